What follows belongs to an exercise in optimizing a design on an open flow for small area, a short achievable clock period and few clock cycles per item; a production flow would make more cautious choices.
The RTL was checked by simulation tests, not by an equivalence proof against the original design.
Runs are listed by start time; runs that overlapped did not see each other's results, and the first one shown may already differ from the original design.
Not every run is shown, and edits may drop behaviour that the tests do not exercise.

==> design/flow/design.v <==
`timescale 1ns / 1ps
`default_nettype none
package ptle_pkg;
	typedef enum logic [2:0] {
		OP_FIND   = 3'd0,
		OP_ADD    = 3'd1,
		OP_REMOVE = 3'd2,
		OP_TOUCH  = 3'd3,
		OP_UNLINK = 3'd4,
		OP_EVICT  = 3'd5
	} op_t;
	localparam logic [1:0] ST_OK      = 2'd0;
	localparam logic [1:0] ST_MISS    = 2'd1;
	localparam logic [1:0] ST_EMPTY   = 2'd2;
	localparam logic [1:0] ST_PINNED  = 2'd3;
	localparam int FILE_W = 8;
	localparam int PAGE_W = 16;
	localparam int MASK_W = 16;
endpackage
`default_nettype wire
`timescale 1ns / 1ps
`default_nettype none
module ptle_cell #(
	parameter int LW = 5,
	parameter int IDX = 0
) (
	input  wire                            clk,
	input  wire                            arst_n,
	input  wire [ptle_pkg::FILE_W-1:0]     file_id,
	input  wire [ptle_pkg::PAGE_W-1:0]     page_number,
	input  wire                            wr_key,
	input  wire                            clr_valid,
	input  wire                            wr_next,
	input  wire [LW-1:0]                   next_d,
	input  wire                            wr_prev,
	input  wire [LW-1:0]                   prev_d,
	input  wire                            wr_on,
	input  wire                            on_d,
	input  wire                            hit_in,
	output logic                           hit_out,
	output logic                           match,
	output logic                           valid,
	output logic                           on,
	output logic [ptle_pkg::FILE_W-1:0]    kfile,
	output logic [ptle_pkg::PAGE_W-1:0]    kpage,
	output logic [LW-1:0]                  nxt,
	output logic [LW-1:0]                  prv
);
	logic valid_q, on_q;
	logic [ptle_pkg::FILE_W-1:0] file_q;
	logic [ptle_pkg::PAGE_W-1:0] page_q;
	logic [LW-1:0] next_q, prev_q;
	always_ff @(posedge clk or negedge arst_n) begin
		if (!arst_n) begin
			valid_q <= 1'b0;
			on_q    <= 1'b0;
		end else begin
			if (wr_key) valid_q <= 1'b1;
			else if (clr_valid) valid_q <= 1'b0;
			if (wr_on) on_q <= on_d;
		end
	end
	always_ff @(posedge clk) begin
		if (wr_key) begin
			file_q <= file_id;
			page_q <= page_number;
		end
		if (wr_next) next_q <= next_d;
		if (wr_prev) prev_q <= prev_d;
	end
	assign match   = valid_q && file_q == file_id && page_q == page_number && !hit_in;
	assign hit_out = hit_in || (valid_q && file_q == file_id && page_q == page_number);
	assign valid   = valid_q;
	assign on      = on_q;
	assign kfile   = file_q;
	assign kpage   = page_q;
	assign nxt     = next_q;
	assign prv     = prev_q;
endmodule
`default_nettype wire
`timescale 1ns / 1ps
`default_nettype none
module page_table_lru_evictor_top #(
	parameter int FRAMES = 16,
	parameter int BUCKETS = 16
) (
	input  wire         clk,
	input  wire         arst_n,
	input  wire         in_valid,
	output logic        in_ready,
	input  wire  [2:0]  opcode,
	input  wire  [7:0]  file_id,
	input  wire  [15:0] page_number,
	input  wire  [3:0]  frame,
	input  wire  [15:0] pinned_mask,
	input  wire  [15:0] dirty_mask,
	output logic        out_valid,
	input  wire         out_ready,
	output logic [1:0]  status,
	output logic [3:0]  frame_out,
	output logic [7:0]  victim_file_id,
	output logic [15:0] victim_page_number,
	output logic        needs_writeback
);
	localparam int LW = $clog2(FRAMES + 1);
	localparam int FW = $clog2(FRAMES);
	localparam logic [LW-1:0] NIL = LW'(FRAMES);
	typedef enum logic [2:0] {S_IDLE, S_EXEC, S_TAKE, S_PUSH, S_WALK, S_OUT} state_t;
	state_t state_q;
	logic [2:0]  op_q;
	logic [7:0]  file_q;
	logic [15:0] page_q;
	logic [3:0]  frame_q;
	logic [15:0] pin_q, dirty_q;
	logic [LW-1:0] head_q, tail_q, cur_q, tgt_q;
	logic [LW:0] steps_q;
	logic [FRAMES-1:0] wr_key, clr_valid, wr_next, wr_prev, wr_on;
	logic [LW-1:0] next_d [FRAMES];
	logic [LW-1:0] prev_d [FRAMES];
	logic [FRAMES-1:0] on_d;
	logic [FRAMES:0] hit_chain;
	logic [FRAMES-1:0] match, valid, on;
	logic [7:0]  kfile [FRAMES];
	logic [15:0] kpage [FRAMES];
	logic [LW-1:0] nxt [FRAMES];
	logic [LW-1:0] prv [FRAMES];
	assign hit_chain[0] = 1'b0;
	for (genvar g = 0; g < FRAMES; g++) begin : g_cell
		ptle_cell #(.LW(LW), .IDX(g)) u_cell (
			.clk(clk), .arst_n(arst_n),
			.file_id(file_q), .page_number(page_q),
			.wr_key(wr_key[g]), .clr_valid(clr_valid[g]),
			.wr_next(wr_next[g]), .next_d(next_d[g]),
			.wr_prev(wr_prev[g]), .prev_d(prev_d[g]),
			.wr_on(wr_on[g]), .on_d(on_d[g]),
			.hit_in(hit_chain[g]), .hit_out(hit_chain[g+1]),
			.match(match[g]), .valid(valid[g]), .on(on[g]),
			.kfile(kfile[g]), .kpage(kpage[g]), .nxt(nxt[g]), .prv(prv[g])
		);
	end
	logic [FW-1:0] hit_idx;
	always_comb begin
		hit_idx = '0;
		for (int i = 0; i < FRAMES; i++)
			if (match[i]) hit_idx = FW'(i);
	end
	logic frame_ok;
	assign frame_ok = 32'(frame_q) < FRAMES;
	logic [FW-1:0] tgt_i, cur_i;
	assign tgt_i = tgt_q[FW-1:0];
	assign cur_i = cur_q[FW-1:0];
	logic cur_pinned;
	assign cur_pinned = 32'(cur_q) < 16 && pin_q[4'(cur_q)];
	logic tgt_listed;
	assign tgt_listed = on[tgt_i];
	logic [LW-1:0] tp, tn;
	assign tp = prv[tgt_i];
	assign tn = nxt[tgt_i];
	logic do_take, do_push;
	assign do_take = state_q == S_TAKE && tgt_listed;
	assign do_push = state_q == S_PUSH;
	always_comb begin
		wr_key = '0; clr_valid = '0; wr_next = '0; wr_prev = '0; wr_on = '0; on_d = '0;
		for (int i = 0; i < FRAMES; i++) begin
			next_d[i] = NIL;
			prev_d[i] = NIL;
		end
		if (state_q == S_EXEC) begin
			if (op_q == ptle_pkg::OP_ADD && frame_ok) wr_key[FW'(frame_q)] = 1'b1;
			if (op_q == ptle_pkg::OP_REMOVE && hit_chain[FRAMES]) clr_valid[hit_idx] = 1'b1;
		end
		if (state_q == S_TAKE && op_q == ptle_pkg::OP_EVICT) clr_valid[tgt_i] = 1'b1;
		if (do_take) begin
			if (tp != NIL) begin
				wr_next[tp[FW-1:0]] = 1'b1;
				next_d[tp[FW-1:0]] = tn;
			end
			if (tn != NIL) begin
				wr_prev[tn[FW-1:0]] = 1'b1;
				prev_d[tn[FW-1:0]] = tp;
			end
			wr_on[tgt_i] = 1'b1;
		end
		if (do_push) begin
			if (head_q != NIL) begin
				wr_prev[head_q[FW-1:0]] = 1'b1;
				prev_d[head_q[FW-1:0]] = tgt_q;
			end
			wr_next[tgt_i] = 1'b1;
			next_d[tgt_i] = head_q;
			wr_prev[tgt_i] = 1'b1;
			prev_d[tgt_i] = NIL;
			wr_on[tgt_i] = 1'b1;
			on_d[tgt_i] = 1'b1;
		end
	end
	assign in_ready = state_q == S_IDLE;
	always_ff @(posedge clk or negedge arst_n) begin
		if (!arst_n) begin
			state_q   <= S_IDLE;
			head_q    <= NIL;
			tail_q    <= NIL;
			out_valid <= 1'b0;
			op_q      <= '0;
			file_q    <= '0;
			page_q    <= '0;
			frame_q   <= '0;
			pin_q     <= '0;
			dirty_q   <= '0;
			cur_q     <= NIL;
			tgt_q     <= NIL;
			steps_q   <= '0;
			status    <= ptle_pkg::ST_OK;
			frame_out <= '0;
			victim_file_id <= '0;
			victim_page_number <= '0;
			needs_writeback <= 1'b0;
		end else begin
			unique case (state_q)
				S_IDLE: if (in_valid) begin
					op_q    <= opcode;
					file_q  <= file_id;
					page_q  <= page_number;
					frame_q <= frame;
					pin_q   <= pinned_mask;
					dirty_q <= dirty_mask;
					state_q <= S_EXEC;
				end
				S_EXEC: begin
					status <= ptle_pkg::ST_OK;
					frame_out <= '0;
					victim_file_id <= '0;
					victim_page_number <= '0;
					needs_writeback <= 1'b0;
					tgt_q <= LW'(frame_q);
					state_q <= S_OUT;
					case (op_q)
						ptle_pkg::OP_FIND, ptle_pkg::OP_REMOVE: begin
							if (!hit_chain[FRAMES]) status <= ptle_pkg::ST_MISS;
							else if (op_q == ptle_pkg::OP_FIND) frame_out <= 4'(hit_idx);
						end
						ptle_pkg::OP_TOUCH, ptle_pkg::OP_UNLINK:
							if (frame_ok) state_q <= S_TAKE;
						ptle_pkg::OP_EVICT: begin
							if (head_q == NIL) status <= ptle_pkg::ST_EMPTY;
							else begin
								cur_q <= tail_q;
								steps_q <= '0;
								state_q <= S_WALK;
							end
						end
						default: ;
					endcase
				end
				S_WALK: begin
					if (cur_q == NIL || 32'(steps_q) >= FRAMES) begin
						status <= ptle_pkg::ST_PINNED;
						state_q <= S_OUT;
					end else if (cur_pinned) begin
						cur_q <= prv[cur_i];
						steps_q <= steps_q + 1'b1;
					end else begin
						frame_out <= 4'(cur_i);
						if (valid[cur_i]) begin
							victim_file_id <= kfile[cur_i];
							victim_page_number <= kpage[cur_i];
						end
						needs_writeback <= 32'(cur_q) < 16 && dirty_q[4'(cur_q)];
						tgt_q <= cur_q;
						state_q <= S_TAKE;
					end
				end
				S_TAKE: begin
					if (tgt_listed) begin
						if (tp == NIL) head_q <= tn;
						if (tn == NIL) tail_q <= tp;
					end
					state_q <= op_q == ptle_pkg::OP_TOUCH ? S_PUSH : S_OUT;
				end
				S_PUSH: begin
					if (head_q == NIL) tail_q <= tgt_q;
					head_q <= tgt_q;
					state_q <= S_OUT;
				end
				S_OUT: begin
					if (!out_valid) out_valid <= 1'b1;
					else if (out_ready) begin
						out_valid <= 1'b0;
						state_q <= S_IDLE;
					end
				end
				default: state_q <= S_IDLE;
			endcase
		end
	end
endmodule
`default_nettype wire
==> design/flow/run.sh <==
#!/bin/bash
# synth_recipe.tcl (not shown) runs the flow's synth.tcl, then flattens the netlist and writes it again
# the make line also repeats each setting of config.mk as NAME=value (left out here)
make -C /OpenROAD-flow-scripts/flow DESIGN_CONFIG=/design/flow/config.mk WORK_HOME=/design/flow/orfs CLKGATE_MAP_FILE= SYNTH_SCRIPT=/design/flow/synth_recipe.tcl finish
==> design/flow/config.mk <==
export PLATFORM = sky130hd
export DESIGN_NAME = page_table_lru_evictor_top
export DESIGN_NICKNAME = page_table_lru_evictor_top
export VERILOG_FILES = /design/flow/design.v
export SDC_FILE = /design/flow/constraint.sdc
export NUM_CORES = 4
export LEC_CHECK = 0
export CAP_MARGIN = 20
export CORE_MARGIN = 2
export CORE_UTILIZATION = 30
export SLEW_MARGIN = 20
==> design/flow/constraint.sdc <==
create_clock -name core_clock -period 7.0 [get_ports {clk}]
set_input_delay 1.4000 -clock core_clock [delete_from_list [all_inputs] [get_ports {clk}]]
set_output_delay 1.4000 -clock core_clock [all_outputs]
set_load 0.01 [all_outputs]
==> run summary, run 1 <==
status finished clean; worst slew pin tran 1.14 ns; drt pass-1 iters 6; Layout area overhead 14.9%; CP Capture Type register; dpl cell area 40000 µm²; Die W 356 µm; Worst-Skew Late Latency around 0.7 ns; fraction of layout cells with a size suffix above 1 about 11%; number of flops mapped to enable cells by yosys about 540; 1st-iter DRT viols 4837; worst hold start victim_page_number[6]$_DFFE_PN0P_; Hold Buf Count CTS 0; Post-Route Skew 0.0307 ns; Synth Register Bits 700; Warnings, synthesis 25; H-Tree Depth 3; CTS tree done; All-Layer GR Usage 25.5%; R2R Setup Slk roughly 1.4 ns; fin nets 3405; clock slew seen by the registers of the worst setup and hold paths 0.06 ns; row count 128; Hold Path Sink victim_page_number[6]$_DFFE_PN0P_; number of global-route vias before repair 29000; Die Y 356 µm; Final Util 34.9%; Highest Clock Rate between 150 and 200 MHz; area occupied by registers about 20000 µm²; Post-Syn Area 37100 µm²; fin area 42600 µm²; drt drc 0; total grt overflow 0; Worst Path Required 7.29 ns; Mapped Nets 3343; CTS root buffer clkbuf_16; Reg2Reg Depth 13; post-synthesis sequential area ratio 54.6%; port bufs approximately 100; vias 30500; ys flop type edfxtp_1; routed vias/inst 6.12; maximum number of pins on one net before global-route repair 120; WL final 165000 µm; worst hold path class register to register; initial antenna violation count 4; cts bufs inserted 77; Starting Density between 30 and 40%; Final GP Congestion 1.06; Hold Path Depth 2; critical path class register to register; CP Launch Type register; final slew viol count 0; Boundary Pins 100; Setup-failing EPs final 0; post-synth cell types 90; data arrival time of the worst path 5.87 ns; max-cap viol count 0; Final Hold Viols 0; setup TNS 0 ns; crit share post-route 79.8%; post-route ant nets 0; Cells after Synth 3244; multi-input logic area 15800 µm²; die area 126000 µm²; reg2reg end g_cell[14].u_cell.next_q[2]$_DFFE_PP_; number of setup buffers added after CTS 0; CTS resizes 0; Clock Path Buffers 3; Reg-to-Reg Start tgt_q[1]$_DFFE_PN0P_; mean post-synth cell area approximately 11 µm²; RSZ-0062 raised after global routing no; Slew HR 23.4%; DR WL/cell 33.1 µm; first-pass GRT wire length between 200000 and 250000 µm; Post-Layout Cell Count 4993; fill cell total of the finished layout ~12000; Tmin final between 5 and 6 ns; Async SR Flop Fraction 22.3%; placed cells 4852; CTS sink cnt 700; CP Max Fanout 32; DP HPWL 121000 µm; core area 122000 µm²
## cells by family (layout without fill, tap and decap cells)
group | count (synthesis) | in the layout | share of synthesized area [%]
AO/OA/AOI/OAI | 814 | 814 | 15.1
XOR/XNOR | 394 | 394 | 9.31
adder cells (fa/ha/maj) | 32 | 32 | 1.08
buffers and inverters | 263 | 385 | 3.18
flip-flops | 700 | 700 | 54.6
multiplexers | 98 | 98 | 3.68
other | 0 | 2 | 0
AND/OR/NAND/NOR | 943 | 943 | 13.0
## critical path, cell delays in order (launching register included)
cell and delay [ns]:
dfrtp_1 0.32, buf_4 0.32, inv_1 0.16, ha_2 0.44, or3_1 0.54, a21oi_2 0.56
a2111o_1 0.21, o21a_1 0.32, inv_1 0.27, ha_1 0.41, and3_1 0.32, nor2_2 0.18
nand2b_1 0.21, o32ai_1 0.90
## synthesized netlist by cell type (all sizes together), types with 64 or more instances
| master | n | area [µm²] |
|---|---|---|
| clkbuf | 116 | 435 |
| a21oi | 103 | 534 |
| nor2 | 129 | 489 |
| a22oi | 178 | 1340 |
| buf | 101 | 571 |
| dfrtp | 152 | 3800 |
| mux2 | 68 | 766 |
| edfxtp | 544 | 16300 |
| xor2 | 173 | 1520 |
| nand2 | 291 | 1090 |
| nand4 | 135 | 851 |
| o21ai | 208 | 1040 |
| xnor2 | 221 | 1940 |
| nor4 | 64 | 400 |
| nand3 | 97 | 490 |
## flip-flops by register name, indices dropped and copies added (netlist names), 2 cells and up
name,cells
g_cell.u_cell.next_q,80
g_cell.u_cell.prev_q,80
head_q,5
file_q,8
g_cell.u_cell.on_q,16
g_cell.u_cell.file_q,128
state_q,3
g_cell.u_cell.valid_q,16
cur_q,5
op_q,3
dirty_q,16
pin_q,16
victim_file_id,8
tgt_q,5
status,2
page_q,16
frame_out,4
tail_q,5
steps_q,6
frame_q,4
g_cell.u_cell.page_q,256
victim_page_number,16
## metal layers
metal	part of all wire [%]	vias to the layer above	global-route usage, %
met5	0.020	-	0
met4	6.3	4	13.4
met3	11	447	6.16
met2	45	2322	39.9
met1	37	15200	32.7
li1	-	12600	-
## how the worst max path moves through the flow
stage / endpoint / slack, ns / cells past startpoint / start
after floorplan: g_cell[5].u_cell.prev_q[0]$_DFFE_PP_ / 2.36 / 18 / tgt_q[0]$_DFFE_PN0P_
after global placement: g_cell[10].u_cell.prev_q[4]$_DFFE_PP_ / 1.75 / 13 / tgt_q[1]$_DFFE_PN0P_
after detailed placement: g_cell[14].u_cell.next_q[2]$_DFFE_PP_ / 1.66 / 13 / tgt_q[1]$_DFFE_PN0P_
after CTS: g_cell[10].u_cell.prev_q[4]$_DFFE_PP_ / 1.61 / 13 / tgt_q[1]$_DFFE_PN0P_
after global routing: g_cell[6].u_cell.prev_q[4]$_DFFE_PP_ / 1.16 / 14 / tgt_q[1]$_DFFE_PN0P_
final: g_cell[14].u_cell.next_q[2]$_DFFE_PP_ / 1.41 / 13 / tgt_q[1]$_DFFE_PN0P_
## stage by stage
| stage | worst slack [ns] | hold WS [ns] |
|---|---|---|
| 6_report | 1.41 | 0.477 |
| 5_1_grt | 1.16 | 0.505 |
| 4_1_cts | 1.61 | 0.484 |
| 3_5_place_dp | 1.66 | 0.470 |
| 3_3_place_gp | 1.75 | 0.464 |
| 2_1_floorplan | 2.36 | 0.457 |
## cell type report
class	count	area share, %
tap	1625	4.77
clock buffer	99	5.08
clock inverter	40	1.05
timing repair buffer	200	4.14
antenna	2	0.0117
multi-input combinational	2281	37.0
inverter	46	0.405
sequential	700	47.5
## cell usage in the layout, fill, tap and decap left out, types with 116 or more instances in the layout
cell	n
nand2_1	291
xor2_1	173
nand4_1	134
xnor2_1	221
nor2_1	116
a22oi_1	178
edfxtp_1	544
dfrtp_1	150
o21ai_0	194
Testbench counts, summed over its fixed seeds: cycles 169,786, items 32,000.
Power of run 1 is not shown: the default activity estimate is doubtful for this run.
==> inputs of run 2 (changes only) <==
==> design/flow/design.v (replaced) <==
`timescale 1ns / 1ps
`default_nettype none
package ptle_pkg;
	typedef enum logic [2:0] {
		OP_FIND   = 3'd0,
		OP_ADD    = 3'd1,
		OP_REMOVE = 3'd2,
		OP_TOUCH  = 3'd3,
		OP_UNLINK = 3'd4,
		OP_EVICT  = 3'd5
	} op_t;
	localparam logic [1:0] ST_OK      = 2'd0;
	localparam logic [1:0] ST_MISS    = 2'd1;
	localparam logic [1:0] ST_EMPTY   = 2'd2;
	localparam logic [1:0] ST_PINNED  = 2'd3;
	localparam int FILE_W = 8;
	localparam int PAGE_W = 16;
	localparam int MASK_W = 16;
endpackage
`default_nettype wire
`timescale 1ns / 1ps
`default_nettype none
module ptle_cell (
	input  wire                            clk,
	input  wire                            arst_n,
	input  wire [ptle_pkg::FILE_W-1:0]     file_id,
	input  wire [ptle_pkg::PAGE_W-1:0]     page_number,
	input  wire                            wr_key,
	input  wire                            clr_valid,
	output logic                           match,
	output logic                           valid,
	output logic [ptle_pkg::FILE_W-1:0]    kfile,
	output logic [ptle_pkg::PAGE_W-1:0]    kpage
);
	logic valid_q;
	logic [ptle_pkg::FILE_W-1:0] file_q;
	logic [ptle_pkg::PAGE_W-1:0] page_q;
	always_ff @(posedge clk or negedge arst_n) begin
		if (!arst_n) valid_q <= 1'b0;
		else if (wr_key) valid_q <= 1'b1;
		else if (clr_valid) valid_q <= 1'b0;
	end
	always_ff @(posedge clk) begin
		if (wr_key) begin
			file_q <= file_id;
			page_q <= page_number;
		end
	end
	assign match = valid_q && file_q == file_id && page_q == page_number;
	assign valid = valid_q;
	assign kfile = file_q;
	assign kpage = page_q;
endmodule
`default_nettype wire
`timescale 1ns / 1ps
`default_nettype none
module page_table_lru_evictor_top (
	input  wire         clk,
	input  wire         arst_n,
	input  wire         in_valid,
	output logic        in_ready,
	input  wire  [2:0]  opcode,
	input  wire  [7:0]  file_id,
	input  wire  [15:0] page_number,
	input  wire  [3:0]  frame,
	input  wire  [15:0] pinned_mask,
	input  wire  [15:0] dirty_mask,
	output logic        out_valid,
	input  wire         out_ready,
	output logic [1:0]  status,
	output logic [3:0]  frame_out,
	output logic [7:0]  victim_file_id,
	output logic [15:0] victim_page_number,
	output logic        needs_writeback
);
	localparam int N = 16;
	logic accept;
	assign in_ready = !out_valid || out_ready;
	assign accept = in_valid && in_ready;
	logic is_find, is_add, is_remove, is_touch, is_unlink, is_evict;
	assign is_find   = opcode == ptle_pkg::OP_FIND;
	assign is_add    = opcode == ptle_pkg::OP_ADD;
	assign is_remove = opcode == ptle_pkg::OP_REMOVE;
	assign is_touch  = opcode == ptle_pkg::OP_TOUCH;
	assign is_unlink = opcode == ptle_pkg::OP_UNLINK;
	assign is_evict  = opcode == ptle_pkg::OP_EVICT;
	logic [N-1:0] fsel;
	assign fsel = N'(1) << frame;
	logic [N-1:0] match, kvalid, wr_key, clr_valid;
	logic [7:0]  kfile [N];
	logic [15:0] kpage [N];
	for (genvar g = 0; g < N; g++) begin : g_cell
		ptle_cell u_cell (
			.clk(clk), .arst_n(arst_n),
			.file_id(file_id), .page_number(page_number),
			.wr_key(wr_key[g]), .clr_valid(clr_valid[g]),
			.match(match[g]), .valid(kvalid[g]), .kfile(kfile[g]), .kpage(kpage[g])
		);
	end
	logic [N-1:0] first;
	logic hit;
	assign first = match & ~(match - 1'b1);
	assign hit = |match;
	logic [3:0] hit_idx;
	always_comb begin
		hit_idx = '0;
		for (int i = 0; i < N; i++)
			if (first[i]) hit_idx = hit_idx | 4'(i);
	end
	logic [N-1:0] on_q;
	logic [N*N-1:0] newer_q, newer;
	always_comb begin
		newer = '0;
		for (int i = 0; i < N; i++)
			for (int j = 0; j < N; j++)
				if (i < j) newer[i*N+j] = newer_q[i*N+j];
				else if (i > j) newer[i*N+j] = !newer_q[j*N+i];
	end
	logic [N-1:0] cand, victim;
	assign cand = on_q & ~pinned_mask;
	always_comb begin
		for (int v = 0; v < N; v++) begin
			victim[v] = cand[v];
			for (int j = 0; j < N; j++)
				if (j != v && cand[j] && !newer[j*N+v]) victim[v] = 1'b0;
		end
	end
	logic listed, found;
	assign listed = |on_q;
	assign found = |cand;
	logic [3:0]  vidx;
	logic [7:0]  vfile;
	logic [15:0] vpage;
	logic        vdirty;
	always_comb begin
		vidx = '0; vfile = '0; vpage = '0;
		for (int i = 0; i < N; i++) begin
			if (victim[i]) vidx = vidx | 4'(i);
			if (victim[i] && kvalid[i]) begin
				vfile = vfile | kfile[i];
				vpage = vpage | kpage[i];
			end
		end
	end
	assign vdirty = |(victim & dirty_mask);
	logic ev_ok;
	assign ev_ok = is_evict && found;
	assign wr_key = accept && is_add ? fsel : '0;
	assign clr_valid = accept && is_remove ? first : accept && ev_ok ? victim : '0;
	logic touch;
	assign touch = accept && is_touch;
	always_ff @(posedge clk or negedge arst_n) begin
		if (!arst_n) on_q <= '0;
		else if (accept) begin
			if (is_touch) on_q <= on_q | fsel;
			else if (is_unlink) on_q <= on_q & ~fsel;
			else if (ev_ok) on_q <= on_q & ~victim;
		end
	end
	for (genvar i = 0; i < N; i++) begin : g_row
		for (genvar j = i + 1; j < N; j++) begin : g_col
			always_ff @(posedge clk)
				if (touch && (fsel[i] || fsel[j])) newer_q[i*N+j] <= fsel[i];
		end
	end
	always_ff @(posedge clk or negedge arst_n) begin
		if (!arst_n) out_valid <= 1'b0;
		else out_valid <= accept || (out_valid && !out_ready);
	end
	always_ff @(posedge clk) begin
		if (accept) begin
			status <= ptle_pkg::ST_OK;
			frame_out <= '0;
			victim_file_id <= '0;
			victim_page_number <= '0;
			needs_writeback <= 1'b0;
			if (is_find || is_remove) begin
				if (!hit) status <= ptle_pkg::ST_MISS;
				else if (is_find) frame_out <= hit_idx;
			end else if (is_evict) begin
				if (!listed) status <= ptle_pkg::ST_EMPTY;
				else if (!found) status <= ptle_pkg::ST_PINNED;
				else begin
					frame_out <= vidx;
					victim_file_id <= vfile;
					victim_page_number <= vpage;
					needs_writeback <= vdirty;
				end
			end
		end
	end
endmodule
`default_nettype wire
==> run 2 against run 1 <==
Effect of this change:
- hold slack gained 0.082 ns
- synthesized cell count shrank 26%
- die area shrank 21%
- via count shrank 23%
- worst setup slack gained 0.87 ns
- design area shrank 21%
- area after synthesis shrank 22%
- wire length shrank 20%
- sequential share of layout area grew 2.5 points
- count of clock-buffer cells in the layout shrank 19
- critical path type is now input port to register
- critical endpoint is now victim_page_number[12]$_SDFFCE_PP0P_
- largest cell class unchanged
==> run summary, run 2 <==
status finished clean; fin nets 2572 (-24%); Setup-failing EPs final 0 (unchanged); die area 99500 µm² (-21%); H-Tree Depth 3 (unchanged); Post-Route Skew 0.0405 ns (+0.00979 ns); row count 114 (-11%); Clock Path Buffers 3 (unchanged); WL final 132000 µm (-20%); CP Capture Type register; worst slew pin tran 1.21 ns (+0.0675 ns); most frequent cells after synthesis edfxtp_1 (535), xnor2_1 (260), nor2_1 (154); Final Util 35.0% (+0.14 points); hold slack 0.559 ns (+0.0818 ns); Hold Buf Count CTS 0 (unchanged); Final GP Congestion 1.05 (-1.7%); most frequent cells in the layout edfxtp_1 (535), xnor2_1 (260), nor2_1 (133), xor2_1 (130), nand4_1 (129); most flop-heavy register g_cell.u_cell.page_q; port bufs 99 (unchanged); Boundary Pins 100 (unchanged); RSZ-0062 raised after global routing no; drt pass-1 iters 6 (unchanged); 1st-iter DRT viols 4263 (-12%); initial antenna violation count 12 (+8); number of flops mapped to enable cells by yosys 535 (-1.7%); CTS sink cnt 568 (-19%); Layout area overhead 16.0%; CTS root buffer clkbuf_16; CTS resizes 0 (unchanged); Worst Path Required 7.36 ns (+0.07 ns); multi-input logic area 11300 µm² (-28%); mean post-synth cell area 12.1 µm² (+5.9%); reg2reg end victim_page_number[3]$_SDFFCE_PP0P_; Slew HR 18.7% (-4.7 points); leading area contributor after synthesis edfxtp_1; critical path launch point pinned_mask[10]; final slew viol count 0 (unchanged); Synth Register Bits 568 (-19%); maximum number of pins on one net before global-route repair 37 (-69%); Starting Density 30.2% (-0.16 points); number of global-route vias before repair 21800 (-25%); cts bufs inserted 66 (-14%); drt drc 0 (unchanged); max FFs per register 256 (unchanged); ys flop type edfxtp_1; Warnings, synthesis 4 (-84%); clock slew seen by the registers of the worst setup and hold paths 0.06 ns (about the same); number of setup buffers added after CTS 0 (unchanged); All-Layer GR Usage 25.9% (+0.43 points); Die W 315 µm (-11%); Highest Clock Rate 212 MHz (+18%); DP HPWL 99200 µm (-18%); post-route ant nets 0 (unchanged); CTS tree done; share of the synthesized area in the top cell type 55.2% (+11 points); DR WL/cell 34.4 µm (+3.9%); R2R Setup Slk 2.98 ns (+1.57 ns); critical path class input port to register; count leader, synth edfxtp_1; CP Max Fanout 19 (-41%); max-cap viol count 0 (unchanged); Die Y 315 µm (-11%); Synth area leaders edfxtp_1 (55%), xnor2_1 (7.8%), xor2_1 (3.9%); routed vias/inst 6.12 (about the same); worst hold path class register to register; data arrival time of the worst path 5.08 ns (-0.79 ns); commonest non-fill, non-tap cell in the layout edfxtp_1; placed cells 3712 (-23%); Reg2Reg Depth 9 (-4); Cells after Synth 2404 (-26%); fill cell total of the finished layout 9594 (-21%); Reg-to-Reg Start on_q[4]$_DFFE_PN0P_; post-synthesis sequential area ratio 58.0% (+3.4 points); CP Launch Type input port; Tmin final 4.72 ns (-0.868 ns); core area 96400 µm² (-21%); crit share post-route 67.4% (-12 points); setup TNS 0 ns (unchanged); Final Hold Viols 0 (unchanged); Post-Layout Cell Count 3835 (-23%); Post-Syn Area 29100 µm² (-22%); Worst-Skew Late Latency 0.65 ns (-0.03 ns); Mapped Nets 2471 (-26%); total grt overflow 0 (unchanged); post-synth cell types 68 (-24%); end point of the critical path victim_page_number[12]$_SDFFCE_PP0P_; Async SR Flop Fraction 5.81% (-16 points); vias 23500 (-23%); area occupied by registers 16900 µm² (-17%); first-pass GRT wire length 181000 µm (-21%); fraction of layout cells with a size suffix above 1 10.5% (-0.69 points)
-- run 2: worst min-delay path by stage --
stage                                               startpoint                              endpoint  cells past startpoint
final                                      out_valid$_DFF_PN0_                   out_valid$_DFF_PN0_                      2
after global routing      g_cell[5].u_cell.valid_q$_DFFE_PN0P_  g_cell[5].u_cell.valid_q$_DFFE_PN0P_                      1
after CTS                                  out_valid$_DFF_PN0_                   out_valid$_DFF_PN0_                      2
after detailed placement                   out_valid$_DFF_PN0_                   out_valid$_DFF_PN0_                      2
after global placement                     out_valid$_DFF_PN0_                   out_valid$_DFF_PN0_                      2
after floorplan           g_cell[5].u_cell.valid_q$_DFFE_PN0P_  g_cell[5].u_cell.valid_q$_DFFE_PN0P_                      1
-- run 2: cell families (layout without fill, tap and decap cells) --
family / Yosys count / after routing / synth area share, %
AND/OR/NAND/NOR: 746 / 746 / 14.5
other: 0 / 3 / 0
XOR/XNOR: 390 / 390 / 11.7
buffers and inverters: 199 / 351 / 3.37
AO/OA/AOI/OAI: 499 / 499 / 12.2
flip-flops: 568 / 568 / 58.0
multiplexers: 2 / 2 / 0.0688
-- run 2: layout make-up --
cell class	instances	area share, %
Antenna cell	3	0.0222
Clock inverter	39	1.43
Multi-Input combinational cell	1637	33.5
Clock buffer	80	5.17
Sequential cell	568	50.1
Tap cell	1276	4.73
Inverter	44	0.489
Timing Repair Buffer	188	4.60
-- run 2: through the flow --
stage               worst slack [ns]  area [µm²]
detailed placement              1.65       31500
floorplan                       2.80       29100
global route                    2.21       33700
CTS                             2.33       33700
finish                          2.28       33700
global placement                1.67       31500
-- run 2: critical path, stage by stage --
cell             delay, ns
clkdlybuf4s50_1       0.67
nor2b_1               0.60
a2bb2oi_1             0.14
nand4_1               0.11
nor3_1                0.07
buf_4                 0.17
and2_1                0.47
a22o_1                0.39
a221oi_1              0.86
a31oi_1               0.18
-- run 2: layer usage --
layer	vias to the layer above	routed length, µm	track usage [%]
li1	9524	-	-
met1	11800	55300	37.3
met2	1770	54900	37.3
met3	311	15200	6.28
met4	24	6260	10.5
met5	-	165	0
Testbench counts for the RTL of run 2, summed over its fixed seeds: cycles 32,008, items 32,000.
Power of run 2 is not shown: the default activity estimate is doubtful for this run.
==> inputs of run 3 (changes only) <==
--- a/design/flow/design.v
+++ b/design/flow/design.v
@@ -74,25 +74,43 @@
 	output logic        needs_writeback
 );
 	localparam int N = 16;
-	logic accept;
-	assign in_ready = !out_valid || out_ready;
-	assign accept = in_valid && in_ready;
+	localparam int RW = 31;
+	logic        s1_v;
+	logic [2:0]  op_q;
+	logic [7:0]  fid_q;
+	logic [15:0] pg_q;
+	logic [3:0]  fr_q;
+	logic [15:0] pin_q, dirty_q;
+	logic        ready_q;    
+	logic        exec;       
+	assign in_ready = ready_q;
+	assign exec = s1_v && ready_q;
+	always_ff @(posedge clk) begin
+		if (ready_q) begin
+			op_q    <= opcode;
+			fid_q   <= file_id;
+			pg_q    <= page_number;
+			fr_q    <= frame;
+			pin_q   <= pinned_mask;
+			dirty_q <= dirty_mask;
+		end
+	end
 	logic is_find, is_add, is_remove, is_touch, is_unlink, is_evict;
-	assign is_find   = opcode == ptle_pkg::OP_FIND;
-	assign is_add    = opcode == ptle_pkg::OP_ADD;
-	assign is_remove = opcode == ptle_pkg::OP_REMOVE;
-	assign is_touch  = opcode == ptle_pkg::OP_TOUCH;
-	assign is_unlink = opcode == ptle_pkg::OP_UNLINK;
-	assign is_evict  = opcode == ptle_pkg::OP_EVICT;
+	assign is_find   = op_q == ptle_pkg::OP_FIND;
+	assign is_add    = op_q == ptle_pkg::OP_ADD;
+	assign is_remove = op_q == ptle_pkg::OP_REMOVE;
+	assign is_touch  = op_q == ptle_pkg::OP_TOUCH;
+	assign is_unlink = op_q == ptle_pkg::OP_UNLINK;
+	assign is_evict  = op_q == ptle_pkg::OP_EVICT;
 	logic [N-1:0] fsel;
-	assign fsel = N'(1) << frame;
+	assign fsel = N'(1) << fr_q;
 	logic [N-1:0] match, kvalid, wr_key, clr_valid;
 	logic [7:0]  kfile [N];
 	logic [15:0] kpage [N];
 	for (genvar g = 0; g < N; g++) begin : g_cell
 		ptle_cell u_cell (
 			.clk(clk), .arst_n(arst_n),
-			.file_id(file_id), .page_number(page_number),
+			.file_id(fid_q), .page_number(pg_q),
 			.wr_key(wr_key[g]), .clr_valid(clr_valid[g]),
 			.match(match[g]), .valid(kvalid[g]), .kfile(kfile[g]), .kpage(kpage[g])
 		);
@@ -117,7 +135,7 @@
 				else if (i > j) newer[i*N+j] = !newer_q[j*N+i];
 	end
 	logic [N-1:0] cand, victim;
-	assign cand = on_q & ~pinned_mask;
+	assign cand = on_q & ~pin_q;
 	always_comb begin
 		for (int v = 0; v < N; v++) begin
 			victim[v] = cand[v];
@@ -142,16 +160,16 @@
 			end
 		end
 	end
-	assign vdirty = |(victim & dirty_mask);
+	assign vdirty = |(victim & dirty_q);
 	logic ev_ok;
 	assign ev_ok = is_evict && found;
-	assign wr_key = accept && is_add ? fsel : '0;
-	assign clr_valid = accept && is_remove ? first : accept && ev_ok ? victim : '0;
+	assign wr_key = exec && is_add ? fsel : '0;
+	assign clr_valid = exec && is_remove ? first : exec && ev_ok ? victim : '0;
 	logic touch;
-	assign touch = accept && is_touch;
+	assign touch = exec && is_touch;
 	always_ff @(posedge clk or negedge arst_n) begin
 		if (!arst_n) on_q <= '0;
-		else if (accept) begin
+		else if (exec) begin
 			if (is_touch) on_q <= on_q | fsel;
 			else if (is_unlink) on_q <= on_q & ~fsel;
 			else if (ev_ok) on_q <= on_q & ~victim;
@@ -163,31 +181,67 @@
 				if (touch && (fsel[i] || fsel[j])) newer_q[i*N+j] <= fsel[i];
 		end
 	end
+	logic [1:0]  r_st;
+	logic [3:0]  r_fr;
+	logic [7:0]  r_vf;
+	logic [15:0] r_vp;
+	logic        r_wb;
+	always_comb begin
+		r_st = ptle_pkg::ST_OK;
+		r_fr = '0;
+		r_vf = '0;
+		r_vp = '0;
+		r_wb = 1'b0;
+		if (is_find || is_remove) begin
+			if (!hit) r_st = ptle_pkg::ST_MISS;
+			else if (is_find) r_fr = hit_idx;
+		end else if (is_evict) begin
+			if (!listed) r_st = ptle_pkg::ST_EMPTY;
+			else if (!found) r_st = ptle_pkg::ST_PINNED;
+			else begin
+				r_fr = vidx;
+				r_vf = vfile;
+				r_vp = vpage;
+				r_wb = vdirty;
+			end
+		end
+	end
+	logic skid_v;
+	logic [RW-1:0] skid_q, res;
+	assign res = {r_st, r_fr, r_vf, r_vp, r_wb};
+	logic pop;
+	assign pop = out_valid && out_ready;
+	logic s1_v_n, out_valid_n, skid_v_n;
+	always_comb begin
+		s1_v_n = ready_q ? in_valid : s1_v;
+		out_valid_n = out_valid;
+		skid_v_n = skid_v;
+		if (pop) begin
+			out_valid_n = skid_v || exec;
+			skid_v_n = 1'b0;
+		end else if (exec) begin
+			if (out_valid) skid_v_n = 1'b1;
+			else out_valid_n = 1'b1;
+		end
+	end
 	always_ff @(posedge clk or negedge arst_n) begin
-		if (!arst_n) out_valid <= 1'b0;
-		else out_valid <= accept || (out_valid && !out_ready);
+		if (!arst_n) begin
+			s1_v      <= 1'b0;
+			ready_q   <= 1'b1;
+			out_valid <= 1'b0;
+			skid_v    <= 1'b0;
+		end else begin
+			s1_v      <= s1_v_n;
+			ready_q   <= !s1_v_n || !(out_valid_n && skid_v_n);
+			out_valid <= out_valid_n;
+			skid_v    <= skid_v_n;
+		end
 	end
 	always_ff @(posedge clk) begin
-		if (accept) begin
-			status <= ptle_pkg::ST_OK;
-			frame_out <= '0;
-			victim_file_id <= '0;
-			victim_page_number <= '0;
-			needs_writeback <= 1'b0;
-			if (is_find || is_remove) begin
-				if (!hit) status <= ptle_pkg::ST_MISS;
-				else if (is_find) frame_out <= hit_idx;
-			end else if (is_evict) begin
-				if (!listed) status <= ptle_pkg::ST_EMPTY;
-				else if (!found) status <= ptle_pkg::ST_PINNED;
-				else begin
-					frame_out <= vidx;
-					victim_file_id <= vfile;
-					victim_page_number <= vpage;
-					needs_writeback <= vdirty;
-				end
-			end
-		end
+		if (!out_valid || out_ready)
+			{status, frame_out, victim_file_id, victim_page_number, needs_writeback} <=
+				skid_v ? skid_q : res;
+		if (!skid_v && out_valid && !out_ready) skid_q <= res;
 	end
 endmodule
 `default_nettype wire
==> run 3 against run 2 <==
Effect of this change:
- still clean
- count of clock-buffer cells in the layout rose by 13
- design area grew 13%
- via count rose by 3.9%
- global-route usage shrank 1.1 points
- synthesized cell count rose by 4.2%
- area after synthesis increased by 14%
- register-to-register slack worse by 0.75 ns
- sequential share of layout area is 1.9 points higher
- sequential cell count increased by 97
- critical endpoint is now victim_page_number[14]$_DFFE_PP_
==> run summary, run 3 <==
max FFs per register 256 (unchanged); H-Tree Depth 3 (unchanged); fin worst setup slack 2.23 ns (-0.0446 ns); first-pass GRT wire length 195000 µm (+7.8%); CTS sink cnt 665 (+17%); vias 24400 (+3.9%); CP Launch Type register; fraction of layout cells with a size suffix above 1 12.9% (+2.4 points); Starting Density 30.3% (+0.12 points); Final GP Congestion 1.01 (-3.4%); CP Capture Type register; Async SR Flop Fraction 5.41% (-0.40 points); Mapped Nets 2573 (+4.1%); simple-gate share of the synthesized area 15.0% (+0.44 points); Compound-Gate Fraction of Synth Area 10.2% (-2.0 points); Setup-failing EPs final 0 (unchanged); Layout area overhead 15.3%; post-route ant nets 0 (unchanged); number of global-route vias before repair 23000 (+5.7%); die area 113000 µm² (+13%); maximum number of pins on one net before global-route repair 52 (+41%); CP Max Fanout 24 (+5); Post-Syn Area 33100 µm² (+14%); share of the synthesized area in the top cell type 57.1% (+1.9 points); placed cells 3989 (+7.5%); Post-Layout Cell Count 4131 (+7.7%); critical path class register to register; leading area contributor after synthesis edfxtp_1; most flop-heavy register g_cell.u_cell.page_q; Boundary Pins 100 (unchanged); DP HPWL 103000 µm (+4.0%); largest family of logic cells by synthesized area simple AND/OR/NAND/NOR gates; Worst Path Required 7.38 ns (+0.02 ns); DP Worst Slack 2.52 ns (+0.864 ns); Final Hold Viols 0 (unchanged); drt drc 0 (unchanged); number of setup buffers added after CTS 0 (unchanged); data arrival time of the worst path 5.15 ns (+0.07 ns); Cells after Synth 2506 (+4.2%); row count 121 (+6.1%); WL final 143000 µm (+8.6%); commonest non-fill, non-tap cell in the layout edfxtp_1; CTS root buffer clkbuf_16; DR WL/cell 34.7 µm (+0.83%); status finished clean; drt pass-1 iters 8 (+2); Worst-Skew Late Latency 0.66 ns (about the same); setup TNS 0 ns (unchanged); number of flops mapped to enable cells by yosys 629 (+18%); initial antenna violation count 6 (-6); RSZ-0062 raised after global routing no; count leader, synth edfxtp_1; CTS resizes 0 (unchanged); mux contribution to synthesized area 0.980% (+0.91 points); final slew viol count 0 (unchanged); Warnings, synthesis 4 (unchanged); max-cap viol count 0 (unchanged); CTS tree done; Hold Buf Count CTS 0 (unchanged); Synth Register Bits 665 (+17%); mean post-synth cell area 13.2 µm² (+9.0%); hold slack 0.540 ns (-0.0195 ns); XOR/XNOR Fraction of Synth Area 10.2% (-1.5 points); Tmin final 4.77 ns (+0.0446 ns); Highest Clock Rate 210 MHz (-0.94%); worst slew pin tran 1.19 ns (-0.0231 ns); cts bufs inserted 76 (+15%); clock slew seen by the registers of the worst setup and hold paths 0.06 ns (about the same); ys flop type edfxtp_1; 1st-iter DRT viols 4092 (-4.0%); Synth area leaders edfxtp_1 (57%), xor2_1 (5.4%), xnor2_1 (4.8%); post-synthesis adder-cell area fraction 0% (unchanged); All-Layer GR Usage 24.9% (-1.1 points); crit share post-route 68.1% (+0.64 points); port bufs 99 (unchanged); total grt overflow 0 (unchanged); Slew HR 20.8% (+2.1 points); core area 109000 µm² (+13%); routed vias/inst 5.90 (-3.6%); most frequent cells in the layout edfxtp_1 (629), xor2_1 (204), xnor2_1 (182), nor2_1 (114), clkdlybuf4s50_1 (98); Clock Path Buffers 3 (unchanged); fin nets 2658 (+3.3%); post-synthesis sequential area ratio 59.8% (+1.8 points); post-synth cell types 78 (+15%); worst hold path class register to register; Die W 336 µm (+6.5%); most frequent cells after synthesis edfxtp_1 (629), xor2_1 (204), xnor2_1 (182); Die Y 336 µm (+6.5%); Post-Route Skew 0.0294 ns (-0.0111 ns)
==> run 3: cell types whose count changed after synthesis, sizes merged, moves of 26 or more <==
cell	change
a221oi	-27
and3	+43
buf	+35
edfxtp	+94
mux2	+27
nand3b	+49
nand4	-63
o2111ai	+26
or3b	+42
xnor2	-78
xor2	+74
==> run 3: layer usage <==
layer	part of all wire, %	GRT usage [%]	vias up
li1	-	-	9853
met1	42	36.0	12500
met2	42	35.9	1757
met3	12	6.35	261
met4	3.7	8.67	4
met5	0.019	0	-
==> run 3: worst paths after layout <==
check / start / end / slack (ns) / depth (start not counted)
setup / recovery: on_q[15]$_DFFE_PN0P_ / victim_page_number[14]$_DFFE_PP_ / 2.23 / 8
max in group asynchronous: arst_n / g_cell[5].u_cell.valid_q$_DFFE_PN0P_ / 5.66 / 2
hold / removal: skid_q[5]$_DFFE_PP_ / victim_page_number[4]$_DFFE_PP_ / 0.54 / 1
min in group asynchronous: arst_n / on_q[12]$_DFFE_PN0P_ / 0.87 / 2
setup reg to reg: on_q[15]$_DFFE_PN0P_ / victim_page_number[14]$_DFFE_PP_ / 2.23 / 8
hold reg to reg: skid_q[5]$_DFFE_PP_ / victim_page_number[4]$_DFFE_PP_ / 0.54 / 1
==> run 3: final cells by class <==
cell class              count  area [µm²]
multi-input cells        1635       12100
well taps                1476        1850
clock inverters            47         568
flip-flops and latches    665       19800
fillers                 10600       71000
diodes                      2        5.00
clock buffers              93        2020
inverters                  32         120
repair buffers            181        1630
==> run 3: worst max-delay path: stages (launching register included) <==
cell and delay (ns):
dfrtp_1 0.95, and2b_1 0.53, a2111oi_0 0.21, and4_4 0.28, and2_2 0.51, a2111oi_1 1.18, and3_1 0.30, a31oi_1 0.15
mux2_1 0.35
==> run 3: stage by stage <==
| stage | instance area, µm² | util [%] |
|---|---|---|
| floorplan | 33100 | - |
| global placement | 35500 | 32.5 |
| detailed placement | 35500 | 32.6 |
| CTS | 38100 | 34.9 |
| global route | 38100 | 34.9 |
| finish | 38100 | 34.9 |
==> run 3: logic make-up (layout without fill, tap and decap cells) <==
| family | after synthesis | count (layout) |
|---|---|---|
| mux | 29 | 29 |
| xor+xnor | 386 | 386 |
| compound gates | 431 | 431 |
| flops | 665 | 665 |
| buf+inv | 206 | 353 |
| simple gates | 789 | 789 |
| other cells | 0 | 2 |
Testbench counts for the RTL of run 3, summed over its fixed seeds: cycles 32,016, items 32,000.
Power of run 3 is not shown: the default activity estimate is doubtful for this run.
==> inputs of run 4 (changes only) <==
--- a/design/flow/config.mk
+++ b/design/flow/config.mk
@@ -8,4 +8,5 @@
 export CAP_MARGIN = 20
 export CORE_MARGIN = 2
 export CORE_UTILIZATION = 30
+export SETUP_SLACK_MARGIN = 4.0
 export SLEW_MARGIN = 20
==> run 4 against run 3 <==
Effect of this change:
- area after synthesis unchanged
- critical endpoint is now skid_q[25]$_DFFE_PP_
- die area did not move
- non-clock buffer count rose by 311
- still clean on timing, DRC and antenna
- utilization increased by 5.7 points
==> run summary, run 4 <==
setup TNS 0 ns (unchanged); RSZ-0062 raised after global routing yes; Starting Density 30.3% (unchanged); Clock Path Buffers 3 (unchanged); worst slew pin tran 1.13 ns (-0.0595 ns); commonest non-fill, non-tap cell in the layout edfxtp_1; CP Max Fanout 32 (+33%); data arrival time of the worst path 3.60 ns (-1.55 ns); Hold Buf Count CTS 0 (unchanged); core area 109000 µm² (unchanged); Post-Syn Area 33100 µm² (unchanged); fraction of layout cells with a size suffix above 1 32.2% (+19 points); DR WL/cell 35.9 µm (+3.6%); count leader, synth edfxtp_1; cts bufs inserted 74 (-2.6%); Worst Path Required 7.40 ns (+0.02 ns); Setup-failing EPs final 0 (unchanged); leading area contributor after synthesis edfxtp_1; CP Capture Type register; Post-Route Skew 0.0363 ns (+0.00691 ns); Cells after Synth 2506 (unchanged); Slew HR 24.8% (+4.0 points); Warnings, synthesis 4 (unchanged); mean post-synth cell area 13.2 µm² (unchanged); number of flops mapped to enable cells by yosys 629 (unchanged); drt pass-1 iters 6 (-2); post-synth cell types 78 (unchanged); total grt overflow 0 (unchanged); max-cap viol count 0 (unchanged); initial antenna violation count 3 (-3); ys flop type edfxtp_1; Highest Clock Rate 312 MHz (+49%); number of global-route vias before repair 24700 (+7.1%); CTS sink cnt 665 (unchanged); Synth area leaders edfxtp_1 (57%), xor2_1 (5.4%), xnor2_1 (4.8%); DP HPWL 101000 µm (-1.8%); vias 27000 (+11%); fin worst setup slack 3.80 ns (+1.56 ns); status finished clean; maximum number of pins on one net before global-route repair 42 (-19%); Synth Register Bits 665 (unchanged); Die W 336 µm (unchanged); Layout area overhead 34.1%; DP Worst Slack 2.34 ns (-0.174 ns); worst hold path class register to register; Tmin final 3.20 ns (-1.56 ns); post-synthesis sequential area ratio 59.8% (unchanged); port bufs 99 (unchanged); crit share post-route 45.8% (-22 points); max FFs per register 256 (unchanged); Worst-Skew Late Latency 0.67 ns (about the same); share of the synthesized area in the top cell type 57.1% (unchanged); Boundary Pins 100 (unchanged); All-Layer GR Usage 27.1% (+2.2 points); CP Launch Type register; CTS tree done; Final Hold Viols 0 (unchanged); CTS root buffer clkbuf_16; routed vias/inst 6.07 (+2.8%); Die Y 336 µm (unchanged); first-pass GRT wire length 211000 µm (+8.1%); most frequent cells after synthesis edfxtp_1 (629), xor2_1 (204), xnor2_1 (182); die area 113000 µm² (unchanged); WL final 160000 µm (+12%); fin nets 2980 (+12%); row count 121 (unchanged); most flop-heavy register g_cell.u_cell.page_q; Mapped Nets 2573 (unchanged); Final GP Congestion 1.02 (+0.62%); drt drc 0 (unchanged); post-route ant nets 0 (unchanged); Async SR Flop Fraction 5.41% (unchanged); H-Tree Depth 3 (unchanged); final slew viol count 0 (unchanged); clock slew seen by the registers of the worst setup and hold paths 0.06 ns (about the same); most frequent cells in the layout edfxtp_1 (629), buf_4 (249), xor2_1 (196), xnor2_1 (172), nor2_1 (110); critical path class register to register; 1st-iter DRT viols 5331 (+30%)
==> run 4: critical path: stages (launching register included) <==
cell and delay [ns]:
edfxtp_1 0.37, clkbuf_8 0.25, xnor2_1 0.46, nand4_1 0.34
nor4_4 0.38, nand4_1 0.29, nand3b_1 0.22, nor2_2 0.07
a2111oi_4 0.43, o21ai_1 0.13
==> run 4: layout make-up <==
type                       count  area (µm²)
sequential                   665       19800
tap                         1476        1850
clock inverter                43         409
antenna                        1        2.50
inverter                      32         120
multi-input combinational   1648       14900
timing repair buffer         492        5260
clock buffer                  93        1980
fill                       10000       64800
==> run 4: stage by stage <==
stage | util (%) | instance area [µm²] | cells | hold slack, ns
floorplan | - | 33100 | 2506 | 0.487
global placement | 32.5 | 35500 | 3991 | 0.516
detailed placement | 32.6 | 35600 | 3992 | 0.520
CTS | 38.8 | 42300 | 4359 | 0.533
global route | 40.6 | 44400 | 4449 | 0.567
finish | 40.7 | 44400 | 4450 | 0.538
==> run 4: final timing paths <==
check                      cells past startpoint  slack (ns)                        end           startpoint
max                                            9        3.80       skid_q[25]$_DFFE_PP_    pg_q[1]$_DFFE_PP_
min                                            2        0.54  needs_writeback$_DFFE_PP_  skid_q[0]$_DFFE_PP_
max reg2reg                                    9        3.80       skid_q[25]$_DFFE_PP_    pg_q[1]$_DFFE_PP_
min reg2reg                                    2        0.54  needs_writeback$_DFFE_PP_  skid_q[0]$_DFFE_PP_
max in group asynchronous                      1        5.71        on_q[2]$_DFFE_PN0P_               arst_n
min in group asynchronous                      1        0.74        on_q[9]$_DFFE_PN0P_               arst_n
==> run 4: kinds of logic after synthesis <==
| logic type | count (synthesis) | synth area share [%] |
|---|---|---|
| AND/OR/NAND/NOR | 789 | 15.0 |
| flip-flops | 665 | 59.8 |
| buffers and inverters | 206 | 3.77 |
| AO/OA/AOI/OAI | 431 | 10.2 |
| multiplexers | 29 | 0.980 |
| XOR/XNOR | 386 | 10.2 |
==> run 4: layer usage <==
metal,GRT usage (%),up-vias,routed length [µm]
met5,0.0851,-,45
met2,38.4,2387,65000
li1,-,10500,-
met1,36.8,13600,60200
met4,12.9,4,10400
met3,9.41,527,24000
==> run 4: what timing repair did <==
action / in CTS / in global routing
pin swaps: 105 / 117
setup buffers: 208 / 80
setup endpoints to repair: 327 / 93
cloned: 23 / 10
resized for setup: 453 / 207
Power of run 4 is not shown: the default activity estimate is doubtful for this run.
==> inputs of run 5 (changes only) <==
--- a/design/flow/design.v
+++ b/design/flow/design.v
@@ -23,11 +23,13 @@
 module ptle_cell (
 	input  wire                            clk,
 	input  wire                            arst_n,
-	input  wire [ptle_pkg::FILE_W-1:0]     file_id,
-	input  wire [ptle_pkg::PAGE_W-1:0]     page_number,
+	input  wire [ptle_pkg::FILE_W-1:0]     wr_file,
+	input  wire [ptle_pkg::PAGE_W-1:0]     wr_page,
+	input  wire [ptle_pkg::FILE_W-1:0]     cmp_file,
+	input  wire [ptle_pkg::PAGE_W-1:0]     cmp_page,
 	input  wire                            wr_key,
 	input  wire                            clr_valid,
-	output logic                           match,
+	output logic                           eq,
 	output logic                           valid,
 	output logic [ptle_pkg::FILE_W-1:0]    kfile,
 	output logic [ptle_pkg::PAGE_W-1:0]    kpage
@@ -42,11 +44,11 @@
 	end
 	always_ff @(posedge clk) begin
 		if (wr_key) begin
-			file_q <= file_id;
-			page_q <= page_number;
-		end
-	end
-	assign match = valid_q && file_q == file_id && page_q == page_number;
+			file_q <= wr_file;
+			page_q <= wr_page;
+		end
+	end
+	assign eq    = file_q == cmp_file && page_q == cmp_page;
 	assign valid = valid_q;
 	assign kfile = file_q;
 	assign kpage = page_q;
@@ -80,21 +82,18 @@
 	logic [7:0]  fid_q;
 	logic [15:0] pg_q;
 	logic [3:0]  fr_q;
-	logic [15:0] pin_q, dirty_q;
+	logic [15:0] dirty_q;
+	logic [N-1:0] eq_q;       
+	logic        peq_q;      
+	logic        padd_q;     
+	logic [3:0]  pfr_q;      
+	logic [N-1:0] vic_q;      
+	logic        vfound_q;   
+	logic        vlisted_q;  
 	logic        ready_q;    
 	logic        exec;       
 	assign in_ready = ready_q;
 	assign exec = s1_v && ready_q;
-	always_ff @(posedge clk) begin
-		if (ready_q) begin
-			op_q    <= opcode;
-			fid_q   <= file_id;
-			pg_q    <= page_number;
-			fr_q    <= frame;
-			pin_q   <= pinned_mask;
-			dirty_q <= dirty_mask;
-		end
-	end
 	logic is_find, is_add, is_remove, is_touch, is_unlink, is_evict;
 	assign is_find   = op_q == ptle_pkg::OP_FIND;
 	assign is_add    = op_q == ptle_pkg::OP_ADD;
@@ -104,19 +103,24 @@
 	assign is_evict  = op_q == ptle_pkg::OP_EVICT;
 	logic [N-1:0] fsel;
 	assign fsel = N'(1) << fr_q;
-	logic [N-1:0] match, kvalid, wr_key, clr_valid;
+	logic [N-1:0] eq_in, kvalid, wr_key, clr_valid;
 	logic [7:0]  kfile [N];
 	logic [15:0] kpage [N];
 	for (genvar g = 0; g < N; g++) begin : g_cell
 		ptle_cell u_cell (
 			.clk(clk), .arst_n(arst_n),
-			.file_id(fid_q), .page_number(pg_q),
+			.wr_file(fid_q), .wr_page(pg_q),
+			.cmp_file(file_id), .cmp_page(page_number),
 			.wr_key(wr_key[g]), .clr_valid(clr_valid[g]),
-			.match(match[g]), .valid(kvalid[g]), .kfile(kfile[g]), .kpage(kpage[g])
+			.eq(eq_in[g]), .valid(kvalid[g]), .kfile(kfile[g]), .kpage(kpage[g])
 		);
 	end
-	logic [N-1:0] first;
+	logic [N-1:0] match, first;
 	logic hit;
+	always_comb begin
+		for (int i = 0; i < N; i++)
+			match[i] = kvalid[i] && (padd_q && pfr_q == 4'(i) ? peq_q : eq_q[i]);
+	end
 	assign first = match & ~(match - 1'b1);
 	assign hit = |match;
 	logic [3:0] hit_idx;
@@ -125,27 +129,66 @@
 		for (int i = 0; i < N; i++)
 			if (first[i]) hit_idx = hit_idx | 4'(i);
 	end
-	logic [N-1:0] on_q;
-	logic [N*N-1:0] newer_q, newer;
-	always_comb begin
+	logic ev_ok;
+	assign ev_ok = is_evict && vfound_q;
+	logic [N-1:0] on_q, on_n;
+	always_comb begin
+		on_n = on_q;
+		if (exec) begin
+			if (is_touch) on_n = on_q | fsel;
+			else if (is_unlink) on_n = on_q & ~fsel;
+			else if (ev_ok) on_n = on_q & ~vic_q;
+		end
+	end
+	logic [N-1:0] tsel;
+	logic [N*N-1:0] newer_q, newer_n, newer;
+	assign tsel = exec && is_touch ? fsel : '0;
+	always_comb begin
+		newer_n = newer_q;
 		newer = '0;
 		for (int i = 0; i < N; i++)
 			for (int j = 0; j < N; j++)
-				if (i < j) newer[i*N+j] = newer_q[i*N+j];
-				else if (i > j) newer[i*N+j] = !newer_q[j*N+i];
-	end
-	logic [N-1:0] cand, victim;
-	assign cand = on_q & ~pin_q;
+				if (i < j) begin
+					newer_n[i*N+j] = tsel[i] || (newer_q[i*N+j] && !tsel[j]);
+					newer[i*N+j] = newer_n[i*N+j];
+				end else if (i > j) begin
+					newer[i*N+j] = !newer_n[j*N+i];
+				end
+	end
+	logic [N-1:0] cand, vic_in;
+	assign cand = on_n & ~pinned_mask;
 	always_comb begin
 		for (int v = 0; v < N; v++) begin
-			victim[v] = cand[v];
+			vic_in[v] = cand[v];
 			for (int j = 0; j < N; j++)
-				if (j != v && cand[j] && !newer[j*N+v]) victim[v] = 1'b0;
-		end
-	end
-	logic listed, found;
-	assign listed = |on_q;
-	assign found = |cand;
+				if (j != v && cand[j] && !newer[j*N+v]) vic_in[v] = 1'b0;
+		end
+	end
+	always_ff @(posedge clk or negedge arst_n) begin
+		if (!arst_n) on_q <= '0;
+		else on_q <= on_n;
+	end
+	for (genvar i = 0; i < N; i++) begin : g_row
+		for (genvar j = i + 1; j < N; j++) begin : g_col
+			always_ff @(posedge clk) newer_q[i*N+j] <= newer_n[i*N+j];
+		end
+	end
+	always_ff @(posedge clk) begin
+		if (ready_q) begin
+			op_q      <= opcode;
+			fid_q     <= file_id;
+			pg_q      <= page_number;
+			fr_q      <= frame;
+			dirty_q   <= dirty_mask;
+			eq_q      <= eq_in;
+			peq_q     <= fid_q == file_id && pg_q == page_number;
+			padd_q    <= s1_v && is_add;
+			pfr_q     <= fr_q;
+			vic_q     <= vic_in;
+			vfound_q  <= |cand;
+			vlisted_q <= |on_n;
+		end
+	end
 	logic [3:0]  vidx;
 	logic [7:0]  vfile;
 	logic [15:0] vpage;
@@ -153,34 +196,16 @@
 	always_comb begin
 		vidx = '0; vfile = '0; vpage = '0;
 		for (int i = 0; i < N; i++) begin
-			if (victim[i]) vidx = vidx | 4'(i);
-			if (victim[i] && kvalid[i]) begin
+			if (vic_q[i]) vidx = vidx | 4'(i);
+			if (vic_q[i] && kvalid[i]) begin
 				vfile = vfile | kfile[i];
 				vpage = vpage | kpage[i];
 			end
 		end
 	end
-	assign vdirty = |(victim & dirty_q);
-	logic ev_ok;
-	assign ev_ok = is_evict && found;
+	assign vdirty = |(vic_q & dirty_q);
 	assign wr_key = exec && is_add ? fsel : '0;
-	assign clr_valid = exec && is_remove ? first : exec && ev_ok ? victim : '0;
-	logic touch;
-	assign touch = exec && is_touch;
-	always_ff @(posedge clk or negedge arst_n) begin
-		if (!arst_n) on_q <= '0;
-		else if (exec) begin
-			if (is_touch) on_q <= on_q | fsel;
-			else if (is_unlink) on_q <= on_q & ~fsel;
-			else if (ev_ok) on_q <= on_q & ~victim;
-		end
-	end
-	for (genvar i = 0; i < N; i++) begin : g_row
-		for (genvar j = i + 1; j < N; j++) begin : g_col
-			always_ff @(posedge clk)
-				if (touch && (fsel[i] || fsel[j])) newer_q[i*N+j] <= fsel[i];
-		end
-	end
+	assign clr_valid = exec && is_remove ? first : exec && ev_ok ? vic_q : '0;
 	logic [1:0]  r_st;
 	logic [3:0]  r_fr;
 	logic [7:0]  r_vf;
@@ -196,8 +221,8 @@
 			if (!hit) r_st = ptle_pkg::ST_MISS;
 			else if (is_find) r_fr = hit_idx;
 		end else if (is_evict) begin
-			if (!listed) r_st = ptle_pkg::ST_EMPTY;
-			else if (!found) r_st = ptle_pkg::ST_PINNED;
+			if (!vlisted_q) r_st = ptle_pkg::ST_EMPTY;
+			else if (!vfound_q) r_st = ptle_pkg::ST_PINNED;
 			else begin
 				r_fr = vidx;
 				r_vf = vfile;
--- a/design/flow/config.mk
+++ b/design/flow/config.mk
@@ -8,5 +8,7 @@
 export CAP_MARGIN = 20
 export CORE_MARGIN = 2
 export CORE_UTILIZATION = 30
-export SETUP_SLACK_MARGIN = 4.0
+export CTS_BUF_LIST = sky130_fd_sc_hd__clkbuf_4 sky130_fd_sc_hd__clkbuf_8
+export SETUP_SLACK_MARGIN = 4.3
 export SLEW_MARGIN = 20
+export TNS_END_PERCENT = 5
==> run 5 against run 4 <==
Effect of this change:
- critical path depth shrank 3
- worst setup slack improved by 0.035 ns
- count of clock-buffer cells in the layout rose by 63
- non-clock buffer count decreased by 227
- largest cell class unchanged
- first-iteration DRC count shrank 34%
- clock skew rose by 0.0048 ns
- critical path type is now input port to register
- critical endpoint is now eq_q[5]$_DFFE_PP_
- die area decreased by 4.6%
- sequential cell count grew 24
- cell count is 5.8% lower
- register-to-register slack better by 0.18 ns
==> run summary, run 5 <==
CP Capture Type register; Post-Syn Area 31600 µm² (-4.6%); Async SR Flop Fraction 5.22% (-0.19 points); RSZ-0062 raised after global routing yes; status finished clean; die area 108000 µm² (-4.6%); row count 118 (-2.5%); largest family of logic cells by synthesized area compound AO/OA/AOI/OAI gates; commonest non-fill, non-tap cell in the layout edfxtp_1; data arrival time of the worst path 3.70 ns (+0.10 ns); post-route ant nets 0 (unchanged); placed cells 3880 (-2.8%); hold slack 0.471 ns (-0.0670 ns); initial antenna violation count 7 (+4); core area 104000 µm² (-4.8%); fraction of layout cells with a size suffix above 1 19.6% (-13 points); post-synth cell types 89 (+14%); Final Hold Viols 0 (unchanged); Worst Path Required 7.54 ns (+0.14 ns); drt pass-1 iters 6 (unchanged); fill cell total of the finished layout 10100 (+0.51%); setup TNS 0 ns (unchanged); Die W 328 µm (-2.3%); Layout area overhead 21.4%; ys flop type edfxtp_1; port bufs 99 (unchanged); crit share post-route 45.3% (-0.50 points); number of flops mapped to enable cells by yosys 533 (-15%); Highest Clock Rate 316 MHz (+1.1%); total grt overflow 0 (unchanged); Compound-Gate Fraction of Synth Area 13.0% (+2.8 points); worst hold path class register to register; count leader, synth edfxtp_1; critical path class input port to register; most frequent cells in the layout edfxtp_1 (533), xor2_1 (272), nand2_1 (166), buf_4 (139), xnor2_1 (136); post-synthesis adder-cell area fraction 0% (unchanged); 1st-iter DRT viols 3540 (-34%); Die Y 328 µm (-2.3%); H-Tree Depth 3 (unchanged); max-cap viol count 0 (unchanged); WL final 130000 µm (-19%); clock slew seen by the registers of the worst setup and hold paths 0.07 ns (about the same); Boundary Pins 100 (unchanged); CTS root buffer clkbuf_8; Setup-failing EPs final 0 (unchanged); leading area contributor after synthesis edfxtp_1; Post-Layout Cell Count 4192 (-5.8%); simple-gate share of the synthesized area 9.84% (-5.1 points); mean post-synth cell area 12.7 µm² (-4.1%); Slew HR 25.0% (+0.22 points); most flop-heavy register g_cell.u_cell.page_q; max FFs per register 256 (unchanged); worst slew pin tran 1.13 ns (-0.000690 ns); most frequent cells after synthesis edfxtp_1 (533), xor2_1 (272), nand2_1 (169); Tmin final 3.17 ns (-0.0353 ns); Worst-Skew Late Latency 0.78 ns (+0.11 ns); maximum number of pins on one net before global-route repair 40 (-4.8%); final slew viol count 0 (unchanged); CP Max Fanout 18 (-44%); Cells after Synth 2494 (-0.48%); CP Launch Type input port; Synth area leaders edfxtp_1 (51%), dfxtp_1 (7.6%), xor2_1 (7.5%); routed vias/inst 5.81 (-4.2%); Clock Path Buffers 3 (unchanged); DP HPWL 85000 µm (-16%); mux contribution to synthesized area 1.53% (+0.55 points); All-Layer GR Usage 23.4% (-3.7 points); vias 24400 (-9.8%); number of global-route vias before repair 23500 (-5.0%); Post-Route Skew 0.0411 ns (+0.00484 ns); CTS tree done; CTS sink cnt 689 (+3.6%); Starting Density 30.4% (+0.056 points); Hold Buf Count CTS 0 (unchanged); XOR/XNOR Fraction of Synth Area 11.3% (+1.1 points); Synth Register Bits 689 (+3.6%); Warnings, synthesis 4 (unchanged); DR WL/cell 30.9 µm (-14%); Mapped Nets 2561 (-0.47%); first-pass GRT wire length 180000 µm (-15%); share of the synthesized area in the top cell type 50.7% (-6.4 points); drt drc 0 (unchanged); cts bufs inserted 112 (+51%); post-synthesis sequential area ratio 61.2% (+1.4 points); Final GP Congestion 1.01 (-0.92%); fin nets 2786 (-6.5%)
[run 5: metal layers]
layer	share of wire, %	up-vias	GRT usage (%)
met5	0.053	-	0
met4	5.3	10	11.5
met3	11	390	5.99
met2	45	1758	36.3
met1	39	12200	30.4
li1	-	10000	-
[run 5: logic make-up (layout without fill, tap and decap cells)]
group	count (synthesis)	in the layout
flip-flops	689	689
AO/OA/AOI/OAI	542	542
buffers and inverters	247	559
other	0	2
multiplexers	44	44
AND/OR/NAND/NOR	564	568
XOR/XNOR	408	408
[run 5: worst paths after layout]
check / cells after the start / end / slack (ns) / from
max reg2reg: 7 / vic_q[12]$_SDFFCE_PP0P_ / 3.98 / ready_q$_DFF_PN1_
max in group asynchronous: 1 / skid_v$_DFF_PN0_ / 5.54 / arst_n
min: 2 / newer_q[109]$_DFF_P_ / 0.47 / newer_q[109]$_DFF_P_
min reg2reg: 2 / newer_q[109]$_DFF_P_ / 0.47 / newer_q[109]$_DFF_P_
min in group asynchronous: 1 / s1_v$_DFF_PN0_ / 0.80 / arst_n
max: 6 / eq_q[5]$_DFFE_PP_ / 3.83 / page_number[5]
[run 5: area by class of cell]
cell class	count	area (µm²)	area share, %
diodes	2	5.00	0.0131
clock buffers	156	1900	4.95
repair buffers	265	2410	6.30
inverters	89	334	0.872
well taps	1380	1730	4.51
clock inverters	49	482	1.26
multi-input cells	1562	12100	31.7
flip-flops and latches	689	19300	50.4
[run 5: repair_timing]
| action | 4_1_cts | 5_1_grt |
|---|---|---|
| gates cloned | 5 | 0 |
| endpoints found under the setup margin | 291 | 200 |
| gates resized for setup | 164 | 18 |
| setup buffers | 85 | 15 |
| pin swaps | 39 | 5 |
[run 5: stage by stage]
stage | utilization, % | area (µm²) | setup slack [ns]
after floorplan | - | 31800 | 4.07
after global placement | 33.0 | 34300 | 2.37
after detailed placement | 33.0 | 34300 | 2.59
after CTS | 36.6 | 38100 | 3.95
after global routing | 36.8 | 38300 | 3.90
final | 36.8 | 38300 | 3.83
[run 5: worst max-delay path: stages]
cell,delay [ns]
clkdlybuf4s50_1,0.45
buf_4,0.31
xor2_1,0.28
nor4_2,0.53
nand4_1,0.30
nor3_1,0.41
Testbench counts for the RTL of run 5, summed over its fixed seeds: cycles 32,016, items 32,000.
Power of run 5 is not shown: the default activity estimate is doubtful for this run.
==> inputs of run 6 (changes only) <==
--- a/design/flow/config.mk
+++ b/design/flow/config.mk
@@ -8,7 +8,5 @@
 export CAP_MARGIN = 20
 export CORE_MARGIN = 2
 export CORE_UTILIZATION = 30
-export CTS_BUF_LIST = sky130_fd_sc_hd__clkbuf_4 sky130_fd_sc_hd__clkbuf_8
 export SETUP_SLACK_MARGIN = 4.3
 export SLEW_MARGIN = 20
-export TNS_END_PERCENT = 5
==> run 6 against run 5 <==
Effect of this change:
- global-route usage rose by 0.39 points
- worst setup slack improved by 0.25 ns
- wire length is 2.8% higher
- cell count rose by 1.7%
- die area is the same
- register-to-register slack improved by 0.10 ns
- count of clock-buffer cells in the layout decreased by 65
- clock skew is 0.0054 ns lower
- critical endpoint is now vic_q[12]$_SDFFCE_PP0P_
- largest cell class unchanged
==> run summary, run 6 <==
count leader, synth edfxtp_1; most frequent cells in the layout edfxtp_1 (533), xor2_1 (269), buf_4 (237), nand2_1 (165), xnor2_1 (132); die area 108000 µm² (unchanged); CP Launch Type register; Tmin final 2.92 ns (-0.248 ns); cts bufs inserted 76 (-32%); Post-Syn Area 31600 µm² (unchanged); max FFs per register 256 (unchanged); max-cap viol count 0 (unchanged); Async SR Flop Fraction 5.22% (unchanged); Die W 328 µm (unchanged); crit share post-route 41.7% (-3.5 points); fraction of layout cells with a size suffix above 1 26.1% (+6.4 points); hold slack 0.461 ns (-0.00992 ns); Slew HR 32.1% (+7.1 points); placed cells 3878 (-0.052%); Worst-Skew Late Latency 0.64 ns (-0.14 ns); CP Max Fanout 9 (-9); Cells after Synth 2494 (unchanged); routed vias/inst 5.82 (about the same); RSZ-0062 raised after global routing yes; CP Capture Type register; Clock Path Buffers 3 (unchanged); port bufs 99 (unchanged); vias 24800 (+1.8%); Synth Register Bits 689 (unchanged); CTS tree done; number of global-route vias before repair 23400 (-0.24%); post-synth cell types 89 (unchanged); Max stage delay on crit path 0.55 ns (+0.02 ns); XOR/XNOR Fraction of Synth Area 11.3% (unchanged); Highest Clock Rate 343 MHz (+8.5%); CP dominant cell by count buf_6; post-synthesis sequential area ratio 61.2% (unchanged); post-synthesis adder-cell area fraction 0% (unchanged); WL final 133000 µm (+2.8%); Setup-failing EPs final 0 (unchanged); Post-Route Skew 0.0357 ns (-0.00541 ns); Post-Layout Cell Count 4264 (+1.7%); worst slew pin tran 1.02 ns (-0.106 ns); simple-gate share of the synthesized area 9.84% (unchanged); crit path cell chain buf_6 -> or4b_4 -> a221o_1 -> a21oi_4 -> buf_6 -> nor2_4 -> a21oi_2 -> o211ai_1 -> nor4_4; final slew viol count 0 (unchanged); number of flops mapped to enable cells by yosys 533 (unchanged); maximum number of pins on one net before global-route repair 40 (unchanged); row count 118 (unchanged); status finished clean; post-route ant nets 0 (unchanged); CP max stage cell or4b_4; Compound-Gate Fraction of Synth Area 13.0% (unchanged); All-Layer GR Usage 23.8% (+0.39 points); DR WL/cell 31.2 µm (+1.1%); ys flop type edfxtp_1; Boundary Pins 100 (unchanged); fin worst setup slack 4.08 ns (+0.248 ns); first-pass GRT wire length 182000 µm (+1.2%); largest family of logic cells by synthesized area compound AO/OA/AOI/OAI gates; CTS sink cnt 689 (unchanged); total grt overflow 0 (unchanged); setup TNS 0 ns (unchanged); Layout area overhead 30.1%; share of the synthesized area in the top cell type 50.7% (unchanged); most frequent cells after synthesis edfxtp_1 (533), xor2_1 (272), nand2_1 (169); drt drc 0 (unchanged); CTS root buffer clkbuf_16; core area 104000 µm² (unchanged); DP Worst Slack 2.66 ns (+0.0652 ns); clock slew seen by the registers of the worst setup and hold paths 0.06 ns (about the same); 1st-iter DRT viols 3574 (+0.96%); data arrival time of the worst path 3.34 ns (-0.36 ns); mux contribution to synthesized area 1.53% (unchanged); Critical path buffers and inverters 2 (unchanged); initial antenna violation count 4 (-3); worst hold path class register to register; Synth area leaders edfxtp_1 (51%), dfxtp_1 (7.6%), xor2_1 (7.5%); Starting Density 30.4% (unchanged); Final GP Congestion 1.00 (-0.24%); Die Y 328 µm (unchanged); leading area contributor after synthesis edfxtp_1; Mapped Nets 2561 (unchanged); Warnings, synthesis 4 (unchanged); most flop-heavy register g_cell.u_cell.page_q; Worst Path Required 7.42 ns (-0.12 ns); DP HPWL 86100 µm (+1.3%); Final Hold Viols 0 (unchanged); H-Tree Depth 3 (unchanged); drt pass-1 iters 6 (unchanged); critical path class register to register; fin nets 2889 (+3.7%); commonest non-fill, non-tap cell in the layout edfxtp_1; mean post-synth cell area 12.7 µm² (unchanged); critical path's top delay family simple AND/OR/NAND/NOR gates
[run 6: kinds of logic (layout without fill, tap and decap cells)]
family	Yosys count	in the layout
xor+xnor	408	408
compound gates	542	543
simple gates	564	569
other cells	0	2
mux	44	44
buf+inv	247	629
flops	689	689
[run 6: metrics by stage]
stage          utilization, %  area, µm²
6_report                 39.5      41000
3_3_place_gp             33.1      34400
3_5_place_dp             33.2      34500
2_1_floorplan               -      32100
5_1_grt                  39.5      41000
4_1_cts                  37.9      39400
[run 6: timing repair]
item | 4_1_cts | 5_1_grt
setup endpoints to repair | 302 | 113
pin swaps | 48 | 70
cloned | 5 | 3
hold buffers | 0 | 0
endpoints found under the hold margin | 0 | 0
setup buffers | 136 | 102
gates resized for setup | 294 | 148
[run 6: worst paths after layout]
path,endpoint,slack [ns],cells past startpoint,start
max in group asynchronous,out_valid$_DFF_PN0_,5.36,1,arst_n
hold / removal,newer_q[38]$_DFF_P_,0.46,2,newer_q[38]$_DFF_P_
hold reg to reg,newer_q[38]$_DFF_P_,0.46,2,newer_q[38]$_DFF_P_
setup reg to reg,vic_q[12]$_SDFFCE_PP0P_,4.08,9,fr_q[3]$_DFFE_PP_
min in group asynchronous,g_cell[9].u_cell.valid_q$_DFFE_PN0P_,0.95,1,arst_n
setup / recovery,vic_q[12]$_SDFFCE_PP0P_,4.08,9,fr_q[3]$_DFFE_PP_
[run 6: area by class of cell]
| cell class | count | area, µm² |
|---|---|---|
| multi-input combinational | 1564 | 13100 |
| inverter | 89 | 334 |
| clock buffer | 91 | 2100 |
| fill | 9789 | 62900 |
| clock inverter | 47 | 569 |
| tap | 1380 | 1730 |
| antenna | 2 | 5.00 |
| timing repair buffer | 402 | 3900 |
| sequential | 689 | 19300 |
[run 6: metal layers]
layer	GRT usage, %	wire (µm)	part of all wire (%)
met1	31.6	50600	38
met2	36.6	59200	44
met3	5.16	15500	12
met4	12.1	7830	5.9
met5	0	24	0.018
[run 6: worst register-to-register path: cells and delay by family, from the launching register on]
family / cells / cell delay [ns]
buffers and inverters: 2 / 0.32
AOI/OAI and AO/OA: 4 / 0.96
and+or+nand+nor: 3 / 1.01
DFF: 1 / 0.43
Power of run 6 is not shown: the default activity estimate is doubtful for this run.
==> inputs of run 7 (changes only) <==
--- a/design/flow/design.v
+++ b/design/flow/design.v
@@ -76,7 +76,6 @@
 	output logic        needs_writeback
 );
 	localparam int N = 16;
-	localparam int RW = 31;
 	logic        s1_v;
 	logic [2:0]  op_q;
 	logic [7:0]  fid_q;
@@ -90,10 +89,13 @@
 	logic [N-1:0] vic_q;      
 	logic        vfound_q;   
 	logic        vlisted_q;  
-	logic        ready_q;    
+	logic        busy_q;     
+	logic        ready;      
 	logic        exec;       
-	assign in_ready = ready_q;
-	assign exec = s1_v && ready_q;
+	logic        skid_v;
+	assign in_ready = !busy_q;
+	assign ready = !(s1_v && out_valid && skid_v);
+	assign exec = s1_v && ready;
 	logic is_find, is_add, is_remove, is_touch, is_unlink, is_evict;
 	assign is_find   = op_q == ptle_pkg::OP_FIND;
 	assign is_add    = op_q == ptle_pkg::OP_ADD;
@@ -174,7 +176,7 @@
 		end
 	end
 	always_ff @(posedge clk) begin
-		if (ready_q) begin
+		if (ready) begin
 			op_q      <= opcode;
 			fid_q     <= file_id;
 			pg_q      <= page_number;
@@ -189,6 +191,15 @@
 			vlisted_q <= |on_n;
 		end
 	end
+	logic skid_kv;
+	logic [1:0] skid_st;
+	logic [3:0] skid_fr;
+	logic       skid_wb;
+	logic [N-1:0] ksel;
+	always_comb begin
+		if (skid_v) ksel = skid_kv ? N'(1) << skid_fr : '0;
+		else ksel = is_evict ? vic_q & kvalid : '0;
+	end
 	logic [3:0]  vidx;
 	logic [7:0]  vfile;
 	logic [15:0] vpage;
@@ -197,7 +208,7 @@
 		vidx = '0; vfile = '0; vpage = '0;
 		for (int i = 0; i < N; i++) begin
 			if (vic_q[i]) vidx = vidx | 4'(i);
-			if (vic_q[i] && kvalid[i]) begin
+			if (ksel[i]) begin
 				vfile = vfile | kfile[i];
 				vpage = vpage | kpage[i];
 			end
@@ -208,14 +219,10 @@
 	assign clr_valid = exec && is_remove ? first : exec && ev_ok ? vic_q : '0;
 	logic [1:0]  r_st;
 	logic [3:0]  r_fr;
-	logic [7:0]  r_vf;
-	logic [15:0] r_vp;
 	logic        r_wb;
 	always_comb begin
 		r_st = ptle_pkg::ST_OK;
 		r_fr = '0;
-		r_vf = '0;
-		r_vp = '0;
 		r_wb = 1'b0;
 		if (is_find || is_remove) begin
 			if (!hit) r_st = ptle_pkg::ST_MISS;
@@ -225,20 +232,15 @@
 			else if (!vfound_q) r_st = ptle_pkg::ST_PINNED;
 			else begin
 				r_fr = vidx;
-				r_vf = vfile;
-				r_vp = vpage;
 				r_wb = vdirty;
 			end
 		end
 	end
-	logic skid_v;
-	logic [RW-1:0] skid_q, res;
-	assign res = {r_st, r_fr, r_vf, r_vp, r_wb};
 	logic pop;
 	assign pop = out_valid && out_ready;
 	logic s1_v_n, out_valid_n, skid_v_n;
 	always_comb begin
-		s1_v_n = ready_q ? in_valid : s1_v;
+		s1_v_n = ready ? in_valid : s1_v;
 		out_valid_n = out_valid;
 		skid_v_n = skid_v;
 		if (pop) begin
@@ -252,21 +254,27 @@
 	always_ff @(posedge clk or negedge arst_n) begin
 		if (!arst_n) begin
 			s1_v      <= 1'b0;
-			ready_q   <= 1'b1;
+			busy_q    <= 1'b0;
 			out_valid <= 1'b0;
 			skid_v    <= 1'b0;
 		end else begin
 			s1_v      <= s1_v_n;
-			ready_q   <= !s1_v_n || !(out_valid_n && skid_v_n);
+			busy_q    <= s1_v_n && out_valid_n && skid_v_n;
 			out_valid <= out_valid_n;
 			skid_v    <= skid_v_n;
 		end
 	end
 	always_ff @(posedge clk) begin
-		if (!out_valid || out_ready)
-			{status, frame_out, victim_file_id, victim_page_number, needs_writeback} <=
-				skid_v ? skid_q : res;
-		if (!skid_v && out_valid && !out_ready) skid_q <= res;
+		if (!out_valid || out_ready) begin
+			if (skid_v) {status, frame_out, needs_writeback} <= {skid_st, skid_fr, skid_wb};
+			else {status, frame_out, needs_writeback} <= {r_st, r_fr, r_wb};
+			victim_file_id <= vfile;
+			victim_page_number <= vpage;
+		end
+		if (!skid_v && out_valid && !out_ready) begin
+			{skid_st, skid_fr, skid_wb} <= {r_st, r_fr, r_wb};
+			skid_kv <= |ksel;
+		end
 	end
 endmodule
 `default_nettype wire
--- a/design/flow/config.mk
+++ b/design/flow/config.mk
@@ -8,5 +8,5 @@
 export CAP_MARGIN = 20
 export CORE_MARGIN = 2
 export CORE_UTILIZATION = 30
-export SETUP_SLACK_MARGIN = 4.3
+export SETUP_SLACK_MARGIN = 4.4
 export SLEW_MARGIN = 20
==> run 7 against run 6 <==
Effect of this change:
- clock skew grew 0.0028 ns
- sequential share of layout area shrank 0.42 points
- utilization shrank 0.19 points
- highest routed layer unchanged
- via count is essentially flat
- still clean on timing, DRC and antenna
- worst setup slack gained 0.065 ns
- first-iteration DRC count grew 8.1%
- fmax grew 2.3%
- count of clock-buffer cells in the layout grew 6
==> run summary, run 7 <==
area occupied by registers 18600 µm² (-3.6%); hold slack 0.464 ns (+0.00314 ns); post-route ant nets 0 (unchanged); CP Capture Type register; CP max stage cell or4_1; Final Hold Viols 0 (unchanged); Final GP Congestion 1.02 (+1.6%); post-synthesis sequential area ratio 60.7% (-0.47 points); most frequent cells after synthesis edfxtp_1 (510), xor2_1 (272), nand2_1 (205); Layout area overhead 30.2%; leading area contributor after synthesis edfxtp_1; reg2reg end vlisted_q$_DFFE_PN_; post-synth cell types 91 (+2.2%); cts bufs inserted 74 (-2.6%); final slew viol count 0 (unchanged); Cells after Synth 2430 (-2.6%); H-Tree Depth 3 (unchanged); most frequent cells in the layout edfxtp_1 (510), xor2_1 (263), buf_4 (239), nand2_1 (196), xnor2_1 (133); data arrival time of the worst path 3.19 ns (-0.15 ns); Boundary Pins 100 (unchanged); Hold Path Depth 2 (unchanged); R2R Setup Slk 4.15 ns (+0.06 ns); Die Y 324 µm (-1.4%); Starting Density 30.2% (-0.18 points); DP HPWL 83500 µm (-3.0%); max FFs per register 256 (unchanged); Mapped Nets 2497 (-2.5%); Global Route met2 Usage 37.3% (+0.78 points); Reg-to-Reg Start fr_q[0]$_DFFE_PN_; worst slew pin tran 0.966 ns (-0.0529 ns); core area 102000 µm² (-2.3%); Async SR Flop Fraction 5.41% (+0.18 points); Worst-Skew Late Latency 0.65 ns (about the same); Reg2Reg Depth 8 (-1); Tmin final 2.85 ns (-0.0648 ns); Highest Clock Rate 350 MHz (+2.3%); Synth area leaders edfxtp_1 (50%), dfxtp_1 (7.8%), xor2_1 (7.8%); most flop-heavy register g_cell.u_cell.page_q; drt drc 0 (unchanged); CTS root buffer clkbuf_16; crit path cell chain buf_12 -> nor4b_4 -> a22oi_1 -> o21ai_0 -> nand2_1 -> or4_1 -> nor4_2 -> nand4_1; ys flop type edfxtp_1; crit share post-route 40.8% (-0.93 points); met3 Use GR 5.44% (+0.29 points); max-cap viol count 0 (unchanged); total grt overflow 0 (unchanged); Slew HR 35.6% (+3.5 points); CTS tree done; multi-input logic area 13200 µm² (+0.60%); number of global-route vias before repair 22900 (-2.2%); Warnings, synthesis 4 (unchanged); row count 117 (-0.85%); RSZ-0062 raised after global routing yes; Hold Buf Count CTS 0 (unchanged); WL final 131000 µm (-1.4%); setup TNS 0 ns (unchanged); met1 GRT Util 31.3% (-0.27 points); fin nets 2842 (-1.6%); mean post-synth cell area 12.6 µm² (-0.28%); clock slew seen by the registers of the worst setup and hold paths 0.06 ns (about the same); critical path class register to register; DR WL/cell 31.3 µm (about the same); commonest non-fill, non-tap cell in the layout edfxtp_1; worst hold path class register to register; count leader, synth edfxtp_1; Clock Path Buffers 3 (unchanged); number of flops mapped to enable cells by yosys 510 (-4.3%); CP Launch Type register; Synth Register Bits 666 (-3.3%); CP Max Fanout 16 (+7); port bufs 99 (unchanged); Worst Path Required 7.34 ns (-0.08 ns); Post-Syn Area 30700 µm² (-2.8%); Post-Route Skew 0.0385 ns (+0.00276 ns); share of the synthesized area in the top cell type 49.9% (-0.77 points); initial antenna violation count 9 (+5); worst hold start newer_q[188]$_DFF_P_; maximum number of pins on one net before global-route repair 37 (-7.5%); die area 105000 µm² (-2.8%); Max stage delay on crit path 0.55 ns (about the same); status finished clean; fraction of layout cells with a size suffix above 1 26.8% (+0.73 points); first-pass GRT wire length 178000 µm (-2.6%); Hold Path Sink newer_q[188]$_DFF_P_; Die W 324 µm (-1.4%); All-Layer GR Usage 24.0% (+0.16 points); 1st-iter DRT viols 3863 (+8.1%); CTS sink cnt 666 (-3.3%); vias 24800 (-0.0040%); routed vias/inst 5.90 (+1.4%); Setup-failing EPs final 0 (unchanged); drt pass-1 iters 7 (+1); fill cell total of the finished layout 9597 (-2.0%); gr busiest metal met2
## run 7: changes by cell type in the layout (fill, tap and decap cells not counted), moves of 14 or more
cell | before | now
nand2_1 | 165 | 196
a22o_1 | 61 | 101
a21o_1 | 17 | 31
mux2_2 | 34 | 4
a31oi_1 | 18 | 3
and2_1 | 16 | 2
and3_1 | 19 | 4
nand4_1 | 72 | 86
a221oi_1 | 59 | 91
buf_2 | 7 | 35
a22oi_1 | 118 | 28
inv_1 | 89 | 63
clkdlybuf4s15_1 | 21 | 0
edfxtp_1 | 533 | 510
## run 7: cells by family after synthesis
| family | count (synthesis) | synth area share (%) |
|---|---|---|
| and+or+nand+nor | 581 | 10.3 |
| DFF | 666 | 60.7 |
| buffers and inverters | 209 | 2.79 |
| AOI/OAI and AO/OA | 557 | 14.2 |
| xor gates and xnor gates | 408 | 11.7 |
| muxes | 9 | 0.318 |
## run 7: cell type report
type,instances,share of cell area [%]
multi-input cells,1559,33.0
repair buffers,410,9.51
clock inverters,37,0.859
flip-flops and latches,666,46.6
diodes,2,0.0125
inverters,64,0.602
clock buffers,97,5.12
well taps,1368,4.29
## run 7: worst max-delay path: cells and delay by family (launching register included)
family          cells  cell delay (ns)
compound gates      2             0.49
flops               1             0.43
buf+inv             1             0.18
simple gates        5             1.45
## run 7: how the worst max path moves through the flow
stage / startpoint / to / slack, ns / cells past startpoint
after detailed placement: page_number[3] / eq_q[8]$_DFFE_PN_ / 2.45 / 5
after global routing: fr_q[0]$_DFFE_PN_ / vlisted_q$_DFFE_PN_ / 4.07 / 8
after floorplan: out_valid$_DFF_PN0_ / g_cell[6].u_cell.file_q[0]$_DFFE_PP_ / 4.05 / 6
after CTS: fr_q[0]$_DFFE_PN_ / vic_q[14]$_SDFFCE_PP0N_ / 4.26 / 9
final: fr_q[0]$_DFFE_PN_ / vlisted_q$_DFFE_PN_ / 4.15 / 8
after global placement: page_number[3] / eq_q[8]$_DFFE_PN_ / 2.43 / 5
## run 7: timing repair
| item | in CTS | in global routing |
|---|---|---|
| setup buffers | 125 | 115 |
| endpoints found under the setup margin | 595 | 134 |
| pin swaps | 62 | 69 |
| gates resized for setup | 439 | 175 |
| cloned | 3 | 4 |
## run 7: metrics by stage
step                      instance area [µm²]  utilization, %  setup WS [ns]  instances
after global placement                  33500            33.0           2.43       3820
after detailed placement                33500            33.0           2.45       3820
final                                   39900            39.3           4.15       4203
after global routing                    39900            39.3           4.07       4201
after CTS                               38100            37.5           4.26       4082
after floorplan                         30900               -           4.05       2430
## run 7: layer usage
layer  wire [µm]  up-vias
met3       15200      451
met1       49500    12300
met2       58200     1879
li1            -    10100
met4        8320       14
met5          81        -
Testbench counts for the RTL of run 7, summed over its fixed seeds: cycles 32,016, items 32,000.
Power of run 7 is not shown: the default activity estimate is doubtful for this run.
==> inputs of run 8 (changes only) <==
--- a/design/flow/design.v
+++ b/design/flow/design.v
@@ -80,12 +80,11 @@
 	logic [2:0]  op_q;
 	logic [7:0]  fid_q;
 	logic [15:0] pg_q;
-	logic [3:0]  fr_q;
+	logic [N-1:0] fsel;       
 	logic [15:0] dirty_q;
 	logic [N-1:0] eq_q;       
 	logic        peq_q;      
-	logic        padd_q;     
-	logic [3:0]  pfr_q;      
+	logic [N-1:0] padd_q;     
 	logic [N-1:0] vic_q;      
 	logic        vfound_q;   
 	logic        vlisted_q;  
@@ -103,8 +102,6 @@
 	assign is_touch  = op_q == ptle_pkg::OP_TOUCH;
 	assign is_unlink = op_q == ptle_pkg::OP_UNLINK;
 	assign is_evict  = op_q == ptle_pkg::OP_EVICT;
-	logic [N-1:0] fsel;
-	assign fsel = N'(1) << fr_q;
 	logic [N-1:0] eq_in, kvalid, wr_key, clr_valid;
 	logic [7:0]  kfile [N];
 	logic [15:0] kpage [N];
@@ -121,7 +118,7 @@
 	logic hit;
 	always_comb begin
 		for (int i = 0; i < N; i++)
-			match[i] = kvalid[i] && (padd_q && pfr_q == 4'(i) ? peq_q : eq_q[i]);
+			match[i] = kvalid[i] && (padd_q[i] ? peq_q : eq_q[i]);
 	end
 	assign first = match & ~(match - 1'b1);
 	assign hit = |match;
@@ -180,12 +177,11 @@
 			op_q      <= opcode;
 			fid_q     <= file_id;
 			pg_q      <= page_number;
-			fr_q      <= frame;
+			fsel      <= N'(1) << frame;
 			dirty_q   <= dirty_mask;
 			eq_q      <= eq_in;
 			peq_q     <= fid_q == file_id && pg_q == page_number;
-			padd_q    <= s1_v && is_add;
-			pfr_q     <= fr_q;
+			padd_q    <= s1_v && is_add ? fsel : '0;
 			vic_q     <= vic_in;
 			vfound_q  <= |cand;
 			vlisted_q <= |on_n;
==> run 8 against run 7 <==
Effect of this change:
- hold slack better by 0.00072 ns
- design area rose by 3.8%
- first-iteration DRC count increased by 2.0%
- wire length grew 6.8%
- worst setup slack lost 0.0095 ns
- sequential cell count increased by 23
- area after synthesis grew 2.3%
- still clean on timing, DRC and antenna
- register-to-register slack barely moved
- non-clock buffer count fell by 11
- die area rose by 2.3%
- count of clock-buffer cells in the layout decreased by 9
==> run summary, run 8 <==
WL final 140000 µm (+6.8%); Post-Layout Cell Count 4211 (+0.19%); All-Layer GR Usage 24.8% (+0.82 points); leading area contributor after synthesis edfxtp_1; clock slew seen by the registers of the worst setup and hold paths 0.06 ns (about the same); Starting Density 30.3% (+0.090 points); Cells after Synth 2403 (-1.1%); Hold Path Sink newer_q[106]$_DFF_P_; CP Max Fanout 25 (+9); Setup-failing EPs final 0 (unchanged); first-pass GRT wire length 187000 µm (+5.4%); post-synthesis sequential area ratio 61.5% (+0.82 points); max-cap viol count 0 (unchanged); core area 104000 µm² (+2.0%); Die Y 327 µm (+1.1%); critical path class register to register; CTS root buffer clkbuf_16; Synth Register Bits 689 (+3.5%); commonest non-fill, non-tap cell in the layout edfxtp_1; Boundary Pins 100 (unchanged); die area 107000 µm² (+2.3%); DP HPWL 84700 µm (+1.5%); final slew viol count 0 (unchanged); post-synth cell types 76 (-16%); CP Capture Type register; Worst Path Required 7.33 ns (about the same); Reg2Reg Depth 8 (unchanged); Clock Path Buffers 3 (unchanged); Highest Clock Rate 349 MHz (-0.33%); worst slew pin tran 0.817 ns (-0.149 ns); number of global-route vias before repair 23500 (+2.5%); number of flops mapped to enable cells by yosys 533 (+4.5%); status finished clean; cts bufs inserted 77 (+4.1%); fill cell total of the finished layout 9551 (-0.48%); Mapped Nets 2470 (-1.1%); worst hold start newer_q[106]$_DFF_P_; worst hold path class register to register; Layout area overhead 32.1%; fin nets 2832 (-0.35%); most flop-heavy register g_cell.u_cell.page_q; Tmin final 2.86 ns (+0.00947 ns); Async SR Flop Fraction 5.22% (-0.18 points); mean post-synth cell area 13.1 µm² (+3.5%); vias 25100 (+1.4%); CTS tree done; Post-Syn Area 31400 µm² (+2.3%); Final Hold Viols 0 (unchanged); most frequent cells in the layout edfxtp_1 (533), xor2_1 (256), buf_4 (199), xnor2_1 (131), dfxtp_1 (120); H-Tree Depth 3 (unchanged); share of the synthesized area in the top cell type 51.0% (+1.1 points); drt drc 0 (unchanged); initial antenna violation count 3 (-6); post-route ant nets 0 (unchanged); R2R Setup Slk 4.14 ns (about the same); 1st-iter DRT viols 3942 (+2.0%); fraction of layout cells with a size suffix above 1 28.5% (+1.7 points); count leader, synth edfxtp_1; Hold Path Depth 2 (unchanged); drt pass-1 iters 9 (+2); routed vias/inst 5.97 (+1.2%); Slew HR 45.5% (+9.9 points); Reg-to-Reg Start skid_v$_DFF_PN0_; maximum number of pins on one net before global-route repair 81 (+120%); crit share post-route 40.9% (+0.14 points); port bufs 99 (unchanged); total grt overflow 0 (unchanged); CP Launch Type register; Die W 327 µm (+1.1%); Warnings, synthesis 4 (unchanged); row count 118 (+0.85%); ys flop type edfxtp_1; reg2reg end victim_page_number[15]$_DFFE_PP_; Synth area leaders edfxtp_1 (51%), dfxtp_1 (7.7%), xor2_1 (7.6%); data arrival time of the worst path 3.20 ns (about the same); Final GP Congestion 1.00 (-2.1%); setup TNS 0 ns (unchanged); CTS sink cnt 689 (+3.5%); placed cells 3792 (-0.73%); DR WL/cell 33.3 µm (+6.6%); max FFs per register 256 (unchanged); Worst-Skew Late Latency 0.68 ns (+0.03 ns); Post-Route Skew 0.0564 ns (+0.0179 ns); RSZ-0062 raised after global routing yes; most frequent cells after synthesis edfxtp_1 (533), xor2_1 (272), xnor2_1 (136)
-- run 8: worst max-delay path: stages, from the launching register on --
cell	delay (ns)
dfrtp_2	0.53
inv_2	0.19
nand3_4	0.23
buf_4	0.16
o22ai_2	0.05
buf_4	0.31
a22o_1	0.36
a221oi_1	0.36
nand4_1	0.32
-- run 8: layout make-up --
class,count,area (µm²),area share [%]
Antenna cell,2,5.00,0.0121
Clock buffer,88,2020,4.87
Clock inverter,55,562,1.36
Inverter,85,319,0.770
Multi-Input combinational cell,1513,13300,32.1
Sequential cell,689,19300,46.6
Tap cell,1380,1730,4.17
Timing Repair Buffer,399,4190,10.1
-- run 8: metal layers --
layer,share of wire [%],vias to the layer above,track usage [%]
li1,-,10100,-
met1,36,12500,31.6
met2,45,2016,38.8
met3,12,544,5.42
met4,7.4,4,14.3
met5,0.021,-,0
-- run 8: logic make-up after synthesis --
family | after synthesis | synth area share [%]
AO/OA/AOI/OAI | 563 | 14.4
XOR/XNOR | 408 | 11.4
buffers and inverters | 229 | 3.15
flip-flops | 689 | 61.5
multiplexers | 22 | 0.766
AND/OR/NAND/NOR | 492 | 8.71
-- run 8: stage by stage --
step	instance area [µm²]	hold slack [ns]	util, %	setup WS, ns
floorplan	31600	0.426	-	4.38
global placement	34000	0.443	32.8	2.31
detailed placement	34000	0.448	32.8	2.75
CTS	39300	0.459	37.9	4.33
global route	41400	0.482	40.0	4.13
finish	41400	0.465	40.0	4.14
-- run 8: what timing repair did --
item,in CTS,in global routing
endpoints found under the hold margin,0,0
gates resized for setup,466,128
setup buffers,125,111
setup endpoints to repair,552,400
hold buffers,0,0
cloned,27,11
pin swaps,85,93
-- run 8: worst max-delay path by stage --
stage / cells past startpoint / start / endpoint / slack [ns]
6_report: 8 / skid_v$_DFF_PN0_ / victim_page_number[15]$_DFFE_PP_ / 4.14
5_1_grt: 8 / skid_v$_DFF_PN0_ / victim_page_number[15]$_DFFE_PP_ / 4.13
4_1_cts: 7 / out_valid$_DFF_PN0_ / vic_q[10]$_SDFFCE_PP0N_ / 4.33
3_5_place_dp: 5 / page_number[7] / eq_q[7]$_DFFE_PN_ / 2.75
3_3_place_gp: 5 / page_number[7] / eq_q[7]$_DFFE_PN_ / 2.31
2_1_floorplan: 6 / page_number[4] / eq_q[12]$_DFFE_PN_ / 4.38
Testbench counts for the RTL of run 8, summed over its fixed seeds: cycles 32,016, items 32,000.
Power of run 8 is not shown: the default activity estimate is doubtful for this run.
==> inputs of run 9 (changes only) <==
--- a/design/flow/design.v
+++ b/design/flow/design.v
@@ -80,11 +80,12 @@
 	logic [2:0]  op_q;
 	logic [7:0]  fid_q;
 	logic [15:0] pg_q;
-	logic [N-1:0] fsel;       
+	logic [3:0]  fr_q;
 	logic [15:0] dirty_q;
 	logic [N-1:0] eq_q;       
 	logic        peq_q;      
-	logic [N-1:0] padd_q;     
+	logic        padd_q;     
+	logic [3:0]  pfr_q;      
 	logic [N-1:0] vic_q;      
 	logic        vfound_q;   
 	logic        vlisted_q;  
@@ -102,6 +103,8 @@
 	assign is_touch  = op_q == ptle_pkg::OP_TOUCH;
 	assign is_unlink = op_q == ptle_pkg::OP_UNLINK;
 	assign is_evict  = op_q == ptle_pkg::OP_EVICT;
+	logic [N-1:0] fsel;
+	assign fsel = N'(1) << fr_q;
 	logic [N-1:0] eq_in, kvalid, wr_key, clr_valid;
 	logic [7:0]  kfile [N];
 	logic [15:0] kpage [N];
@@ -118,7 +121,7 @@
 	logic hit;
 	always_comb begin
 		for (int i = 0; i < N; i++)
-			match[i] = kvalid[i] && (padd_q[i] ? peq_q : eq_q[i]);
+			match[i] = kvalid[i] && (padd_q && pfr_q == 4'(i) ? peq_q : eq_q[i]);
 	end
 	assign first = match & ~(match - 1'b1);
 	assign hit = |match;
@@ -177,11 +180,12 @@
 			op_q      <= opcode;
 			fid_q     <= file_id;
 			pg_q      <= page_number;
-			fsel      <= N'(1) << frame;
+			fr_q      <= frame;
 			dirty_q   <= dirty_mask;
 			eq_q      <= eq_in;
 			peq_q     <= fid_q == file_id && pg_q == page_number;
-			padd_q    <= s1_v && is_add ? fsel : '0;
+			padd_q    <= s1_v && is_add;
+			pfr_q     <= fr_q;
 			vic_q     <= vic_in;
 			vfound_q  <= |cand;
 			vlisted_q <= |on_n;
--- a/design/flow/config.mk
+++ b/design/flow/config.mk
@@ -10,3 +10,4 @@
 export CORE_UTILIZATION = 30
 export SETUP_SLACK_MARGIN = 4.4
 export SLEW_MARGIN = 20
+export TNS_END_PERCENT = 20
==> run 9 against run 8 <==
Effect of this change:
- count of clock-buffer cells in the layout is 5 higher
- via count is 0.44% lower
- non-clock buffer count up 44
- synthesized cell count up 1.1%
- still clean on timing, DRC and antenna
- critical path type unchanged
- design area fell by 0.65%
- highest routed layer unchanged
- hold slack got worse by 0.0050 ns
==> run summary, run 9 <==
DR WL/cell 31.4 µm (-5.7%); routed vias/inst 5.89 (-1.3%); Cells after Synth 2430 (+1.1%); Critical path buffers and inverters 2 (-1); initial antenna violation count 7 (+4); leading area contributor after synthesis edfxtp_1; All-Layer GR Usage 23.8% (-1.0 points); fin nets 2883 (+1.8%); Final GP Congestion 0.973 (-2.7%); Warnings, synthesis 4 (unchanged); crit path cell chain buf_6 -> buf_6 -> and4b_4 -> o2111ai_4 -> a21o_1 -> nor2b_4 -> a222oi_1 -> nand3_2 -> nor4_4; data arrival time of the worst path 3.38 ns (+0.18 ns); status finished clean; total grt overflow 0 (unchanged); post-synth cell types 91 (+20%); core area 102000 µm² (-2.0%); Starting Density 30.2% (-0.090 points); Layout area overhead 34.3%; Setup-failing EPs final 0 (unchanged); Hold Buf Count CTS 0 (unchanged); count leader, synth edfxtp_1; number of global-route vias before repair 23000 (-2.1%); row count 117 (-0.85%); Clock Path Buffers 3 (unchanged); WL final 133000 µm (-4.9%); H-Tree Depth 3 (unchanged); Synth area leaders edfxtp_1 (50%), dfxtp_1 (7.8%), xor2_1 (7.8%); CTS root buffer clkbuf_16; clock slew seen by the registers of the worst setup and hold paths 0.06 ns (about the same); Synth Register Bits 666 (-3.3%); commonest non-fill, non-tap cell in the layout edfxtp_1; multi-input logic area 13400 µm² (+0.63%); maximum number of pins on one net before global-route repair 51 (-37%); Post-Route Skew 0.0324 ns (-0.0239 ns); critical path's top delay family simple AND/OR/NAND/NOR gates; Async SR Flop Fraction 5.41% (+0.18 points); Final Hold Viols 0 (unchanged); mean post-synth cell area 12.6 µm² (-3.4%); max-cap viol count 0 (unchanged); Worst Path Required 7.45 ns (+0.12 ns); number of flops mapped to enable cells by yosys 510 (-4.3%); Boundary Pins 100 (unchanged); RSZ-0062 raised after global routing yes; Slew HR 21.6% (-24 points); cts bufs inserted 78 (+1.3%); Max stage delay on crit path 0.50 ns (-0.03 ns); worst hold path class register to register; share of the synthesized area in the top cell type 49.9% (-1.1 points); critical path class register to register; most flop-heavy register g_cell.u_cell.page_q; first-pass GRT wire length 177000 µm (-5.6%); Die Y 324 µm (-1.1%); crit share post-route 41.8% (+0.92 points); area occupied by registers 18600 µm² (-3.6%); post-route ant nets 0 (unchanged); 1st-iter DRT viols 3860 (-2.1%); vias 25000 (-0.44%); CTS tree done; Worst-Skew Late Latency 0.66 ns (-0.02 ns); CP Max Fanout 8 (-68%); fill cell total of the finished layout 9435 (-1.2%); drt drc 0 (unchanged); port bufs 99 (unchanged); drt pass-1 iters 6 (-3); setup TNS 0 ns (unchanged); CP dominant cell by count buf_6; worst slew pin tran 1.18 ns (+0.358 ns); Tmin final 2.93 ns (+0.0646 ns); ys flop type edfxtp_1; post-synthesis sequential area ratio 60.7% (-0.82 points); CTS sink cnt 666 (-3.3%); die area 105000 µm² (-2.2%); Die W 324 µm (-1.1%); Post-Syn Area 30700 µm² (-2.3%); Highest Clock Rate 341 MHz (-2.2%); CP max stage cell a222oi_1; Mapped Nets 2497 (+1.1%); CP Launch Type register; final slew viol count 0 (unchanged); most frequent cells in the layout edfxtp_1 (510), xor2_1 (265), buf_4 (248), nand2_1 (191), xnor2_1 (134); max FFs per register 256 (unchanged); fraction of layout cells with a size suffix above 1 27.7% (-0.80 points); DP HPWL 82500 µm (-2.6%); CP Capture Type register; most frequent cells after synthesis edfxtp_1 (510), xor2_1 (272), nand2_1 (205)
## run 9: changes by cell type after synthesis, moves of 18 or more
| cell | delta |
|---|---|
| a21o_1 | -19 |
| a21oi_1 | -22 |
| edfxtp_1 | -23 |
| inv_1 | -19 |
| nand2_1 | +95 |
| o211ai_1 | +18 |
| or3_1 | -22 |
## run 9: repair_timing
action                                  in CTS  in global routing
resized for setup                          365                204
gates cloned                                 7                 12
endpoints found under the setup margin     320                182
pin swaps                                   80                 83
setup buffers                              147                117
## run 9: layout make-up
| type | instances | area share, % |
|---|---|---|
| Antenna cell | 3 | 0.0182 |
| Clock buffer | 93 | 5.09 |
| Inverter | 64 | 0.584 |
| Tap cell | 1368 | 4.16 |
| Sequential cell | 666 | 45.2 |
| Clock inverter | 49 | 1.53 |
| Timing Repair Buffer | 443 | 10.9 |
| Multi-Input combinational cell | 1563 | 32.5 |
## run 9: kinds of logic after synthesis
kind of cell	count (synthesis)	synth area share, %
xor gates and xnor gates	408	11.7
and+or+nand+nor	581	10.3
DFF	666	60.7
AOI/OAI and AO/OA	557	14.2
muxes	9	0.318
buffers and inverters	209	2.79
## run 9: final timing paths
check	from	end	slack (ns)	depth (start not counted)
worst max-delay path	fr_q[3]$_DFFE_PN_	vic_q[1]$_SDFFCE_PP0N_	4.07	9
worst min-delay path	newer_q[106]$_DFF_P_	newer_q[106]$_DFF_P_	0.46	2
worst max register to register	fr_q[3]$_DFFE_PN_	vic_q[1]$_SDFFCE_PP0N_	4.07	9
worst min register to register	newer_q[106]$_DFF_P_	newer_q[106]$_DFF_P_	0.46	2
max in group asynchronous	arst_n	s1_v$_DFF_PN0_	5.45	1
min in group asynchronous	arst_n	on_q[9]$_DFF_PN0_	0.88	1
## run 9: stage by stage
| step | worst slack (ns) | hold slack [ns] | cell area, µm² | instances | util, % |
|---|---|---|---|---|---|
| 2_1_floorplan | 4.05 | 0.430 | 30800 | 2430 | - |
| 3_3_place_gp | 2.28 | 0.451 | 33500 | 3820 | 33.0 |
| 3_5_place_dp | 2.60 | 0.455 | 33500 | 3821 | 33.0 |
| 4_1_cts | 4.24 | 0.466 | 39000 | 4117 | 38.4 |
| 5_1_grt | 4.01 | 0.480 | 41200 | 4247 | 40.5 |
| 6_report | 4.07 | 0.460 | 41200 | 4249 | 40.5 |
## run 9: worst reg2reg max path, stage by stage (launching register included)
cell and delay, ns:
edfxtp_1 0.41, buf_6 0.17, buf_6 0.13, and4b_4 0.43, o2111ai_4 0.15, a21o_1 0.20, nor2b_4 0.16, a222oi_1 0.51
nand3_2 0.17, nor4_4 0.39
## run 9: metal layers
metal,GRT usage (%),vias up,part of all wire [%]
li1,-,10200,-
met1,31.3,12500,38
met2,37.9,1847,45
met3,5.09,446,11
met4,9.78,8,6.0
met5,0,-,0.040
Testbench counts for the RTL of run 9, summed over its fixed seeds: cycles 32,016, items 32,000.
Power of run 9 is not shown: the default activity estimate is doubtful for this run.
==> inputs of run 10 (changes only) <==
--- a/design/flow/design.v
+++ b/design/flow/design.v
@@ -132,14 +132,14 @@
 			if (first[i]) hit_idx = hit_idx | 4'(i);
 	end
 	logic ev_ok;
-	assign ev_ok = is_evict && vfound_q;
+	assign ev_ok = vfound_q;
 	logic [N-1:0] on_q, on_n;
 	always_comb begin
 		on_n = on_q;
 		if (exec) begin
 			if (is_touch) on_n = on_q | fsel;
 			else if (is_unlink) on_n = on_q & ~fsel;
-			else if (ev_ok) on_n = on_q & ~vic_q;
+			else on_n = on_q & ~vic_q;
 		end
 	end
 	logic [N-1:0] tsel;
@@ -158,7 +158,7 @@
 				end
 	end
 	logic [N-1:0] cand, vic_in;
-	assign cand = on_n & ~pinned_mask;
+	assign cand = opcode == ptle_pkg::OP_EVICT ? on_n & ~pinned_mask : '0;
 	always_comb begin
 		for (int v = 0; v < N; v++) begin
 			vic_in[v] = cand[v];
@@ -191,14 +191,14 @@
 			vlisted_q <= |on_n;
 		end
 	end
-	logic skid_kv;
+	logic [N-1:0] skid_sel;   
 	logic [1:0] skid_st;
 	logic [3:0] skid_fr;
 	logic       skid_wb;
 	logic [N-1:0] ksel;
 	always_comb begin
-		if (skid_v) ksel = skid_kv ? N'(1) << skid_fr : '0;
-		else ksel = is_evict ? vic_q & kvalid : '0;
+		if (skid_v) ksel = skid_sel;
+		else ksel = vic_q & kvalid;
 	end
 	logic [3:0]  vidx;
 	logic [7:0]  vfile;
@@ -216,7 +216,7 @@
 	end
 	assign vdirty = |(vic_q & dirty_q);
 	assign wr_key = exec && is_add ? fsel : '0;
-	assign clr_valid = exec && is_remove ? first : exec && ev_ok ? vic_q : '0;
+	assign clr_valid = exec && is_remove ? first : exec ? vic_q : '0;
 	logic [1:0]  r_st;
 	logic [3:0]  r_fr;
 	logic        r_wb;
@@ -273,7 +273,7 @@
 		end
 		if (!skid_v && out_valid && !out_ready) begin
 			{skid_st, skid_fr, skid_wb} <= {r_st, r_fr, r_wb};
-			skid_kv <= |ksel;
+			skid_sel <= ksel;
 		end
 	end
 endmodule
--- a/design/flow/config.mk
+++ b/design/flow/config.mk
@@ -10,4 +10,3 @@
 export CORE_UTILIZATION = 30
 export SETUP_SLACK_MARGIN = 4.4
 export SLEW_MARGIN = 20
-export TNS_END_PERCENT = 20
==> run 10 against run 9 <==
Effect of this change:
- still clean
- critical path depth is the same
- first-iteration DRC count shrank 5.9%
- non-clock buffer count grew 6
- area after synthesis shrank 0.36%
- count of clock-buffer cells in the layout shrank 4
- clock skew shrank 0.0029 ns
- cell count shrank 0.35%
- hold slack gained 0.0087 ns
- die area shrank 0.35%
- design area shrank 0.97%
- register-to-register slack lost 0.17 ns
- critical path type unchanged
- critical endpoint is now g_cell[10].u_cell.valid_q$_DFFE_PN0P_
- largest cell class unchanged
==> run summary, run 10 <==
data arrival time of the worst path 3.61 ns (+0.23 ns); most flop-heavy register g_cell.u_cell.page_q; Slew HR 35.5% (+14 points); DP Worst Slack 2.37 ns (-0.224 ns); number of flops mapped to enable cells by yosys 525 (+2.9%); Worst-Skew Late Latency 0.64 ns (-0.02 ns); drt drc 0 (unchanged); final slew viol count 0 (unchanged); ys flop type edfxtp_1; CP Launch Type register; fin nets 2879 (-0.14%); Clock Path Buffers 3 (unchanged); status finished clean; Warnings, synthesis 4 (unchanged); CP Capture Type register; critical path class register to register; count leader, synth edfxtp_1; Max stage delay on crit path 0.47 ns (-0.03 ns); fin area 40800 µm² (-0.97%); clock slew seen by the registers of the worst setup and hold paths 0.06 ns (about the same); CP max stage cell edfxtp_1; H-Tree Depth 3 (unchanged); CP Max Fanout 5 (-3); max FFs per register 256 (unchanged); fin worst setup slack 3.90 ns (-0.167 ns); critical path's top delay family simple AND/OR/NAND/NOR gates; CTS root buffer clkbuf_16; dpl cell area 33500 µm² (about the same); Final Hold Viols 0 (unchanged); fill cell total of the finished layout 9345 (-0.95%); Critical path buffers and inverters 1 (-1); Final GP Congestion 0.990 (+1.8%); total grt overflow 0 (unchanged); core area 101000 µm² (-0.14%); WL final 131000 µm (-2.0%); commonest non-fill, non-tap cell in the layout edfxtp_1; Hold Buf Count CTS 0 (unchanged); Setup-failing EPs final 0 (unchanged); number of global-route vias before repair 23300 (+1.2%); Synth Register Bits 681 (+2.3%); port bufs 99 (unchanged); Mapped Nets 2504 (+0.28%); Tmin final 3.10 ns (+0.167 ns); fraction of layout cells with a size suffix above 1 30.4% (+2.8 points); CTS sink cnt 681 (+2.3%); Worst Path Required 7.51 ns (+0.06 ns); Async SR Flop Fraction 5.29% (-0.12 points); row count 117 (unchanged); Starting Density 30.1% (-0.064 points); mean post-synth cell area 12.5 µm² (-0.64%); Boundary Pins 100 (unchanged); worst hold path class register to register; post-synth cell types 76 (-16%); most frequent cells after synthesis edfxtp_1 (525), xor2_1 (272), nand2_1 (237); worst slew pin tran 0.968 ns (-0.207 ns); Die Y 323 µm (-0.17%); Highest Clock Rate 323 MHz (-5.4%); All-Layer GR Usage 24.2% (+0.39 points); most frequent cells in the layout edfxtp_1 (525), xor2_1 (261), buf_4 (252), nand2_1 (205), xnor2_1 (136); drt pass-1 iters 5 (-1); Post-Syn Area 30600 µm² (-0.36%); crit path cell chain or3b_4 -> buf_4 -> o311ai_4 -> o41ai_4 -> nor4_4 -> nand3_4 -> or3_4 -> or4_1 -> a31o_1; Die W 323 µm (-0.17%); post-route ant nets 0 (unchanged); die area 104000 µm² (-0.35%); Post-Route Skew 0.0295 ns (-0.00292 ns); Layout area overhead 33.4%; initial antenna violation count 11 (+4); Cells after Synth 2437 (+0.29%); DP HPWL 81100 µm (-1.7%); DR WL/cell 30.9 µm (-1.7%); 1st-iter DRT viols 3631 (-5.9%); share of the synthesized area in the top cell type 51.6% (+1.7 points); vias 24600 (-1.9%); CTS tree done; max-cap viol count 0 (unchanged); maximum number of pins on one net before global-route repair 46 (-9.8%); post-synthesis sequential area ratio 62.4% (+1.7 points); Synth area leaders edfxtp_1 (52%), dfxtp_1 (7.9%), xor2_1 (7.8%); crit share post-route 44.2% (+2.4 points); first-pass GRT wire length 179000 µm (+1.3%); setup TNS 0 ns (unchanged); RSZ-0062 raised after global routing yes; leading area contributor after synthesis edfxtp_1; cts bufs inserted 68 (-13%); routed vias/inst 5.80 (-1.6%)
-- run 10: cell count changes after synthesis, moves of 9 or more --
cell | before | now
a21o_1 | 33 | 6
a211oi_1 | 5 | 16
nor3_1 | 36 | 26
clkbuf_1 | 98 | 139
inv_1 | 64 | 74
edfxtp_1 | 510 | 525
nand2_1 | 205 | 237
nor2_1 | 53 | 71
o21ai_0 | 16 | 33
o2111ai_1 | 13 | 0
o31ai_1 | 12 | 3
buf_2 | 41 | 5
and2_1 | 2 | 12
-- run 10: cells by family (layout without fill, tap and decap cells) --
logic type / after synthesis / after routing / synth area share, %
flip-flops: 681 / 681 / 62.4
AND/OR/NAND/NOR: 603 / 605 / 10.0
buffers and inverters: 220 / 645 / 2.75
AO/OA/AOI/OAI: 506 / 506 / 12.4
other: 0 / 2 / 0
XOR/XNOR: 408 / 408 / 11.7
multiplexers: 19 / 19 / 0.668
-- run 10: final timing paths --
kind,start,end,cells after the start,slack [ns]
min in group asynchronous,arst_n,g_cell[5].u_cell.valid_q$_DFFE_PN0P_,1,0.93
max reg2reg,padd_q$_DFFE_PN_,g_cell[10].u_cell.valid_q$_DFFE_PN0P_,9,3.90
min reg2reg,newer_q[30]$_DFF_P_,newer_q[30]$_DFF_P_,2,0.47
min,newer_q[30]$_DFF_P_,newer_q[30]$_DFF_P_,2,0.47
max,padd_q$_DFFE_PN_,g_cell[10].u_cell.valid_q$_DFFE_PN0P_,9,3.90
max in group asynchronous,arst_n,skid_v$_DFF_PN0_,1,5.41
-- run 10: layout make-up --
class / count / area [µm²] / area share [%]
well taps: 1368 / 1710 / 4.20
flip-flops and latches: 681 / 19100 / 46.8
multi-input cells: 1538 / 13200 / 32.3
inverters: 74 / 278 / 0.681
clock inverters: 33 / 345 / 0.847
clock buffers: 89 / 1910 / 4.67
repair buffers: 449 / 4280 / 10.5
diodes: 2 / 5.00 / 0.0123
-- run 10: stage by stage --
step | cells | hold slack (ns) | utilization, %
after CTS | 4162 | 0.470 | 38.7
after detailed placement | 3822 | 0.460 | 33.1
after floorplan | 2437 | 0.432 | -
final | 4234 | 0.468 | 40.2
after global routing | 4232 | 0.490 | 40.2
after global placement | 3822 | 0.452 | 33.1
-- run 10: worst min-delay path, stage by stage (launching register included) --
cell	delay, ns
dfxtp_1	0.32
a21oi_2	0.07
inv_1	0.05
-- run 10: per-layer routing --
| layer | part of all wire, % | vias to the layer above | GRT usage [%] | wire length (µm) |
|---|---|---|---|---|
| met3 | 12 | 463 | 6.30 | 15700 |
| met4 | 6.4 | 16 | 11.8 | 8360 |
| li1 | - | 10000 | - | - |
| met5 | 0.078 | - | 0 | 102 |
| met1 | 38 | 12300 | 31.4 | 49100 |
| met2 | 44 | 1767 | 37.4 | 57500 |
-- run 10: repair_timing --
action | in CTS | in global routing
setup buffers | 211 | 67
resized for setup | 594 | 198
cloned | 7 | 3
pin swaps | 130 | 100
setup endpoints to repair | 568 | 445
Testbench counts for the RTL of run 10, summed over its fixed seeds: cycles 32,016, items 32,000.
Power of run 10 is not shown: the default activity estimate is doubtful for this run.
==> inputs of run 11 (changes only) <==
--- a/design/flow/config.mk
+++ b/design/flow/config.mk
@@ -8,5 +8,8 @@
 export CAP_MARGIN = 20
 export CORE_MARGIN = 2
 export CORE_UTILIZATION = 30
+export CTS_BUF_LIST = sky130_fd_sc_hd__clkbuf_16
+export CTS_CLUSTER_DIAMETER = 80
+export CTS_CLUSTER_SIZE = 30
 export SETUP_SLACK_MARGIN = 4.4
 export SLEW_MARGIN = 20
==> run 11 against run 10 <==
Effect of this change:
- first-iteration DRC count up 0.91%
- critical endpoint unchanged
- still clean
- hold slack gained 0.020 ns
- fmax up 2.2%
- via count shrank 0.31%
==> run summary, run 11 <==
Die W 323 µm (unchanged); R2R Setup Slk 3.97 ns (+0.07 ns); most frequent cells after synthesis edfxtp_1 (525), xor2_1 (272), nand2_1 (237); Layout area overhead 30.2%; Hold Path Sink newer_q[46]$_DFF_P_; critical path class register to register; Warnings, synthesis 4 (unchanged); port bufs 99 (unchanged); die area 104000 µm² (unchanged); Starting Density 30.1% (unchanged); post-synth cell types 76 (unchanged); Synth area leaders edfxtp_1 (52%), dfxtp_1 (7.9%), xor2_1 (7.8%); Critical Path Stages 9 (unchanged); Boundary Pins 100 (unchanged); worst slew pin tran 0.982 ns (+0.0137 ns); worst hold start newer_q[46]$_DFF_P_; largest family of logic cells by synthesized area compound AO/OA/AOI/OAI gates; Worst-Skew Late Latency 0.69 ns (+0.05 ns); Post-Route Skew 0.0339 ns (+0.00445 ns); Mapped Nets 2504 (unchanged); fill cell total of the finished layout 9474 (+1.4%); row count 117 (unchanged); Final GP Congestion 0.990 (unchanged); Post-Syn Area 30600 µm² (unchanged); Synth Register Bits 681 (unchanged); leading area contributor after synthesis edfxtp_1; Cells after Synth 2437 (unchanged); number of flops mapped to enable cells by yosys 525 (unchanged); CP Launch Type register; All-Layer GR Usage 24.0% (-0.14 points); CP max stage cell edfxtp_1; Tmin final 3.03 ns (-0.0669 ns); fin nets 2874 (-0.17%); Async SR Flop Fraction 5.29% (unchanged); clock slew seen by the registers of the worst setup and hold paths 0.12 ns (+0.06 ns); post-synthesis adder-cell area fraction 0% (unchanged); post-route ant nets 0 (unchanged); CTS tree done; area occupied by registers 19100 µm² (unchanged); final slew viol count 0 (unchanged); CTS sink cnt 681 (unchanged); CP Max Fanout 4 (-1); Highest Clock Rate 330 MHz (+2.2%); reg2reg end g_cell[10].u_cell.valid_q$_DFFE_PN0P_; Setup-failing EPs final 0 (unchanged); Clock Path Buffers 3 (unchanged); XOR/XNOR Fraction of Synth Area 11.7% (unchanged); mux contribution to synthesized area 0.668% (unchanged); count leader, synth edfxtp_1; data arrival time of the worst path 3.61 ns (about the same); Die Y 323 µm (unchanged); max FFs per register 256 (unchanged); Slew HR 34.6% (-0.91 points); Worst Path Required 7.58 ns (+0.07 ns); total grt overflow 0 (unchanged); worst hold path class register to register; commonest non-fill, non-tap cell in the layout edfxtp_1; DR WL/cell 31.1 µm (+0.63%); setup TNS 0 ns (unchanged); multi-input logic area 13300 µm² (+0.61%); status finished clean; maximum number of pins on one net before global-route repair 46 (unchanged); Reg2Reg Depth 9 (unchanged); 1st-iter DRT viols 3664 (+0.91%); critical path's top delay family simple AND/OR/NAND/NOR gates; WL final 130000 µm (-0.20%); dpl cell area 33500 µm² (unchanged); Reg-to-Reg Start padd_q$_DFFE_PN_; most frequent cells in the layout edfxtp_1 (525), xor2_1 (264), buf_4 (261), nand2_1 (200), xnor2_1 (136); CP Capture Type register; mean post-synth cell area 12.5 µm² (unchanged); cts bufs inserted 28 (-59%); Critical path buffers and inverters 1 (unchanged); CTS root buffer clkbuf_16; share of the synthesized area in the top cell type 51.6% (unchanged); initial antenna violation count 11 (unchanged); RSZ-0062 raised after global routing yes; fraction of layout cells with a size suffix above 1 30.1% (-0.32 points); H-Tree Depth 1 (-2); drt drc 0 (unchanged); core area 101000 µm² (unchanged); DP HPWL 81100 µm (unchanged); max-cap viol count 0 (unchanged); drt pass-1 iters 5 (unchanged); Final Hold Viols 0 (unchanged); crit path cell chain or3b_4 -> buf_6 -> o311ai_4 -> o41ai_4 -> nor4_4 -> nand3_4 -> or3_4 -> or4_1 -> a31o_1; most flop-heavy register g_cell.u_cell.page_q; crit share post-route 43.3% (-0.96 points); simple-gate share of the synthesized area 10.0% (unchanged); Hold Path Depth 2 (unchanged); first-pass GRT wire length 179000 µm (-0.14%); Compound-Gate Fraction of Synth Area 12.4% (unchanged); Max stage delay on crit path 0.51 ns (+0.04 ns); post-synthesis sequential area ratio 62.4% (unchanged); vias 24500 (-0.31%); fin area 39800 µm² (-2.4%); ys flop type edfxtp_1; routed vias/inst 5.83 (+0.53%); number of global-route vias before repair 23000 (-1.1%)
==> run 11: worst max-delay path by stage <==
stage	endpoint	slack [ns]	start
final	g_cell[10].u_cell.valid_q$_DFFE_PN0P_	3.97	padd_q$_DFFE_PN_
after global routing	g_cell[10].u_cell.valid_q$_DFFE_PN0P_	3.92	padd_q$_DFFE_PN_
after CTS	g_cell[10].u_cell.valid_q$_DFFE_PN0P_	3.98	padd_q$_DFFE_PN_
after detailed placement	vic_q[2]$_SDFFCE_PP0N_	2.37	opcode[0]
after global placement	eq_q[8]$_DFFE_PN_	2.35	file_id[4]
after floorplan	g_cell[4].u_cell.file_q[0]$_DFFE_PP_	3.97	out_valid$_DFF_PN0_
==> run 11: cells by family (layout without fill, tap and decap cells) <==
family,Yosys count,after routing
AO/OA/AOI/OAI,506,506
other,0,3
XOR/XNOR,408,408
multiplexers,19,19
AND/OR/NAND/NOR,603,609
flip-flops,681,681
buffers and inverters,220,605
==> run 11: cell type report <==
cell class | count | area share, %
multi-input combinational | 1542 | 33.3
clock inverter | 23 | 0.387
inverter | 74 | 0.698
clock buffer | 28 | 1.76
tap | 1368 | 4.30
sequential | 681 | 48.0
timing repair buffer | 480 | 11.5
antenna | 3 | 0.0189
==> run 11: what timing repair did <==
item / 4_1_cts / 5_1_grt
pin swaps: 115 / 113
resized for setup: 595 / 189
setup buffers: 217 / 94
hold buffers: 0 / 0
gates cloned: 11 / 1
setup endpoints to repair: 567 / 327
==> run 11: tightest hold or removal path, delay by kind of cell (launching register included) <==
kind | cells | cell delay [ns]
flip-flops | 1 | 0.34
buffers and inverters | 1 | 0.05
AO/OA/AOI/OAI | 1 | 0.08
==> run 11: through the flow <==
| stage | setup slack [ns] | hold WS, ns | cells | utilization (%) |
|---|---|---|---|---|
| after floorplan | 3.97 | 0.432 | 2437 | - |
| after global placement | 2.35 | 0.452 | 3822 | 33.1 |
| after detailed placement | 2.37 | 0.460 | 3822 | 33.1 |
| after CTS | 3.98 | 0.490 | 4101 | 37.6 |
| after global routing | 3.92 | 0.507 | 4196 | 39.2 |
| final | 3.97 | 0.488 | 4199 | 39.2 |
==> run 11: routing by layer <==
layer  GRT usage (%)  vias to the layer above  wire length, µm
met5               0                        -               69
met4            11.6                       12             8040
met3            5.86                      412            16000
met2            36.9                     1846            57400
met1            31.8                    12300            49000
li1                -                     9959                -
Power of run 11 is not shown: the default activity estimate is doubtful for this run.
==> inputs of run 12 (changes only) <==
--- a/design/flow/design.v
+++ b/design/flow/design.v
@@ -123,7 +123,14 @@
 		for (int i = 0; i < N; i++)
 			match[i] = kvalid[i] && (padd_q && pfr_q == 4'(i) ? peq_q : eq_q[i]);
 	end
-	assign first = match & ~(match - 1'b1);
+	always_comb begin
+		logic seen;
+		seen = 1'b0;
+		for (int i = 0; i < N; i++) begin
+			first[i] = match[i] && !seen;
+			seen = seen || match[i];
+		end
+	end
 	assign hit = |match;
 	logic [3:0] hit_idx;
 	always_comb begin
--- a/design/flow/config.mk
+++ b/design/flow/config.mk
@@ -8,8 +8,5 @@
 export CAP_MARGIN = 20
 export CORE_MARGIN = 2
 export CORE_UTILIZATION = 30
-export CTS_BUF_LIST = sky130_fd_sc_hd__clkbuf_16
-export CTS_CLUSTER_DIAMETER = 80
-export CTS_CLUSTER_SIZE = 30
 export SETUP_SLACK_MARGIN = 4.4
 export SLEW_MARGIN = 20
==> run 12 against run 11 <==
Effect of this change:
- die area grew 0.85%
- critical path type unchanged
- global-route usage decreased by 0.41 points
- critical path depth decreased by 2
- still clean
- synthesized cell count is 1.5% lower
- sequential share of layout area is 0.22 points lower
- register-to-register slack improved by 0.32 ns
==> run summary, run 12 <==
Worst-Skew Late Latency 0.63 ns (-0.06 ns); critical path class register to register; worst hold start newer_q[42]$_DFF_P_; Die Y 325 µm (+0.42%); row count 117 (unchanged); met3 Use GR 5.12% (-0.74 points); Synth area leaders edfxtp_1 (51%), dfxtp_1 (7.8%), xor2_1 (7.7%); multi-input logic area 13000 µm² (-1.7%); Post-Route Skew 0.0225 ns (-0.0114 ns); post-route ant nets 0 (unchanged); drt drc 0 (unchanged); Max stage delay on crit path 0.60 ns (+0.09 ns); number of flops mapped to enable cells by yosys 525 (unchanged); leading area contributor after synthesis edfxtp_1; setup TNS 0 ns (unchanged); Tmin final 2.71 ns (-0.318 ns); mean post-synth cell area 12.8 µm² (+2.4%); Global Route met2 Usage 36.0% (-0.86 points); Async SR Flop Fraction 5.29% (unchanged); most frequent cells in the layout edfxtp_1 (525), xor2_1 (265), nand2_1 (187), buf_4 (174), xnor2_1 (134); Slew HR 37.7% (+3.1 points); Boundary Pins 100 (unchanged); drt pass-1 iters 6 (+1); CTS sink cnt 681 (unchanged); most frequent cells after synthesis edfxtp_1 (525), xor2_1 (272), nand2_1 (207); worst slew pin tran 0.935 ns (-0.0464 ns); met1 GRT Util 32.1% (+0.37 points); most flop-heavy register g_cell.u_cell.page_q; Mapped Nets 2468 (-1.4%); max FFs per register 256 (unchanged); Reg-to-Reg Start pfr_q[0]$_DFFE_PN_; H-Tree Depth 3 (+2); Final GP Congestion 0.999 (+0.92%); CP Launch Type register; Worst Path Required 7.52 ns (-0.06 ns); status finished clean; routed vias/inst 5.84 (+0.17%); 1st-iter DRT viols 3808 (+3.9%); Layout area overhead 29.6%; clock slew seen by the registers of the worst setup and hold paths 0.06 ns (-0.06 ns); RSZ-0062 raised after global routing yes; data arrival time of the worst path 3.23 ns (-0.38 ns); ys flop type edfxtp_1; first-pass GRT wire length 179000 µm (about the same); fraction of layout cells with a size suffix above 1 26.6% (-3.5 points); Clock Path Buffers 3 (unchanged); crit path cell chain or3b_4 -> nor3_4 -> mux2i_4 -> or4b_4 -> buf_12 -> or3_1 -> a31o_2; max-cap viol count 0 (unchanged); Cells after Synth 2401 (-1.5%); total grt overflow 0 (unchanged); DR WL/cell 31.5 µm (+1.5%); Final Util 39.2% (about the same); Synth Register Bits 681 (unchanged); CP Capture Type register; initial antenna violation count 7 (-4); Final Hold Viols 0 (unchanged); number of global-route vias before repair 22800 (-0.90%); share of the synthesized area in the top cell type 51.2% (-0.44 points); area occupied by registers 19100 µm² (unchanged); CTS tree done; core area 102000 µm² (+0.43%); Setup-failing EPs final 0 (unchanged); DP HPWL 83300 µm (+2.7%); CP Max Fanout 4 (unchanged); Post-Syn Area 30800 µm² (+0.86%); gr busiest metal met2; Die W 325 µm (+0.42%); CTS root buffer clkbuf_16; WL final 130000 µm (-0.17%); port bufs 99 (unchanged); CP max stage cell or4b_4; count leader, synth edfxtp_1; Warnings, synthesis 4 (unchanged); post-synthesis sequential area ratio 61.9% (-0.53 points); post-synth cell types 82 (+7.9%); final slew viol count 0 (unchanged); die area 105000 µm² (+0.85%); fin nets 2770 (-3.6%); All-Layer GR Usage 23.6% (-0.41 points); critical path launch point pfr_q[0]$_DFFE_PN_; vias 24100 (-1.5%); maximum number of pins on one net before global-route repair 46 (unchanged); fill cell total of the finished layout 9620 (+1.5%); cts bufs inserted 70 (+150%); placed cells 3799 (-0.60%); worst hold path class register to register; crit share post-route 38.7% (-4.5 points); Highest Clock Rate 369 MHz (+12%); Post-Layout Cell Count 4129 (-1.7%); commonest non-fill, non-tap cell in the layout edfxtp_1; Starting Density 30.2% (+0.13 points)
==> run 12: cell types whose count changed after synthesis, sizes merged, moves of 8 or more <==
cell	delta
a211o	+8
a21boi	+10
a21o	+24
and2	-12
buf	+19
clkbuf	-28
inv	-8
mux2i	+19
nand2	-30
nor2	-19
nor4	+10
o21ai	-10
o221ai	+26
o22ai	-31
==> run 12: final timing paths <==
kind	to	slack, ns	depth (start not counted)
worst max register to register	g_cell[5].u_cell.valid_q$_DFFE_PN0P_	4.29	7
max in group asynchronous	s1_v$_DFF_PN0_	5.45	1
worst min-delay path	newer_q[42]$_DFF_P_	0.48	2
worst max-delay path	g_cell[5].u_cell.valid_q$_DFFE_PN0P_	4.29	7
worst min register to register	newer_q[42]$_DFF_P_	0.48	2
min in group asynchronous	g_cell[5].u_cell.valid_q$_DFFE_PN0P_	0.92	1
==> run 12: critical path: cells and delay by family, from the launching register on <==
family                 cells  cell delay (ns)
AND/OR/NAND/NOR            4             1.66
AO/OA/AOI/OAI              1             0.23
flip-flops                 1             0.43
buffers and inverters      1             0.15
multiplexers               1             0.13
==> run 12: area by class of cell <==
class	instances	area share, %
Sequential cell	681	47.7
Multi-Input combinational cell	1523	32.6
Timing Repair Buffer	361	8.88
Clock buffer	95	5.01
Tap cell	1368	4.28
Clock inverter	34	0.830
Inverter	66	0.636
Antenna cell	1	0.00626
==> run 12: routing by layer <==
metal	wire length, µm	up-vias	part of all wire (%)
met5	36	-	0.028
met4	7590	6	5.8
met3	14300	428	11
met2	57000	1783	44
met1	51300	12000	39
li1	-	9856	-
==> run 12: stage by stage <==
step	cell area, µm²	hold WS, ns	setup WS, ns
2_1_floorplan	31400	0.430	4.12
3_3_place_gp	33800	0.464	2.26
3_5_place_dp	33800	0.468	2.20
4_1_cts	38500	0.483	4.30
5_1_grt	39900	0.490	4.22
6_report	39900	0.476	4.29
==> run 12: repair_timing <==
| item | 4_1_cts | 5_1_grt |
|---|---|---|
| setup endpoints to repair | 625 | 234 |
| gates resized for setup | 487 | 178 |
| hold buffers | 0 | 0 |
| hold endpoints to repair | 0 | 0 |
| pin swaps | 86 | 74 |
| setup buffers | 105 | 79 |
| gates cloned | 15 | 1 |
==> run 12: kinds of logic (layout without fill, tap and decap cells) <==
logic type,count (synthesis),in the layout,synth area share (%)
flip-flops,681,681,61.9
AND/OR/NAND/NOR,544,547,9.31
AO/OA/AOI/OAI,526,529,13.3
XOR/XNOR,408,408,11.6
buffers and inverters,203,556,2.64
multiplexers,39,39,1.33
other,0,1,0
Testbench counts for the RTL of run 12, summed over its fixed seeds: cycles 32,016, items 32,000.
Power of run 12 is not shown: the default activity estimate is doubtful for this run.
==> inputs of run 13 (changes only) <==
--- a/design/flow/design.v
+++ b/design/flow/design.v
@@ -139,14 +139,14 @@
 			if (first[i]) hit_idx = hit_idx | 4'(i);
 	end
 	logic ev_ok;
-	assign ev_ok = vfound_q;
+	assign ev_ok = is_evict && vfound_q;
 	logic [N-1:0] on_q, on_n;
 	always_comb begin
 		on_n = on_q;
 		if (exec) begin
 			if (is_touch) on_n = on_q | fsel;
 			else if (is_unlink) on_n = on_q & ~fsel;
-			else on_n = on_q & ~vic_q;
+			else if (ev_ok) on_n = on_q & ~vic_q;
 		end
 	end
 	logic [N-1:0] tsel;
@@ -165,7 +165,7 @@
 				end
 	end
 	logic [N-1:0] cand, vic_in;
-	assign cand = opcode == ptle_pkg::OP_EVICT ? on_n & ~pinned_mask : '0;
+	assign cand = on_n & ~pinned_mask;
 	always_comb begin
 		for (int v = 0; v < N; v++) begin
 			vic_in[v] = cand[v];
@@ -198,14 +198,14 @@
 			vlisted_q <= |on_n;
 		end
 	end
-	logic [N-1:0] skid_sel;   
+	logic skid_kv;
 	logic [1:0] skid_st;
 	logic [3:0] skid_fr;
 	logic       skid_wb;
 	logic [N-1:0] ksel;
 	always_comb begin
-		if (skid_v) ksel = skid_sel;
-		else ksel = vic_q & kvalid;
+		if (skid_v) ksel = skid_kv ? N'(1) << skid_fr : '0;
+		else ksel = is_evict ? vic_q & kvalid : '0;
 	end
 	logic [3:0]  vidx;
 	logic [7:0]  vfile;
@@ -223,7 +223,7 @@
 	end
 	assign vdirty = |(vic_q & dirty_q);
 	assign wr_key = exec && is_add ? fsel : '0;
-	assign clr_valid = exec && is_remove ? first : exec ? vic_q : '0;
+	assign clr_valid = exec && is_remove ? first : exec && ev_ok ? vic_q : '0;
 	logic [1:0]  r_st;
 	logic [3:0]  r_fr;
 	logic        r_wb;
@@ -280,7 +280,7 @@
 		end
 		if (!skid_v && out_valid && !out_ready) begin
 			{skid_st, skid_fr, skid_wb} <= {r_st, r_fr, r_wb};
-			skid_sel <= ksel;
+			skid_kv <= |ksel;
 		end
 	end
 endmodule
==> run 13 against run 12 <==
Effect of this change:
- die area shrank 0.70%
- global-route usage grew 0.74 points
- sequential share of layout area shrank 3.3 points
- clock skew grew 0.016 ns
- highest routed layer unchanged
==> run summary, run 13 <==
status finished clean; Synth area leaders edfxtp_1 (50%), dfxtp_1 (7.9%), xor2_1 (7.8%); Reg-to-Reg Start op_q[0]$_DFFE_PN_; Final Hold Viols 0 (unchanged); total grt overflow 0 (unchanged); Die Y 323 µm (-0.35%); post-route ant nets 0 (unchanged); Die W 323 µm (-0.35%); XOR/XNOR Fraction of Synth Area 11.7% (+0.083 points); vias 26000 (+7.9%); Async SR Flop Fraction 5.41% (+0.12 points); reg2reg end vic_q[8]$_SDFFCE_PP0N_; routed vias/inst 6.05 (+3.7%); Global Route met2 Usage 37.4% (+1.4 points); Compound-Gate Fraction of Synth Area 14.1% (+0.81 points); Reg2Reg Depth 12 (+5); cts bufs inserted 74 (+5.7%); crit path cell chain buf_6 -> nor3b_4 -> buf_12 -> buf_8 -> a22oi_2 -> o21ai_4 -> buf_6 -> buf_12 -> a211oi_2 -> a2111oi_4 -> o2111ai_2 -> nor4_2; worst hold start newer_q[2]$_DFF_P_; All-Layer GR Usage 24.4% (+0.74 points); fraction of layout cells with a size suffix above 1 31.6% (+4.9 points); gr busiest metal met2; max-cap viol count 0 (unchanged); CTS root buffer clkbuf_16; post-synthesis sequential area ratio 60.8% (-1.0 points); CTS tree done; first-pass GRT wire length 180000 µm (+0.77%); clock slew seen by the registers of the worst setup and hold paths 0.07 ns (about the same); data arrival time of the worst path 3.52 ns (+0.29 ns); row count 117 (unchanged); Synth Register Bits 666 (-2.2%); die area 105000 µm² (-0.70%); R2R Setup Slk 3.98 ns (-0.31 ns); initial antenna violation count 12 (+5); Hold Path Sink newer_q[2]$_DFF_P_; final slew viol count 0 (unchanged); core area 101000 µm² (-0.43%); setup TNS 0 ns (unchanged); Setup-failing EPs final 0 (unchanged); mean post-synth cell area 12.6 µm² (-1.8%); Layout area overhead 36.8%; Final Util 41.3% (+2.1 points); port bufs 99 (unchanged); Tmin final 3.02 ns (+0.308 ns); fill cell total of the finished layout 9140 (-5.0%); fin nets 2936 (+6.0%); DP Worst Slack 2.76 ns (+0.561 ns); post-synthesis adder-cell area fraction 0% (unchanged); maximum number of pins on one net before global-route repair 47 (+2.2%); critical path's top delay family compound AO/OA/AOI/OAI gates; fin worst setup slack 3.98 ns (-0.308 ns); Max stage delay on crit path 0.53 ns (-0.07 ns); CTS sink cnt 666 (-2.2%); Cells after Synth 2427 (+1.1%); Warnings, synthesis 4 (unchanged); drt pass-1 iters 9 (+3); DP HPWL 83300 µm (about the same); most frequent cells after synthesis edfxtp_1 (510), xor2_1 (272), nand2_1 (164); CP max stage cell a2111oi_4; Worst-Skew Late Latency 0.67 ns (+0.04 ns); number of global-route vias before repair 23600 (+3.8%); ys flop type edfxtp_1; Clock Path Buffers 3 (unchanged); Post-Syn Area 30600 µm² (-0.71%); leading area contributor after synthesis edfxtp_1; RSZ-0062 raised after global routing yes; worst hold path class register to register; Worst Path Required 7.50 ns (-0.02 ns); Critical path buffers and inverters 5 (+4); mux contribution to synthesized area 0.593% (-0.73 points); worst slew pin tran 0.954 ns (+0.0187 ns); most frequent cells in the layout edfxtp_1 (510), buf_4 (269), xor2_1 (261), nand2_1 (151), xnor2_1 (128); Boundary Pins 100 (unchanged); crit share post-route 43.1% (+4.4 points); met3 Use GR 6.20% (+1.1 points); Starting Density 30.2% (-0.084 points); Highest Clock Rate 331 MHz (-10%); most flop-heavy register g_cell.u_cell.page_q; met1 GRT Util 31.3% (-0.86 points); CP Max Fanout 7 (+3); H-Tree Depth 3 (unchanged); DR WL/cell 32.7 µm (+3.8%); largest family of logic cells by synthesized area compound AO/OA/AOI/OAI gates; Slew HR 36.4% (-1.2 points); CP Capture Type register; simple-gate share of the synthesized area 9.90% (+0.60 points); number of flops mapped to enable cells by yosys 510 (-2.9%); CP Launch Type register; commonest non-fill, non-tap cell in the layout edfxtp_1; drt drc 0 (unchanged); count leader, synth edfxtp_1; 1st-iter DRT viols 4295 (+13%); max FFs per register 256 (unchanged); share of the synthesized area in the top cell type 50.1% (-1.1 points); Mapped Nets 2494 (+1.1%); Final GP Congestion 0.997 (-0.24%); post-synth cell types 85 (+3.7%); Hold Path Depth 2 (unchanged); critical path class register to register; Post-Route Skew 0.0382 ns (+0.0157 ns); WL final 141000 µm (+8.1%)
run 13: cell count changes in the layout (fill, tap and decap cells not counted), sizes merged, moves of 12 or more:
cell | before | now
a2111oi | 0 | 18
a211o | 12 | 0
a21oi | 66 | 112
a22oi | 44 | 60
buf | 293 | 423
clkbuf | 108 | 120
edfxtp | 525 | 510
inv | 65 | 80
mux2i | 27 | 8
nand2 | 208 | 165
nand3 | 23 | 43
o221ai | 41 | 10
run 13: worst max-delay path by stage:
stage | startpoint | cells past startpoint | endpoint | slack, ns
6_report | op_q[0]$_DFFE_PN_ | 12 | vic_q[8]$_SDFFCE_PP0N_ | 3.98
3_5_place_dp | file_id[5] | 5 | eq_q[5]$_DFFE_PN_ | 2.76
4_1_cts | fr_q[0]$_DFFE_PN_ | 10 | vic_q[8]$_SDFFCE_PP0N_ | 4.21
3_3_place_gp | page_number[1] | 5 | eq_q[14]$_DFFE_PN_ | 2.40
2_1_floorplan | pinned_mask[13] | 6 | vic_q[4]$_SDFFCE_PP0N_ | 4.26
5_1_grt | op_q[2]$_DFFE_PN_ | 11 | vic_q[6]$_SDFFCE_PP0N_ | 3.93
run 13: layout make-up:
cell class	count	area, µm²	share of cell area (%)
diodes	7	17.5	0.0418
multi-input cells	1548	13700	32.7
flip-flops and latches	666	18600	44.5
inverters	77	302	0.720
well taps	1368	1710	4.09
repair buffers	502	5180	12.4
clock inverters	29	273	0.652
clock buffers	102	2080	4.97
run 13: per-stage QoR:
step	cells	hold WS [ns]	area, µm²
2_1_floorplan	2427	0.426	30800
3_3_place_gp	3819	0.445	33500
3_5_place_dp	3821	0.454	33500
4_1_cts	4152	0.452	39300
5_1_grt	4292	0.481	41800
6_report	4299	0.463	41900
run 13: repair_timing:
item | CTS | global route
pin swaps | 100 | 124
gates resized for setup | 552 | 253
endpoints found under the setup margin | 472 | 248
gates cloned | 11 | 18
hold buffers | 0 | 0
setup buffers | 189 | 122
run 13: kinds of logic (layout without fill, tap and decap cells):
family	Yosys count	count (layout)
AO/OA/AOI/OAI	571	574
multiplexers	17	17
AND/OR/NAND/NOR	544	549
other	0	7
flip-flops	666	666
buffers and inverters	221	710
XOR/XNOR	408	408
run 13: per-layer routing:
metal / vias to the layer above / wire length (µm)
li1: 10300 / -
met1: 12800 / 49500
met2: 2327 / 60400
met3: 635 / 19300
met4: 10 / 11400
met5: - / 58
run 13: tightest hold or removal path, delay by kind of cell, from the launching register on:
kind	cells	cell delay, ns
flops	1	0.32
compound gates	1	0.07
buf+inv	1	0.04
Testbench counts for the RTL of run 13, summed over its fixed seeds: cycles 32,016, items 32,000.
Power of run 13 is not shown: the default activity estimate is doubtful for this run.
==> inputs of run 14 (changes only) <==
--- a/design/flow/design.v
+++ b/design/flow/design.v
@@ -139,14 +139,14 @@
 			if (first[i]) hit_idx = hit_idx | 4'(i);
 	end
 	logic ev_ok;
-	assign ev_ok = is_evict && vfound_q;
+	assign ev_ok = vfound_q;
 	logic [N-1:0] on_q, on_n;
 	always_comb begin
 		on_n = on_q;
 		if (exec) begin
 			if (is_touch) on_n = on_q | fsel;
 			else if (is_unlink) on_n = on_q & ~fsel;
-			else if (ev_ok) on_n = on_q & ~vic_q;
+			else on_n = on_q & ~vic_q;
 		end
 	end
 	logic [N-1:0] tsel;
@@ -165,7 +165,7 @@
 				end
 	end
 	logic [N-1:0] cand, vic_in;
-	assign cand = on_n & ~pinned_mask;
+	assign cand = opcode == ptle_pkg::OP_EVICT ? on_n & ~pinned_mask : '0;
 	always_comb begin
 		for (int v = 0; v < N; v++) begin
 			vic_in[v] = cand[v];
@@ -198,14 +198,14 @@
 			vlisted_q <= |on_n;
 		end
 	end
-	logic skid_kv;
+	logic [N-1:0] skid_sel;   
 	logic [1:0] skid_st;
 	logic [3:0] skid_fr;
 	logic       skid_wb;
 	logic [N-1:0] ksel;
 	always_comb begin
-		if (skid_v) ksel = skid_kv ? N'(1) << skid_fr : '0;
-		else ksel = is_evict ? vic_q & kvalid : '0;
+		if (skid_v) ksel = skid_sel;
+		else ksel = vic_q & kvalid;
 	end
 	logic [3:0]  vidx;
 	logic [7:0]  vfile;
@@ -223,7 +223,7 @@
 	end
 	assign vdirty = |(vic_q & dirty_q);
 	assign wr_key = exec && is_add ? fsel : '0;
-	assign clr_valid = exec && is_remove ? first : exec && ev_ok ? vic_q : '0;
+	assign clr_valid = exec && is_remove ? first : exec ? vic_q : '0;
 	logic [1:0]  r_st;
 	logic [3:0]  r_fr;
 	logic        r_wb;
@@ -280,7 +280,7 @@
 		end
 		if (!skid_v && out_valid && !out_ready) begin
 			{skid_st, skid_fr, skid_wb} <= {r_st, r_fr, r_wb};
-			skid_kv <= |ksel;
+			skid_sel <= ksel;
 		end
 	end
 endmodule
--- a/design/flow/config.mk
+++ b/design/flow/config.mk
@@ -8,5 +8,5 @@
 export CAP_MARGIN = 20
 export CORE_MARGIN = 2
 export CORE_UTILIZATION = 30
-export SETUP_SLACK_MARGIN = 4.4
+export SETUP_SLACK_MARGIN = 4.6
 export SLEW_MARGIN = 20
==> run 14 against run 13 <==
Effect of this change:
- still clean
- area after synthesis grew 0.71%
- non-clock buffer count fell by 69
- global-route usage shrank 0.19 points
- sequential share of layout area rose by 1.5 points
- highest routed layer unchanged
==> run summary, run 14 <==
status finished clean; H-Tree Depth 3 (unchanged); n_diodes 0 (-7); WL final 132000 µm (-6.1%); ys flop type edfxtp_1; die area 105000 µm² (+0.70%); row count 117 (unchanged); Starting Density 30.2% (+0.084 points); DR WL/cell 31.5 µm (-3.9%); CP dominant cell by count buf_6; Clock Path Buffers 3 (unchanged); All-Layer GR Usage 24.2% (-0.19 points); Setup-failing EPs final 0 (unchanged); post-synth cell types 82 (-3.5%); drt pass-1 iters 6 (-3); most flop-heavy register g_cell.u_cell.page_q; Tmin final 2.83 ns (-0.192 ns); CTS root buffer clkbuf_16; fraction of layout cells with a size suffix above 1 30.7% (-0.88 points); Slew HR 31.9% (-4.5 points); Async SR Flop Fraction 5.29% (-0.12 points); Warnings, synthesis 4 (unchanged); number of flops mapped to enable cells by yosys 525 (+2.9%); Worst Path Required 7.31 ns (-0.19 ns); Post-Syn Area 30800 µm² (+0.71%); CP Capture Type register; DP HPWL 82300 µm (-1.3%); mean post-synth cell area 12.8 µm² (+1.8%); critical path class register to register; Mapped Nets 2468 (-1.0%); core area 102000 µm² (+0.43%); Hold Path Depth 1 (-1); crit path cell chain nor3b_2 -> buf_6 -> buf_12 -> buf_6 -> mux2i_4 -> o21ai_2 -> buf_4 -> a211oi_4 -> nor4_1 -> nand4_1; Die Y 325 µm (+0.35%); Synth Register Bits 681 (+2.3%); CP max stage cell edfxtp_1; CTS tree done; Reg2Reg Depth 10 (-2); drt drc 0 (unchanged); CP Max Fanout 6 (-1); Worst-Skew Late Latency 0.65 ns (-0.02 ns); final slew viol count 0 (unchanged); Boundary Pins 100 (unchanged); clock slew seen by the registers of the worst setup and hold paths 0.06 ns (about the same); Layout area overhead 34.7%; routed vias/inst 5.88 (-2.8%); Highest Clock Rate 354 MHz (+6.8%); Synth area leaders edfxtp_1 (51%), dfxtp_1 (7.8%), xor2_1 (7.7%); CTS sink cnt 681 (+2.3%); DR top layer met5; commonest non-fill, non-tap cell in the layout edfxtp_1; setup TNS 0 ns (unchanged); count leader, synth edfxtp_1; post-route ant nets 0 (unchanged); fin nets 2847 (-3.0%); total grt overflow 0 (unchanged); cts bufs inserted 73 (-1.4%); leading area contributor after synthesis edfxtp_1; most frequent cells in the layout edfxtp_1 (525), xor2_1 (251), buf_4 (200), nand2_1 (183), xnor2_1 (133); Max stage delay on crit path 0.48 ns (-0.05 ns); Die W 325 µm (+0.35%); RSZ-0062 raised after global routing yes; share of the synthesized area in the top cell type 51.2% (+1.1 points); initial antenna violation count 5 (-7); maximum number of pins on one net before global-route repair 60 (+28%); post-synthesis sequential area ratio 61.9% (+1.0 points); max-cap viol count 0 (unchanged); Post-Route Skew 0.0371 ns (-0.00115 ns); Cells after Synth 2401 (-1.1%); worst slew pin tran 1.02 ns (+0.0673 ns); first-pass GRT wire length 183000 µm (+1.5%); vias 24700 (-5.0%); port bufs 99 (unchanged); fill cell total of the finished layout 9386 (+2.7%); 1st-iter DRT viols 3911 (-8.9%); met1 WL 50300 µm (+1.5%); crit share post-route 40.4% (-2.7 points); Final GP Congestion 0.997 (about the same); worst hold path class register to register; max FFs per register 256 (unchanged); CP Launch Type register; most frequent cells after synthesis edfxtp_1 (525), xor2_1 (272), nand2_1 (207); met3 wire len 15500 µm (-20%); number of global-route vias before repair 23400 (-1.2%); met2 wire length 58700 µm (-2.9%); Hold Buf Count CTS 0 (unchanged); Final Hold Viols 0 (unchanged); data arrival time of the worst path 3.14 ns (-0.38 ns)
-- run 14: changes by cell type after synthesis, sizes merged, moves of 15 or more --
cell     delta
nand2      +42
nand3      -17
a2111oi    -18
o221ai     +31
a22oi      -16
mux2i      +19
edfxtp     +15
a21oi      -44
-- run 14: area by class of cell --
type | instances | area (µm²) | share of cell area (%)
timing repair buffer | 433 | 4490 | 10.8
sequential | 681 | 19100 | 45.9
clock inverter | 37 | 295 | 0.711
multi-input combinational | 1525 | 13700 | 33.1
inverter | 66 | 254 | 0.612
clock buffer | 90 | 1940 | 4.68
tap | 1368 | 1710 | 4.12
-- run 14: critical path: cells and delay by family (launching register included) --
kind            cells  cell delay, ns
simple gates        3            0.95
buf+inv             4            0.57
flops               1            0.48
compound gates      2            0.32
mux                 1            0.18
-- run 14: kinds of logic after synthesis --
kind of cell / Yosys count / synth area share, %
buffers and inverters: 203 / 2.64
DFF: 681 / 61.9
AOI/OAI and AO/OA: 526 / 13.3
and+or+nand+nor: 544 / 9.31
muxes: 39 / 1.33
xor gates and xnor gates: 408 / 11.6
-- run 14: path summary, 6_finish.rpt --
| check | from | endpoint | slack [ns] |
|---|---|---|---|
| max in group asynchronous | arst_n | skid_v$_DFF_PN0_ | 5.37 |
| max reg2reg | op_q[2]$_DFFE_PN_ | vfound_q$_DFFE_PN_ | 4.17 |
| min | newer_q[87]$_DFF_P_ | newer_q[87]$_DFF_P_ | 0.48 |
| min reg2reg | newer_q[87]$_DFF_P_ | newer_q[87]$_DFF_P_ | 0.48 |
| max | op_q[2]$_DFFE_PN_ | vfound_q$_DFFE_PN_ | 4.17 |
| min in group asynchronous | arst_n | busy_q$_DFF_PN0_ | 0.94 |
-- run 14: repair_timing --
action / in CTS / in global routing
resized for setup: 699 / 144
cloned: 17 / 2
pin swaps: 119 / 83
setup buffers: 207 / 40
endpoints found under the setup margin: 559 / 263
-- run 14: per-stage QoR --
| stage | worst slack (ns) | cells | instance area [µm²] | utilization (%) | hold WS [ns] |
|---|---|---|---|---|---|
| floorplan | 4.12 | 2401 | 31900 | - | 0.430 |
| global placement | 2.01 | 3807 | 33900 | 33.3 | 0.457 |
| detailed placement | 2.29 | 3807 | 33900 | 33.3 | 0.458 |
| CTS | 4.30 | 4158 | 40400 | 39.7 | 0.474 |
| global route | 4.15 | 4200 | 41500 | 40.7 | 0.497 |
| finish | 4.17 | 4200 | 41500 | 40.7 | 0.477 |
-- run 14: metal layers --
metal	up-vias	track usage (%)
met4	8	11.7
li1	10000	-
met2	1851	37.4
met3	438	5.36
met1	12400	32.0
met5	-	0
Testbench counts for the RTL of run 14, summed over its fixed seeds: cycles 32,016, items 32,000.
Power of run 14 is not shown: the default activity estimate is doubtful for this run.
==> inputs of run 15 (changes only) <==
--- a/design/flow/config.mk
+++ b/design/flow/config.mk
@@ -8,5 +8,8 @@
 export CAP_MARGIN = 20
 export CORE_MARGIN = 2
 export CORE_UTILIZATION = 30
-export SETUP_SLACK_MARGIN = 4.6
+export CTS_BUF_LIST = sky130_fd_sc_hd__clkbuf_16
+export CTS_CLUSTER_DIAMETER = 60
+export CTS_CLUSTER_SIZE = 20
+export SETUP_SLACK_MARGIN = 4.4
 export SLEW_MARGIN = 20
==> run 15 against run 14 <==
Effect of this change:
- cell count shrank 3.3%
- area after synthesis unchanged
- sequential share of layout area rose by 3.4 points
- via count is 4.1% lower
- design area shrank 6.9%
- critical path depth down 2
- critical path type unchanged
==> run summary, run 15 <==
max FFs per register 256 (unchanged); number of flops mapped to enable cells by yosys 525 (unchanged); met1 WL 50900 µm (+1.4%); Post-Syn Area 30800 µm² (unchanged); fraction of layout cells with a size suffix above 1 24.3% (-6.4 points); fin nets 2725 (-4.3%); Worst Path Required 7.45 ns (+0.14 ns); max-cap viol count 0 (unchanged); CP Launch Type register; WL final 128000 µm (-2.8%); data arrival time of the worst path 3.15 ns (about the same); Final Hold Viols 0 (unchanged); DP HPWL 83300 µm (+1.3%); CP Max Fanout 11 (+5); Reg2Reg Depth 8 (-2); All-Layer GR Usage 23.4% (-0.79 points); Slew HR 37.1% (+5.2 points); CTS root buffer clkbuf_16; critical path class register to register; vias 23700 (-4.1%); cts bufs inserted 47 (-36%); commonest non-fill, non-tap cell in the layout edfxtp_1; Die W 325 µm (unchanged); worst hold path class register to register; RSZ-0062 raised after global routing yes; number of global-route vias before repair 22500 (-3.7%); most flop-heavy register g_cell.u_cell.page_q; mean post-synth cell area 12.8 µm² (unchanged); CTS sink cnt 681 (unchanged); Hold Path Depth 2 (+1); 1st-iter DRT viols 3663 (-6.3%); routed vias/inst 5.83 (-0.83%); worst slew pin tran 0.943 ns (-0.0778 ns); area occupied by registers 19100 µm² (unchanged); Setup-failing EPs final 0 (unchanged); Boundary Pins 100 (unchanged); maximum number of pins on one net before global-route repair 49 (-18%); DR WL/cell 31.6 µm (+0.58%); Mapped Nets 2468 (unchanged); total grt overflow 0 (unchanged); Post-Route Skew 0.0385 ns (+0.00143 ns); H-Tree Depth 2 (-1); status finished clean; final slew viol count 0 (unchanged); core area 102000 µm² (unchanged); Die Y 325 µm (unchanged); leading area contributor after synthesis edfxtp_1; met2 wire length 56900 µm (-3.1%); drt drc 0 (unchanged); CTS tree done; CP Capture Type register; Cells after Synth 2401 (unchanged); initial antenna violation count 8 (+3); row count 117 (unchanged); Highest Clock Rate 371 MHz (+4.8%); Clock Path Buffers 3 (unchanged); ys flop type edfxtp_1; port bufs 99 (unchanged); Final Util 37.9% (-2.8 points); Starting Density 30.2% (unchanged); count leader, synth edfxtp_1; Tmin final 2.70 ns (-0.129 ns); Async SR Flop Fraction 5.29% (unchanged); multi-input logic area 12800 µm² (-7.1%); Worst-Skew Late Latency 0.64 ns (about the same); Synth area leaders edfxtp_1 (51%), dfxtp_1 (7.8%), xor2_1 (7.7%); clock slew seen by the registers of the worst setup and hold paths 0.09 ns (+0.03 ns); post-synth cell types 82 (unchanged); fill cell total of the finished layout 9780 (+4.2%); Final GP Congestion 0.999 (+0.19%); Synth Register Bits 681 (unchanged); Layout area overhead 25.3%; crit share post-route 38.5% (-1.8 points); post-synthesis sequential area ratio 61.9% (unchanged); die area 105000 µm² (unchanged); setup TNS 0 ns (unchanged); drt pass-1 iters 8 (+2); post-route ant nets 0 (unchanged); first-pass GRT wire length 177000 µm (-3.0%); Warnings, synthesis 4 (unchanged); most frequent cells after synthesis edfxtp_1 (525), xor2_1 (272), nand2_1 (207); met3 wire len 14100 µm (-9.1%); DR top layer met5; most frequent cells in the layout edfxtp_1 (525), xor2_1 (262), nand2_1 (190), buf_4 (178), xnor2_1 (134); share of the synthesized area in the top cell type 51.2% (unchanged)
## run 15: cell counts after synthesis
Identical to the previous run, type by type.
## run 15: final timing paths
kind	end	from	slack, ns
worst max register to register	vic_q[1]$_SDFFCE_PP0N_	fr_q[0]$_DFFE_PN_	4.30
min in group asynchronous	g_cell[8].u_cell.valid_q$_DFFE_PN0P_	arst_n	0.92
worst max-delay path	vic_q[1]$_SDFFCE_PP0N_	fr_q[0]$_DFFE_PN_	4.30
worst min-delay path	newer_q[105]$_DFF_P_	newer_q[105]$_DFF_P_	0.49
max in group asynchronous	out_valid$_DFF_PN0_	arst_n	5.44
worst min register to register	newer_q[105]$_DFF_P_	newer_q[105]$_DFF_P_	0.49
## run 15: per-stage QoR
step	cells	instance area [µm²]	worst slack, ns	hold slack (ns)
3_3_place_gp	3799	33800	2.26	0.464
2_1_floorplan	2401	31400	4.12	0.430
4_1_cts	4005	37800	4.29	0.487
5_1_grt	4059	38600	4.22	0.511
3_5_place_dp	3799	33800	2.20	0.468
6_report	4060	38600	4.30	0.491
## run 15: cells by family after synthesis
group | Yosys count | synth area share [%]
simple gates | 544 | 9.31
buf+inv | 203 | 2.64
xor+xnor | 408 | 11.6
flops | 681 | 61.9
mux | 39 | 1.33
compound gates | 526 | 13.3
## run 15: area by class of cell
class / count / area share [%]
Antenna cell: 2 / 0.0130
Clock buffer: 50 / 3.24
Clock inverter: 31 / 0.716
Inverter: 66 / 0.651
Multi-Input combinational cell: 1519 / 33.0
Sequential cell: 681 / 49.4
Tap cell: 1368 / 4.43
Timing Repair Buffer: 343 / 8.54
## run 15: per-layer routing
| layer | vias up | global-route usage, % |
|---|---|---|
| met5 | - | 0 |
| met4 | 8 | 10.5 |
| met3 | 361 | 4.82 |
| met2 | 1715 | 35.8 |
| met1 | 11900 | 31.9 |
| li1 | 9718 | - |
## run 15: worst max-delay path: stages (launching register included)
cell	delay, ns
edfxtp_1	0.45
buf_4	0.24
nor4b_2	0.40
nand2_2	0.35
a21oi_1	0.29
inv_1	0.11
a22oi_1	0.18
o221ai_1	0.17
nor4_1	0.33
## run 15: what timing repair did
item,in CTS,in global routing
setup buffers,116,52
cloned,9,1
endpoints found under the setup margin,624,292
pin swaps,81,46
hold buffers,0,0
gates resized for setup,493,106
Power of run 15 is not shown: the default activity estimate is doubtful for this run.
==> inputs of run 16 (changes only) <==
--- a/design/flow/config.mk
+++ b/design/flow/config.mk
@@ -11,5 +11,5 @@
 export CTS_BUF_LIST = sky130_fd_sc_hd__clkbuf_16
 export CTS_CLUSTER_DIAMETER = 60
 export CTS_CLUSTER_SIZE = 20
-export SETUP_SLACK_MARGIN = 4.4
+export SETUP_SLACK_MARGIN = 4.2
 export SLEW_MARGIN = 20
==> run 16 against run 15 <==
Effect of this change:
- sequential cell count did not move
- worst setup slack got worse by 0.18 ns
- cell count decreased by 0.34%
- largest cell class unchanged
- global-route usage is 0.23 points lower
==> run summary, run 16 <==
status finished clean; cts bufs inserted 45 (-4.3%); DR WL/cell 31.7 µm (+0.16%); Clock Path Buffers 3 (unchanged); initial antenna violation count 4 (-4); Hold Buf Count CTS 0 (unchanged); number of global-route vias before repair 22400 (-0.46%); max FFs per register 256 (unchanged); critical path's top delay family simple AND/OR/NAND/NOR gates; Post-Syn Area 30800 µm² (unchanged); CP max stage cell clkdlybuf4s50_1; Cells after Synth 2401 (unchanged); Boundary Pins 100 (unchanged); Final GP Congestion 0.992 (-0.65%); CP Capture Type register; CP Max Fanout 18 (+7); Reg-to-Reg Start op_q[1]$_DFFE_PN_; Highest Clock Rate 347 MHz (-6.3%); reg2reg end vic_q[10]$_SDFFCE_PP0N_; Hold Path Depth 2 (unchanged); CTS sink cnt 681 (unchanged); most frequent cells in the layout edfxtp_1 (525), xor2_1 (271), nand2_1 (189), buf_4 (169), xnor2_1 (136); Slew HR 32.6% (-4.5 points); setup TNS 0 ns (unchanged); worst slew pin tran 1.01 ns (+0.0675 ns); number of flops mapped to enable cells by yosys 525 (unchanged); DP HPWL 82900 µm (-0.47%); die area 105000 µm² (unchanged); final slew viol count 0 (unchanged); mean post-synth cell area 12.8 µm² (unchanged); CP Launch Type input port; Post-Layout Cell Count 4046 (-0.34%); routed vias/inst 5.87 (+0.66%); CTS root buffer clkbuf_16; clock slew seen by the registers of the worst setup and hold paths 0.09 ns (about the same); Max stage delay on crit path 0.52 ns (+0.07 ns); data arrival time of the worst path 3.33 ns (+0.18 ns); WL final 128000 µm (-0.19%); drt pass-1 iters 6 (-2); row count 117 (unchanged); R2R Setup Slk 4.17 ns (-0.13 ns); vias 23800 (+0.31%); fin worst setup slack 4.12 ns (-0.182 ns); fin nets 2712 (-0.48%); Reg2Reg Depth 11 (+3); most frequent cells after synthesis edfxtp_1 (525), xor2_1 (272), nand2_1 (207); most flop-heavy register g_cell.u_cell.page_q; critical path class input port to register; Die Y 325 µm (unchanged); drt drc 0 (unchanged); share of the synthesized area in the top cell type 51.2% (unchanged); RSZ-0062 raised after global routing yes; Die W 325 µm (unchanged); post-synthesis sequential area ratio 61.9% (unchanged); post-route ant nets 0 (unchanged); total grt overflow 0 (unchanged); first-pass GRT wire length 176000 µm (-0.72%); port bufs 99 (unchanged); 1st-iter DRT viols 3776 (+3.1%); Critical path buffers and inverters 2 (unchanged); placed cells 3801 (+0.053%); crit share post-route 41.1% (+2.6 points); worst hold path class register to register; Warnings, synthesis 4 (unchanged); max-cap viol count 0 (unchanged); Async SR Flop Fraction 5.29% (unchanged); Post-Route Skew 0.0480 ns (+0.00947 ns); Hold Path Sink newer_q[3]$_DFF_P_; crit path cell chain clkdlybuf4s50_1 -> buf_12 -> xor2_1 -> nor4_2 -> nand4_1 -> nor3_2; H-Tree Depth 2 (unchanged); DP Worst Slack 2.46 ns (+0.261 ns); count leader, synth edfxtp_1; Worst-Skew Late Latency 0.66 ns (+0.02 ns); CTS tree done; worst hold start newer_q[3]$_DFF_P_; commonest non-fill, non-tap cell in the layout edfxtp_1; Synth Register Bits 681 (unchanged); Critical Path Stages 6 (-2); Worst Path Required 7.45 ns (about the same); fraction of layout cells with a size suffix above 1 21.3% (-2.9 points); Mapped Nets 2468 (unchanged); Layout area overhead 23.8%; All-Layer GR Usage 23.1% (-0.23 points); Final Hold Viols 0 (unchanged); Tmin final 2.88 ns (+0.182 ns); maximum number of pins on one net before global-route repair 46 (-6.1%); post-synth cell types 82 (unchanged); ys flop type edfxtp_1; Setup-failing EPs final 0 (unchanged); core area 102000 µm² (unchanged); Starting Density 30.2% (unchanged); Synth area leaders edfxtp_1 (51%), dfxtp_1 (7.8%), xor2_1 (7.7%); leading area contributor after synthesis edfxtp_1
## run 16: cell types whose count changed in the layout (fill, tap and decap cells not counted), moves of 8 or more
cell and delta:
buf_4 -9, buf_2 -18, nor4_1 +13, clkdlybuf4s50_1 +10
nor4_2 -9, dlygate4sd2_1 +24, xor2_1 +9, nor3_1 +8
## run 16: cells by family after synthesis
family / synth area share, %
xor+xnor: 11.6
buf+inv: 2.64
compound gates: 13.3
flops: 61.9
simple gates: 9.31
mux: 1.33
## run 16: worst max-delay path by stage
stage | startpoint | to | slack [ns]
global route | fr_q[0]$_DFFE_PN_ | vic_q[15]$_SDFFCE_PP0N_ | 4.11
CTS | page_number[13] | eq_q[4]$_DFFE_PN_ | 4.05
global placement | file_id[0] | eq_q[2]$_DFFE_PN_ | 2.36
finish | page_number[5] | eq_q[6]$_DFFE_PN_ | 4.12
detailed placement | page_number[13] | eq_q[4]$_DFFE_PN_ | 2.46
floorplan | out_valid$_DFF_PN0_ | g_cell[15].u_cell.file_q[0]$_DFFE_PP_ | 3.82
## run 16: per-stage QoR
stage	hold WS, ns	cell area [µm²]	util (%)
floorplan	0.430	31100	-
global placement	0.457	33800	33.2
detailed placement	0.453	33800	33.2
CTS	0.473	36900	36.2
global route	0.495	38100	37.4
finish	0.477	38100	37.4
## run 16: layout make-up
cell class | count | area (µm²)
Antenna cell | 3 | 7.51
Clock buffer | 46 | 1150
Clock inverter | 31 | 249
Fill cell | 9796 | 63700
Inverter | 66 | 251
Multi-Input combinational cell | 1517 | 12500
Sequential cell | 681 | 19100
Tap cell | 1368 | 1710
Timing Repair Buffer | 334 | 3220
## run 16: worst register-to-register path, cell delays in order (launching register included)
cell and delay [ns]:
edfxtp_1 0.48, buf_4 0.19, nand3b_1 0.16, buf_4 0.17, nand2_8 0.12, buf_4 0.20
o21ai_2 0.23, a211oi_4 0.10, buf_6 0.16, buf_4 0.14, a221o_1 0.34, nor4_4 0.33
## run 16: metal layers
metal	GRT usage, %	share of wire, %	wire (µm)	vias up
met5	0	0.021	27	-
met3	4.60	12	14800	378
met1	31.3	39	49600	11900
met2	35.8	44	56500	1833
li1	-	-	-	9683
met4	10.4	5.7	7260	4
## run 16: repair_timing
item	in CTS	in global routing
gates cloned	4	3
setup buffers	90	68
pin swaps	37	40
gates resized for setup	261	140
setup endpoints to repair	477	166
endpoints found under the hold margin	0	0
Power of run 16 is not shown: the default activity estimate is doubtful for this run.
==> inputs of run 17 (changes only) <==
--- a/design/flow/config.mk
+++ b/design/flow/config.mk
@@ -9,7 +9,7 @@
 export CORE_MARGIN = 2
 export CORE_UTILIZATION = 30
 export CTS_BUF_LIST = sky130_fd_sc_hd__clkbuf_16
-export CTS_CLUSTER_DIAMETER = 60
-export CTS_CLUSTER_SIZE = 20
-export SETUP_SLACK_MARGIN = 4.2
+export CTS_CLUSTER_DIAMETER = 70
+export CTS_CLUSTER_SIZE = 26
+export SETUP_SLACK_MARGIN = 4.4
 export SLEW_MARGIN = 20
==> run 17 against run 16 <==
Effect of this change:
- still clean on timing, DRC and antenna
- first-iteration DRC count is 1.1% higher
- hold slack better by 0.023 ns
- via count grew 1.1%
- wire length increased by 1.7%
- area after synthesis did not move
- sequential cell count unchanged
==> run summary, run 17 <==
final slew viol count 0 (unchanged); Post-Layout Cell Count 4055 (+0.22%); CTS sink cnt 681 (unchanged); leading area contributor after synthesis edfxtp_1; DP Worst Slack 2.20 ns (-0.261 ns); post-route ant nets 0 (unchanged); CTS tree done; count leader, synth edfxtp_1; cts bufs inserted 36 (-20%); Post-Syn Area 30800 µm² (unchanged); Hold Path Depth 2 (unchanged); drt pass-1 iters 6 (unchanged); Layout area overhead 25.9%; Clock Path Buffers 3 (unchanged); mean post-synth cell area 12.8 µm² (unchanged); 1st-iter DRT viols 3818 (+1.1%); commonest non-fill, non-tap cell in the layout edfxtp_1; Starting Density 30.2% (unchanged); CP Launch Type register; most flop-heavy register g_cell.u_cell.page_q; drt drc 0 (unchanged); first-pass GRT wire length 177000 µm (+0.65%); maximum number of pins on one net before global-route repair 46 (unchanged); CP Capture Type register; Slew HR 38.0% (+5.4 points); total grt overflow 0 (unchanged); core area 102000 µm² (unchanged); WL final 130000 µm (+1.7%); Die Y 325 µm (unchanged); status finished clean; Highest Clock Rate 361 MHz (+4.0%); share of the synthesized area in the top cell type 51.2% (unchanged); fraction of layout cells with a size suffix above 1 25.3% (+3.9 points); crit share post-route 39.6% (-1.6 points); Mapped Nets 2468 (unchanged); Tmin final 2.77 ns (-0.110 ns); Async SR Flop Fraction 5.29% (unchanged); vias 24000 (+1.1%); most frequent cells after synthesis edfxtp_1 (525), xor2_1 (272), nand2_1 (207); worst hold path class register to register; Cells after Synth 2401 (unchanged); placed cells 3799 (-0.053%); Worst Path Required 7.28 ns (-0.17 ns); CTS root buffer clkbuf_16; RSZ-0062 raised after global routing yes; DR WL/cell 32.2 µm (+1.5%); max FFs per register 256 (unchanged); initial antenna violation count 6 (+2); data arrival time of the worst path 3.05 ns (-0.28 ns); ys flop type edfxtp_1; post-synth cell types 82 (unchanged); worst slew pin tran 0.930 ns (-0.0805 ns); fin worst setup slack 4.23 ns (+0.110 ns); Die W 325 µm (unchanged); number of global-route vias before repair 22400 (-0.045%); post-synthesis sequential area ratio 61.9% (unchanged); Worst-Skew Late Latency 0.63 ns (-0.03 ns); Setup-failing EPs final 0 (unchanged); Post-Route Skew 0.0299 ns (-0.0180 ns); Hold Buf Count CTS 0 (unchanged); fin nets 2730 (+0.66%); die area 105000 µm² (unchanged); critical path class register to register; DP HPWL 83300 µm (+0.48%); Boundary Pins 100 (unchanged); number of flops mapped to enable cells by yosys 525 (unchanged); setup TNS 0 ns (unchanged); CP Max Fanout 6 (-12); clock slew seen by the registers of the worst setup and hold paths 0.11 ns (+0.02 ns); All-Layer GR Usage 23.4% (+0.26 points); Final Hold Viols 0 (unchanged); routed vias/inst 5.92 (+0.85%); row count 117 (unchanged); Reg2Reg Depth 10 (-1); H-Tree Depth 2 (unchanged); most frequent cells in the layout edfxtp_1 (525), xor2_1 (264), nand2_1 (187), buf_4 (180), xnor2_1 (136); Final GP Congestion 0.999 (+0.65%); max-cap viol count 0 (unchanged); port bufs 99 (unchanged); Synth Register Bits 681 (unchanged); Warnings, synthesis 4 (unchanged); Synth area leaders edfxtp_1 (51%), dfxtp_1 (7.8%), xor2_1 (7.7%)
[run 17: cell counts after synthesis]
No cell type changed its count.
[run 17: worst paths after layout]
check	endpoint	slack, ns	start
max	vfound_q$_DFFE_PN_	4.23	fr_q[0]$_DFFE_PN_
min	newer_q[103]$_DFF_P_	0.50	newer_q[103]$_DFF_P_
max reg2reg	vfound_q$_DFFE_PN_	4.23	fr_q[0]$_DFFE_PN_
min reg2reg	newer_q[103]$_DFF_P_	0.50	newer_q[103]$_DFF_P_
max in group asynchronous	s1_v$_DFF_PN0_	5.46	arst_n
min in group asynchronous	g_cell[10].u_cell.valid_q$_DFFE_PN0P_	0.91	arst_n
[run 17: metal layers]
metal | GRT usage, % | wire length, µm | vias up
li1 | - | - | 9725
met1 | 31.9 | 51200 | 12100
met2 | 36.1 | 57500 | 1809
met3 | 4.78 | 14600 | 406
met4 | 9.86 | 7100 | 8
met5 | 0 | 49 | -
[run 17: cells by family (layout without fill, tap and decap cells)]
kind of cell / Yosys count / after routing / synth area share (%)
buffers and inverters: 203 / 483 / 2.64
muxes: 39 / 39 / 1.33
AOI/OAI and AO/OA: 526 / 528 / 13.3
xor gates and xnor gates: 408 / 408 / 11.6
and+or+nand+nor: 544 / 547 / 9.31
other: 0 / 1 / 0
DFF: 681 / 681 / 61.9
[run 17: area by class of cell]
| class | count | area, µm² |
|---|---|---|
| clock buffers | 37 | 926 |
| clock inverters | 24 | 236 |
| inverters | 66 | 251 |
| well taps | 1368 | 1710 |
| repair buffers | 356 | 3500 |
| fillers | 9703 | 63100 |
| multi-input cells | 1522 | 13100 |
| diodes | 1 | 2.50 |
| flip-flops and latches | 681 | 19100 |
[run 17: through the flow]
step	util (%)	hold slack (ns)	area [µm²]
after floorplan	-	0.430	31400
after global placement	33.2	0.464	33800
after detailed placement	33.2	0.468	33800
after CTS	36.6	0.491	37300
after global routing	38.1	0.514	38800
final	38.1	0.500	38800
[run 17: timing repair]
| action | in CTS | in global routing |
|---|---|---|
| gates resized for setup | 491 | 186 |
| cloned | 12 | 7 |
| pin swaps | 79 | 64 |
| setup buffers | 107 | 68 |
| setup endpoints to repair | 626 | 239 |
[run 17: critical path: stages, from the launching register on]
cell      delay, ns
edfxtp_1       0.40
buf_4          0.14
buf_2          0.17
nor4bb_1       0.41
mux2i_1        0.19
o21ai_2        0.16
buf_4          0.19
a211oi_4       0.12
buf_4          0.17
nor4_4         0.19
nand4_1        0.29
Power of run 17 is not shown: the default activity estimate is doubtful for this run.
==> inputs of run 18 (changes only) <==
--- a/design/flow/config.mk
+++ b/design/flow/config.mk
@@ -7,9 +7,9 @@
 export LEC_CHECK = 0
 export CAP_MARGIN = 20
 export CORE_MARGIN = 2
-export CORE_UTILIZATION = 30
+export CORE_UTILIZATION = 40
 export CTS_BUF_LIST = sky130_fd_sc_hd__clkbuf_16
-export CTS_CLUSTER_DIAMETER = 70
-export CTS_CLUSTER_SIZE = 26
+export CTS_CLUSTER_DIAMETER = 60
+export CTS_CLUSTER_SIZE = 20
 export SETUP_SLACK_MARGIN = 4.4
 export SLEW_MARGIN = 20
==> run 18 against run 17 <==
Effect of this change:
- still clean on timing, DRC and antenna
- synthesized cell count unchanged
- first-iteration DRC count decreased by 0.55%
- die area decreased by 25%
- sequential cell count unchanged
- clock skew increased by 0.023 ns
- count of clock-buffer cells in the layout increased by 30
- area after synthesis unchanged
- wire length increased by 5.0%
- global-route usage increased by 10 points
- via count increased by 3.7%
- critical endpoint is now vic_q[13]$_SDFFCE_PP0N_
- largest cell class unchanged
==> run summary, run 18 <==
Starting Density 40.5% (+10 points); fin area 40900 µm² (+5.4%); cts bufs inserted 66 (+83%); drt pass-1 iters 6 (unchanged); Reg2Reg Depth 7 (-3); number of global-route vias before repair 23400 (+4.5%); final slew viol count 0 (unchanged); clock slew seen by the registers of the worst setup and hold paths 0.07 ns (-0.04 ns); drt drc 0 (unchanged); CTS root buffer clkbuf_16; worst hold start newer_q[157]$_DFF_P_; Clock Path Buffers 3 (unchanged); post-synthesis sequential area ratio 61.9% (unchanged); most frequent cells in the layout edfxtp_1 (525), xor2_1 (253), buf_4 (249), nand2_1 (188), xnor2_1 (131); fraction of layout cells with a size suffix above 1 31.2% (+5.9 points); Cells after Synth 2401 (unchanged); XOR/XNOR Fraction of Synth Area 11.6% (unchanged); row count 101 (-14%); Mapped Nets 2468 (unchanged); area occupied by registers 19100 µm² (about the same); CTS tree done; status finished clean; Compound-Gate Fraction of Synth Area 13.3% (unchanged); Die W 282 µm (-13%); CP Max Fanout 11 (+5); Async SR Flop Fraction 5.29% (unchanged); ys flop type edfxtp_1; fill cell total of the finished layout 6453 (-33%); DR WL/cell 35.4 µm (+10%); port bufs 99 (unchanged); critical path class register to register; Boundary Pins 100 (unchanged); Reg-to-Reg Start op_q[2]$_DFFE_PN_; Worst Path Required 7.43 ns (+0.15 ns); core area 76100 µm² (-25%); WL final 137000 µm (+5.0%); Worst-Skew Late Latency 0.65 ns (+0.02 ns); maximum number of pins on one net before global-route repair 56 (+22%); All-Layer GR Usage 33.7% (+10 points); simple-gate share of the synthesized area 9.31% (unchanged); data arrival time of the worst path 3.30 ns (+0.25 ns); routed vias/inst 6.44 (+8.7%); post-synthesis adder-cell area fraction 0% (unchanged); die area 79300 µm² (-25%); Synth Register Bits 681 (unchanged); met1 WL 53300 µm (+4.0%); fin nets 2853 (+4.5%); Final Hold Viols 0 (unchanged); share of the synthesized area in the top cell type 51.2% (unchanged); Layout area overhead 32.7%; reg2reg end vic_q[13]$_SDFFCE_PP0N_; met2 wire length 59500 µm (+3.5%); Critical path buffers and inverters 0 (-4); R2R Setup Slk 4.13 ns (-0.10 ns); Final GP Congestion 1.03 (+2.9%); Setup-failing EPs final 0 (unchanged); Tmin final 2.87 ns (+0.101 ns); largest family of logic cells by synthesized area compound AO/OA/AOI/OAI gates; Slew HR 23.0% (-15 points); DR top layer met5; setup TNS 0 ns (unchanged); most flop-heavy register g_cell.u_cell.page_q; post-route ant nets 0 (unchanged); crit path cell chain and3b_1 -> nand2_2 -> nor2_1 -> a21oi_1 -> a22oi_1 -> o221ai_1 -> nor4_4; most frequent cells after synthesis edfxtp_1 (525), xor2_1 (272), nand2_1 (207); Die Y 282 µm (-13%); DP HPWL 88500 µm (+6.2%); mean post-synth cell area 12.8 µm² (unchanged); commonest non-fill, non-tap cell in the layout edfxtp_1; max-cap viol count 0 (unchanged); Highest Clock Rate 348 MHz (-3.5%); multi-input logic area 13500 µm² (+3.3%); first-pass GRT wire length 187000 µm (+5.3%); RSZ-0062 raised after global routing yes; initial antenna violation count 6 (unchanged); CP max stage cell nor2_1; dpl cell area 33500 µm² (-0.98%); count leader, synth edfxtp_1; Hold Buf Count CTS 0 (unchanged); Post-Syn Area 30800 µm² (unchanged); worst hold path class register to register; CTS sink cnt 681 (unchanged); CP Capture Type register; total grt overflow 0 (unchanged); Post-Route Skew 0.0531 ns (+0.0232 ns); worst slew pin tran 1.15 ns (+0.224 ns); Max stage delay on crit path 0.57 ns (+0.16 ns); leading area contributor after synthesis edfxtp_1; CP Launch Type register; Warnings, synthesis 4 (unchanged); post-synth cell types 82 (unchanged); met3 wire len 17200 µm (+18%); max FFs per register 256 (unchanged); Hold Path Depth 2 (unchanged); crit share post-route 41.0% (+1.4 points); vias 24900 (+3.7%); Synth area leaders edfxtp_1 (51%), dfxtp_1 (7.8%), xor2_1 (7.7%); critical path's top delay family simple AND/OR/NAND/NOR gates; mux contribution to synthesized area 1.33% (unchanged); H-Tree Depth 3 (+1); 1st-iter DRT viols 3797 (-0.55%); number of flops mapped to enable cells by yosys 525 (unchanged); Hold Path Sink newer_q[157]$_DFF_P_
## run 18: cell families after synthesis
kind of cell / count (synthesis)
multiplexers: 39
flip-flops: 681
buffers and inverters: 203
AND/OR/NAND/NOR: 544
XOR/XNOR: 408
AO/OA/AOI/OAI: 526
## run 18: metal layers
layer | GRT usage, % | vias up
met3 | 8.75 | 392
li1 | - | 10000
met2 | 50.7 | 1902
met1 | 46.6 | 12600
met5 | 0 | -
met4 | 13.3 | 8
## run 18: final cells by class
cell class                 instances  share of cell area, %
antenna                            2                 0.0122
clock buffer                      67                   4.10
clock inverter                    52                   1.80
inverter                          66                  0.624
multi-input combinational       1522                   33.1
sequential                       681                   46.6
tap                             1030                   3.15
timing repair buffer             449                   10.6
## run 18: metrics by stage
step                setup WS, ns  hold WS, ns  util (%)  cells
floorplan                   4.12        0.430         -   2401
global placement            2.10        0.463      44.0   3472
detailed placement          2.10        0.457      44.0   3473
CTS                         4.28        0.478      51.7   3787
global route                4.15        0.516      53.7   3867
finish                      4.13        0.489      53.8   3869
## run 18: tightest hold or removal path, delay by kind of cell (launching register included)
kind	cells	cell delay, ns
simple gates	2	0.13
flops	1	0.30
## run 18: timing repair
action | CTS | global route
endpoints found under the setup margin | 595 | 107
pin swaps | 88 | 99
resized for setup | 565 | 189
setup buffers | 179 | 76
cloned | 16 | 4
## run 18: worst max-delay path by stage
stage	start	endpoint	slack (ns)	depth (start not counted)
after floorplan	opcode[1]	vic_q[0]$_SDFFCE_PP0N_	4.12	7
after global placement	file_id[6]	eq_q[8]$_DFFE_PN_	2.10	5
after detailed placement	file_id[6]	eq_q[8]$_DFFE_PN_	2.10	5
after CTS	op_q[1]$_DFFE_PN_	vic_q[13]$_SDFFCE_PP0N_	4.28	11
after global routing	opcode[1]	vic_q[9]$_SDFFCE_PP0N_	4.15	9
final	op_q[2]$_DFFE_PN_	vic_q[13]$_SDFFCE_PP0N_	4.13	7
Power of run 18 is not shown: the default activity estimate is doubtful for this run.
==> inputs of run 19 (changes only) <==
--- a/design/flow/config.mk
+++ b/design/flow/config.mk
@@ -7,9 +7,9 @@
 export LEC_CHECK = 0
 export CAP_MARGIN = 20
 export CORE_MARGIN = 2
-export CORE_UTILIZATION = 40
+export CORE_UTILIZATION = 30
 export CTS_BUF_LIST = sky130_fd_sc_hd__clkbuf_16
-export CTS_CLUSTER_DIAMETER = 60
-export CTS_CLUSTER_SIZE = 20
+export CTS_CLUSTER_DIAMETER = 50
+export CTS_CLUSTER_SIZE = 16
 export SETUP_SLACK_MARGIN = 4.4
 export SLEW_MARGIN = 20
==> run 19 against run 18 <==
Effect of this change:
- critical path type unchanged
- design area fell by 2.3%
- utilization fell by 15 points
- critical endpoint is now vic_q[11]$_SDFFCE_PP0N_
- still clean on timing, DRC and antenna
- die area rose by 33%
- wire length fell by 3.8%
- worst setup slack improved by 0.16 ns
- clock skew fell by 0.021 ns
- area after synthesis did not move
- hold slack got worse by 0.0091 ns
- sequential share of layout area rose by 1.1 points
==> run summary, run 19 <==
Layout area overhead 29.7%; RSZ-0062 raised after global routing yes; Warnings, synthesis 4 (unchanged); initial antenna violation count 9 (+3); total grt overflow 0 (unchanged); Die W 325 µm (+15%); max FFs per register 256 (unchanged); DR WL/cell 31.9 µm (-9.8%); 1st-iter DRT viols 3516 (-7.4%); clock slew seen by the registers of the worst setup and hold paths 0.07 ns (about the same); Mapped Nets 2468 (unchanged); critical path class register to register; most frequent cells in the layout edfxtp_1 (525), xor2_1 (265), buf_4 (198), nand2_1 (189), xnor2_1 (135); CTS tree done; CP Capture Type register; core area 102000 µm² (+34%); CTS root buffer clkbuf_16; cts bufs inserted 58 (-12%); Hold Buf Count CTS 0 (unchanged); worst slew pin tran 0.941 ns (-0.213 ns); Async SR Flop Fraction 5.29% (unchanged); post-synthesis sequential area ratio 61.9% (unchanged); Clock Path Buffers 3 (unchanged); count leader, synth edfxtp_1; CP max stage cell edfxtp_1; port bufs 99 (unchanged); post-route ant nets 0 (unchanged); Critical path buffers and inverters 4 (+4); die area 105000 µm² (+33%); leading area contributor after synthesis edfxtp_1; Post-Route Skew 0.0321 ns (-0.0210 ns); worst hold start newer_q[140]$_DFF_P_; DP HPWL 83300 µm (-5.8%); vias 24400 (-2.1%); Tmin final 2.71 ns (-0.159 ns); Final GP Congestion 0.999 (-2.8%); first-pass GRT wire length 179000 µm (-4.2%); CP Launch Type register; CTS sink cnt 681 (unchanged); crit share post-route 38.7% (-2.3 points); Synth area leaders edfxtp_1 (51%), dfxtp_1 (7.8%), xor2_1 (7.7%); Setup-failing EPs final 0 (unchanged); drt pass-1 iters 7 (+1); Highest Clock Rate 369 MHz (+5.9%); fraction of layout cells with a size suffix above 1 27.7% (-3.5 points); post-synth cell types 82 (unchanged); critical path launch point op_q[1]$_DFFE_PN_; data arrival time of the worst path 3.11 ns (-0.19 ns); worst hold path class register to register; Boundary Pins 100 (unchanged); share of the synthesized area in the top cell type 51.2% (unchanged); Starting Density 30.2% (-10 points); crit path cell chain nor3b_4 -> buf_8 -> buf_6 -> mux2i_2 -> o21ai_2 -> buf_6 -> a211o_4 -> buf_6 -> o221ai_4 -> nor4_2; Worst-Skew Late Latency 0.67 ns (+0.02 ns); fin nets 2784 (-2.4%); Cells after Synth 2401 (unchanged); Reg2Reg Depth 10 (+3); Final Hold Viols 0 (unchanged); WL final 132000 µm (-3.8%); Post-Syn Area 30800 µm² (unchanged); most frequent cells after synthesis edfxtp_1 (525), xor2_1 (272), nand2_1 (207); Critical Path Stages 10 (+3); Max stage delay on crit path 0.50 ns (-0.07 ns); All-Layer GR Usage 23.6% (-10 points); Slew HR 37.2% (+14 points); Reg-to-Reg Start op_q[1]$_DFFE_PN_; CP Max Fanout 8 (-3); H-Tree Depth 2 (-1); CP dominant cell by count buf_6; mean post-synth cell area 12.8 µm² (unchanged); routed vias/inst 5.91 (-8.2%); Synth Register Bits 681 (unchanged); commonest non-fill, non-tap cell in the layout edfxtp_1; row count 117 (+16%); number of global-route vias before repair 22700 (-3.1%); maximum number of pins on one net before global-route repair 46 (-18%); Worst Path Required 7.40 ns (-0.03 ns); ys flop type edfxtp_1; critical path's top delay family compound AO/OA/AOI/OAI gates; number of flops mapped to enable cells by yosys 525 (unchanged); Die Y 325 µm (+15%); status finished clean; drt drc 0 (unchanged); max-cap viol count 0 (unchanged); setup TNS 0 ns (unchanged); final slew viol count 0 (unchanged); Hold Path Depth 2 (unchanged); most flop-heavy register g_cell.u_cell.page_q
run 19: cell counts after synthesis:
No cell type changed its count.
run 19: tightest hold or removal path, delay by kind of cell, from the launching register on:
family / cells / cell delay, ns
DFF: 1 / 0.32
AOI/OAI and AO/OA: 1 / 0.09
buffers and inverters: 1 / 0.05
run 19: stage by stage:
step	hold WS (ns)	util, %	cells	cell area, µm²	setup slack [ns]
3_5_place_dp	0.468	33.2	3799	33800	2.20
3_3_place_gp	0.464	33.2	3799	33800	2.26
5_1_grt	0.513	39.2	4126	40000	4.23
6_report	0.480	39.2	4127	40000	4.29
4_1_cts	0.484	37.4	4025	38100	4.28
2_1_floorplan	0.430	-	2401	31400	4.12
run 19: timing repair:
item,CTS,global route
pin swaps,80,81
gates cloned,13,5
setup buffers,113,95
setup endpoints to repair,627,211
gates resized for setup,489,208
run 19: path summary, 6_finish.rpt:
| path | endpoint | slack [ns] |
|---|---|---|
| min in group asynchronous | g_cell[15].u_cell.valid_q$_DFFE_PN0P_ | 0.88 |
| min reg2reg | newer_q[140]$_DFF_P_ | 0.48 |
| max reg2reg | vic_q[11]$_SDFFCE_PP0N_ | 4.29 |
| max | vic_q[11]$_SDFFCE_PP0N_ | 4.29 |
| min | newer_q[140]$_DFF_P_ | 0.48 |
| max in group asynchronous | s1_v$_DFF_PN0_ | 5.48 |
run 19: routing by layer:
layer  track usage [%]  part of all wire (%)  routed length [µm]  vias to the layer above
li1                  -                     -                   -                     9861
met1              31.8                    38               50400                    12200
met2              36.5                    44               58100                     1868
met3              5.47                    12               16000                      454
met4              9.93                   5.4                7080                       10
met5                 0                 0.046                  61                        -
run 19: cell type report:
class	instances	area (µm²)
antenna	2	5.00
clock buffer	61	1530
clock inverter	39	287
fill	9605	61900
inverter	66	251
multi-input combinational	1520	13200
sequential	681	19100
tap	1368	1710
timing repair buffer	390	3860
run 19: cell families (layout without fill, tap and decap cells):
kind of cell    count (synthesis)  after routing  synth area share (%)
flops                         681            681                  61.9
mux                            39             39                  1.33
other cells                     0              2                     0
buf+inv                       203            556                  2.64
compound gates                526            528                  13.3
xor+xnor                      408            408                  11.6
simple gates                  544            545                  9.31
Power of run 19 is not shown: the default activity estimate is doubtful for this run.
==> inputs of run 20 (changes only) <==
--- a/design/flow/config.mk
+++ b/design/flow/config.mk
@@ -9,7 +9,8 @@
 export CORE_MARGIN = 2
 export CORE_UTILIZATION = 30
 export CTS_BUF_LIST = sky130_fd_sc_hd__clkbuf_16
-export CTS_CLUSTER_DIAMETER = 50
-export CTS_CLUSTER_SIZE = 16
+export CTS_CLUSTER_DIAMETER = 60
+export CTS_CLUSTER_SIZE = 20
+export PLACE_DENSITY = 0.75
 export SETUP_SLACK_MARGIN = 4.4
 export SLEW_MARGIN = 20
==> run 20 against run 19 <==
Effect of this change:
- die area did not move
- critical path type unchanged
- wire length down 2.7%
- design area fell by 3.4%
==> run summary, run 20 <==
CTS tree done; DP HPWL 79600 µm (-4.4%); crit path cell chain nor3b_4 -> buf_6 -> buf_4 -> mux2i_1 -> o21ai_2 -> a211oi_2 -> buf_6 -> o2bb2ai_1 -> a221oi_4 -> and4b_1; clock slew seen by the registers of the worst setup and hold paths 0.09 ns (+0.02 ns); count leader, synth edfxtp_1; Worst-Skew Late Latency 0.61 ns (-0.06 ns); fraction of layout cells with a size suffix above 1 24.4% (-3.3 points); die area 105000 µm² (unchanged); most flop-heavy register g_cell.u_cell.page_q; Async SR Flop Fraction 5.29% (unchanged); Clock Path Buffers 3 (unchanged); Cells after Synth 2401 (unchanged); Layout area overhead 25.3%; total grt overflow 0 (unchanged); CP dominant cell by count buf_6; post-route ant nets 0 (unchanged); most frequent cells in the layout edfxtp_1 (525), xor2_1 (270), nand2_1 (187), buf_4 (156), xnor2_1 (133); drt drc 0 (unchanged); Tmin final 2.85 ns (+0.137 ns); Starting Density 30.2% (unchanged); fin worst setup slack 4.15 ns (-0.137 ns); Mapped Nets 2468 (unchanged); ys flop type edfxtp_1; row count 117 (unchanged); XOR/XNOR Fraction of Synth Area 11.6% (unchanged); most frequent cells after synthesis edfxtp_1 (525), xor2_1 (272), nand2_1 (207); Compound-Gate Fraction of Synth Area 13.3% (unchanged); port bufs 99 (unchanged); CP Launch Type register; share of the synthesized area in the top cell type 51.2% (unchanged); simple-gate share of the synthesized area 9.31% (unchanged); 1st-iter DRT viols 3972 (+13%); first-pass GRT wire length 174000 µm (-2.6%); post-synthesis adder-cell area fraction 0% (unchanged); mux contribution to synthesized area 1.33% (unchanged); H-Tree Depth 2 (unchanged); initial antenna violation count 6 (-3); commonest non-fill, non-tap cell in the layout edfxtp_1; setup TNS 0 ns (unchanged); Hold Path Depth 2 (unchanged); critical path class register to register; core area 102000 µm² (unchanged); DP Worst Slack 2.45 ns (+0.256 ns); post-synth cell types 82 (unchanged); CTS sink cnt 681 (unchanged); vias 24800 (+1.6%); Highest Clock Rate 351 MHz (-4.8%); Slew HR 34.3% (-3.0 points); Worst Path Required 7.36 ns (-0.04 ns); Hold Buf Count CTS 0 (unchanged); CP Capture Type register; CP max stage cell edfxtp_1; Setup-failing EPs final 0 (unchanged); CTS root buffer clkbuf_16; worst hold path class register to register; Synth Register Bits 681 (unchanged); fin nets 2716 (-2.4%); final slew viol count 0 (unchanged); maximum number of pins on one net before global-route repair 51 (+11%); DR WL/cell 31.7 µm (-0.56%); routed vias/inst 6.14 (+3.9%); Post-Syn Area 30800 µm² (unchanged); max-cap viol count 0 (unchanged); Boundary Pins 100 (unchanged); crit share post-route 40.7% (+2.0 points); fin area 38600 µm² (-3.4%); Warnings, synthesis 4 (unchanged); leading area contributor after synthesis edfxtp_1; Final GP Congestion 1.08 (+7.9%); worst slew pin tran 0.986 ns (+0.0443 ns); largest family of logic cells by synthesized area compound AO/OA/AOI/OAI gates; Die Y 325 µm (unchanged); Post-Route Skew 0.0241 ns (-0.00802 ns); cts bufs inserted 42 (-28%); post-synthesis sequential area ratio 61.9% (unchanged); status finished clean; max FFs per register 256 (unchanged); Reg2Reg Depth 10 (unchanged); Max stage delay on crit path 0.50 ns (about the same); WL final 128000 µm (-2.7%); number of flops mapped to enable cells by yosys 525 (unchanged); RSZ-0062 raised after global routing yes; CP Max Fanout 10 (+2); Final Hold Viols 0 (unchanged); All-Layer GR Usage 22.7% (-0.96 points); number of global-route vias before repair 23400 (+3.4%); mean post-synth cell area 12.8 µm² (unchanged); data arrival time of the worst path 3.20 ns (+0.09 ns); Die W 325 µm (unchanged); drt pass-1 iters 8 (+1); Synth area leaders edfxtp_1 (51%), dfxtp_1 (7.8%), xor2_1 (7.7%); dpl cell area 33800 µm² (-0.15%)
run 20: logic make-up (layout without fill, tap and decap cells):
family	Yosys count	in the layout
compound gates	526	528
xor+xnor	408	408
buf+inv	203	464
flops	681	681
mux	39	39
other cells	0	1
simple gates	544	549
run 20: final timing paths:
path,from,to,slack (ns)
hold / removal,newer_q[31]$_DFF_P_,newer_q[31]$_DFF_P_,0.49
min in group asynchronous,arst_n,on_q[3]$_DFF_PN0_,0.95
max in group asynchronous,arst_n,skid_v$_DFF_PN0_,5.38
setup / recovery,op_q[1]$_DFFE_PN_,vic_q[7]$_SDFFCE_PP0N_,4.15
hold reg to reg,newer_q[31]$_DFF_P_,newer_q[31]$_DFF_P_,0.49
setup reg to reg,op_q[1]$_DFFE_PN_,vic_q[7]$_SDFFCE_PP0N_,4.15
run 20: timing repair:
item | in CTS | in global routing
gates cloned | 12 | 5
endpoints found under the setup margin | 629 | 155
pin swaps | 62 | 69
resized for setup | 479 | 169
setup buffers | 114 | 52
run 20: metrics by stage:
step,hold slack (ns),instances,utilization [%]
after floorplan,0.430,2401,-
after global placement,0.452,3788,33.1
after detailed placement,0.454,3790,33.1
after CTS,0.469,3980,36.6
after global routing,0.513,4038,37.9
final,0.486,4038,37.9
run 20: per-layer routing:
| metal | GRT usage (%) | vias to the layer above | routed length [µm] |
|---|---|---|---|
| met5 | 0 | - | 36 |
| met4 | 15.4 | 6 | 12300 |
| met3 | 5.88 | 760 | 17200 |
| met2 | 34.9 | 2344 | 54700 |
| met1 | 27.9 | 12000 | 43900 |
| li1 | - | 9703 | - |
run 20: worst max-delay path, delay by kind of cell (launching register included):
kind	cells	cell delay [ns]
AOI/OAI and AO/OA	4	0.73
buffers and inverters	3	0.59
and+or+nand+nor	2	0.52
DFF	1	0.50
muxes	1	0.26
run 20: area by class of cell:
class / instances / area (µm²)
antenna: 1 / 2.50
clock buffer: 44 / 1100
clock inverter: 20 / 141
fill: 9510 / 63300
inverter: 66 / 248
multi-input combinational: 1524 / 13000
sequential: 681 / 19100
tap: 1368 / 1710
timing repair buffer: 334 / 3340
Power of run 20 is not shown: the default activity estimate is doubtful for this run.
==> inputs of run 21 (changes only) <==
--- a/design/flow/design.v
+++ b/design/flow/design.v
@@ -81,7 +81,7 @@
 	logic [7:0]  fid_q;
 	logic [15:0] pg_q;
 	logic [3:0]  fr_q;
-	logic [15:0] dirty_q;
+	logic        wb_q;       
 	logic [N-1:0] eq_q;       
 	logic        peq_q;      
 	logic        padd_q;     
@@ -188,7 +188,7 @@
 			fid_q     <= file_id;
 			pg_q      <= page_number;
 			fr_q      <= frame;
-			dirty_q   <= dirty_mask;
+			wb_q      <= |(vic_in & dirty_mask);
 			eq_q      <= eq_in;
 			peq_q     <= fid_q == file_id && pg_q == page_number;
 			padd_q    <= s1_v && is_add;
@@ -221,7 +221,7 @@
 			end
 		end
 	end
-	assign vdirty = |(vic_q & dirty_q);
+	assign vdirty = wb_q;
 	assign wr_key = exec && is_add ? fsel : '0;
 	assign clr_valid = exec && is_remove ? first : exec ? vic_q : '0;
 	logic [1:0]  r_st;
--- a/design/flow/config.mk
+++ b/design/flow/config.mk
@@ -11,6 +11,5 @@
 export CTS_BUF_LIST = sky130_fd_sc_hd__clkbuf_16
 export CTS_CLUSTER_DIAMETER = 60
 export CTS_CLUSTER_SIZE = 20
-export PLACE_DENSITY = 0.75
 export SETUP_SLACK_MARGIN = 4.4
 export SLEW_MARGIN = 20
==> run 21 against run 20 <==
Effect of this change:
- critical path depth is 1 higher
- count of clock-buffer cells in the layout increased by 34
- die area about the same
- clock skew increased by 0.023 ns
- highest routed layer unchanged
==> run summary, run 21 <==
Post-Route Skew 0.0475 ns (+0.0234 ns); vias 24800 (-0.13%); most frequent cells in the layout edfxtp_1 (510), xor2_1 (236), buf_4 (225), nand2_1 (176), xnor2_1 (136); fin nets 2890 (+6.4%); cts bufs inserted 74 (+76%); status finished clean; row count 117 (unchanged); setup TNS 0 ns (unchanged); Synth Register Bits 666 (-2.2%); CP Max Fanout 8 (-2); Die W 325 µm (about the same); 1st-iter DRT viols 3888 (-2.1%); Warnings, synthesis 4 (unchanged); final slew viol count 0 (unchanged); port bufs 99 (unchanged); commonest non-fill, non-tap cell in the layout edfxtp_1; CTS sink cnt 666 (-2.2%); critical path's top delay family simple AND/OR/NAND/NOR gates; CP Capture Type register; data arrival time of the worst path 4.11 ns (+0.91 ns); clock slew seen by the registers of the worst setup and hold paths 0.05 ns (-0.04 ns); Setup-failing EPs final 0 (unchanged); Mapped Nets 2545 (+3.1%); die area 105000 µm² (about the same); max FFs per register 256 (unchanged); met1 GRT Util 34.3% (+6.4 points); All-Layer GR Usage 25.4% (+2.8 points); DP HPWL 91100 µm (+14%); crit share post-route 53.4% (+13 points); Die Y 325 µm (about the same); critical path launch point opcode[1]; Highest Clock Rate 268 MHz (-24%); CP max stage cell or4_4; number of flops mapped to enable cells by yosys 510 (-2.9%); critical path class input port to register; maximum number of pins on one net before global-route repair 64 (+25%); Slew HR 24.8% (-9.5 points); Hold Buf Count CTS 0 (unchanged); H-Tree Depth 3 (+1); CTS tree done; mean post-synth cell area 12.4 µm² (-3.1%); Critical path buffers and inverters 3 (unchanged); first-pass GRT wire length 190000 µm (+9.0%); crit path cell chain buf_6 -> nand3b_1 -> buf_6 -> or4_4 -> or3_4 -> and2_4 -> buf_12 -> o211ai_1 -> nor4_2 -> a2111oi_4 -> nand4_1; Clock Path Buffers 3 (unchanged); DR WL/cell 32.5 µm (+2.6%); post-synth cell types 82 (unchanged); Synth area leaders edfxtp_1 (50%), dfxtp_1 (7.8%), xor2_1 (7.7%); Hold Path Depth 2 (unchanged); RSZ-0062 raised after global routing yes; R2R Setup Slk 3.42 ns (-0.73 ns); max-cap viol count 0 (unchanged); share of the synthesized area in the top cell type 49.7% (-1.5 points); Global Route met2 Usage 39.5% (+4.6 points); drt drc 0 (unchanged); Post-Syn Area 30800 µm² (about the same); total grt overflow 0 (unchanged); number of global-route vias before repair 23600 (+0.92%); worst hold path class register to register; Worst-Skew Late Latency 0.68 ns (+0.07 ns); Worst Path Required 7.38 ns (+0.02 ns); gr busiest metal met2; drt pass-1 iters 5 (-3); Async SR Flop Fraction 5.41% (+0.12 points); CP Launch Type input port; met3 Use GR 5.42% (-0.46 points); count leader, synth edfxtp_1; Layout area overhead 33.5%; Hold Path Sink newer_q[61]$_DFF_P_; CP dominant cell by count buf_6; Final GP Congestion 0.983 (-8.8%); initial antenna violation count 8 (+2); worst hold start newer_q[61]$_DFF_P_; post-synthesis sequential area ratio 60.4% (-1.5 points); Boundary Pins 100 (unchanged); Max stage delay on crit path 0.52 ns (+0.02 ns); CTS root buffer clkbuf_16; n_diodes 0 (-1); routed vias/inst 5.82 (-5.1%); fraction of layout cells with a size suffix above 1 30.8% (+6.4 points); reg2reg end wb_q$_DFFE_PN_; post-route ant nets 0 (unchanged); Reg2Reg Depth 12 (+2); most flop-heavy register g_cell.u_cell.page_q; fill cell total of the finished layout 9645 (+1.4%); ys flop type edfxtp_1; most frequent cells after synthesis edfxtp_1 (510), xor2_1 (272), nand2_1 (189); Cells after Synth 2478 (+3.2%); Critical Path Stages 11 (+1); WL final 138000 µm (+8.0%); core area 102000 µm² (unchanged); Final Hold Viols 0 (unchanged); leading area contributor after synthesis edfxtp_1; Reg-to-Reg Start op_q[0]$_DFFE_PN_; Starting Density 30.2% (about the same); Tmin final 3.74 ns (+0.889 ns); worst slew pin tran 1.13 ns (+0.142 ns)
## run 21: tightest hold or removal path, delay by kind of cell (launching register included)
family	cells	cell delay (ns)
flip-flops	1	0.32
AO/OA/AOI/OAI	1	0.10
buffers and inverters	1	0.05
## run 21: metrics by stage
stage	instance area [µm²]	util [%]	worst slack (ns)	instances	hold WS [ns]
after floorplan	31200	-	3.05	2478	0.426
after global placement	33700	33.1	1.65	3870	0.465
after detailed placement	33700	33.1	1.56	3870	0.469
after CTS	39700	39.0	3.17	4192	0.482
after global routing	41100	40.4	3.19	4251	0.507
final	41100	40.4	3.26	4251	0.494
## run 21: cell type report
type | count | area [µm²] | area share (%)
inverters | 74 | 278 | 0.675
multi-input cells | 1592 | 14000 | 34.0
repair buffers | 415 | 3900 | 9.47
clock buffers | 78 | 1950 | 4.74
flip-flops and latches | 666 | 18600 | 45.3
well taps | 1368 | 1710 | 4.16
clock inverters | 58 | 711 | 1.73
## run 21: kinds of logic after synthesis
family                    synth area share, %
xor gates and xnor gates                 11.6
buffers and inverters                    2.95
AOI/OAI and AO/OA                        13.2
DFF                                      60.4
muxes                                   0.840
and+or+nand+nor                          11.0
## run 21: routing by layer
| metal | routed length, µm | share of wire, % |
|---|---|---|
| met5 | 41 | 0.030 |
| met4 | 6280 | 4.5 |
| met3 | 14900 | 11 |
| met2 | 62700 | 45 |
| met1 | 54400 | 39 |
## run 21: how the worst max path moves through the flow
stage                endpoint  slack, ns
6_report       wb_q$_DFFE_PN_       3.26
3_5_place_dp   wb_q$_DFFE_PN_       1.56
2_1_floorplan  wb_q$_DFFE_PN_       3.05
5_1_grt        wb_q$_DFFE_PN_       3.19
4_1_cts        wb_q$_DFFE_PN_       3.17
3_3_place_gp   wb_q$_DFFE_PN_       1.65
## run 21: what timing repair did
action,4_1_cts,5_1_grt
gates cloned,7,1
setup endpoints to repair,227,305
setup buffers,179,58
gates resized for setup,645,190
pin swaps,126,104
endpoints found under the hold margin,0,0
Testbench counts for the RTL of run 21, summed over its fixed seeds: cycles 32,016, items 32,000.
Power of run 21 is not shown: the default activity estimate is doubtful for this run.
==> inputs of run 22 (changes only) <==
--- a/design/flow/design.v
+++ b/design/flow/design.v
@@ -81,7 +81,7 @@
 	logic [7:0]  fid_q;
 	logic [15:0] pg_q;
 	logic [3:0]  fr_q;
-	logic        wb_q;       
+	logic [15:0] dirty_q;
 	logic [N-1:0] eq_q;       
 	logic        peq_q;      
 	logic        padd_q;     
@@ -188,7 +188,7 @@
 			fid_q     <= file_id;
 			pg_q      <= page_number;
 			fr_q      <= frame;
-			wb_q      <= |(vic_in & dirty_mask);
+			dirty_q   <= dirty_mask;
 			eq_q      <= eq_in;
 			peq_q     <= fid_q == file_id && pg_q == page_number;
 			padd_q    <= s1_v && is_add;
@@ -221,7 +221,7 @@
 			end
 		end
 	end
-	assign vdirty = wb_q;
+	assign vdirty = |(vic_q & dirty_q);
 	assign wr_key = exec && is_add ? fsel : '0;
 	assign clr_valid = exec && is_remove ? first : exec ? vic_q : '0;
 	logic [1:0]  r_st;
--- a/design/flow/config.mk
+++ b/design/flow/config.mk
@@ -8,7 +8,7 @@
 export CAP_MARGIN = 20
 export CORE_MARGIN = 2
 export CORE_UTILIZATION = 30
-export CTS_BUF_LIST = sky130_fd_sc_hd__clkbuf_16
+export CTS_BUF_LIST = sky130_fd_sc_hd__clkbuf_8 sky130_fd_sc_hd__clkbuf_16
 export CTS_CLUSTER_DIAMETER = 60
 export CTS_CLUSTER_SIZE = 20
 export SETUP_SLACK_MARGIN = 4.4
==> run 22 against run 21 <==
Effect of this change:
- still clean
- die area about the same
- critical path depth down 3
- count of clock-buffer cells in the layout down 28
- non-clock buffer count down 72
- register-to-register slack better by 0.88 ns
- hold slack worse by 0.0029 ns
- worst setup slack better by 1.0 ns
- utilization down 2.5 points
- first-iteration DRC count down 5.8%
- sequential share of layout area up 4.1 points
- critical endpoint is now vic_q[1]$_SDFFCE_PP0N_
==> run summary, run 22 <==
status finished clean; Warnings, synthesis 4 (unchanged); maximum number of pins on one net before global-route repair 49 (-23%); number of global-route vias before repair 22500 (-4.8%); drt drc 0 (unchanged); port bufs 99 (unchanged); Synth Register Bits 681 (+2.3%); Highest Clock Rate 371 MHz (+39%); multi-input logic area 12800 µm² (-8.7%); first-pass GRT wire length 177000 µm (-6.6%); ys flop type edfxtp_1; leading area contributor after synthesis edfxtp_1; most flop-heavy register g_cell.u_cell.page_q; critical path's top delay family simple AND/OR/NAND/NOR gates; Post-Syn Area 30800 µm² (about the same); Max stage delay on crit path 0.45 ns (-0.07 ns); Worst-Skew Late Latency 0.64 ns (-0.04 ns); Final Hold Viols 0 (unchanged); Cells after Synth 2401 (-3.1%); core area 102000 µm² (unchanged); post-route ant nets 0 (unchanged); mean post-synth cell area 12.8 µm² (+3.2%); routed vias/inst 5.83 (+0.17%); Clock Path Buffers 3 (unchanged); die area 105000 µm² (about the same); fin nets 2725 (-5.7%); WL final 128000 µm (-7.1%); max-cap viol count 0 (unchanged); Synth area leaders edfxtp_1 (51%), dfxtp_1 (7.8%), xor2_1 (7.7%); fill cell total of the finished layout 9780 (+1.4%); commonest non-fill, non-tap cell in the layout edfxtp_1; dpl cell area 33800 µm² (+0.17%); RSZ-0062 raised after global routing yes; Hold Buf Count CTS 0 (unchanged); setup TNS 0 ns (unchanged); Critical path buffers and inverters 2 (-1); CTS sink cnt 681 (+2.3%); cts bufs inserted 47 (-36%); All-Layer GR Usage 23.4% (-2.0 points); crit share post-route 38.5% (-15 points); most frequent cells in the layout edfxtp_1 (525), xor2_1 (262), nand2_1 (190), buf_4 (178), xnor2_1 (134); CP Max Fanout 11 (+3); most frequent cells after synthesis edfxtp_1 (525), xor2_1 (272), nand2_1 (207); Starting Density 30.2% (about the same); final slew viol count 0 (unchanged); CTS root buffer clkbuf_16; count leader, synth edfxtp_1; CP Capture Type register; total grt overflow 0 (unchanged); data arrival time of the worst path 3.15 ns (-0.96 ns); post-synthesis sequential area ratio 61.9% (+1.5 points); Die W 325 µm (about the same); 1st-iter DRT viols 3663 (-5.8%); Layout area overhead 25.3%; fin area 38600 µm² (-6.1%); vias 23700 (-4.3%); CP max stage cell edfxtp_1; Tmin final 2.70 ns (-1.04 ns); clock slew seen by the registers of the worst setup and hold paths 0.09 ns (+0.04 ns); worst slew pin tran 0.943 ns (-0.185 ns); crit path cell chain buf_4 -> nor4b_2 -> nand2_2 -> a21oi_1 -> inv_1 -> a22oi_1 -> o221ai_1 -> nor4_1; DP HPWL 83300 µm (-8.5%); fraction of layout cells with a size suffix above 1 24.3% (-6.5 points); DR WL/cell 31.6 µm (-2.8%); share of the synthesized area in the top cell type 51.2% (+1.5 points); Mapped Nets 2468 (-3.0%); Worst Path Required 7.45 ns (+0.07 ns); worst hold path class register to register; CP Launch Type register; area occupied by registers 19100 µm² (+2.4%); CTS tree done; Setup-failing EPs final 0 (unchanged); Boundary Pins 100 (unchanged); Async SR Flop Fraction 5.29% (-0.12 points); row count 117 (unchanged); H-Tree Depth 2 (-1); Slew HR 37.1% (+12 points); Die Y 325 µm (about the same); Final Util 37.9% (-2.5 points); number of flops mapped to enable cells by yosys 525 (+2.9%); max FFs per register 256 (unchanged); initial antenna violation count 8 (unchanged); Final GP Congestion 0.999 (+1.6%); Post-Route Skew 0.0385 ns (-0.00901 ns); post-synth cell types 82 (unchanged); drt pass-1 iters 8 (+3); critical path class register to register
-- run 22: cell count changes in the layout (fill, tap and decap cells not counted), sizes merged, moves of 17 or more --
cell | before | now
buf | 363 | 275
o21ai | 81 | 42
o221ai | 7 | 41
inv | 102 | 77
clkbuf | 85 | 61
mux2i | 3 | 27
a21oi | 88 | 66
or4 | 18 | 0
a22oi | 27 | 44
-- run 22: per-layer routing --
metal | wire length [µm] | part of all wire (%) | vias up | track usage (%)
li1 | - | - | 9718 | -
met1 | 50900 | 40 | 11900 | 31.9
met2 | 56900 | 44 | 1715 | 35.8
met3 | 14100 | 11 | 361 | 4.82
met4 | 6520 | 5.1 | 8 | 10.5
met5 | 49 | 0.038 | - | 0
-- run 22: metrics by stage --
step | setup slack [ns] | cells | hold slack [ns]
global placement | 2.26 | 3799 | 0.464
CTS | 4.29 | 4005 | 0.487
finish | 4.30 | 4060 | 0.491
detailed placement | 2.20 | 3799 | 0.468
global route | 4.22 | 4059 | 0.511
floorplan | 4.12 | 2401 | 0.430
-- run 22: path summary, 6_finish.rpt --
| kind | from | end | slack (ns) | cells after the start |
|---|---|---|---|---|
| max in group asynchronous | arst_n | out_valid$_DFF_PN0_ | 5.44 | 1 |
| hold reg to reg | newer_q[105]$_DFF_P_ | newer_q[105]$_DFF_P_ | 0.49 | 2 |
| setup reg to reg | fr_q[0]$_DFFE_PN_ | vic_q[1]$_SDFFCE_PP0N_ | 4.30 | 8 |
| setup / recovery | fr_q[0]$_DFFE_PN_ | vic_q[1]$_SDFFCE_PP0N_ | 4.30 | 8 |
| min in group asynchronous | arst_n | g_cell[8].u_cell.valid_q$_DFFE_PN0P_ | 0.92 | 1 |
| hold / removal | newer_q[105]$_DFF_P_ | newer_q[105]$_DFF_P_ | 0.49 | 2 |
-- run 22: timing repair --
item,4_1_cts,5_1_grt
gates cloned,9,1
setup buffers,116,52
endpoints found under the setup margin,624,292
resized for setup,493,106
pin swaps,81,46
-- run 22: final cells by class --
type | instances | area share, %
antenna | 2 | 0.0130
sequential | 681 | 49.4
multi-input combinational | 1519 | 33.0
clock inverter | 31 | 0.716
timing repair buffer | 343 | 8.54
inverter | 66 | 0.651
clock buffer | 50 | 3.24
tap | 1368 | 4.43
-- run 22: tightest hold or removal path: stages, from the launching register on --
cell	delay, ns
dfxtp_1	0.32
a21oi_1	0.07
inv_1	0.07
-- run 22: cell families after synthesis --
kind of cell	share of synthesized area (%)
flip-flops	61.9
AND/OR/NAND/NOR	9.31
AO/OA/AOI/OAI	13.3
XOR/XNOR	11.6
buffers and inverters	2.64
multiplexers	1.33
Testbench counts for the RTL of run 22, summed over its fixed seeds: cycles 32,016, items 32,000.
Power of run 22 is not shown: the default activity estimate is doubtful for this run.

==> separate check: timing with driven ports <==
The flow's constraints put no driver on any port. The routed layouts listed below were extracted and timed again, unchanged, in two steps.
Step 1, drivers: a clkbuf_16 drives clk and a buf_2 each remaining input, both assumed.
Step 2 moves the port delays by t, midway between the first and last clock arrival at a register: inputs arrive t later, outputs are due t later. That takes back most of the time a late clock gives input paths.
Three values: no drivers, after step 1, after step 2; two values: the first two.
run	t, ns	setup WS [ns]	worst setup path at the end	worst slew at a driven data input, ns	cell pins on the clock port's net
run 1	0.738	1.411 / 1.411 / 1.411	register to register	0.06	1
run 2	0.699	2.279 / 2.323 / 1.625	input to register	0.06	1
run 3	0.714	2.234 / 2.234 / 2.234	register to register	0.10	1
run 4	0.731	3.797 / 3.797 / 3.543	input to register	0.06	1
run 5	0.816	3.832 / 3.861 / 3.045	input to register	0.08	1
run 6	0.695	4.080 / 4.054 / 3.594	input to register	0.08	1
run 7	0.702	4.145 / 4.145 / 3.636	input to register	0.10	1
run 8	0.734	4.136 / 4.136 / 3.486	input to register	0.10	1
run 9	0.710	4.071 / 4.071 / 3.510	input to register	0.10	1
run 10	0.691	3.904 / 3.904 / 3.490	input to register	0.08	1
run 11	0.734	3.971 / 3.971 / 3.477	input to register	0.08	1
run 12	0.691	4.289 / 4.289 / 3.680	input to register	0.08	1
run 13	0.712	3.981 / 3.981 / 3.409	input to register	0.12	1
run 14	0.700	4.173 / 4.173 / 3.631	input to register	0.06	1
run 15	0.694	4.302 / 4.267 / 3.671	input to register	0.08	1
run 16	0.699	4.121 / 4.151 / 3.452	input to register	0.10	1
run 17	0.678	4.230 / 4.230 / 3.695	input to register	0.08	1
run 18	0.681	4.130 / 4.130 / 3.550	input to register	0.11	1
run 19	0.727	4.289 / 4.267 / 3.630	input to register	0.08	1
run 20	0.675	4.152 / 4.152 / 3.553	input to register	0.13	1
run 21	0.727	3.263 / 3.308 / 2.581	input to register	0.08	1
run 22	0.694	4.302 / 4.267 / 3.671	input to register	0.08	1
After both steps every run listed still meets setup and hold. The setup slack of run 5, which loses most, moves by +0.029 ns with the drivers and by -0.787 ns with both steps.
